Background: an optimization exercise with open tools, aiming at small area, a short achievable clock period and few clock cycles per item. Do not read the settings as production practice. RTL that was checked went through simulation tests only; none was proved equivalent to the original. Runs are listed by start time; runs that overlapped did not see each other's results, and the first one shown may already differ from the original design. Not every run is shown, and edits may drop behaviour that the tests do not exercise. No functional check of the RTL was part of run 2. Power and IR drop assume default switching activity.

$ cat flow/design.v
`timescale 1ns / 1ps
`default_nettype none
package tma_pkg;
    localparam int MAX_WINDOW = 64;
    localparam int DATA_W     = 32;
    localparam int CFG_W      = 7;
    localparam int SLOT_W     = $clog2(MAX_WINDOW);
    localparam int CNT_W      = $clog2(MAX_WINDOW + 1);
    localparam int SUM_W      = DATA_W + SLOT_W;
    localparam int ITER_W     = $clog2(SUM_W);
    localparam logic [CFG_W-1:0] WINDOW_RESET = CFG_W'(4);
    typedef struct packed {
        logic cfg_write;
        logic accept;
        logic read_old;
        logic update;
        logic div_load;
        logic div_step;
        logic out_load;
    } t_ctrl_cmd;
    typedef struct packed {
        logic div_last;
    } t_dp_status;
    function automatic logic [CNT_W-1:0] eff_window(input logic [CFG_W-1:0] v);
        logic [CNT_W-1:0] w;
        if (v == '0) begin
            w = CNT_W'(1);
        end else if (int'(v) > MAX_WINDOW) begin
            w = CNT_W'(MAX_WINDOW);
        end else begin
            w = CNT_W'(v);
        end
        eff_window = w;
    endfunction
endpackage
`default_nettype wire
`timescale 1ns / 1ps
`default_nettype none
module trailing_moving_average (
    input  wire logic                              i_clk,
    input  wire logic                              i_rst_n,
    input  wire logic                              i_valid,
    output logic                                   o_stall,
    input  wire logic signed [tma_pkg::DATA_W-1:0] i_sample,
    input  wire logic                              i_first_of_set,
    output logic                                   o_valid,
    input  wire logic                              i_stall,
    output logic signed [tma_pkg::DATA_W-1:0]      o_average,
    input  wire logic                              i_cfg_valid,
    output logic                                   o_cfg_ready,
    input  wire logic [tma_pkg::CFG_W-1:0]         i_cfg_data
);
    localparam int DW    = 32;
    localparam int SW    = 38;
    localparam int MAXW  = 64;
    localparam int DIV_K = 2;               
    localparam int DIV_S = DW / DIV_K;      
    logic en;       
    logic sk_v;     
    assign en          = !sk_v;
    assign o_stall     = sk_v;
    assign o_cfg_ready = !sk_v;
    logic          v0, c0, f0;
    logic [DW-1:0] d0;
    logic [6:0]    g0;
    always_ff @(posedge i_clk) begin
        if (!i_rst_n) begin
            v0 <= 1'b0;
            c0 <= 1'b0;
        end else if (en) begin
            v0 <= i_valid;
            c0 <= i_cfg_valid;
        end
    end
    always_ff @(posedge i_clk) begin
        if (en) begin
            d0 <= i_sample;
            f0 <= i_first_of_set;
            g0 <= i_cfg_data;
        end
    end
    logic [5:0]    wm1;                
    logic [6:0]    fill;               
    logic [DW-1:0] sr [MAXW];          
    logic [6:0]    f;
    logic          full;
    logic [5:0]    g_m1;
    assign f    = f0 ? 7'd0 : fill;
    assign full = (f > {1'b0, wm1});
    assign g_m1 = (g0 == 7'd0) ? 6'd0 : (g0 >= 7'd64) ? 6'd63 : 6'(g0 - 7'd1);
    always_ff @(posedge i_clk) begin
        if (!i_rst_n) begin
            wm1  <= 6'd3;
            fill <= 7'd0;
        end else if (en) begin
            if (c0) begin
                wm1  <= g_m1;
                fill <= 7'd0;
            end else if (v0) begin
                fill <= f + {6'd0, !full};
            end
        end
    end
    always_ff @(posedge i_clk) begin
        if (en && v0) begin
            sr[0] <= d0;
            for (int i = 1; i < MAXW; i++) begin
                sr[i] <= sr[i-1];
            end
        end
    end
    logic          v1, clr1;
    logic [DW-1:0] d1, o1;
    logic [6:0]    n1;
    always_ff @(posedge i_clk) begin
        if (!i_rst_n) begin
            v1 <= 1'b0;
        end else if (en) begin
            v1 <= v0;
        end
    end
    always_ff @(posedge i_clk) begin
        if (en) begin
            d1   <= d0;
            o1   <= full ? sr[wm1] : '0;
            clr1 <= (f == 7'd0);
            n1   <= f + {6'd0, !full};
        end
    end
    logic          v2, clr2;
    logic [DW:0]   dl2;
    logic [6:0]    n2;
    always_ff @(posedge i_clk) begin
        if (!i_rst_n) begin
            v2 <= 1'b0;
        end else if (en) begin
            v2 <= v1;
        end
    end
    always_ff @(posedge i_clk) begin
        if (en) begin
            dl2  <= {d1[DW-1], d1} - {o1[DW-1], o1};
            clr2 <= clr1;
            n2   <= n1;
        end
    end
    logic          v3;
    logic [SW-1:0] sum;
    logic [6:0]    n3;
    always_ff @(posedge i_clk) begin
        if (!i_rst_n) begin
            v3 <= 1'b0;
        end else if (en) begin
            v3 <= v2;
        end
    end
    always_ff @(posedge i_clk) begin
        if (en) begin
            n3 <= n2;
            if (v2) begin
                sum <= (clr2 ? '0 : sum) + {{(SW-DW-1){dl2[DW]}}, dl2};
            end
        end
    end
    logic          v4;
    logic [SW-1:0] u4;
    logic [6:0]    n4;
    logic [SW-1:0] corr;
    assign corr = {n3, 24'd0, sum[SW-1] ? (n3 - 7'd1) : 7'd0};
    always_ff @(posedge i_clk) begin
        if (!i_rst_n) begin
            v4 <= 1'b0;
        end else if (en) begin
            v4 <= v3;
        end
    end
    always_ff @(posedge i_clk) begin
        if (en) begin
            u4 <= sum + corr;
            n4 <= n3;
        end
    end
    logic          dv [DIV_S];
    logic [5:0]    dr [DIV_S];
    logic [DW-1:0] dx [DIV_S];
    logic [6:0]    dn [DIV_S];
    for (genvar s = 0; s < DIV_S; s++) begin : g_div
        logic          iv;
        logic [6:0]    in;
        logic [5:0]    r [DIV_K+1];
        logic [DW-1:0] x [DIV_K+1];
        if (s == 0) begin : g_first
            assign iv   = v4;
            assign in   = n4;
            assign r[0] = u4[SW-1:DW];
            assign x[0] = u4[DW-1:0];
        end else begin : g_next
            assign iv   = dv[s-1];
            assign in   = dn[s-1];
            assign r[0] = dr[s-1];
            assign x[0] = dx[s-1];
        end
        for (genvar k = 0; k < DIV_K; k++) begin : g_step
            logic [6:0] trial;
            logic       ge;
            assign trial  = {r[k], x[k][DW-1]};
            assign ge     = (trial >= in);
            assign r[k+1] = ge ? 6'(trial - in) : trial[5:0];
            assign x[k+1] = {x[k][DW-2:0], ge};
        end
        always_ff @(posedge i_clk) begin
            if (!i_rst_n) begin
                dv[s] <= 1'b0;
            end else if (en) begin
                dv[s] <= iv;
            end
        end
        always_ff @(posedge i_clk) begin
            if (en) begin
                dr[s] <= r[DIV_K];
                dx[s] <= x[DIV_K];
                dn[s] <= in;
            end
        end
    end
    logic          vl;
    logic [DW-1:0] res;
    logic          out_v;
    logic [DW-1:0] out_d, sk_d;
    logic          pop, push;
    assign vl   = dv[DIV_S-1];
    assign res  = dx[DIV_S-1] ^ 32'h8000_0000;
    assign pop  = out_v && !i_stall;
    assign push = en && vl;
    always_ff @(posedge i_clk) begin
        if (!i_rst_n) begin
            out_v <= 1'b0;
            sk_v  <= 1'b0;
        end else begin
            out_v <= pop ? (sk_v || push) : (out_v || push);
            sk_v  <= sk_v ? !pop : (out_v && !pop && push);
        end
    end
    always_ff @(posedge i_clk) begin
        if (!out_v || !i_stall) begin
            out_d <= sk_v ? sk_d : res;
        end
        if (en) begin
            sk_d <= res;
        end
    end
    assign o_valid   = out_v;
    assign o_average = out_d;
endmodule
`default_nettype wire
$ cat flow/run.sh
#!/bin/bash
# synth_recipe.tcl (not shown) runs the flow's synth.tcl, then flattens the netlist and writes it again
# the make line also repeats each setting of config.mk as NAME=value (left out here)
make -C /OpenROAD-flow-scripts/flow DESIGN_CONFIG=/design/flow/config.mk WORK_HOME=/design/flow/orfs CLKGATE_MAP_FILE= SYNTH_SCRIPT=/design/flow/synth_recipe.tcl finish
$ cat flow/config.mk
export PLATFORM = sky130hd
export DESIGN_NAME = trailing_moving_average
export DESIGN_NICKNAME = trailing_moving_average
export VERILOG_FILES = /design/flow/design.v
export SDC_FILE = /design/flow/constraint.sdc
export NUM_CORES = 4
export LEC_CHECK = 0
export CAP_MARGIN = 20
export CORE_MARGIN = 2
export CORE_UTILIZATION = 40
export SLEW_MARGIN = 20
$ cat flow/constraint.sdc
create_clock -name core_clock -period 8.0 [get_ports {i_clk}]
set_input_delay 1.6000 -clock core_clock [delete_from_list [all_inputs] [get_ports {i_clk}]]
set_output_delay 1.6000 -clock core_clock [all_outputs]
set_load 0.01 [all_outputs]
==> flow_summary.json, run 1 <==
{
  "grtUsageTotal": 0.2160,
  "ys_top_cells_by_count": "edfxtp_1 (3030), a22oi_1 (935), ha_1 (317)",
  "tightest_slew_ns": 1.209,
  "grtUsageMet2": 0.3283,
  "ys_top_cells_by_area": "edfxtp_1 (76%), a22oi_1 (5.8%), ha_1 (3.3%), mux2_2 (1.5%), nand4_1 (1.3%)",
  "finalCritPeriodShare": 0.5975,
  "ys_seq_area_frac": 0.7682,
  "numCtsBuffers": 316,
  "cts_tree": "built",
  "critPathKind": "reg2reg",
  "grt_pass1_wl_um": 480400,
  "antenna_found_initial": 12,
  "finClkSkew_ns": 0.1117,
  "cp_data_arrival_time_ns": 5.32,
  "wl_per_cell_um": 29.70,
  "clockBufferDepth": 4,
  "area_growth_pct": 13.86,
  "grt-ovfl-total": 0,
  "cp_max_fo": 8,
  "dieArea_um2": 305000,
  "yosysTopAreaCell": "edfxtp_1",
  "via_per_inst": 6.027,
  "synth_nets": 7386,
  "ctsResizeCount": 0,
  "synth-async-reset-ratio": 0,
  "slew-limit-headroom": 0.1920,
  "p_leak_nw": 46.34,
  "drt_wl_total_um": 340600,
  "dp_worst_setup_slack_ns": 3.229,
  "via_count": 69140,
  "dp_hpwl_um": 197700,
  "placeableCoreArea_um2": 299500,
  "cp-end-kind": "flip-flop",
  "ys_ff_latch": 3099,
  "worst_slack_ns": 3.220,
  "fin_tns_setup_ns": 0,
  "hold_class": "reg2reg",
  "cts_root_buf": "clkbuf_16",
  "outcome": "finished clean",
  "post_cts_buffers": 0,
  "synth_edf_count": 3030,
  "start_util": 0.4014,
  "gp_congestion": 0.8919,
  "clock_sinks": 3099,
  "grt_start_max_net_pins": 210,
  "die_y_um": 552.3,
  "synth_area_per_cell_um2": 17.20,
  "io_buffer_count": 79,
  "final_hold_viol_count": 0,
  "cts-htree-levels": 5,
  "syn_inst": 6990,
  "yosysTopAreaCellShare": 0.7567,
  "die-width_um": 552.3,
  "drcViolationCount": 0,
  "utilization": 0.4571,
  "rsz0062_at_grt": "false",
  "power.density_nw_per_um2": 316.2,
  "synth.most_common_cell": "edfxtp_1",
  "clock_latency_ns": 0.90,
  "grt.met1_usage": 0.2940,
  "vdd_drop_max_v": 0.0002056,
  "drv_cap": 0,
  "drive_above_1_share": 0.1134,
  "cts.clk_slew.worst_paths_ns": 0.07,
  "firstDrtPassIters": 6,
  "cts.hold.buffers_added": 0,
  "syn_area_um2": 120200,
  "report.final.setup_viol": 0,
  "grt_use_met3": 0.05351,
  "yosys_warnings": 38,
  "final_nets": 7651,
  "min_period_ns": 4.780,
  "synth_ff_type": "edfxtp_1",
  "post_synth_num_cell_types": 70,
  "cp-start-kind": "flip-flop",
  "top_level_ports": 80,
  "first_global_vias": 66280,
  "drt_iter0_drc": 10600,
  "rows": 201,
  "final_antenna_net_count": 0,
  "max_freq_ghz": 0.2092,
  "drv_slew": 0,
  "holdWs_ns": 0.3776,
  "grt_busiest_layer": "met2",
  "worst_ep_required_time_ns": 8.54
}
==> final timing paths <==
path / cells past startpoint / slack [ns] / from / endpoint
worst min-delay path: 0 / 0.38 / sr[56][1] / sr[57][1]
worst max-delay path: 17 / 3.22 / dn[10][1] / dr[11][2]
worst max register to register: 17 / 3.22 / dn[10][1] / dr[11][2]
worst min register to register: 0 / 0.38 / sr[56][1] / sr[57][1]
==> worst max-delay path, cell delays in order (launching register included) <==
cell and delay (ns):
edfxtp_1 0.44, inv_1 0.21, ha_1 0.28, nor2b_1 0.14, o21ai_0 0.22, nand3b_1 0.11
a21o_1 0.20, a21oi_1 0.14, o21a_1 0.33, mux2i_1 0.38, ha_1 0.32, a21oi_1 0.15
o21bai_1 0.11, a21o_1 0.19, a21o_1 0.20, o41ai_2 0.55, inv_1 0.23, mux2_2 0.33
==> where the power goes <==
group | total [mW] | switching, mW | leakage [nW] | internal (mW)
logic | 7.81 | 4.01 | 11.2 | 3.80
clock network | 14.8 | 6.27 | 5.02 | 8.49
registers | 20.7 | 0.717 | 30.1 | 20.0
==> layer usage <==
layer | vias to the layer above | share of wire
met4 | 2 | 0.048
met2 | 4744 | 0.45
met1 | 34820 | 0.39
met3 | 893 | 0.12
li1 | 28680 | -
met5 | - | 0.000041
==> cell type report <==
cell class                 instances  area (um^2)
fill                           25310       162600
sequential                      3099        92370
clock inverter                   203         1921
clock buffer                     366         8328
timing repair buffer             204         1957
antenna                            7        17.52
tap                             3958         4952
multi-input combinational       3361        26330
inverter                         273         1032
==> cells by family after synthesis <==
kind of cell    synth area share
xor+xnor                 0.01661
simple gates             0.04292
buf+inv                  0.01694
fa+ha+maj                0.03865
mux                      0.01970
flops                     0.7682
compound gates           0.09696
==> state kept, by name (all words and copies together) (netlist names), 16 cells and up <==
signal,count
d1,32
dv,16
out_d,32
dl2,33
dx,512
dn,105
u4,38
o1,32
d0,32
sum,38
sr,2048
dr,90
sk_d,32
==> stage by stage <==
stage / cell area (um^2) / power, mW / std cells
floorplan: 120200 / 27.33 / 6990
global placement: 126500 / 28.57 / 10890
detailed placement: 126600 / 28.79 / 10890
CTS: 136900 / 43.54 / 11460
global route: 136900 / 45.16 / 11470
finish: 136900 / 43.29 / 11470
==> cells in the final DEF, fill, tap and decap left out, types with 80 or more instances in the layout <==
cell type  netlist  final
a21o_1         135    135
a21oi_1        208    208
a22oi_1        935    935
buf_4            1    108
clkbuf_16        0    326
edfxtp_1      3030   3030
ha_1           317    317
inv_1          273    272
mux2_2         160    160
nand2_1        138    137
nand4_1        256    256
nor2_1         175    119
nor2b_1        102     96
o21ai_0         81     80
xnor2_1        122    122
xor2_1         106    106
Testbench counts, summed over its fixed seeds: cycles 5,000, items 4,800.
==> run 2, diff against run 1 <==
--- a/flow/design.v
+++ b/flow/design.v
@@ -53,10 +53,9 @@
     localparam int DW    = 32;
     localparam int SW    = 38;
-    localparam int MAXW  = 64;
+    localparam int LW    = 6;               
     localparam int DIV_K = 2;               
     localparam int DIV_S = DW / DIV_K;      
     logic en;       
     logic sk_v;     
-    assign en          = !sk_v;
     assign o_stall     = sk_v;
     assign o_cfg_ready = !sk_v;
@@ -80,11 +79,10 @@
         end
     end
-    logic [5:0]    wm1;                
-    logic [6:0]    fill;               
-    logic [DW-1:0] sr [MAXW];          
-    logic [6:0]    f;
+    logic [LW-1:0] wm1;                
+    logic [LW:0]   fill;               
+    logic [LW:0]   f;
     logic          full;
-    logic [5:0]    g_m1;
-    assign f    = f0 ? 7'd0 : fill;
+    logic [LW-1:0] g_m1;
+    assign f    = f0 ? '0 : fill;
     assign full = (f > {1'b0, wm1});
     assign g_m1 = (g0 == 7'd0) ? 6'd0 : (g0 >= 7'd64) ? 6'd63 : 6'(g0 - 7'd1);
@@ -92,9 +90,9 @@
         if (!i_rst_n) begin
             wm1  <= 6'd3;
-            fill <= 7'd0;
+            fill <= '0;
         end else if (en) begin
             if (c0) begin
                 wm1  <= g_m1;
-                fill <= 7'd0;
+                fill <= '0;
             end else if (v0) begin
                 fill <= f + {6'd0, !full};
@@ -102,15 +100,29 @@
         end
     end
+    logic [DW-1:0] so [LW+1];          
+    logic [DW-1:0] last;               
+    assign so[0] = d0;
+    for (genvar i = 0; i < LW; i++) begin : g_seg
+        localparam int J = LW - 1 - i;
+        localparam int L = 1 << J;
+        logic [DW-1:0] e [L];
+        always_ff @(posedge i_clk) begin
+            if (en && v0) begin
+                e[0] <= so[i];
+                for (int k = 1; k < L; k++) begin
+                    e[k] <= e[k-1];
+                end
+            end
+        end
+        assign so[i+1] = wm1[J] ? e[L-1] : so[i];
+    end
     always_ff @(posedge i_clk) begin
         if (en && v0) begin
-            sr[0] <= d0;
-            for (int i = 1; i < MAXW; i++) begin
-                sr[i] <= sr[i-1];
-            end
+            last <= so[LW];
         end
     end
     logic          v1, clr1;
     logic [DW-1:0] d1, o1;
-    logic [6:0]    n1;
+    logic [LW-1:0] m1;                 
     always_ff @(posedge i_clk) begin
         if (!i_rst_n) begin
@@ -123,12 +135,12 @@
         if (en) begin
             d1   <= d0;
-            o1   <= full ? sr[wm1] : '0;
-            clr1 <= (f == 7'd0);
-            n1   <= f + {6'd0, !full};
+            o1   <= full ? last : '0;
+            clr1 <= (f == '0);
+            m1   <= full ? wm1 : f[LW-1:0];
         end
     end
     logic          v2, clr2;
     logic [DW:0]   dl2;
-    logic [6:0]    n2;
+    logic [LW-1:0] m2;
     always_ff @(posedge i_clk) begin
         if (!i_rst_n) begin
@@ -142,10 +154,10 @@
             dl2  <= {d1[DW-1], d1} - {o1[DW-1], o1};
             clr2 <= clr1;
-            n2   <= n1;
+            m2   <= m1;
         end
     end
     logic          v3;
     logic [SW-1:0] sum;
-    logic [6:0]    n3;
+    logic [LW-1:0] m3;
     always_ff @(posedge i_clk) begin
         if (!i_rst_n) begin
@@ -157,5 +169,5 @@
     always_ff @(posedge i_clk) begin
         if (en) begin
-            n3 <= n2;
+            m3 <= m2;
             if (v2) begin
                 sum <= (clr2 ? '0 : sum) + {{(SW-DW-1){dl2[DW]}}, dl2};
@@ -165,7 +177,9 @@
     logic          v4;
     logic [SW-1:0] u4;
-    logic [6:0]    n4;
+    logic [LW-1:0] m4;
+    logic [LW:0]   n3;
     logic [SW-1:0] corr;
-    assign corr = {n3, 24'd0, sum[SW-1] ? (n3 - 7'd1) : 7'd0};
+    assign n3   = {1'b0, m3} + 7'd1;
+    assign corr = {n3, 24'd0, sum[SW-1] ? {1'b0, m3} : 7'd0};
     always_ff @(posedge i_clk) begin
         if (!i_rst_n) begin
@@ -178,5 +192,5 @@
         if (en) begin
             u4 <= sum + corr;
-            n4 <= n3;
+            m4 <= m3;
         end
     end
@@ -184,28 +198,45 @@
     logic [5:0]    dr [DIV_S];
     logic [DW-1:0] dx [DIV_S];
-    logic [6:0]    dn [DIV_S];
+    logic [LW-1:0] dm [DIV_S];
     for (genvar s = 0; s < DIV_S; s++) begin : g_div
         logic          iv;
-        logic [6:0]    in;
+        logic [LW-1:0] im;
         logic [5:0]    r [DIV_K+1];
         logic [DW-1:0] x [DIV_K+1];
         if (s == 0) begin : g_first
             assign iv   = v4;
-            assign in   = n4;
+            assign im   = m4;
             assign r[0] = u4[SW-1:DW];
             assign x[0] = u4[DW-1:0];
         end else begin : g_next
             assign iv   = dv[s-1];
-            assign in   = dn[s-1];
+            assign im   = dm[s-1];
             assign r[0] = dr[s-1];
             assign x[0] = dx[s-1];
         end
-        for (genvar k = 0; k < DIV_K; k++) begin : g_step
-            logic [6:0] trial;
-            logic       ge;
-            assign trial  = {r[k], x[k][DW-1]};
-            assign ge     = (trial >= in);
-            assign r[k+1] = ge ? 6'(trial - in) : trial[5:0];
-            assign x[k+1] = {x[k][DW-2:0], ge};
+        for (genvar k = 0; k < DIV_K / 2; k++) begin : g_step
+            logic [7:0] trial;
+            logic [8:0] d1, d2, d3;
+            logic [1:0] q;
+            assign trial = {r[k], x[k][DW-1:DW-2]};
+            assign d1    = {1'b0, trial} + ~{3'b000, im};              
+            assign d2    = {1'b0, trial} + ~{2'b00, im, 1'b1};          
+            assign d3    = {1'b0, trial} + ~{3'b000, im} + ~{2'b00, im, 1'b1};   
+            always_comb begin
+                if (!d3[8]) begin
+                    q      = 2'd3;
+                    r[k+1] = d3[5:0];
+                end else if (!d2[8]) begin
+                    q      = 2'd2;
+                    r[k+1] = d2[5:0];
+                end else if (!d1[8]) begin
+                    q      = 2'd1;
+                    r[k+1] = d1[5:0];
+                end else begin
+                    q      = 2'd0;
+                    r[k+1] = trial[5:0];
+                end
+            end
+            assign x[k+1] = {x[k][DW-3:0], q};
         end
         always_ff @(posedge i_clk) begin
@@ -218,7 +249,7 @@
         always_ff @(posedge i_clk) begin
             if (en) begin
-                dr[s] <= r[DIV_K];
-                dx[s] <= x[DIV_K];
-                dn[s] <= in;
+                dr[s] <= r[DIV_K/2];
+                dx[s] <= x[DIV_K/2];
+                dm[s] <= im;
             end
         end
@@ -237,7 +268,9 @@
             out_v <= 1'b0;
             sk_v  <= 1'b0;
+            en    <= 1'b1;
         end else begin
             out_v <= pop ? (sk_v || push) : (out_v || push);
             sk_v  <= sk_v ? !pop : (out_v && !pop && push);
+            en    <= sk_v ? pop : !(out_v && !pop && push);
         end
     end
--- a/flow/config.mk
+++ b/flow/config.mk
@@ -6,6 +6,8 @@
 export NUM_CORES = 4
 export LEC_CHECK = 0
+export ABC_CLOCK_PERIOD_IN_PS = 3400
 export CAP_MARGIN = 20
 export CORE_MARGIN = 2
 export CORE_UTILIZATION = 40
+export SETUP_SLACK_MARGIN = 4.6
 export SLEW_MARGIN = 20
==> flow_summary.json, run 2 <==
{
  "outcome": "finished clean",
  "grtUsageTotal": 0.1178,
  "drcViolationCount": 0,
  "report.final.setup_viol": 0,
  "gp_congestion": 0.8112,
  "rsz0062_at_grt": "true",
  "grt-ovfl-total": 0,
  "via_count": 50550,
  "top_level_ports": 80,
  "syn_inst": 5893,
  "whs_endpoint": "g_seg[4].e[1][16]",
  "synth_edf_count": 3043,
  "synth_ff_type": "edfxtp_1",
  "ys_ff_latch": 3081,
  "fillCellCount": 23470,
  "dp.cells": 9700,
  "drive_above_1_share": 0.2067,
  "yosysTopAreaCell": "edfxtp_1",
  "reg2regPathDepth": 16,
  "ys_top_cells_by_count": "edfxtp_1 (3043), ha_1 (377), a21oi_1 (251)",
  "place_area_um2": 120300,
  "ys_seq_area_frac": 0.8034,
  "grt_pass1_wl_um": 278800,
  "whs_path_depth": 0,
  "regMostFlops": "g_seg.e",
  "placeableCoreArea_um2": 285200,
  "final_antenna_net_count": 0,
  "io_buffer_count": 79,
  "worst_r2r_startpoint": "dm[5][0]",
  "cp_max_fo": 3,
  "dieArea_um2": 291000,
  "clock_sinks": 3081,
  "cp-start-kind": "flip-flop",
  "clock_latency_ns": 0.88,
  "final_nets": 6957,
  "start_util": 0.4021,
  "syn_area_um2": 114700,
  "yosys_warnings": 44,
  "power_mw": 45.40,
  "drt_iter0_drc": 3869,
  "clockBufferDepth": 4,
  "ys_top_cells_by_area": "edfxtp_1 (80%), ha_1 (4.1%), mux2_4 (1.8%), mux2_2 (1.6%), xnor2_1 (1.3%)",
  "wl_per_cell_um": 16.88,
  "fin_tns_setup_ns": 0,
  "first_global_vias": 50670,
  "finalNonFillerCells": 10500,
  "cp_data_arrival_time_ns": 4.32,
  "finalCritPeriodShare": 0.4705,
  "die-width_um": 539.5,
  "dp_hpwl_um": 99500,
  "die_y_um": 539.5,
  "numCtsBuffers": 316,
  "cts.hold.buffers_added": 0,
  "final_hold_viol_count": 0,
  "worst_ep_required_time_ns": 8.56,
  "cts_root_buf": "clkbuf_16",
  "vdd_drop_max_v": 0.0001955,
  "rrSetupSlack_ns": 4.24,
  "critPathKind": "reg2reg",
  "drv_slew": 0,
  "tightest_slew_ns": 1.138,
  "drt_wl_total_um": 177200,
  "cts.clk_slew.worst_paths_ns": 0.06,
  "yosysTopAreaCellShare": 0.7967,
  "synth_nets": 6364,
  "slew-limit-headroom": 0.2351,
  "synth-async-reset-ratio": 0,
  "min_period_ns": 3.764,
  "grt_start_max_net_pins": 225,
  "synth.most_common_cell": "edfxtp_1",
  "via_per_inst": 4.817,
  "drv_cap": 0,
  "finClkSkew_ns": 0.1130,
  "largest_reg_flops": 2016,
  "firstDrtPassIters": 6,
  "cts-htree-levels": 5,
  "antenna_found_initial": 5,
  "cts_tree": "built",
  "p_leak_nw": 46.85,
  "holdWs_ns": 0.3862,
  "max_freq_ghz": 0.2657,
  "top_regs": "g_seg.e x2016, dx x512",
  "cp-end-kind": "flip-flop",
  "rows": 196,
  "hp-start": "g_seg[4].e[0][16]",
  "hold_class": "reg2reg",
  "synth_area_per_cell_um2": 19.46,
  "power.density_nw_per_um2": 336.9,
  "rr_endpoint": "dr[6][0]",
  "area_growth_pct": 17.50,
  "final_cell_mix": "edfxtp_1 (3043), ha_1 (348), clkbuf_16 (319)",
  "post_synth_num_cell_types": 72,
  "fin_area_um2": 134800,
  "final_common_cell": "edfxtp_1"
}
run 2: cell type report:
cell class / count / area (um^2) / area share
Antenna cell: 2 / 5.005 / 0.00003714
Clock buffer: 385 / 8270 / 0.06137
Clock inverter: 178 / 1912 / 0.01419
Inverter: 237 / 902.1 / 0.006694
Multi-Input combinational cell: 2508 / 23670 / 0.1756
Sequential cell: 3081 / 92150 / 0.6838
Tap cell: 3762 / 4707 / 0.03493
Timing Repair Buffer: 342 / 3153 / 0.02340
run 2: worst max path at each step:
stage             start                to  slack [ns]  depth (start not counted)
2_1_floorplan        en  g_seg[0].e[0][0]      -27.06                          3
3_3_place_gp         f0           fill[4]        3.70                         16
3_5_place_dp         f0           fill[6]        3.86                         16
4_1_cts        dm[5][0]          dr[6][0]        4.27                         16
5_1_grt        dm[0][0]          dr[1][0]        4.08                         16
6_report       dm[5][0]          dr[6][0]        4.24                         16
run 2: cell families (layout without fill, tap and decap cells):
family / Yosys count / count (layout) / synth area share
flops: 3081 / 3081 / 0.8034
compound gates: 707 / 709 / 0.03928
simple gates: 685 / 685 / 0.03228
mux: 427 / 427 / 0.04494
fa+ha+maj: 426 / 426 / 0.04968
buf+inv: 306 / 1142 / 0.01052
xor+xnor: 261 / 261 / 0.01993
other cells: 0 / 2 / 0
run 2: what timing repair did:
item | 4_1_cts | 5_1_grt
gates resized for setup | 394 | 202
setup buffers | 135 | 91
pin swaps | 116 | 150
cloned | 3 | 0
hold endpoints to repair | 0 | 0
endpoints found under the setup margin | 147 | 124
run 2: routing by layer:
layer,vias up,share of wire,track usage
met5,-,0,0
met4,0,0.031,0.04117
met3,379,0.036,0.01927
met2,817,0.45,0.1798
met1,25320,0.48,0.1709
li1,24040,-,-
run 2: power by group:
group          switching (mW)  internal, mW  leakage, nW
Clock                    5.96          8.41         4.94
Sequential              0.700          19.6         29.6
Combinational            5.22          5.56         12.3
Total                    11.9          33.5         46.9
run 2: worst max-delay path: stages, from the launching register on:
cell and delay (ns):
edfxtp_1 0.40, inv_2 0.10, ha_4 0.14, inv_2 0.03, fa_2 0.37, nor2b_2 0.13, o21ai_2 0.08, a21oi_2 0.23
buf_4 0.18, o21ai_2 0.07, nand2b_4 0.11, ha_4 0.19, o211ai_1 0.38, o31ai_4 0.17, a22oi_2 0.26, o41a_1 0.32
mux2_4 0.32
run 2: metrics by stage:
step	utilization	worst slack, ns
after global routing	0.4725	4.081
final	0.4725	4.236
after detailed placement	0.4219	3.861
after global placement	0.4219	3.702
after CTS	0.4666	4.273
after floorplan	-	-27.06
==> run 3, diff against run 2 <==
==> flow/design.v (replaced) <==
`timescale 1ns / 1ps
`default_nettype none
package tma_pkg;
    localparam int MAX_WINDOW = 64;
    localparam int DATA_W     = 32;
    localparam int CFG_W      = 7;
    localparam int SLOT_W     = $clog2(MAX_WINDOW);
    localparam int CNT_W      = $clog2(MAX_WINDOW + 1);
    localparam int SUM_W      = DATA_W + SLOT_W;
    localparam int ITER_W     = $clog2(SUM_W);
    localparam logic [CFG_W-1:0] WINDOW_RESET = CFG_W'(4);
    typedef struct packed {
        logic cfg_write;
        logic accept;
        logic read_old;
        logic update;
        logic div_load;
        logic div_step;
        logic out_load;
    } t_ctrl_cmd;
    typedef struct packed {
        logic div_last;
    } t_dp_status;
    function automatic logic [CNT_W-1:0] eff_window(input logic [CFG_W-1:0] v);
        logic [CNT_W-1:0] w;
        if (v == '0) begin
            w = CNT_W'(1);
        end else if (int'(v) > MAX_WINDOW) begin
            w = CNT_W'(MAX_WINDOW);
        end else begin
            w = CNT_W'(v);
        end
        eff_window = w;
    endfunction
endpackage
`default_nettype wire
`timescale 1ns / 1ps
`default_nettype none
module trailing_moving_average (
    input  wire logic                              i_clk,
    input  wire logic                              i_rst_n,
    input  wire logic                              i_valid,
    output logic                                   o_stall,
    input  wire logic signed [tma_pkg::DATA_W-1:0] i_sample,
    input  wire logic                              i_first_of_set,
    output logic                                   o_valid,
    input  wire logic                              i_stall,
    output logic signed [tma_pkg::DATA_W-1:0]      o_average,
    input  wire logic                              i_cfg_valid,
    output logic                                   o_cfg_ready,
    input  wire logic [tma_pkg::CFG_W-1:0]         i_cfg_data
);
    localparam int DW    = 32;
    localparam int SW    = 38;
    localparam int LW    = 6;               
    localparam int DIV_S = DW / 2;          
    logic en;       
    logic sk_v;     
    assign o_stall     = sk_v;
    assign o_cfg_ready = !sk_v;
    logic [LW-1:0] wm1;                
    logic [LW:0]   fill;               
    logic [LW:0]   f;
    logic          full;
    logic [LW-1:0] g_m1;
    assign f    = i_first_of_set ? '0 : fill;
    assign full = !i_first_of_set && (fill > {1'b0, wm1});
    assign g_m1 = (i_cfg_data == 7'd0) ? 6'd0 : (i_cfg_data >= 7'd64) ? 6'd63 : 6'(i_cfg_data - 7'd1);
    always_ff @(posedge i_clk) begin
        if (!i_rst_n) begin
            wm1  <= 6'd3;
            fill <= '0;
        end else if (en) begin
            if (i_cfg_valid) begin
                wm1  <= g_m1;
                fill <= '0;
            end else if (i_valid) begin
                fill <= i_first_of_set ? 7'd1 : full ? fill : fill + 7'd1;
            end
        end
    end
    logic [DW-1:0] so [LW+1];          
    logic [DW-1:0] last;               
    assign so[0] = i_sample;
    for (genvar i = 0; i < LW; i++) begin : g_seg
        localparam int J = LW - 1 - i;
        localparam int L = 1 << J;
        logic [DW-1:0] e [L];
        always_ff @(posedge i_clk) begin
            if (en && i_valid) begin
                e[0] <= so[i];
                for (int k = 1; k < L; k++) begin
                    e[k] <= e[k-1];
                end
            end
        end
        assign so[i+1] = wm1[J] ? e[L-1] : so[i];
    end
    always_ff @(posedge i_clk) begin
        if (en && i_valid) begin
            last <= so[LW];
        end
    end
    logic          v2, clr2;
    logic [DW:0]   dl2;
    logic [LW-1:0] m2;                 
    logic [DW:0]   dl_full;
    assign dl_full = {i_sample[DW-1], i_sample} - {last[DW-1], last};
    always_ff @(posedge i_clk) begin
        if (!i_rst_n) begin
            v2 <= 1'b0;
        end else if (en) begin
            v2 <= i_valid;
        end
    end
    always_ff @(posedge i_clk) begin
        if (en) begin
            dl2  <= full ? dl_full : {i_sample[DW-1], i_sample};
            clr2 <= i_first_of_set || (fill == '0);
            m2   <= full ? wm1 : f[LW-1:0];
        end
    end
    logic          v3;
    logic [SW-1:0] sum;
    logic [SW-1:0] u3;
    logic [LW-1:0] m3;
    logic [LW+1:0] c3;                 
    logic [SW-1:0] base;
    logic [SW-1:0] dl_x;
    logic [DW-1:0] lo;                 
    logic [LW:0]   n2;
    assign base = clr2 ? '0 : sum;
    assign dl_x = {{(SW-DW-1){dl2[DW]}}, dl2};
    assign n2   = {1'b0, m2} + 7'd1;
    assign lo   = {1'b0, base[DW-2:0]} + {1'b0, dl_x[DW-2:0]};
    always_ff @(posedge i_clk) begin
        if (!i_rst_n) begin
            v3 <= 1'b0;
        end else if (en) begin
            v3 <= v2;
        end
    end
    always_ff @(posedge i_clk) begin
        if (en) begin
            m3 <= m2;
            c3 <= {1'b0, m2, 1'b0} + {2'b00, m2} + 8'd2;
            u3 <= {base[SW-1:DW-1] + dl_x[SW-1:DW-1] + n2 + {6'd0, lo[DW-1]}, lo[DW-2:0]};
            if (v2) begin
                sum <= {base[SW-1:DW-1] + dl_x[SW-1:DW-1] + {6'd0, lo[DW-1]}, lo[DW-2:0]};
            end
        end
    end
    logic          dv [DIV_S];
    logic [5:0]    dr [DIV_S];
    logic [DW-1:0] dx [DIV_S];
    logic [LW-1:0] dm [DIV_S];
    logic [LW+1:0] dc [DIV_S];
    for (genvar s = 0; s < DIV_S; s++) begin : g_div
        logic          iv;
        logic [LW-1:0] im;
        logic [LW+1:0] ic;
        logic [5:0]    r0, r1;
        logic [DW-1:0] x0;
        logic [7:0]    trial;
        logic [8:0]    d1, d2, d3;
        logic [1:0]    q;
        if (s == 0) begin : g_first
            assign iv = v3;
            assign im = m3;
            assign ic = c3;
            assign r0 = u3[SW-1:DW];
            assign x0 = u3[DW-1:0];
        end else begin : g_next
            assign iv = dv[s-1];
            assign im = dm[s-1];
            assign ic = dc[s-1];
            assign r0 = dr[s-1];
            assign x0 = dx[s-1];
        end
        assign trial = {r0, x0[DW-1:DW-2]};
        assign d1    = {1'b0, trial} + ~{3'b000, im};           
        assign d2    = {1'b0, trial} + ~{2'b00, im, 1'b1};       
        assign d3    = {1'b0, trial} + ~{1'b0, ic};              
        always_comb begin
            if (!d3[8]) begin
                q  = 2'd3;
                r1 = d3[5:0];
            end else if (!d2[8]) begin
                q  = 2'd2;
                r1 = d2[5:0];
            end else if (!d1[8]) begin
                q  = 2'd1;
                r1 = d1[5:0];
            end else begin
                q  = 2'd0;
                r1 = trial[5:0];
            end
        end
        always_ff @(posedge i_clk) begin
            if (!i_rst_n) begin
                dv[s] <= 1'b0;
            end else if (en) begin
                dv[s] <= iv;
            end
        end
        always_ff @(posedge i_clk) begin
            if (en) begin
                dr[s] <= r1;
                dx[s] <= {x0[DW-3:0], q};
                dm[s] <= im;
                dc[s] <= ic;
            end
        end
    end
    logic          vl;
    logic [DW-1:0] res;
    logic          out_v;
    logic [DW-1:0] out_d, sk_d;
    logic          pop, push;
    assign vl   = dv[DIV_S-1];
    assign res  = {~dx[DIV_S-1][DW-1], dx[DIV_S-1][DW-2:0]}
                + {31'd0, !dx[DIV_S-1][DW-1] && (dr[DIV_S-1] != '0)};
    assign pop  = out_v && !i_stall;
    assign push = en && vl;
    always_ff @(posedge i_clk) begin
        if (!i_rst_n) begin
            out_v <= 1'b0;
            sk_v  <= 1'b0;
            en    <= 1'b1;
        end else begin
            out_v <= pop ? (sk_v || push) : (out_v || push);
            sk_v  <= sk_v ? !pop : (out_v && !pop && push);
            en    <= sk_v ? pop : !(out_v && !pop && push);
        end
    end
    always_ff @(posedge i_clk) begin
        if (!out_v || !i_stall) begin
            out_d <= sk_v ? sk_d : res;
        end
        if (en) begin
            sk_d <= res;
        end
    end
    assign o_valid   = out_v;
    assign o_average = out_d;
endmodule
`default_nettype wire
--- a/flow/config.mk
+++ b/flow/config.mk
@@ -6,8 +6,9 @@
 export NUM_CORES = 4
 export LEC_CHECK = 0
-export ABC_CLOCK_PERIOD_IN_PS = 3400
 export CAP_MARGIN = 20
 export CORE_MARGIN = 2
 export CORE_UTILIZATION = 40
-export SETUP_SLACK_MARGIN = 4.6
+export CTS_CLUSTER_DIAMETER = 100
+export CTS_CLUSTER_SIZE = 24
+export SETUP_SLACK_MARGIN = 5
 export SLEW_MARGIN = 20
==> flow_summary.json, run 3 <==
{
  "drcViolationCount": 0,
  "p_leak_nw": 45.07,
  "synth.most_common_cell": "edfxtp_1",
  "yosys_warnings": 13,
  "area_growth_pct": 11.47,
  "dp_worst_setup_slack_ns": 2.681,
  "clockBufferDepth": 4,
  "place_area_um2": 120600,
  "cts.hold.buffers_added": 0,
  "worstPathCellList": "buf_6 > buf_12 > nor2b_4 > ha_4 > a21o_1 > nand4_1 > a21oi_2 > o21ai_2 > a2111oi_4 > o2111ai_2 > a21oi_2 > ha_4 > inv_2 > fa_2 > nor2b_2 > o21ai_2 > a21boi_2 > o21ai_1 > nand2b_1 > xnor2_2 > xnor2_1",
  "grt_use_met3": 0.01817,
  "synth_nets": 6569,
  "yosys.area_share.adder": 0.05388,
  "drive_above_1_share": 0.1367,
  "synth-simple-area-share": 0.02639,
  "ys_top_cells_by_count": "edfxtp_1 (3044), ha_1 (409), inv_1 (355)",
  "top_level_ports": 80,
  "final_antenna_net_count": 0,
  "synth_xor_area_frac": 0.02024,
  "yosysTopAreaCell": "edfxtp_1",
  "holdWs_ns": 0.3746,
  "cp-end-kind": "flip-flop",
  "placeableCoreArea_um2": 285200,
  "die-width_um": 539.4,
  "clock_sinks": 3078,
  "worst_slack_ns": 3.878,
  "synth_area_per_cell_um2": 18.92,
  "clock_latency_ns": 0.86,
  "synthMuxAreaShare": 0.03190,
  "dieArea_um2": 291000,
  "cp_data_arrival_time_ns": 4.74,
  "drt_iter0_drc": 4045,
  "dp_hpwl_um": 108500,
  "final_hold_viol_count": 0,
  "final_common_cell": "edfxtp_1",
  "power.density_nw_per_um2": 284.1,
  "top_regs": "g_seg.e x2016, dx x512, dc x105",
  "synth_compound_area_frac": 0.05007,
  "finalCritPeriodShare": 0.5152,
  "power_mw": 36.31,
  "max_freq_ghz": 0.2426,
  "synth_ff_type": "edfxtp_1",
  "max_stage_delay_ns": 0.39,
  "cp.depth": 21,
  "io_buffer_count": 79,
  "fin_tns_setup_ns": 0,
  "multi_input_area_um2": 22060,
  "finalNonFillerCells": 10240,
  "dp.cells": 9898,
  "via_per_inst": 4.937,
  "via_count": 50540,
  "slew-limit-headroom": 0.4584,
  "worstPathBufferInverterCount": 3,
  "outcome": "finished clean",
  "critPathKind": "reg2reg",
  "largest_reg_flops": 2016,
  "drv_cap": 0,
  "vdd_drop_max_v": 0.0001751,
  "rsz0062_at_grt": "true",
  "report.final.setup_viol": 0,
  "whs_path_depth": 0,
  "hold_class": "reg2reg",
  "final_cell_mix": "edfxtp_1 (3044), ha_1 (377), inv_1 (350)",
  "grtUsageMet2": 0.1988,
  "grt_start_max_net_pins": 96,
  "drv_slew": 0,
  "cts_root_buf": "clkbuf_16",
  "reg2regPathDepth": 21,
  "cts_tree": "built",
  "min_period_ns": 4.122,
  "cp_max_fo": 7,
  "ys_top_cells_by_area": "edfxtp_1 (80%), ha_1 (4.5%), mux2_2 (2.4%), a21o_1 (1.4%), xnor2_1 (1.2%)",
  "die_y_um": 539.4,
  "synth_comb_area_leader": "adder cells",
  "rows": 196,
  "syn_inst": 6062,
  "firstDrtPassIters": 5,
  "cts-htree-levels": 4,
  "cp_top_family": "compound AO/OA/AOI/OAI gates",
  "first_global_vias": 50590,
  "syn_area_um2": 114700,
  "fin_area_um2": 127800,
  "seqCellArea_um2": 92100,
  "utilization": 0.4482,
  "grt.met1_usage": 0.1769,
  "cts.clk_slew.worst_paths_ns": 0.09,
  "grtUsageTotal": 0.1240,
  "post_synth_num_cell_types": 71,
  "ys_seq_area_frac": 0.8030,
  "final_nets": 6949,
  "grt_busiest_layer": "met2",
  "numCtsBuffers": 158,
  "synth_edf_count": 3044,
  "ys_ff_latch": 3078,
  "crit_slowest_cell": "edfxtp_1",
  "tightest_slew_ns": 0.8124,
  "cp-start-kind": "flip-flop",
  "regMostFlops": "g_seg.e",
  "fillCellCount": 24250,
  "grt_pass1_wl_um": 287700,
  "yosysTopAreaCellShare": 0.7971,
  "wl_per_cell_um": 18.12,
  "gp_congestion": 0.8009,
  "synth-async-reset-ratio": 0,
  "worst_ep_required_time_ns": 8.61,
  "grt-ovfl-total": 0,
  "start_util": 0.4021,
  "drt_wl_total_um": 185500,
  "finClkSkew_ns": 0.08895,
  "antenna_found_initial": 17
}
[run 3: final cells by class]
cell class                      count  area share
Timing Repair Buffer              294     0.02602
Clock buffer                      173     0.03187
Sequential cell                  3078      0.7205
Antenna cell                        2  0.00003915
Multi-Input combinational cell   2549      0.1726
Clock inverter                     18    0.001498
Tap cell                         3762     0.03682
Timing Repair inverter              1  0.00005873
Inverter                          360     0.01066
[run 3: routing by layer]
metal | wire (um) | up-vias | part of all wire
met5 | 46 | - | 0.00025
met4 | 4393 | 8 | 0.024
met1 | 88050 | 25690 | 0.47
met2 | 86740 | 654 | 0.47
li1 | - | 23910 | -
met3 | 6310 | 282 | 0.034
[run 3: report_power, final]
| group | switching, mW | internal, mW | total (mW) |
|---|---|---|---|
| sequential | 0.839 | 20.0 | 20.9 |
| clock | 4.73 | 3.68 | 8.41 |
| combinational | 3.79 | 3.24 | 7.03 |
| total | 9.37 | 26.9 | 36.3 |
[run 3: cells by family (layout without fill, tap and decap cells)]
logic type | count (synthesis) | count (layout)
other cells | 0 | 2
buf+inv | 435 | 846
compound gates | 879 | 879
flops | 3078 | 3078
simple gates | 620 | 620
xor+xnor | 265 | 265
mux | 323 | 323
fa+ha+maj | 462 | 462
[run 3: repair_timing]
action | 4_1_cts | 5_1_grt
endpoints found under the setup margin | 2462 | 869
gates resized for setup | 469 | 149
pin swaps | 58 | 53
cloned | 19 | 6
setup buffers | 96 | 25
[run 3: path summary, 6_finish.rpt]
| check | start | endpoint | slack [ns] |
|---|---|---|---|
| min | dx[14][0] | dx[15][2] | 0.37 |
| min reg2reg | dx[14][0] | dx[15][2] | 0.37 |
| max | clr2 | u3[37] | 3.88 |
| max reg2reg | clr2 | u3[37] | 3.88 |
Testbench counts for the RTL of run 3, summed over its fixed seeds: cycles 4,976, items 4,800.
==> run 4, diff against run 3 <==
--- a/flow/design.v
+++ b/flow/design.v
@@ -130,8 +130,14 @@
     logic [DW-1:0] lo;                 
     logic [LW:0]   n2;
+    logic [LW:0]   s_hi0, s_hi1;       
+    logic [LW:0]   u_hi0, u_hi1;       
     assign base = clr2 ? '0 : sum;
     assign dl_x = {{(SW-DW-1){dl2[DW]}}, dl2};
     assign n2   = {1'b0, m2} + 7'd1;
     assign lo   = {1'b0, base[DW-2:0]} + {1'b0, dl_x[DW-2:0]};
+    assign s_hi0 = base[SW-1:DW-1] + dl_x[SW-1:DW-1];
+    assign s_hi1 = base[SW-1:DW-1] + dl_x[SW-1:DW-1] + 7'd1;
+    assign u_hi0 = base[SW-1:DW-1] + dl_x[SW-1:DW-1] + n2;
+    assign u_hi1 = base[SW-1:DW-1] + dl_x[SW-1:DW-1] + {1'b0, m2} + 7'd2;
     always_ff @(posedge i_clk) begin
         if (!i_rst_n) begin
@@ -145,7 +151,7 @@
             m3 <= m2;
             c3 <= {1'b0, m2, 1'b0} + {2'b00, m2} + 8'd2;
-            u3 <= {base[SW-1:DW-1] + dl_x[SW-1:DW-1] + n2 + {6'd0, lo[DW-1]}, lo[DW-2:0]};
+            u3 <= {lo[DW-1] ? u_hi1 : u_hi0, lo[DW-2:0]};
             if (v2) begin
-                sum <= {base[SW-1:DW-1] + dl_x[SW-1:DW-1] + {6'd0, lo[DW-1]}, lo[DW-2:0]};
+                sum <= {lo[DW-1] ? s_hi1 : s_hi0, lo[DW-2:0]};
             end
         end
==> flow_summary.json, run 4 <==
{
  "finClkSkew_ns": 0.08081,
  "drt_iter0_drc": 4211,
  "max_freq_ghz": 0.3023,
  "hp-start": "g_seg[0].e[22][15]",
  "die_y_um": 540.1,
  "final_nets": 7016,
  "synth-async-reset-ratio": 0,
  "top_level_ports": 80,
  "clock_sinks": 3078,
  "grt_start_max_net_pins": 201,
  "ys_top_cells_by_area": "edfxtp_1 (80%), ha_1 (4.5%), mux2_4 (1.9%), xnor2_1 (1.7%), mux2_2 (1.4%)",
  "power.density_nw_per_um2": 282.6,
  "synth_ff_type": "edfxtp_1",
  "vdd_drop_max_v": 0.0001748,
  "cp-end-kind": "flip-flop",
  "p_leak_nw": 46.18,
  "report.final.setup_viol": 0,
  "cp-startpoint": "clr2",
  "area_growth_pct": 12.71,
  "synth_comb_area_leader": "adder cells",
  "final_antenna_net_count": 0,
  "cts.clk_slew.worst_paths_ns": 0.09,
  "synth-simple-area-share": 0.02655,
  "largest_reg_flops": 2016,
  "synth_nets": 6591,
  "synthMuxAreaShare": 0.03736,
  "drive_above_1_share": 0.1714,
  "final_hold_viol_count": 0,
  "drt_wl_total_um": 183900,
  "combPwrFrac": 0.196,
  "gp_congestion": 0.8221,
  "via_per_inst": 4.866,
  "worst_r2r_startpoint": "clr2",
  "first_global_vias": 49720,
  "fin_tns_setup_ns": 0,
  "clockBufferDepth": 4,
  "cp-start-kind": "flip-flop",
  "ys_seq_area_frac": 0.8011,
  "reg2regPathDepth": 15,
  "swShare": 0.2563,
  "worstPathCellList": "buf_12 > nor2b_4 > ha_1 > a21o_1 > a21oi_4 > xnor2_2 > inv_1 > fa_1 > nor2_1 > nor2_1 > o21bai_1 > a21oi_2 > xor2_1 > mux2i_1 > xnor2_1",
  "drv_slew": 0,
  "rrSetupSlack_ns": 4.69,
  "dp_hpwl_um": 106100,
  "cp_data_arrival_time_ns": 3.89,
  "synth.most_common_cell": "edfxtp_1",
  "min_period_ns": 3.308,
  "drcViolationCount": 0,
  "yosysTopAreaCellShare": 0.7952,
  "placeableCoreArea_um2": 285500,
  "synth_xor_area_frac": 0.02217,
  "numCtsBuffers": 157,
  "synth_area_per_cell_um2": 18.91,
  "yosys.area_share.adder": 0.05455,
  "top_regs": "g_seg.e x2016, dx x512, dc x106",
  "clock_latency_ns": 0.87,
  "hold_class": "reg2reg",
  "worstPathBufferInverterCount": 2,
  "whs_endpoint": "g_seg[0].e[23][15]",
  "whs_path_depth": 0,
  "p_int_mw": 27.23,
  "final_common_cell": "edfxtp_1",
  "final_cell_mix": "edfxtp_1 (3044), inv_1 (369), ha_1 (361)",
  "cts-htree-levels": 4,
  "firstDrtPassIters": 7,
  "yosys_warnings": 13,
  "outcome": "finished clean",
  "drv_cap": 0,
  "power_frac_clock": 0.235,
  "syn_inst": 6079,
  "critPathKind": "reg2reg",
  "die-width_um": 540.1,
  "crit_slowest_cell": "fa_1",
  "max_stage_delay_ns": 0.54,
  "netSwitchingPower_mw": 9.384,
  "ys_top_cells_by_count": "edfxtp_1 (3044), ha_1 (410), inv_1 (377)",
  "seqPwrFrac": 0.569,
  "yosysTopAreaCell": "edfxtp_1",
  "slew-limit-headroom": 0.4156,
  "cp_max_fo": 9,
  "worst_ep_required_time_ns": 8.58,
  "wl_per_cell_um": 17.80,
  "rows": 196,
  "utilization": 0.4539,
  "cts_root_buf": "clkbuf_16",
  "grtUsageTotal": 0.1213,
  "cpMostUsedCell": "nor2_1",
  "post_synth_num_cell_types": 69,
  "cp_top_family": "adder cells",
  "cts.hold.buffers_added": 0,
  "rsz0062_at_grt": "true",
  "grt_pass1_wl_um": 283400,
  "io_buffer_count": 79,
  "antenna_found_initial": 7,
  "ys_ff_latch": 3078,
  "rr_endpoint": "u3[37]",
  "grt-ovfl-total": 0,
  "finalCritPeriodShare": 0.4135,
  "start_util": 0.4027,
  "synth_edf_count": 3044,
  "synth_compound_area_frac": 0.04247,
  "dieArea_um2": 291700,
  "tightest_slew_ns": 0.8674,
  "regMostFlops": "g_seg.e",
  "via_count": 50270,
  "cts_tree": "built",
  "syn_area_um2": 114900
}
==> run 4: logic make-up after synthesis <==
kind of cell	after synthesis
flops	3078
compound gates	778
simple gates	657
buf+inv	469
fa+ha+maj	467
mux	339
xor+xnor	291
==> run 4: layer usage <==
| layer | wire [um] | up-vias | share of wire | GRT usage |
|---|---|---|---|---|
| li1 | - | 23790 | - | - |
| met3 | 6852 | 294 | 0.037 | 0.01742 |
| met2 | 85360 | 798 | 0.46 | 0.1935 |
| met5 | 0 | - | 0 | 0 |
| met4 | 4466 | 0 | 0.024 | 0.03164 |
| met1 | 87210 | 25380 | 0.47 | 0.1747 |
==> run 4: through the flow <==
step / instances / instance area (um^2) / worst slack (ns) / total power [mW] / hold WS [ns]
2_1_floorplan: 6079 / 115000 / -27.48 / 26.37 / 0.4003
3_3_place_gp: 9889 / 120700 / 2.767 / 27.30 / 0.4002
3_5_place_dp: 9890 / 120700 / 2.790 / 27.49 / 0.4045
4_1_cts: 10240 / 128000 / 4.697 / 36.65 / 0.3580
5_1_grt: 10330 / 129600 / 4.559 / 38.62 / 0.3626
6_report: 10330 / 129600 / 4.692 / 36.62 / 0.3603
==> run 4: repair_timing <==
action | CTS | global route
endpoints found under the setup margin | 2391 | 1350
setup buffers | 120 | 76
pin swaps | 83 | 84
cloned | 9 | 12
resized for setup | 629 | 202
==> run 4: cell type report <==
cell class | instances | area, um^2
multi-input combinational | 2534 | 23260
timing repair buffer | 351 | 3526
clock inverter | 27 | 335.3
inverter | 382 | 1450
tap | 3762 | 4707
clock buffer | 192 | 4167
sequential | 3078 | 92100
antenna | 5 | 12.51
fill | 24250 | 155900
==> run 4: power by group through the flow <==
stage / sequential [mW] / combinational (mW) / clock (mW)
floorplan: 21.5 / 4.88 / 0
global placement: 21.2 / 6.10 / 0
detailed placement: 21.2 / 6.24 / 0
CTS: 20.9 / 6.71 / 9.04
global route: 21.1 / 8.01 / 9.54
finish: 20.8 / 7.16 / 8.61
==> run 4: how the worst max path moves through the flow <==
stage,slack [ns],depth (start not counted),to
3_5_place_dp,2.79,12,dl2[30]
4_1_cts,4.70,16,u3[37]
6_report,4.69,15,u3[37]
2_1_floorplan,-27.48,2,g_seg[0].e[0][0]
5_1_grt,4.56,16,u3[37]
3_3_place_gp,2.77,12,dl2[30]
Testbench counts for the RTL of run 4, summed over its fixed seeds: cycles 4,976, items 4,800.
==> run 5, diff against run 4 <==
--- a/flow/design.v
+++ b/flow/design.v
@@ -123,5 +123,4 @@
     logic          v3;
     logic [SW-1:0] sum;
-    logic [SW-1:0] u3;
     logic [LW-1:0] m3;
     logic [LW+1:0] c3;                 
@@ -129,15 +128,10 @@
     logic [SW-1:0] dl_x;
     logic [DW-1:0] lo;                 
-    logic [LW:0]   n2;
     logic [LW:0]   s_hi0, s_hi1;       
-    logic [LW:0]   u_hi0, u_hi1;       
     assign base = clr2 ? '0 : sum;
     assign dl_x = {{(SW-DW-1){dl2[DW]}}, dl2};
-    assign n2   = {1'b0, m2} + 7'd1;
     assign lo   = {1'b0, base[DW-2:0]} + {1'b0, dl_x[DW-2:0]};
     assign s_hi0 = base[SW-1:DW-1] + dl_x[SW-1:DW-1];
     assign s_hi1 = base[SW-1:DW-1] + dl_x[SW-1:DW-1] + 7'd1;
-    assign u_hi0 = base[SW-1:DW-1] + dl_x[SW-1:DW-1] + n2;
-    assign u_hi1 = base[SW-1:DW-1] + dl_x[SW-1:DW-1] + {1'b0, m2} + 7'd2;
     always_ff @(posedge i_clk) begin
         if (!i_rst_n) begin
@@ -151,5 +145,4 @@
             m3 <= m2;
             c3 <= {1'b0, m2, 1'b0} + {2'b00, m2} + 8'd2;
-            u3 <= {lo[DW-1] ? u_hi1 : u_hi0, lo[DW-2:0]};
             if (v2) begin
                 sum <= {lo[DW-1] ? s_hi1 : s_hi0, lo[DW-2:0]};
@@ -166,39 +159,56 @@
         logic [LW-1:0] im;
         logic [LW+1:0] ic;
-        logic [5:0]    r0, r1;
-        logic [DW-1:0] x0;
-        logic [7:0]    trial;
-        logic [8:0]    d1, d2, d3;
+        logic [5:0]    r1;
+        logic [DW-3:0] x1;
         logic [1:0]    q;
         if (s == 0) begin : g_first
+            logic [8:0] t0, e3, e1;
             assign iv = v3;
             assign im = m3;
             assign ic = c3;
-            assign r0 = u3[SW-1:DW];
-            assign x0 = u3[DW-1:0];
+            assign x1 = sum[DW-3:0];
+            assign t0 = {sum[SW-1], sum[SW-1:DW-2]};
+            assign e3 = t0 + ~{3'b000, im};                      
+            assign e1 = t0 + {3'b000, im} + 9'd1;                
+            always_comb begin
+                if (!e3[8]) begin
+                    q  = 2'd3;
+                    r1 = e3[5:0];
+                end else if (!t0[8]) begin
+                    q  = 2'd2;
+                    r1 = t0[5:0];
+                end else if (!e1[8]) begin
+                    q  = 2'd1;
+                    r1 = e1[5:0];
+                end else begin
+                    q  = 2'd0;
+                    r1 = t0[5:0] + {im[4:0], 1'b0} + 6'd2;       
+                end
+            end
         end else begin : g_next
-            assign iv = dv[s-1];
-            assign im = dm[s-1];
-            assign ic = dc[s-1];
-            assign r0 = dr[s-1];
-            assign x0 = dx[s-1];
-        end
-        assign trial = {r0, x0[DW-1:DW-2]};
-        assign d1    = {1'b0, trial} + ~{3'b000, im};           
-        assign d2    = {1'b0, trial} + ~{2'b00, im, 1'b1};       
-        assign d3    = {1'b0, trial} + ~{1'b0, ic};              
-        always_comb begin
-            if (!d3[8]) begin
-                q  = 2'd3;
-                r1 = d3[5:0];
-            end else if (!d2[8]) begin
-                q  = 2'd2;
-                r1 = d2[5:0];
-            end else if (!d1[8]) begin
-                q  = 2'd1;
-                r1 = d1[5:0];
-            end else begin
-                q  = 2'd0;
-                r1 = trial[5:0];
+            logic [7:0] trial;
+            logic [8:0] d1, d2, d3;
+            assign iv    = dv[s-1];
+            assign im    = dm[s-1];
+            assign ic    = dc[s-1];
+            assign x1    = dx[s-1][DW-3:0];
+            assign trial = {dr[s-1], dx[s-1][DW-1:DW-2]};
+            assign d1    = {1'b0, trial} + ~{3'b000, im};           
+            assign d2    = {1'b0, trial} + ~{2'b00, im, 1'b1};       
+            assign d3    = {1'b0, trial} + ~{1'b0, ic};              
+            always_comb begin
+                if (!d3[8]) begin
+                    q  = 2'd3;
+                    r1 = d3[5:0];
+                end else if (!d2[8]) begin
+                    q  = 2'd2;
+                    r1 = d2[5:0];
+                end else if (!d1[8]) begin
+                    q  = 2'd1;
+                    r1 = d1[5:0];
+                end else begin
+                    q  = 2'd0;
+                    r1 = trial[5:0];
+                end
             end
         end
@@ -213,5 +223,5 @@
             if (en) begin
                 dr[s] <= r1;
-                dx[s] <= {x0[DW-3:0], q};
+                dx[s] <= {x1, q};
                 dm[s] <= im;
                 dc[s] <= ic;
==> flow_summary.json, run 5 <==
{
  "combPwrFrac": 0.183,
  "cp_max_fo": 5,
  "cp-start-kind": "flip-flop",
  "worst_ep_required_time_ns": 8.57,
  "grt-ovfl-total": 0,
  "slew-limit-headroom": 0.2799,
  "drive_above_1_share": 0.1571,
  "final_nets": 6754,
  "grtUsageTotal": 0.1181,
  "rrSetupSlack_ns": 4.62,
  "first_global_vias": 48010,
  "min_period_ns": 3.380,
  "cp-endpoint": "sum[28]",
  "yosysTopAreaCell": "edfxtp_1",
  "gp_congestion": 0.8213,
  "synth_ff_type": "edfxtp_1",
  "dieArea_um2": 287200,
  "synth_area_per_cell_um2": 19.20,
  "synth_xor_area_frac": 0.02159,
  "placeableCoreArea_um2": 281800,
  "area_growth_pct": 11.55,
  "rsz0062_at_grt": "true",
  "yosysTopAreaCellShare": 0.7976,
  "yosys_warnings": 13,
  "grt_pass1_wl_um": 271300,
  "seqCellArea_um2": 90960,
  "top_regs": "g_seg.e x2016, dx x512, dc x106",
  "outcome": "finished clean",
  "multi_input_area_um2": 21810,
  "syn_area_um2": 113200,
  "fin_tns_setup_ns": 0,
  "synth_nets": 6390,
  "ys_top_cells_by_count": "edfxtp_1 (3006), ha_1 (398), inv_1 (367)",
  "finalCritPeriodShare": 0.4224,
  "max_freq_ghz": 0.2959,
  "seqPwrFrac": 0.576,
  "tightest_slew_ns": 1.080,
  "cts.hold.buffers_added": 0,
  "cp_data_arrival_time_ns": 3.95,
  "dp_hpwl_um": 101900,
  "antenna_found_initial": 11,
  "numCtsBuffers": 158,
  "ys_top_cells_by_area": "edfxtp_1 (80%), ha_1 (4.4%), mux2_4 (1.9%), mux2_2 (1.4%), xnor2_1 (1.3%)",
  "yosys.area_share.adder": 0.05320,
  "synth-async-reset-ratio": 0,
  "p_int_mw": 26.47,
  "netSwitchingPower_mw": 8.757,
  "report.final.setup_viol": 0,
  "firstDrtPassIters": 7,
  "cts_root_buf": "clkbuf_16",
  "final_cell_mix": "edfxtp_1 (3006), inv_1 (358), ha_1 (341)",
  "largest_reg_flops": 2016,
  "final_antenna_net_count": 0,
  "top_level_ports": 80,
  "worstPathCellList": "buf_12 > nor2b_4 > ha_4 > inv_2 > fa_2 > nand2b_4 > a21oi_4 > o211ai_1 > o31ai_2 > nand4_1 > a311oi_2 > buf_4 > nor3_2 > xnor2_1",
  "final_common_cell": "edfxtp_1",
  "die_y_um": 535.9,
  "rr_endpoint": "sum[28]",
  "regMostFlops": "g_seg.e",
  "drcViolationCount": 0,
  "cp-end-kind": "flip-flop",
  "power.density_nw_per_um2": 279.0,
  "power_frac_clock": 0.241,
  "hold_class": "reg2reg",
  "cts_tree": "built",
  "io_buffer_count": 79,
  "ys_ff_latch": 3040,
  "critPathKind": "reg2reg",
  "synth.most_common_cell": "edfxtp_1",
  "wl_per_cell_um": 17.37,
  "synth_compound_area_frac": 0.04511,
  "reg2regPathDepth": 14,
  "worst_r2r_startpoint": "clr2",
  "die-width_um": 535.9,
  "via_count": 48650,
  "synth_comb_area_leader": "adder cells",
  "clock_sinks": 3040,
  "drv_cap": 0,
  "syn_inst": 5895,
  "final_hold_viol_count": 0,
  "cp-startpoint": "clr2",
  "synthMuxAreaShare": 0.03887,
  "synth_edf_count": 3006,
  "crit_slowest_cell": "edfxtp_1",
  "drv_slew": 0,
  "cts.clk_slew.worst_paths_ns": 0.09,
  "holdWs_ns": 0.3862,
  "synth-simple-area-share": 0.02198,
  "clock_latency_ns": 0.82,
  "rows": 195,
  "fillCellCount": 23960,
  "start_util": 0.4016,
  "finClkSkew_ns": 0.08082,
  "ys_seq_area_frac": 0.8036,
  "drt_wl_total_um": 174700,
  "clockBufferDepth": 4,
  "via_per_inst": 4.839,
  "post_synth_num_cell_types": 67,
  "vdd_drop_max_v": 0.0001769,
  "cts-htree-levels": 4,
  "grt_start_max_net_pins": 183,
  "drt_iter0_drc": 3743,
  "swShare": 0.2486,
  "p_leak_nw": 44.95,
  "max_stage_delay_ns": 0.46
}
run 5: area by class of cell:
type	instances	area share
diodes	2	0.00003964
clock inverters	22	0.002438
flip-flops and latches	3040	0.7205
well taps	3743	0.03709
repair buffers	288	0.02319
repair inverters	1	0.00003964
multi-input cells	2397	0.1727
inverters	373	0.01121
clock buffers	188	0.03279
run 5: worst min-delay path by stage:
stage	from	end	cells past startpoint
after floorplan	c3[1]	dc[0][1]	0
after global placement	g_seg[2].e[1][31]	g_seg[2].e[2][31]	0
after detailed placement	c3[1]	dc[0][1]	0
after CTS	g_seg[1].e[11][24]	g_seg[1].e[12][24]	0
after global routing	g_seg[1].e[11][24]	g_seg[1].e[12][24]	0
final	g_seg[1].e[6][31]	g_seg[1].e[7][31]	0
run 5: cell families (layout without fill, tap and decap cells):
family                     after synthesis  in the layout
and+or+nand+nor                        523            523
buffers and inverters                  458            872
xor gates and xnor gates               279            279
DFF                                   3040           3040
AOI/OAI and AO/OA                      795            795
adders and majority gates              450            450
other                                    0              2
muxes                                  350            350
run 5: per-layer routing:
layer  part of all wire  global-route usage
met1               0.48              0.1736
met2               0.46              0.1860
met3              0.032             0.01533
met5                  0                   0
met4              0.023             0.03033
run 5: worst max-delay path, delay by kind of cell, from the launching register on:
family | cells | cell delay, ns
flops | 1 | 0.46
simple gates | 4 | 0.61
fa+ha+maj | 2 | 0.48
xor+xnor | 1 | 0.13
compound gates | 4 | 1.05
buf+inv | 3 | 0.39
run 5: timing repair:
item                                     CTS  global route
gates cloned                               8             8
setup buffers                             69            58
endpoints found under the setup margin  2445          1474
resized for setup                        483           206
pin swaps                                 55            59
run 5: through the flow:
step	total power, mW	instances	worst slack, ns	area [um^2]	util
6_report	35.23	10050	4.620	126300	0.4480
5_1_grt	37.10	10050	4.541	126300	0.4480
4_1_cts	35.36	9986	4.661	125100	0.4438
3_3_place_gp	26.31	9699	2.350	119000	0.4222
2_1_floorplan	25.49	5895	-27.34	113200	-
3_5_place_dp	26.49	9699	2.352	119000	0.4222
run 5: power by group through the flow:
stage	registers (mW)	logic [mW]	clock network (mW)
after floorplan	21.0	4.48	0
after detailed placement	20.7	5.81	0
after global routing	20.5	7.20	9.39
after CTS	20.3	6.13	8.90
final	20.3	6.45	8.49
after global placement	20.6	5.68	0
Testbench counts for the RTL of run 5, summed over its fixed seeds: cycles 4,976, items 4,800.
==> run 6, diff against run 5 <==
--- a/flow/design.v
+++ b/flow/design.v
@@ -124,5 +124,4 @@
     logic [SW-1:0] sum;
     logic [LW-1:0] m3;
-    logic [LW+1:0] c3;                 
     logic [SW-1:0] base;
     logic [SW-1:0] dl_x;
@@ -144,5 +143,4 @@
         if (en) begin
             m3 <= m2;
-            c3 <= {1'b0, m2, 1'b0} + {2'b00, m2} + 8'd2;
             if (v2) begin
                 sum <= {lo[DW-1] ? s_hi1 : s_hi0, lo[DW-2:0]};
@@ -151,65 +149,31 @@
     end
     logic          dv [DIV_S];
-    logic [5:0]    dr [DIV_S];
-    logic [DW-1:0] dx [DIV_S];
+    logic [LW:0]   dp [DIV_S];         
+    logic [DW-1:0] dx [DIV_S];         
     logic [LW-1:0] dm [DIV_S];
-    logic [LW+1:0] dc [DIV_S];
     for (genvar s = 0; s < DIV_S; s++) begin : g_div
+        localparam int K = (s == DIV_S - 1) ? 1 : 2;     
         logic          iv;
         logic [LW-1:0] im;
-        logic [LW+1:0] ic;
-        logic [5:0]    r1;
-        logic [DW-3:0] x1;
-        logic [1:0]    q;
+        logic [LW:0]   p [K+1];
+        logic [DW-1:0] x [K+1];
         if (s == 0) begin : g_first
-            logic [8:0] t0, e3, e1;
-            assign iv = v3;
-            assign im = m3;
-            assign ic = c3;
-            assign x1 = sum[DW-3:0];
-            assign t0 = {sum[SW-1], sum[SW-1:DW-2]};
-            assign e3 = t0 + ~{3'b000, im};                      
-            assign e1 = t0 + {3'b000, im} + 9'd1;                
-            always_comb begin
-                if (!e3[8]) begin
-                    q  = 2'd3;
-                    r1 = e3[5:0];
-                end else if (!t0[8]) begin
-                    q  = 2'd2;
-                    r1 = t0[5:0];
-                end else if (!e1[8]) begin
-                    q  = 2'd1;
-                    r1 = e1[5:0];
-                end else begin
-                    q  = 2'd0;
-                    r1 = t0[5:0] + {im[4:0], 1'b0} + 6'd2;       
-                end
-            end
+            assign iv   = v3;
+            assign im   = m3;
+            assign p[0] = sum[SW-1:DW-1];
+            assign x[0] = {sum[DW-2:0], !sum[SW-1]};
         end else begin : g_next
-            logic [7:0] trial;
-            logic [8:0] d1, d2, d3;
-            assign iv    = dv[s-1];
-            assign im    = dm[s-1];
-            assign ic    = dc[s-1];
-            assign x1    = dx[s-1][DW-3:0];
-            assign trial = {dr[s-1], dx[s-1][DW-1:DW-2]};
-            assign d1    = {1'b0, trial} + ~{3'b000, im};           
-            assign d2    = {1'b0, trial} + ~{2'b00, im, 1'b1};       
-            assign d3    = {1'b0, trial} + ~{1'b0, ic};              
-            always_comb begin
-                if (!d3[8]) begin
-                    q  = 2'd3;
-                    r1 = d3[5:0];
-                end else if (!d2[8]) begin
-                    q  = 2'd2;
-                    r1 = d2[5:0];
-                end else if (!d1[8]) begin
-                    q  = 2'd1;
-                    r1 = d1[5:0];
-                end else begin
-                    q  = 2'd0;
-                    r1 = trial[5:0];
-                end
-            end
+            assign iv   = dv[s-1];
+            assign im   = dm[s-1];
+            assign p[0] = dp[s-1];
+            assign x[0] = dx[s-1];
+        end
+        for (genvar k = 0; k < K; k++) begin : g_step
+            logic [LW:0] trial, pm, pp;
+            assign trial  = {p[k][LW-1:0], x[k][DW-1]};
+            assign pm     = trial + {1'b1, ~im};                 
+            assign pp     = trial + {1'b0, im} + 7'd1;           
+            assign p[k+1] = p[k][LW] ? pp : pm;
+            assign x[k+1] = {x[k][DW-2:0], !p[k+1][LW]};
         end
         always_ff @(posedge i_clk) begin
@@ -222,8 +186,7 @@
         always_ff @(posedge i_clk) begin
             if (en) begin
-                dr[s] <= r1;
-                dx[s] <= {x1, q};
+                dp[s] <= p[K];
+                dx[s] <= x[K];
                 dm[s] <= im;
-                dc[s] <= ic;
             end
         end
@@ -234,7 +197,10 @@
     logic [DW-1:0] out_d, sk_d;
     logic          pop, push;
-    assign vl   = dv[DIV_S-1];
-    assign res  = {~dx[DIV_S-1][DW-1], dx[DIV_S-1][DW-2:0]}
-                + {31'd0, !dx[DIV_S-1][DW-1] && (dr[DIV_S-1] != '0)};
+    logic rem_nz;
+    assign rem_nz = dp[DIV_S-1][LW] ? (dp[DIV_S-1] != {1'b1, ~dm[DIV_S-1]})
+                                    : (dp[DIV_S-1] != '0);
+    assign vl     = dv[DIV_S-1];
+    assign res    = {~dx[DIV_S-1][DW-1], dx[DIV_S-1][DW-2:0]}
+                  + {31'd0, !dx[DIV_S-1][DW-1] && rem_nz};
     assign pop  = out_v && !i_stall;
     assign push = en && vl;
==> flow_summary.json, run 6 <==
{
  "outcome": "finished clean",
  "cts.clk_slew.worst_paths_ns": 0.09,
  "area_growth_pct": 14.03,
  "dp_worst_setup_slack_ns": 2.603,
  "cts-htree-levels": 4,
  "clockBufferDepth": 4,
  "worst_slack_ns": 4.669,
  "tightest_slew_ns": 1.093,
  "ys_seq_area_frac": 0.7925,
  "synth_ff_type": "edfxtp_1",
  "drcViolationCount": 0,
  "fin_tns_setup_ns": 0,
  "report.final.setup_viol": 0,
  "gp_congestion": 0.8024,
  "syn_inst": 5907,
  "cpMostUsedCell": "a21o_1",
  "worstPathCellList": "buf_2 > ha_2 > a21o_1 > a21o_1 > a21oi_2 > o21ai_0 > o211ai_1 > o41ai_2 > nor4bb_1 > or3_1",
  "final_antenna_net_count": 0,
  "grt-ovfl-total": 0,
  "yosysTopAreaCell": "edfxtp_1",
  "synth_edf_count": 2916,
  "ys_top_cells_by_count": "edfxtp_1 (2916), ha_1 (454), inv_1 (394)",
  "ys_top_cells_by_area": "edfxtp_1 (79%), ha_1 (5.1%), mux2_4 (1.9%), xnor2_1 (1.6%), inv_1 (1.3%)",
  "cp_data_arrival_time_ns": 3.88,
  "final_cell_mix": "edfxtp_1 (2916), ha_1 (379), inv_1 (328)",
  "start_util": 0.4024,
  "yosysTopAreaCellShare": 0.7864,
  "wl_per_cell_um": 16.77,
  "critPathKind": "in2reg",
  "largest_reg_flops": 2016,
  "grtUsageTotal": 0.1166,
  "antenna_found_initial": 6,
  "p_leak_nw": 46.40,
  "worst_ep_required_time_ns": 8.55,
  "rows": 193,
  "finalCritPeriodShare": 0.4164,
  "synth_nets": 6471,
  "finClkSkew_ns": 0.07245,
  "ys_ff_latch": 2950,
  "cp-start-kind": "input pin",
  "rsz0062_at_grt": "true",
  "via_count": 48480,
  "regMostFlops": "g_seg.e",
  "drt_wl_total_um": 171200,
  "numCtsBuffers": 155,
  "drv_slew": 0,
  "top_level_ports": 80,
  "max_stage_delay_ns": 0.38,
  "synth-async-reset-ratio": 0,
  "dieArea_um2": 282600,
  "drive_above_1_share": 0.2058,
  "cts_tree": "built",
  "slew-limit-headroom": 0.2714,
  "top_regs": "g_seg.e x2016, dx x512, dp x112",
  "clock_sinks": 2950,
  "firstDrtPassIters": 5,
  "die-width_um": 531.6,
  "clock_latency_ns": 0.86,
  "power.density_nw_per_um2": 286.6,
  "syn_area_um2": 111400,
  "min_period_ns": 3.331,
  "worstPathBufferInverterCount": 1,
  "via_per_inst": 4.749,
  "first_global_vias": 47970,
  "synth.most_common_cell": "edfxtp_1",
  "die_y_um": 531.6,
  "cp_top_family": "compound AO/OA/AOI/OAI gates",
  "final_nets": 7016,
  "dp_hpwl_um": 96310,
  "grt_start_max_net_pins": 188,
  "post_synth_num_cell_types": 73,
  "final_hold_viol_count": 0,
  "grt_pass1_wl_um": 267000,
  "synth_area_per_cell_um2": 18.85,
  "crit_slowest_cell": "ha_2",
  "cts_root_buf": "clkbuf_16",
  "final_common_cell": "edfxtp_1",
  "max_freq_ghz": 0.3002,
  "vdd_drop_max_v": 0.0002175,
  "cp_max_fo": 7,
  "io_buffer_count": 79,
  "placeableCoreArea_um2": 276700,
  "drv_cap": 0,
  "drt_iter0_drc": 3763,
  "cp-end-kind": "flip-flop",
  "yosys_warnings": 44,
  "hold_class": "reg2reg"
}
## run 6: repair_timing
item,CTS,global route
gates cloned,11,0
pin swaps,120,289
hold buffers,0,0
gates resized for setup,562,421
setup buffers,155,158
endpoints found under the setup margin,2083,701
## run 6: final cells by class
type	instances	area, um^2
Clock inverter	34	498.0
Tap cell	3705	4636
Antenna cell	2	5.005
Timing Repair Buffer	459	4212
Fill cell	23340	149800
Multi-Input combinational cell	2486	23840
Inverter	400	1520
Clock buffer	172	4006
Sequential cell	2950	88250
## run 6: report_power, final
group | internal [mW] | switching, mW
clock | 3.72 | 4.71
combinational | 3.84 | 3.81
sequential | 19.5 | 0.800
total | 27.1 | 9.32
## run 6: stage by stage
step	power, mW	area (um^2)	std cells	util	hold WS, ns
6_report	36.39	127000	10210	0.4588	0.3625
5_1_grt	38.32	127000	10210	0.4588	0.3870
3_5_place_dp	26.81	117000	9676	0.4229	0.4045
4_1_cts	35.98	124300	10050	0.4492	0.3566
3_3_place_gp	26.57	117000	9676	0.4229	0.4002
2_1_floorplan	25.83	111400	5907	-	0.4003
## run 6: routing by layer
metal  up-vias  wire length (um)  GRT usage
li1      23140                 -          -
met1     24420             80690     0.1665
met2       666             79020     0.1844
met3       262              5902    0.01592
met4         0              5552    0.03872
met5         -                 0          0
## run 6: worst paths after layout
path	start	end	slack [ns]	cells past startpoint
hold / removal	g_seg[0].e[13][15]	g_seg[0].e[14][15]	0.36	0
setup reg to reg	clr2	sum[32]	4.69	13
setup / recovery	i_sample[24]	dl2[31]	4.67	10
hold reg to reg	g_seg[0].e[13][15]	g_seg[0].e[14][15]	0.36	0
## run 6: worst register-to-register path: stages (launching register included)
cell and delay [ns]:
edfxtp_1 0.42, buf_12 0.17, buf_12 0.15, nor2b_1 0.23
ha_4 0.28, and3_1 0.25, nand4_1 0.17, nor2_1 0.07
a211oi_2 0.28, o31ai_4 0.15, buf_4 0.17, a21oi_4 0.28
buf_4 0.17, mux2_4 0.28
## run 6: cells by family after synthesis
group,share of synthesized area
buffers and inverters,0.01637
multiplexers,0.03973
XOR/XNOR,0.02338
AO/OA/AOI/OAI,0.03997
flip-flops,0.7925
AND/OR/NAND/NOR,0.02535
adder cells (fa/ha/maj),0.06270
Testbench counts for the RTL of run 6, summed over its fixed seeds: cycles 4,976, items 4,800.
==> run 7, diff against run 6 <==
--- a/flow/design.v
+++ b/flow/design.v
@@ -59,4 +59,23 @@
     assign o_stall     = sk_v;
     assign o_cfg_ready = !sk_v;
+    logic          v0, c0, f0;
+    logic [DW-1:0] d0;
+    logic [6:0]    g0;
+    always_ff @(posedge i_clk) begin
+        if (!i_rst_n) begin
+            v0 <= 1'b0;
+            c0 <= 1'b0;
+        end else if (en) begin
+            v0 <= i_valid;
+            c0 <= i_cfg_valid;
+        end
+    end
+    always_ff @(posedge i_clk) begin
+        if (en) begin
+            d0 <= i_sample;
+            f0 <= i_first_of_set;
+            g0 <= i_cfg_data;
+        end
+    end
     logic [LW-1:0] wm1;                
     logic [LW:0]   fill;               
@@ -64,7 +83,7 @@
     logic          full;
     logic [LW-1:0] g_m1;
-    assign f    = i_first_of_set ? '0 : fill;
-    assign full = !i_first_of_set && (fill > {1'b0, wm1});
-    assign g_m1 = (i_cfg_data == 7'd0) ? 6'd0 : (i_cfg_data >= 7'd64) ? 6'd63 : 6'(i_cfg_data - 7'd1);
+    assign f    = f0 ? '0 : fill;
+    assign full = !f0 && (fill > {1'b0, wm1});
+    assign g_m1 = (g0 == 7'd0) ? 6'd0 : (g0 >= 7'd64) ? 6'd63 : 6'(g0 - 7'd1);
     always_ff @(posedge i_clk) begin
         if (!i_rst_n) begin
@@ -72,9 +91,9 @@
             fill <= '0;
         end else if (en) begin
-            if (i_cfg_valid) begin
+            if (c0) begin
                 wm1  <= g_m1;
                 fill <= '0;
-            end else if (i_valid) begin
-                fill <= i_first_of_set ? 7'd1 : full ? fill : fill + 7'd1;
+            end else if (v0) begin
+                fill <= f0 ? 7'd1 : full ? fill : fill + 7'd1;
             end
         end
@@ -82,5 +101,5 @@
     logic [DW-1:0] so [LW+1];          
     logic [DW-1:0] last;               
-    assign so[0] = i_sample;
+    assign so[0] = d0;
     for (genvar i = 0; i < LW; i++) begin : g_seg
         localparam int J = LW - 1 - i;
@@ -88,5 +107,5 @@
         logic [DW-1:0] e [L];
         always_ff @(posedge i_clk) begin
-            if (en && i_valid) begin
+            if (en && v0) begin
                 e[0] <= so[i];
                 for (int k = 1; k < L; k++) begin
@@ -98,5 +117,5 @@
     end
     always_ff @(posedge i_clk) begin
-        if (en && i_valid) begin
+        if (en && v0) begin
             last <= so[LW];
         end
@@ -106,43 +125,68 @@
     logic [LW-1:0] m2;                 
     logic [DW:0]   dl_full;
-    assign dl_full = {i_sample[DW-1], i_sample} - {last[DW-1], last};
+    assign dl_full = {d0[DW-1], d0} - {last[DW-1], last};
     always_ff @(posedge i_clk) begin
         if (!i_rst_n) begin
             v2 <= 1'b0;
         end else if (en) begin
-            v2 <= i_valid;
-        end
-    end
-    always_ff @(posedge i_clk) begin
-        if (en) begin
-            dl2  <= full ? dl_full : {i_sample[DW-1], i_sample};
-            clr2 <= i_first_of_set || (fill == '0);
+            v2 <= v0;
+        end
+    end
+    always_ff @(posedge i_clk) begin
+        if (en) begin
+            dl2  <= full ? dl_full : {d0[DW-1], d0};
+            clr2 <= f0 || (fill == '0);
             m2   <= full ? wm1 : f[LW-1:0];
         end
     end
-    logic          v3;
+    localparam int HB = 19;            
+    localparam int HW = SW - HB;       
+    logic          v3, clr3, c3;
+    logic [HB-1:0] lo;
+    logic [HW-1:0] dh3;
+    logic [LW-1:0] m3;
+    logic [SW-1:0] dl_x;
+    logic [HB:0]   lo_n;
+    assign dl_x = {{(SW-DW-1){dl2[DW]}}, dl2};
+    assign lo_n = {1'b0, clr2 ? {HB{1'b0}} : lo} + {1'b0, dl_x[HB-1:0]};
+    always_ff @(posedge i_clk) begin
+        if (!i_rst_n) begin
+            v3 <= 1'b0;
+        end else if (en) begin
+            v3 <= v2;
+        end
+    end
+    always_ff @(posedge i_clk) begin
+        if (en) begin
+            m3   <= m2;
+            clr3 <= clr2;
+            dh3  <= dl_x[SW-1:HB];
+            c3   <= lo_n[HB];
+            if (v2) begin
+                lo <= lo_n[HB-1:0];
+            end
+        end
+    end
+    logic          v4;
+    logic [HW-1:0] hi;
+    logic [HB-1:0] lo4;                
+    logic [LW-1:0] m4;
+    logic [HW:0]   hi_n;
     logic [SW-1:0] sum;
-    logic [LW-1:0] m3;
-    logic [SW-1:0] base;
-    logic [SW-1:0] dl_x;
-    logic [DW-1:0] lo;                 
-    logic [LW:0]   s_hi0, s_hi1;       
-    assign base = clr2 ? '0 : sum;
-    assign dl_x = {{(SW-DW-1){dl2[DW]}}, dl2};
-    assign lo   = {1'b0, base[DW-2:0]} + {1'b0, dl_x[DW-2:0]};
-    assign s_hi0 = base[SW-1:DW-1] + dl_x[SW-1:DW-1];
-    assign s_hi1 = base[SW-1:DW-1] + dl_x[SW-1:DW-1] + 7'd1;
-    always_ff @(posedge i_clk) begin
-        if (!i_rst_n) begin
-            v3 <= 1'b0;
-        end else if (en) begin
-            v3 <= v2;
-        end
-    end
-    always_ff @(posedge i_clk) begin
-        if (en) begin
-            m3 <= m2;
-            if (v2) begin
-                sum <= {lo[DW-1] ? s_hi1 : s_hi0, lo[DW-2:0]};
+    assign hi_n = {clr3 ? {HW{1'b0}} : hi, 1'b1} + {dh3, c3};
+    assign sum  = {hi, lo4};
+    always_ff @(posedge i_clk) begin
+        if (!i_rst_n) begin
+            v4 <= 1'b0;
+        end else if (en) begin
+            v4 <= v3;
+        end
+    end
+    always_ff @(posedge i_clk) begin
+        if (en) begin
+            m4  <= m3;
+            lo4 <= lo;
+            if (v3) begin
+                hi <= hi_n[HW:1];
             end
         end
@@ -159,6 +203,6 @@
         logic [DW-1:0] x [K+1];
         if (s == 0) begin : g_first
-            assign iv   = v3;
-            assign im   = m3;
+            assign iv   = v4;
+            assign im   = m4;
             assign p[0] = sum[SW-1:DW-1];
             assign x[0] = {sum[DW-2:0], !sum[SW-1]};
==> flow_summary.json, run 7 <==
{
  "report.final.setup_viol": 0,
  "rrSetupSlack_ns": 4.95,
  "hold_class": "reg2reg",
  "via_count": 49550,
  "clock_latency_ns": 0.87,
  "cp-start-kind": "flip-flop",
  "clockBufferDepth": 4,
  "tightest_slew_ns": 1.062,
  "netSwitchingPower_mw": 9.202,
  "placeableCoreArea_um2": 284500,
  "finalCritPeriodShare": 0.3809,
  "slew-limit-headroom": 0.2918,
  "cp-end-kind": "flip-flop",
  "die_y_um": 538.2,
  "finClkSkew_ns": 0.1054,
  "worstPathCellList": "inv_2 > ha_4 > inv_2 > fa_2 > nor2b_2 > o21ai_2 > a21oi_2 > a21oi_2 > xnor2_2 > ha_1 > o31a_1 > mux2_4 > xor2_1",
  "yosysTopAreaCellShare": 0.7885,
  "cp_max_fo": 3,
  "synth-async-reset-ratio": 0,
  "drv_slew": 0,
  "drt_wl_total_um": 175200,
  "ys_ff_latch": 3034,
  "regMostFlops": "g_seg.e",
  "fin_area_um2": 128300,
  "drv_cap": 0,
  "syn_area_um2": 114100,
  "ys_seq_area_frac": 0.7950,
  "power.density_nw_per_um2": 283.6,
  "syn_inst": 6012,
  "cts.hold.buffers_added": 0,
  "top_level_ports": 80,
  "synth_area_per_cell_um2": 18.99,
  "rsz0062_at_grt": "true",
  "final_antenna_net_count": 0,
  "max_stage_delay_ns": 0.41,
  "grt_start_max_net_pins": 181,
  "hp-start": "g_seg[1].e[5][3]",
  "numCtsBuffers": 162,
  "die-width_um": 538.2,
  "whs_endpoint": "g_seg[1].e[6][3]",
  "drt_iter0_drc": 3877,
  "worstPathBufferInverterCount": 2,
  "largest_reg_flops": 2016,
  "worst_r2r_startpoint": "dm[7][0]",
  "final_hold_viol_count": 0,
  "ys_top_cells_by_count": "edfxtp_1 (2997), ha_1 (453), inv_1 (379)",
  "synth_nets": 6575,
  "rr_endpoint": "dx[8][0]",
  "clock_sinks": 3034,
  "max_freq_ghz": 0.3282,
  "grt-ovfl-total": 0,
  "drcViolationCount": 0,
  "via_per_inst": 4.804,
  "gp_congestion": 0.8134,
  "synth.most_common_cell": "edfxtp_1",
  "final_cell_mix": "edfxtp_1 (2997), ha_1 (414), inv_1 (308)",
  "whs_path_depth": 0,
  "dp_worst_setup_slack_ns": 4.428,
  "seqPwrFrac": 0.559,
  "first_global_vias": 49080,
  "final_nets": 7052,
  "combPwrFrac": 0.205,
  "min_period_ns": 3.047,
  "cts_root_buf": "clkbuf_16",
  "cp_top_family": "adder cells",
  "outcome": "finished clean",
  "antenna_found_initial": 7,
  "top_regs": "g_seg.e x2016, dx x512, dp x112",
  "firstDrtPassIters": 5,
  "io_buffer_count": 79,
  "worst_slack_ns": 4.953,
  "p_int_mw": 27.17,
  "yosysTopAreaCell": "edfxtp_1",
  "p_leak_nw": 45.73,
  "vdd_drop_max_v": 0.0002054,
  "area_growth_pct": 12.37,
  "drive_above_1_share": 0.1741,
  "grtUsageTotal": 0.1165,
  "cts_tree": "built",
  "dp_hpwl_um": 102000,
  "critPathKind": "reg2reg",
  "utilization": 0.4509,
  "start_util": 0.4012,
  "wl_per_cell_um": 16.99,
  "fin_tns_setup_ns": 0,
  "synth_edf_count": 2997,
  "swShare": 0.2530,
  "cts.clk_slew.worst_paths_ns": 0.10,
  "post_synth_num_cell_types": 70,
  "cp_data_arrival_time_ns": 3.57,
  "worst_ep_required_time_ns": 8.52,
  "power_frac_clock": 0.237,
  "synth_ff_type": "edfxtp_1",
  "dieArea_um2": 289600,
  "yosys_warnings": 44,
  "reg2regPathDepth": 13,
  "final_common_cell": "edfxtp_1",
  "place_area_um2": 119800,
  "crit_slowest_cell": "edfxtp_1",
  "cts-htree-levels": 4,
  "rows": 196,
  "grt_pass1_wl_um": 271200,
  "ys_top_cells_by_area": "edfxtp_1 (79%), ha_1 (5.0%), mux2_4 (1.9%), xnor2_1 (1.3%), inv_1 (1.2%)"
}
[run 7: changes by cell type in the layout (fill, tap and decap cells not counted), sizes merged, moves of 25 or more]
| cell | before | now |
|---|---|---|
| buf | 436 | 334 |
| edfxtp | 2916 | 2997 |
| nor2 | 274 | 209 |
| a21o | 89 | 52 |
| xnor2 | 209 | 172 |
| a21oi | 244 | 278 |
| clkdlybuf4s50 | 12 | 43 |
| clkbuf | 174 | 201 |
| nor2b | 74 | 101 |
| mux2i | 118 | 93 |
[run 7: metal layers]
| metal | up-vias | global-route usage | part of all wire |
|---|---|---|---|
| li1 | 23580 | - | - |
| met1 | 25120 | 0.1683 | 0.48 |
| met2 | 602 | 0.1842 | 0.47 |
| met3 | 252 | 0.01581 | 0.029 |
| met4 | 0 | 0.03464 | 0.027 |
| met5 | - | 0 | 0 |
[run 7: worst max-delay path by stage]
stage              from                to  slack, ns  cells past startpoint
5_1_grt            clr2            lo[17]       4.81                      9
3_5_place_dp         en            d0[25]       4.43                      3
6_report       dm[7][0]          dx[8][0]       4.95                     13
3_3_place_gp         en         dx[12][2]       4.53                      3
4_1_cts            sk_v       o_cfg_ready       4.80                      3
2_1_floorplan        en  g_seg[0].e[0][0]     -26.93                      3
[run 7: power by group through the flow]
| stage | logic (mW) | registers [mW] | clock network (mW) |
|---|---|---|---|
| 3_3_place_gp | 5.66 | 20.6 | 0 |
| 3_5_place_dp | 5.87 | 20.7 | 0 |
| 5_1_grt | 8.20 | 20.5 | 9.54 |
| 2_1_floorplan | 4.67 | 21.0 | 0 |
| 6_report | 7.44 | 20.3 | 8.61 |
| 4_1_cts | 6.58 | 20.3 | 9.02 |
[run 7: cell type report]
type	count	area (um^2)
Timing Repair Buffer	389	3720
Clock buffer	196	4224
Tap cell	3762	4707
Inverter	384	1448
Multi-Input combinational cell	2517	23050
Sequential cell	3034	90750
Antenna cell	3	7.507
Clock inverter	28	346.6
Fill cell	24100	156200
Timing Repair inverter	1	5.005
[run 7: worst register-to-register path: cells and delay by family (launching register included)]
| kind | cells | cell delay, ns |
|---|---|---|
| AOI/OAI and AO/OA | 4 | 0.60 |
| xor gates and xnor gates | 2 | 0.32 |
| adders and majority gates | 3 | 0.86 |
| buffers and inverters | 2 | 0.15 |
| DFF | 1 | 0.41 |
| muxes | 1 | 0.29 |
| and+or+nand+nor | 1 | 0.13 |
[run 7: repair_timing]
action / CTS / global route
pin swaps: 99 / 208
gates cloned: 8 / 6
setup buffers: 151 / 101
setup endpoints to repair: 1990 / 1495
resized for setup: 334 / 291
[run 7: cell families (layout without fill, tap and decap cells)]
| group | count (synthesis) | after routing | share of synthesized area |
|---|---|---|---|
| muxes | 347 | 347 | 0.03795 |
| AOI/OAI and AO/OA | 762 | 762 | 0.04202 |
| adders and majority gates | 518 | 518 | 0.06106 |
| DFF | 3034 | 3034 | 0.7950 |
| and+or+nand+nor | 612 | 612 | 0.02591 |
| other | 0 | 3 | 0 |
| buffers and inverters | 461 | 998 | 0.01591 |
| xor gates and xnor gates | 278 | 278 | 0.02219 |
[run 7: stage by stage]
stage | hold slack (ns) | power [mW] | cells
floorplan | 0.4003 | 25.65 | 6012
global placement | 0.4006 | 26.30 | 9821
detailed placement | 0.4045 | 26.57 | 9821
CTS | 0.3720 | 35.94 | 10200
global route | 0.3987 | 38.25 | 10310
finish | 0.3752 | 36.37 | 10310
Testbench counts for the RTL of run 7, summed over its fixed seeds: cycles 4,992, items 4,800.
==> run 8, diff against run 7 <==
--- a/flow/config.mk
+++ b/flow/config.mk
@@ -8,5 +8,5 @@
 export CAP_MARGIN = 20
 export CORE_MARGIN = 2
-export CORE_UTILIZATION = 40
+export CORE_UTILIZATION = 55
 export CTS_CLUSTER_DIAMETER = 100
 export CTS_CLUSTER_SIZE = 24
==> flow_summary.json, run 8 <==
{
  "outcome": "finished clean",
  "gp_congestion": 0.8382,
  "syn_inst": 6012,
  "min_period_ns": 3.094,
  "cp-end-kind": "output port",
  "max_stage_delay_ns": 0.38,
  "first_global_vias": 48290,
  "clockBufferDepth": 3,
  "worst_r2r_startpoint": "dm[6][0]",
  "clock_latency_ns": 0.86,
  "synth_nets": 6575,
  "drt_wl_total_um": 174800,
  "ys_seq_area_frac": 0.7950,
  "die-width_um": 459.6,
  "synth.most_common_cell": "edfxtp_1",
  "grt-ovfl-total": 0,
  "cp-start-kind": "flip-flop",
  "drt_iter0_drc": 4165,
  "p_leak_nw": 45.57,
  "io_buffer_count": 79,
  "rrSetupSlack_ns": 4.93,
  "drv_slew": 0,
  "cts_tree": "built",
  "wl_per_cell_um": 18.91,
  "reg2regPathDepth": 15,
  "worstPathCellList": "inv_4 > buf_12 > buf_6",
  "synth_edf_count": 2997,
  "drive_above_1_share": 0.1744,
  "critPathKind": "reg2out",
  "vdd_drop_max_v": 0.0002423,
  "drcViolationCount": 0,
  "synth_ff_type": "edfxtp_1",
  "crit_slowest_cell": "dfxtp_4",
  "slew-limit-headroom": 0.2737,
  "final_antenna_net_count": 0,
  "final_cell_mix": "edfxtp_1 (2997), ha_1 (410), inv_1 (313)",
  "start_util": 0.5523,
  "rsz0062_at_grt": "true",
  "firstDrtPassIters": 5,
  "fin_tns_setup_ns": 0,
  "dieArea_um2": 211200,
  "via_count": 49280,
  "largest_reg_flops": 2016,
  "top_level_ports": 80,
  "cp_top_family": "flip-flops",
  "placeableCoreArea_um2": 206700,
  "grt_start_max_net_pins": 230,
  "rr_endpoint": "dx[7][0]",
  "final_nets": 7044,
  "antenna_found_initial": 7,
  "clock_sinks": 3034,
  "cts_root_buf": "clkbuf_16",
  "synth-async-reset-ratio": 0,
  "drv_cap": 0,
  "finClkSkew_ns": 0.04096,
  "cp_max_fo": 2,
  "dp_hpwl_um": 102700,
  "yosysTopAreaCell": "edfxtp_1",
  "tightest_slew_ns": 1.090,
  "report.final.setup_viol": 0,
  "post_synth_num_cell_types": 70,
  "area_growth_pct": 10.87,
  "yosys_warnings": 44,
  "syn_area_um2": 114100,
  "grtUsageTotal": 0.1638,
  "numCtsBuffers": 147,
  "fillCellCount": 14770,
  "cp-startpoint": "sk_v",
  "utilization": 0.6124,
  "top_regs": "g_seg.e x2016, dx x512, dp x112",
  "ys_ff_latch": 3034,
  "cts-htree-levels": 4,
  "cp.depth": 3,
  "grt_pass1_wl_um": 271000,
  "cp-endpoint": "o_cfg_ready",
  "ys_top_cells_by_count": "edfxtp_1 (2997), ha_1 (453), inv_1 (379)",
  "rows": 167,
  "power_mw": 35.99,
  "hold_class": "reg2reg",
  "power.density_nw_per_um2": 284.4,
  "cp_data_arrival_time_ns": 1.49,
  "final_common_cell": "edfxtp_1",
  "yosysTopAreaCellShare": 0.7885,
  "ys_top_cells_by_area": "edfxtp_1 (79%), ha_1 (5.0%), mux2_4 (1.9%), xnor2_1 (1.3%), inv_1 (1.2%)",
  "max_freq_ghz": 0.3232,
  "via_per_inst": 5.332,
  "regMostFlops": "g_seg.e",
  "synth_area_per_cell_um2": 18.99,
  "final_hold_viol_count": 0,
  "cts.clk_slew.worst_paths_ns": 0.09,
  "die_y_um": 459.6,
  "worst_ep_required_time_ns": 6.40,
  "worstPathBufferInverterCount": 3,
  "finalCritPeriodShare": 0.3868
}
[run 8: cell count changes in the layout (fill, tap and decap cells not counted), sizes merged, moves of 2 or more]
| cell | change |
|---|---|
| clkbuf | -16 |
| clkinvlp | -3 |
| buf | +10 |
| clkinv | -3 |
| diode | -2 |
| inv | -2 |
[run 8: what timing repair did]
item,in CTS,in global routing
pin swaps,101,208
setup buffers,148,108
resized for setup,329,313
setup endpoints to repair,1807,399
hold buffers,0,0
cloned,7,1
endpoints found under the hold margin,0,0
[run 8: final cells by class]
cell class | count | area, um^2 | area share
sequential | 3034 | 90750 | 0.7171
timing repair inverter | 1 | 5.005 | 0.00003955
clock buffer | 184 | 3860 | 0.03050
inverter | 384 | 1450 | 0.01146
clock inverter | 21 | 352.8 | 0.002788
tap | 2704 | 3383 | 0.02673
timing repair buffer | 396 | 3580 | 0.02829
multi-input combinational | 2517 | 23170 | 0.1831
antenna | 1 | 2.502 | 0.00001977
[run 8: how the worst min path moves through the flow]
stage | startpoint | endpoint | slack, ns | depth (start not counted)
after floorplan | dl2[19] | dh3[0] | 0.40 | 0
after global placement | dx[3][4] | dx[4][6] | 0.40 | 0
after detailed placement | dl2[25] | dh3[6] | 0.40 | 0
after CTS | dx[5][13] | dx[6][15] | 0.40 | 0
after global routing | g_seg[3].e[2][16] | g_seg[3].e[3][16] | 0.40 | 0
final | dx[4][24] | dx[5][26] | 0.40 | 0
[run 8: through the flow]
stage / hold WS (ns) / setup WS, ns / std cells / cell area [um^2]
2_1_floorplan: 0.4003 / -26.93 / 6012 / 114100
3_3_place_gp: 0.4000 / 4.170 / 8771 / 118500
3_5_place_dp: 0.4045 / 4.395 / 8771 / 118500
4_1_cts: 0.4038 / 4.786 / 9131 / 124500
5_1_grt: 0.3979 / 4.764 / 9242 / 126600
6_report: 0.3995 / 4.906 / 9242 / 126600
[run 8: cell families after synthesis]
family | share of synthesized area
DFF | 0.7950
xor gates and xnor gates | 0.02219
AOI/OAI and AO/OA | 0.04202
and+or+nand+nor | 0.02591
adders and majority gates | 0.06106
muxes | 0.03795
buffers and inverters | 0.01591
[run 8: layer usage]
layer,global-route usage,share of wire
met5,0,0
met1,0.2451,0.48
met4,0.04747,0.025
met2,0.2534,0.47
met3,0.02380,0.032
[run 8: where the power goes]
group / switching [mW] / internal, mW
sequential: 0.741 / 19.6
combinational: 3.65 / 3.79
clock: 4.68 / 3.52
total: 9.08 / 26.9
==> run 9, diff against run 8 <==
--- a/flow/design.v
+++ b/flow/design.v
@@ -55,8 +55,10 @@
     localparam int LW    = 6;               
     localparam int DIV_S = DW / 2;          
-    logic en;       
     logic sk_v;     
+    logic en;
+    logic en_d;
+    logic rdy;
     assign o_stall     = sk_v;
-    assign o_cfg_ready = !sk_v;
+    assign o_cfg_ready = rdy;
     logic          v0, c0, f0;
     logic [DW-1:0] d0;
@@ -224,10 +226,10 @@
             if (!i_rst_n) begin
                 dv[s] <= 1'b0;
-            end else if (en) begin
+            end else if (en_d) begin
                 dv[s] <= iv;
             end
         end
         always_ff @(posedge i_clk) begin
-            if (en) begin
+            if (en_d) begin
                 dp[s] <= p[K];
                 dx[s] <= x[K];
@@ -249,4 +251,6 @@
     assign pop  = out_v && !i_stall;
     assign push = en && vl;
+    logic fill_sk;                     
+    assign fill_sk = out_v && !pop && push;
     always_ff @(posedge i_clk) begin
         if (!i_rst_n) begin
@@ -254,15 +258,19 @@
             sk_v  <= 1'b0;
             en    <= 1'b1;
+            en_d  <= 1'b1;
+            rdy   <= 1'b1;
         end else begin
             out_v <= pop ? (sk_v || push) : (out_v || push);
-            sk_v  <= sk_v ? !pop : (out_v && !pop && push);
-            en    <= sk_v ? pop : !(out_v && !pop && push);
+            sk_v  <= sk_v ? !pop : fill_sk;
+            en    <= sk_v ? pop : !fill_sk;
+            en_d  <= en_d ? !fill_sk : pop;
+            rdy   <= rdy ? !fill_sk : pop;
         end
     end
     always_ff @(posedge i_clk) begin
         if (!out_v || !i_stall) begin
-            out_d <= sk_v ? sk_d : res;
-        end
-        if (en) begin
+            out_d <= en_d ? res : sk_d;
+        end
+        if (en_d) begin
             sk_d <= res;
         end
--- a/flow/config.mk
+++ b/flow/config.mk
@@ -8,5 +8,5 @@
 export CAP_MARGIN = 20
 export CORE_MARGIN = 2
-export CORE_UTILIZATION = 55
+export CORE_UTILIZATION = 40
 export CTS_CLUSTER_DIAMETER = 100
 export CTS_CLUSTER_SIZE = 24
==> flow_summary.json, run 9 <==
{
  "final_common_cell": "edfxtp_1",
  "synth_xor_area_frac": 0.02201,
  "area_growth_pct": 10.63,
  "min_period_ns": 2.951,
  "dp_hpwl_um": 102100,
  "final_hold_viol_count": 0,
  "post_synth_num_cell_types": 71,
  "gp_congestion": 0.8326,
  "io_buffer_count": 79,
  "vdd_drop_max_v": 0.0001774,
  "finalCritPeriodShare": 0.3689,
  "dp.cells": 9789,
  "cts_root_buf": "clkbuf_16",
  "fin_tns_setup_ns": 0,
  "largest_reg_flops": 2016,
  "synth_nets": 6554,
  "synth_edf_count": 2965,
  "fin_area_um2": 125600,
  "slew-limit-headroom": 0.2105,
  "die-width_um": 536.8,
  "cts-htree-levels": 4,
  "ys_top_cells_by_area": "edfxtp_1 (78%), ha_1 (5.0%), mux2_4 (1.9%), xnor2_1 (1.4%), a21oi_1 (1.3%)",
  "yosys_warnings": 44,
  "wl_per_cell_um": 16.95,
  "synth_compound_area_frac": 0.04246,
  "regMostFlops": "g_seg.e",
  "finalNonFillerCells": 10140,
  "placeableCoreArea_um2": 282300,
  "syn_area_um2": 113500,
  "syn_inst": 5991,
  "final_cell_mix": "edfxtp_1 (2965), ha_1 (429), inv_1 (308)",
  "antenna_found_initial": 13,
  "worstPathBufferInverterCount": 2,
  "grtUsageTotal": 0.1150,
  "clockBufferDepth": 4,
  "ys_seq_area_frac": 0.7968,
  "rsz0062_at_grt": "true",
  "synth-async-reset-ratio": 0,
  "power.density_nw_per_um2": 280.7,
  "finClkSkew_ns": 0.1029,
  "start_util": 0.4022,
  "drive_above_1_share": 0.1316,
  "synth.most_common_cell": "edfxtp_1",
  "ys_ff_latch": 3036,
  "max_freq_ghz": 0.3388,
  "fillCellCount": 23980,
  "rows": 195,
  "dieArea_um2": 288100,
  "grt_pass1_wl_um": 265300,
  "grt_start_max_net_pins": 214,
  "cp_top_family": "adder cells",
  "worstPathCellList": "inv_2 > ha_4 > inv_1 > fa_2 > nor2b_1 > o21a_1 > nor3_1 > nor2_1 > xnor2_1 > ha_1 > o31a_1 > mux2_4 > xor2_1",
  "drcViolationCount": 0,
  "cp-start-kind": "flip-flop",
  "drv_slew": 0,
  "place_area_um2": 119200,
  "cts.clk_slew.worst_paths_ns": 0.09,
  "ys_top_cells_by_count": "edfxtp_1 (2965), ha_1 (453), inv_1 (345)",
  "top_regs": "g_seg.e x2016, dx x512, dp x112",
  "yosys.area_share.adder": 0.06139,
  "report.final.setup_viol": 0,
  "via_per_inst": 4.798,
  "cp-end-kind": "flip-flop",
  "synth_ff_type": "edfxtp_1",
  "grt-ovfl-total": 0,
  "synth_comb_area_leader": "adder cells",
  "final_nets": 6903,
  "synth-simple-area-share": 0.02710,
  "crit_slowest_cell": "edfxtp_1",
  "cts_tree": "built",
  "synth_area_per_cell_um2": 18.95,
  "yosysTopAreaCell": "edfxtp_1",
  "drt_wl_total_um": 171700,
  "synthMuxAreaShare": 0.03566,
  "drv_cap": 0,
  "final_antenna_net_count": 0,
  "clock_latency_ns": 0.87,
  "p_leak_nw": 44.36,
  "utilization": 0.4449,
  "via_count": 48630,
  "cp_data_arrival_time_ns": 3.46,
  "firstDrtPassIters": 5,
  "drt_iter0_drc": 3993,
  "numCtsBuffers": 156,
  "die_y_um": 536.8,
  "critPathKind": "reg2reg",
  "cp_max_fo": 3,
  "yosysTopAreaCellShare": 0.7842,
  "clock_sinks": 3036,
  "max_stage_delay_ns": 0.41,
  "worst_ep_required_time_ns": 8.51,
  "first_global_vias": 47560,
  "top_level_ports": 80,
  "tightest_slew_ns": 1.184,
  "outcome": "finished clean",
  "hold_class": "reg2reg"
}
==> run 9: cell count changes after synthesis, sizes merged, moves of 12 or more <==
| cell | previous run | this run |
|---|---|---|
| mux2 | 254 | 196 |
| nor2 | 209 | 255 |
| mux2i | 93 | 130 |
| dfxtp | 37 | 71 |
| inv | 381 | 348 |
| edfxtp | 2997 | 2965 |
| o21ba | 2 | 29 |
| xor2 | 106 | 80 |
| xnor2 | 172 | 195 |
| nor2b | 101 | 83 |
| o21ai | 143 | 128 |
| o31a | 17 | 5 |
==> run 9: what timing repair did <==
| action | in CTS | in global routing |
|---|---|---|
| cloned | 4 | 5 |
| pin swaps | 25 | 116 |
| resized for setup | 209 | 231 |
| setup buffers | 60 | 67 |
| setup endpoints to repair | 1626 | 1023 |
| hold buffers | 0 | 0 |
==> run 9: per-stage QoR <==
stage | power (mW) | hold WS (ns) | worst slack, ns
final | 35.25 | 0.3668 | 5.049
after CTS | 35.11 | 0.3625 | 4.790
after global routing | 37.08 | 0.3666 | 4.891
after detailed placement | 26.45 | 0.4045 | 4.523
after floorplan | 25.61 | 0.4003 | -24.17
after global placement | 26.24 | 0.4000 | 4.588
==> run 9: worst paths after layout <==
path / from / endpoint / slack (ns) / cells past startpoint
min: g_seg[1].e[2][30] / g_seg[1].e[3][30] / 0.37 / 0
max reg2reg: dm[1][0] / dx[2][0] / 5.05 / 13
max: dm[1][0] / dx[2][0] / 5.05 / 13
min reg2reg: g_seg[1].e[2][30] / g_seg[1].e[3][30] / 0.37 / 0
==> run 9: kinds of logic after synthesis <==
logic type      count (synthesis)
flops                        3036
fa+ha+maj                     518
xor+xnor                      275
compound gates                761
buf+inv                       425
simple gates                  650
mux                           326
==> run 9: layer usage <==
layer	vias up	global-route usage	routed length, um
li1	23210	-	-
met1	24510	0.1687	83140
met2	670	0.1790	78620
met3	241	0.01577	5780
met4	0	0.03417	4203
met5	-	0	0
==> run 9: layout make-up <==
class	count	area, um^2	share of cell area
clock buffers	188	4024	0.03204
repair inverters	2	10.01	0.00007969
clock inverters	19	231.5	0.001843
diodes	3	7.507	0.00005977
inverters	352	1328	0.01057
multi-input cells	2530	22380	0.1782
flip-flops and latches	3036	90470	0.7203
well taps	3743	4683	0.03729
repair buffers	262	2466	0.01963
==> run 9: power breakdown <==
part / leakage, nW / internal [mW] / total [mW] / switching (mW)
Sequential: 29.7 / 19.6 / 20.3 / 0.712
Clock: 2.07 / 3.67 / 8.30 / 4.63
Combinational: 12.6 / 3.30 / 6.66 / 3.37
Total: 44.4 / 26.5 / 35.3 / 8.71
Testbench counts for the RTL of run 9, summed over its fixed seeds: cycles 4,992, items 4,800.
==> run 10, diff against run 9 <==
==> flow/flow/run.sh (new file) <==
#!/bin/bash
set -euo pipefail
bash standard.sh SETUP_SLACK_MARGIN=5.15 finish > flow_make.log 2>&1
==> flow/standard.sh (new file) <==
#!/bin/bash
# synth_recipe.tcl (not shown) runs the flow's synth.tcl, then flattens the netlist and writes it again
# the make line also repeats each setting of config.mk as NAME=value (left out here)
make -C /OpenROAD-flow-scripts/flow DESIGN_CONFIG=/design/flow/config.mk WORK_HOME=/design/flow/orfs CLKGATE_MAP_FILE= SYNTH_SCRIPT=/design/flow/synth_recipe.tcl "${@:-finish}"
--- a/flow/config.mk
+++ b/flow/config.mk
@@ -11,4 +11,3 @@
 export CTS_CLUSTER_DIAMETER = 100
 export CTS_CLUSTER_SIZE = 24
-export SETUP_SLACK_MARGIN = 5
 export SLEW_MARGIN = 20
removed: flow/run.sh
==> flow_summary.json, run 10 <==
{
  "outcome": "finished clean",
  "tightest_slew_ns": 1.120,
  "final_cell_mix": "edfxtp_1 (2965), ha_1 (394), inv_1 (287)",
  "rsz0062_at_grt": "true",
  "drv_slew": 0,
  "regMostFlops": "g_seg.e",
  "top_regs": "g_seg.e x2016, dx x512, dp x112",
  "report.final.setup_viol": 0,
  "die_y_um": 536.8,
  "drt_wl_total_um": 174700,
  "synth.most_common_cell": "edfxtp_1",
  "yosysTopAreaCellShare": 0.7842,
  "io_buffer_count": 79,
  "power.density_nw_per_um2": 283.2,
  "via_per_inst": 4.809,
  "via_count": 49320,
  "top_level_ports": 80,
  "numCtsBuffers": 156,
  "place_area_um2": 119200,
  "area_growth_pct": 12.72,
  "drt_iter0_drc": 4157,
  "dp_hpwl_um": 102100,
  "syn_area_um2": 113500,
  "dieArea_um2": 288100,
  "gp_congestion": 0.8326,
  "grt_pass1_wl_um": 269200,
  "first_global_vias": 48310,
  "synth_ff_type": "edfxtp_1",
  "fin_tns_setup_ns": 0,
  "clock_latency_ns": 0.87,
  "fillCellCount": 23790,
  "final_common_cell": "edfxtp_1",
  "final_antenna_net_count": 0,
  "synth_area_per_cell_um2": 18.95,
  "cp_max_fo": 3,
  "ys_ff_latch": 3036,
  "drv_cap": 0,
  "final_nets": 7021,
  "p_leak_nw": 45.23,
  "yosys_warnings": 44,
  "ys_seq_area_frac": 0.7968,
  "placeableCoreArea_um2": 282300,
  "finalCritPeriodShare": 0.3777,
  "grtUsageTotal": 0.1169,
  "critPathKind": "reg2reg",
  "drcViolationCount": 0,
  "cp-start-kind": "flip-flop",
  "cts.clk_slew.worst_paths_ns": 0.09,
  "firstDrtPassIters": 7,
  "grt-ovfl-total": 0,
  "antenna_found_initial": 12,
  "rrSetupSlack_ns": 4.98,
  "ys_top_cells_by_area": "edfxtp_1 (78%), ha_1 (5.0%), mux2_4 (1.9%), xnor2_1 (1.4%), a21oi_1 (1.3%)",
  "clock_sinks": 3036,
  "final_hold_viol_count": 0,
  "cts_root_buf": "clkbuf_16",
  "synth-async-reset-ratio": 0,
  "wl_per_cell_um": 17.04,
  "synth_edf_count": 2965,
  "hold_class": "reg2reg",
  "vdd_drop_max_v": 0.0001774,
  "max_freq_ghz": 0.3309,
  "post_synth_num_cell_types": 71,
  "min_period_ns": 3.022,
  "slew-limit-headroom": 0.2531,
  "clockBufferDepth": 4,
  "ys_top_cells_by_count": "edfxtp_1 (2965), ha_1 (453), inv_1 (345)",
  "cp_data_arrival_time_ns": 3.53,
  "die-width_um": 536.8,
  "syn_inst": 5991,
  "cp-end-kind": "flip-flop",
  "largest_reg_flops": 2016,
  "fin_area_um2": 128000,
  "finClkSkew_ns": 0.1059,
  "cts-htree-levels": 4,
  "synth_nets": 6554,
  "cts_tree": "built",
  "drive_above_1_share": 0.1789,
  "worst_ep_required_time_ns": 8.51,
  "start_util": 0.4022,
  "grt_start_max_net_pins": 195,
  "multi_input_area_um2": 23630,
  "yosysTopAreaCell": "edfxtp_1",
  "rows": 195,
  "seqCellArea_um2": 90480
}
-- run 10: metal layers --
| metal | GRT usage | wire [um] | vias to the layer above |
|---|---|---|---|
| met5 | 0 | 0 | - |
| met4 | 0.03420 | 4772 | 0 |
| met3 | 0.01588 | 6020 | 266 |
| met2 | 0.1834 | 80580 | 687 |
| met1 | 0.1703 | 83350 | 24910 |
| li1 | - | - | 23460 |
-- run 10: cells by family (layout without fill, tap and decap cells) --
family,count (synthesis),in the layout,synth area share
simple gates,650,650,0.02710
other cells,0,5,0
buf+inv,425,941,0.01462
mux,326,326,0.03566
compound gates,761,761,0.04246
xor+xnor,275,275,0.02201
fa+ha+maj,518,518,0.06139
flops,3036,3036,0.7968
-- run 10: what timing repair did --
action / 4_1_cts / 5_1_grt
setup endpoints to repair: 1705 / 998
hold buffers: 0 / 0
pin swaps: 112 / 235
setup buffers: 135 / 108
gates resized for setup: 367 / 380
gates cloned: 8 / 3
-- run 10: metrics by stage --
step / power [mW] / util / setup slack [ns] / hold WS [ns] / cells
finish: 36.24 / 0.4533 / 4.978 / 0.3626 / 10260
floorplan: 25.61 / - / -24.17 / 0.4003 / 5991
global placement: 26.24 / 0.4222 / 4.588 / 0.4000 / 9789
CTS: 35.58 / 0.4439 / 4.790 / 0.3625 / 10140
global route: 38.08 / 0.4533 / 4.867 / 0.3666 / 10250
detailed placement: 26.45 / 0.4222 / 4.523 / 0.4045 / 9789
-- run 10: cell type report --
type / instances / area share
clock buffers: 188 / 0.03144
inverters: 352 / 0.01039
multi-input cells: 2530 / 0.1846
diodes: 5 / 0.00009777
clock inverters: 19 / 0.001809
flip-flops and latches: 3036 / 0.7070
well taps: 3743 / 0.03660
repair buffers: 380 / 0.02794
repair inverters: 2 / 0.00007822
-- run 10: where the power goes --
group	total, mW	internal [mW]	switching (mW)
sequential	20.3	19.6	0.729
clock	8.30	3.67	4.64
combinational	7.63	3.93	3.70
-- run 10: worst paths after layout --
path / cells after the start / endpoint / start
max: 14 / dx[2][0] / dm[1][0]
min: 0 / g_seg[1].e[3][30] / g_seg[1].e[2][30]
max reg2reg: 14 / dx[2][0] / dm[1][0]
min reg2reg: 0 / g_seg[1].e[3][30] / g_seg[1].e[2][30]
-- run 10: critical path: stages, from the launching register on --
cell and delay [ns]:
edfxtp_1 0.41, inv_2 0.13, ha_4 0.15, inv_2 0.04
fa_2 0.52, mux2i_2 0.08, ha_1 0.31, buf_4 0.14
inv_2 0.05, a21oi_1 0.05, nor2_1 0.10, nor2_1 0.07
o31a_1 0.28, mux2_4 0.27, xor2_1 0.16
==> run 11, diff against run 10 <==
--- a/flow/design.v
+++ b/flow/design.v
@@ -216,9 +216,18 @@
         end
         for (genvar k = 0; k < K; k++) begin : g_step
-            logic [LW:0] trial, pm, pp;
-            assign trial  = {p[k][LW-1:0], x[k][DW-1]};
-            assign pm     = trial + {1'b1, ~im};                 
-            assign pp     = trial + {1'b0, im} + 7'd1;           
-            assign p[k+1] = p[k][LW] ? pp : pm;
+            logic [LW:0] trial;
+            assign trial = {p[k][LW-1:0], x[k][DW-1]};
+            if (k == 0) begin : g_one
+                logic          sub;
+                logic [LW+1:0] acc;
+                assign sub    = !p[k][LW];
+                assign acc    = {trial, 1'b1} + {{1'b0, im} ^ {(LW+1){sub}}, !sub};
+                assign p[k+1] = acc[LW+1:1];
+            end else begin : g_two
+                logic [LW:0] pm, pp;
+                assign pm     = trial + {1'b1, ~im};             
+                assign pp     = trial + {1'b0, im} + 7'd1;       
+                assign p[k+1] = p[k][LW] ? pp : pm;
+            end
             assign x[k+1] = {x[k][DW-2:0], !p[k+1][LW]};
         end
==> flow/run.sh (new file) <==
#!/bin/bash
# synth_recipe.tcl (not shown) runs the flow's synth.tcl, then flattens the netlist and writes it again
# the make line also repeats each setting of config.mk as NAME=value (left out here)
make -C /OpenROAD-flow-scripts/flow DESIGN_CONFIG=/design/flow/config.mk WORK_HOME=/design/flow/orfs CLKGATE_MAP_FILE= SYNTH_SCRIPT=/design/flow/synth_recipe.tcl finish
--- a/flow/config.mk
+++ b/flow/config.mk
@@ -11,3 +11,4 @@
 export CTS_CLUSTER_DIAMETER = 100
 export CTS_CLUSTER_SIZE = 24
+export SETUP_SLACK_MARGIN = 5
 export SLEW_MARGIN = 20
removed: flow/flow/run.sh
removed: flow/standard.sh
==> flow_summary.json, run 11 <==
{
  "synthMuxAreaShare": 0.03570,
  "synth_ff_type": "edfxtp_1",
  "p_int_mw": 29.98,
  "drt_wl_total_um": 168100,
  "firstDrtPassIters": 5,
  "grt_pass1_wl_um": 258600,
  "synth_nets": 6225,
  "numCtsBuffers": 156,
  "yosys_warnings": 44,
  "io_buffer_count": 79,
  "cts.hold.buffers_added": 0,
  "max_freq_ghz": 0.3269,
  "placeableCoreArea_um2": 277000,
  "power_mw": 41.34,
  "seqPwrFrac": 0.497,
  "clock_latency_ns": 0.88,
  "start_util": 0.4031,
  "clockBufferDepth": 4,
  "die-width_um": 532.4,
  "drt_iter0_drc": 3731,
  "synth.most_common_cell": "edfxtp_1",
  "largest_reg_flops": 2016,
  "power_frac_clock": 0.203,
  "rrSetupSlack_ns": 4.94,
  "yosysTopAreaCellShare": 0.7974,
  "cp-startpoint": "dm[15][2]",
  "ys_ff_latch": 3036,
  "synth-simple-area-share": 0.02545,
  "rows": 193,
  "outcome": "finished clean",
  "syn_inst": 5760,
  "synth_comb_area_leader": "adder cells",
  "worst_ep_required_time_ns": 8.54,
  "synth_edf_count": 2965,
  "cts-htree-levels": 4,
  "hold_class": "reg2reg",
  "drv_slew": 0,
  "cts_root_buf": "clkbuf_16",
  "rsz0062_at_grt": "true",
  "cts_tree": "built",
  "cp-end-kind": "flip-flop",
  "critPathKind": "reg2reg",
  "gp_congestion": 0.7979,
  "worst_r2r_startpoint": "dm[15][2]",
  "ys_top_cells_by_area": "edfxtp_1 (80%), ha_1 (4.3%), xnor2_1 (2.5%), mux2_4 (1.9%), dfxtp_1 (1.3%)",
  "synth_area_per_cell_um2": 19.39,
  "synth-async-reset-ratio": 0,
  "die_y_um": 532.4,
  "swShare": 0.2747,
  "wl_per_cell_um": 16.92,
  "dp_hpwl_um": 95550,
  "p_leak_nw": 43.98,
  "yosys.area_share.adder": 0.04928,
  "dp_worst_setup_slack_ns": 4.414,
  "finClkSkew_ns": 0.09671,
  "cp-endpoint": "out_d[29]",
  "grtUsageTotal": 0.1129,
  "tightest_slew_ns": 1.104,
  "top_regs": "g_seg.e x2016, dx x512, dp x112",
  "post_synth_num_cell_types": 74,
  "cp_max_fo": 2,
  "rr_endpoint": "out_d[29]",
  "ys_top_cells_by_count": "edfxtp_1 (2965), ha_1 (387), xnor2_1 (320)",
  "reg2regPathDepth": 14,
  "report.final.setup_viol": 0,
  "drcViolationCount": 0,
  "slew-limit-headroom": 0.2640,
  "regMostFlops": "g_seg.e",
  "fillCellCount": 23390,
  "grt_start_max_net_pins": 196,
  "synth_xor_area_frac": 0.03287,
  "fin_tns_setup_ns": 0,
  "hp-start": "g_seg[1].e[5][31]",
  "cts.clk_slew.worst_paths_ns": 0.09,
  "vdd_drop_max_v": 0.0002195,
  "yosysTopAreaCell": "edfxtp_1",
  "final_hold_viol_count": 0,
  "grt-ovfl-total": 0,
  "min_period_ns": 3.059,
  "finalCritPeriodShare": 0.3824,
  "worst_slack_ns": 4.941,
  "dp.cells": 9522,
  "area_growth_pct": 12.20,
  "syn_area_um2": 111700,
  "ys_seq_area_frac": 0.8101,
  "clock_sinks": 3036,
  "fin_area_um2": 125300,
  "dieArea_um2": 283400,
  "cp-start-kind": "flip-flop",
  "antenna_found_initial": 5,
  "final_cell_mix": "edfxtp_1 (2965), ha_1 (346), inv_1 (271)",
  "final_nets": 6640,
  "cp_data_arrival_time_ns": 3.60,
  "via_count": 47260,
  "place_area_um2": 117300,
  "combPwrFrac": 0.300,
  "synth_compound_area_frac": 0.03349,
  "utilization": 0.4523,
  "final_common_cell": "edfxtp_1",
  "drv_cap": 0,
  "via_per_inst": 4.758,
  "netSwitchingPower_mw": 11.36,
  "first_global_vias": 46690,
  "drive_above_1_share": 0.1584,
  "power.density_nw_per_um2": 330.0,
  "holdWs_ns": 0.3541,
  "finalNonFillerCells": 9933,
  "final_antenna_net_count": 0,
  "top_level_ports": 80
}
run 11: cell types whose count changed after synthesis, moves of 14 or more:
| cell | before | now |
|---|---|---|
| fa_1 | 65 | 33 |
| a21oi_1 | 285 | 235 |
| nor2_1 | 255 | 222 |
| o21ai_0 | 128 | 76 |
| xnor2_1 | 183 | 320 |
| ha_1 | 453 | 387 |
| o21ba_2 | 29 | 0 |
| o311ai_0 | 15 | 1 |
| xor2_1 | 80 | 99 |
| inv_1 | 345 | 293 |
run 11: power groups by stage:
| stage | clock network [mW] | registers (mW) | logic, mW |
|---|---|---|---|
| CTS | 8.81 | 20.6 | 10.4 |
| finish | 8.39 | 20.6 | 12.4 |
| global placement | 0 | 21.0 | 9.50 |
| detailed placement | 0 | 21.0 | 9.80 |
| floorplan | 0 | 21.3 | 8.08 |
| global route | 9.34 | 20.7 | 13.7 |
run 11: what timing repair did:
action	in CTS	in global routing
resized for setup	235	303
setup buffers	74	116
pin swaps	29	203
cloned	4	4
endpoints found under the setup margin	956	329
run 11: worst min-delay path by stage:
stage | endpoint | slack, ns | cells after the start
CTS | g_seg[0].e[16][0] | 0.35 | 0
floorplan | dh3[0] | 0.40 | 0
finish | g_seg[1].e[6][31] | 0.35 | 0
detailed placement | dh3[10] | 0.40 | 0
global placement | dx[11][19] | 0.40 | 0
global route | g_seg[1].e[6][31] | 0.36 | 0
run 11: area by class of cell:
type	count	area [um^2]	area share
multi-input combinational	2355	21620	0.1725
antenna	3	7.507	0.00005992
inverter	298	1122	0.008959
clock inverter	14	244.0	0.001947
clock buffer	194	4110	0.03281
tap	3705	4636	0.03700
sequential	3036	90470	0.7222
timing repair buffer	327	3067	0.02448
timing repair inverter	1	5.005	0.00003995
run 11: critical path: stages (launching register included):
cell	delay (ns)
edfxtp_1	0.40
xor2_1	0.18
nand4_1	0.09
nor4_1	0.06
nor3_1	0.15
ha_2	0.24
nand2_4	0.06
nor4_4	0.24
buf_4	0.16
or3b_4	0.39
or3_4	0.38
buf_12	0.15
nor2_4	0.07
xnor2_1	0.12
a21oi_1	0.09
run 11: cell families after synthesis:
group                    Yosys count
multiplexers                     321
AO/OA/AOI/OAI                    596
AND/OR/NAND/NOR                  599
flip-flops                      3036
buffers and inverters            369
adder cells (fa/ha/maj)          420
XOR/XNOR                         419
run 11: routing by layer:
layer / vias up / routed length (um) / share of wire / global-route usage
met4: 0 / 3949 / 0.023 / 0.03001
met2: 602 / 78080 / 0.46 / 0.1778
met1: 24060 / 80410 / 0.48 / 0.1643
met5: - / 0 / 0 / 0
met3: 238 / 5625 / 0.033 / 0.01629
li1: 22370 / - / - / -
Testbench counts for the RTL of run 11, summed over its fixed seeds: cycles 4,992, items 4,800.
==> run 12, diff against run 11 <==
--- a/flow/config.mk
+++ b/flow/config.mk
@@ -10,5 +10,5 @@
 export CORE_UTILIZATION = 40
 export CTS_CLUSTER_DIAMETER = 100
-export CTS_CLUSTER_SIZE = 24
+export CTS_CLUSTER_SIZE = 27
 export SETUP_SLACK_MARGIN = 5
 export SLEW_MARGIN = 20
==> flow_summary.json, run 12 <==
{
  "outcome": "finished clean",
  "fin_tns_setup_ns": 0,
  "gp_congestion": 0.7979,
  "cts_root_buf": "clkbuf_16",
  "die_y_um": 532.4,
  "cp_data_arrival_time_ns": 3.69,
  "drt_iter0_drc": 3533,
  "clock_latency_ns": 0.86,
  "regMostFlops": "g_seg.e",
  "worst_slack_ns": 4.884,
  "min_period_ns": 3.116,
  "tightest_slew_ns": 1.104,
  "clockBufferDepth": 4,
  "ys_ff_latch": 3036,
  "critPathKind": "reg2reg",
  "report.final.setup_viol": 0,
  "vdd_drop_max_v": 0.0002218,
  "place_area_um2": 117300,
  "post_synth_num_cell_types": 74,
  "cts.hold.buffers_added": 0,
  "final_nets": 6627,
  "cp-start-kind": "flip-flop",
  "rrSetupSlack_ns": 4.88,
  "max_freq_ghz": 0.3209,
  "cts_tree": "built",
  "drcViolationCount": 0,
  "fin_area_um2": 125000,
  "cp-startpoint": "d0[1]",
  "via_count": 47250,
  "dp_hpwl_um": 95550,
  "rows": 193,
  "p_leak_nw": 43.81,
  "cts-htree-levels": 4,
  "rr_endpoint": "dl2[31]",
  "numCtsBuffers": 144,
  "drv_slew": 0,
  "wl_per_cell_um": 16.70,
  "ys_seq_area_frac": 0.8101,
  "synth_area_per_cell_um2": 19.39,
  "start_util": 0.4031,
  "yosysTopAreaCell": "edfxtp_1",
  "cp-end-kind": "flip-flop",
  "yosys_warnings": 44,
  "synth_edf_count": 2965,
  "grtUsageTotal": 0.1111,
  "cp_max_fo": 4,
  "final_hold_viol_count": 0,
  "worst_r2r_startpoint": "d0[1]",
  "drive_above_1_share": 0.1587,
  "rsz0062_at_grt": "true",
  "firstDrtPassIters": 6,
  "finClkSkew_ns": 0.07182,
  "final_cell_mix": "edfxtp_1 (2965), ha_1 (347), inv_1 (272)",
  "cts.clk_slew.worst_paths_ns": 0.10,
  "finalCritPeriodShare": 0.3895,
  "placeableCoreArea_um2": 277000,
  "clock_sinks": 3036,
  "io_buffer_count": 79,
  "antenna_found_initial": 3,
  "largest_reg_flops": 2016,
  "top_level_ports": 80,
  "ys_top_cells_by_count": "edfxtp_1 (2965), ha_1 (387), xnor2_1 (320)",
  "synth-async-reset-ratio": 0,
  "worst_ep_required_time_ns": 8.57,
  "hold_class": "reg2reg",
  "via_per_inst": 4.759,
  "dp_worst_setup_slack_ns": 4.414,
  "die-width_um": 532.4,
  "area_growth_pct": 11.92,
  "synth.most_common_cell": "edfxtp_1",
  "first_global_vias": 46450,
  "slew-limit-headroom": 0.2641,
  "grt_start_max_net_pins": 196,
  "dieArea_um2": 283400,
  "ys_top_cells_by_area": "edfxtp_1 (80%), ha_1 (4.3%), xnor2_1 (2.5%), mux2_4 (1.9%), dfxtp_1 (1.3%)",
  "grt_pass1_wl_um": 255500,
  "drv_cap": 0,
  "final_common_cell": "edfxtp_1",
  "grt-ovfl-total": 0,
  "synth_ff_type": "edfxtp_1",
  "reg2regPathDepth": 9,
  "drt_wl_total_um": 165800,
  "yosysTopAreaCellShare": 0.7974,
  "synth_nets": 6225,
  "top_regs": "g_seg.e x2016, dx x512, dp x112",
  "syn_area_um2": 111700,
  "syn_inst": 5760,
  "final_antenna_net_count": 0,
  "power.density_nw_per_um2": 329.0,
  "cp-endpoint": "dl2[31]"
}
run 12: cell counts after synthesis:
Identical to the previous run, type by type.
run 12: worst min path at each step:
| stage | cells past startpoint | end | slack [ns] | start |
|---|---|---|---|---|
| floorplan | 0 | dh3[0] | 0.40 | dl2[19] |
| global placement | 0 | dx[11][19] | 0.40 | dx[10][17] |
| detailed placement | 0 | dh3[10] | 0.40 | dl2[29] |
| CTS | 0 | g_seg[0].e[27][9] | 0.39 | g_seg[0].e[26][9] |
| global route | 0 | g_seg[1].e[6][15] | 0.40 | g_seg[1].e[5][15] |
| finish | 0 | g_seg[0].e[27][9] | 0.39 | g_seg[0].e[26][9] |
run 12: report_power, final:
part / total [mW] / internal [mW] / switching [mW]
clock network: 8.10 / 3.46 / 4.63
logic: 12.4 / 6.36 / 6.09
registers: 20.6 / 19.9 / 0.637
total: 41.1 / 29.8 / 11.4
run 12: logic make-up after synthesis:
logic type / count (synthesis) / share of synthesized area
AOI/OAI and AO/OA: 596 / 0.03349
xor gates and xnor gates: 419 / 0.03287
muxes: 321 / 0.03570
DFF: 3036 / 0.8101
buffers and inverters: 369 / 0.01311
adders and majority gates: 420 / 0.04928
and+or+nand+nor: 599 / 0.02545
run 12: timing repair:
item,in CTS,in global routing
cloned,1,6
gates resized for setup,217,331
pin swaps,13,212
endpoints found under the setup margin,954,753
setup buffers,68,122
run 12: critical path, cell delays in order (launching register included):
cell	delay [ns]
edfxtp_1	0.45
ha_1	0.33
nor2b_4	0.13
o31a_1	0.33
o21a_1	0.24
o311a_1	0.35
o211ai_1	0.32
a21oi_2	0.16
o211a_1	0.23
a211o_1	0.28
run 12: area by class of cell:
cell class | count | area, um^2
sequential | 3036 | 90470
antenna | 4 | 10.01
timing repair buffer | 326 | 2968
multi-input combinational | 2355 | 21690
tap | 3705 | 4636
inverter | 298 | 1122
fill | 23430 | 152000
clock buffer | 182 | 3831
clock inverter | 20 | 236.5
timing repair inverter | 1 | 5.005
run 12: routing by layer:
metal	track usage	vias to the layer above	part of all wire
met4	0.03061	0	0.024
met2	0.1752	569	0.47
li1	-	22370	-
met3	0.01510	236	0.030
met1	0.1618	24080	0.48
met5	0	-	0
run 12: stage by stage:
step	power (mW)	hold WS (ns)	utilization	std cells
after global placement	30.49	0.4003	0.4235	9522
after CTS	39.46	0.3889	0.4410	9793
after global routing	43.53	0.3966	0.4512	9926
final	41.11	0.3856	0.4512	9927
after detailed placement	30.84	0.4045	0.4235	9522
after floorplan	29.38	0.4003	-	5760
==> run 13, diff against run 12 <==
--- a/flow/design.v
+++ b/flow/design.v
@@ -198,4 +198,7 @@
     logic [DW-1:0] dx [DIV_S];         
     logic [LW-1:0] dm [DIV_S];
+    logic [LW:0]   p_last;             
+    logic [DW-1:0] x_last;
+    logic [LW-1:0] m_last;
     for (genvar s = 0; s < DIV_S; s++) begin : g_div
         localparam int K = (s == DIV_S - 1) ? 1 : 2;     
@@ -216,18 +219,9 @@
         end
         for (genvar k = 0; k < K; k++) begin : g_step
-            logic [LW:0] trial;
-            assign trial = {p[k][LW-1:0], x[k][DW-1]};
-            if (k == 0) begin : g_one
-                logic          sub;
-                logic [LW+1:0] acc;
-                assign sub    = !p[k][LW];
-                assign acc    = {trial, 1'b1} + {{1'b0, im} ^ {(LW+1){sub}}, !sub};
-                assign p[k+1] = acc[LW+1:1];
-            end else begin : g_two
-                logic [LW:0] pm, pp;
-                assign pm     = trial + {1'b1, ~im};             
-                assign pp     = trial + {1'b0, im} + 7'd1;       
-                assign p[k+1] = p[k][LW] ? pp : pm;
-            end
+            logic [LW:0] trial, pm, pp;
+            assign trial  = {p[k][LW-1:0], x[k][DW-1]};
+            assign pm     = trial + {1'b1, ~im};                 
+            assign pp     = trial + {1'b0, im} + 7'd1;           
+            assign p[k+1] = p[k][LW] ? pp : pm;
             assign x[k+1] = {x[k][DW-2:0], !p[k+1][LW]};
         end
@@ -239,4 +233,9 @@
             end
         end
+        if (s == DIV_S - 1) begin : g_last
+            assign p_last = p[K];
+            assign x_last = x[K];
+            assign m_last = im;
+        end
         always_ff @(posedge i_clk) begin
             if (en_d) begin
@@ -247,4 +246,12 @@
         end
     end
+    logic          inc_n, inc;
+    assign inc_n  = !x_last[DW-1]
+                    && (p_last[LW] ? (p_last != {1'b1, ~m_last}) : (p_last != '0));
+    always_ff @(posedge i_clk) begin
+        if (en_d) begin
+            inc <= inc_n;
+        end
+    end
     logic          vl;
     logic [DW-1:0] res;
@@ -252,10 +259,6 @@
     logic [DW-1:0] out_d, sk_d;
     logic          pop, push;
-    logic rem_nz;
-    assign rem_nz = dp[DIV_S-1][LW] ? (dp[DIV_S-1] != {1'b1, ~dm[DIV_S-1]})
-                                    : (dp[DIV_S-1] != '0);
     assign vl     = dv[DIV_S-1];
-    assign res    = {~dx[DIV_S-1][DW-1], dx[DIV_S-1][DW-2:0]}
-                  + {31'd0, !dx[DIV_S-1][DW-1] && rem_nz};
+    assign res    = {~dx[DIV_S-1][DW-1], dx[DIV_S-1][DW-2:0]} + {31'd0, inc};
     assign pop  = out_v && !i_stall;
     assign push = en && vl;
--- a/flow/config.mk
+++ b/flow/config.mk
@@ -10,5 +10,5 @@
 export CORE_UTILIZATION = 40
 export CTS_CLUSTER_DIAMETER = 100
-export CTS_CLUSTER_SIZE = 27
+export CTS_CLUSTER_SIZE = 24
 export SETUP_SLACK_MARGIN = 5
 export SLEW_MARGIN = 20
==> flow_summary.json, run 13 <==
{
  "outcome": "finished clean",
  "yosysTopAreaCellShare": 0.7859,
  "cts_root_buf": "clkbuf_16",
  "fin_tns_setup_ns": 0,
  "ys_top_cells_by_area": "edfxtp_1 (79%), ha_1 (5.0%), mux2_4 (1.9%), nor2_1 (1.3%), dfxtp_1 (1.3%)",
  "dp_hpwl_um": 99290,
  "drive_above_1_share": 0.1573,
  "clock_sinks": 3024,
  "cp_max_fo": 4,
  "finalCritPeriodShare": 0.3862,
  "ys_ff_latch": 3024,
  "largest_reg_flops": 2016,
  "tightest_slew_ns": 1.059,
  "grt-ovfl-total": 0,
  "vdd_drop_max_v": 0.0001753,
  "final_nets": 6987,
  "min_period_ns": 3.090,
  "netSwitchingPower_mw": 8.913,
  "ys_seq_area_frac": 0.7985,
  "grt_pass1_wl_um": 264800,
  "top_regs": "g_seg.e x2016, dx x512, dp x105",
  "final_hold_viol_count": 0,
  "final_cell_mix": "edfxtp_1 (2953), ha_1 (402), nor2_1 (362)",
  "via_count": 48330,
  "combPwrFrac": 0.191,
  "die-width_um": 535.1,
  "dieArea_um2": 286300,
  "power.density_nw_per_um2": 282.5,
  "cts.hold.buffers_added": 0,
  "first_global_vias": 47270,
  "drt_iter0_drc": 3770,
  "drt_wl_total_um": 171300,
  "synth-async-reset-ratio": 0,
  "seqCellArea_um2": 90110,
  "synth.most_common_cell": "edfxtp_1",
  "clockBufferDepth": 4,
  "drv_cap": 0,
  "fillCellCount": 23710,
  "seqPwrFrac": 0.567,
  "p_leak_nw": 45.19,
  "yosys_warnings": 44,
  "hold_class": "reg2reg",
  "antenna_found_initial": 5,
  "area_growth_pct": 11.88,
  "cp-end-kind": "flip-flop",
  "rsz0062_at_grt": "true",
  "final_common_cell": "edfxtp_1",
  "firstDrtPassIters": 5,
  "grt_start_max_net_pins": 213,
  "yosysTopAreaCell": "edfxtp_1",
  "top_level_ports": 80,
  "post_synth_num_cell_types": 69,
  "drcViolationCount": 0,
  "die_y_um": 535.1,
  "worst_ep_required_time_ns": 8.56,
  "power_frac_clock": 0.242,
  "ys_top_cells_by_count": "edfxtp_1 (2953), ha_1 (453), nor2_1 (383)",
  "start_util": 0.4032,
  "p_int_mw": 26.75,
  "cts-htree-levels": 4,
  "via_per_inst": 4.729,
  "cts_tree": "built",
  "numCtsBuffers": 160,
  "synth_area_per_cell_um2": 18.88,
  "drv_slew": 0,
  "multi_input_area_um2": 22510,
  "synth_ff_type": "edfxtp_1",
  "slew-limit-headroom": 0.2941,
  "finClkSkew_ns": 0.06471,
  "syn_area_um2": 112800,
  "final_antenna_net_count": 0,
  "critPathKind": "reg2reg",
  "cp_data_arrival_time_ns": 3.65,
  "utilization": 0.4510,
  "wl_per_cell_um": 16.76,
  "placeableCoreArea_um2": 279900,
  "grtUsageTotal": 0.1156,
  "max_freq_ghz": 0.3236,
  "synth_edf_count": 2953,
  "swShare": 0.2499,
  "synth_nets": 6539,
  "cp-start-kind": "flip-flop",
  "rows": 194,
  "gp_congestion": 0.7888,
  "cts.clk_slew.worst_paths_ns": 0.09,
  "clock_latency_ns": 0.86,
  "io_buffer_count": 79,
  "report.final.setup_viol": 0,
  "syn_inst": 5976,
  "regMostFlops": "g_seg.e"
}
==> run 13: kinds of logic after synthesis <==
family,Yosys count,synth area share
buf+inv,419,0.01440
simple gates,692,0.02705
mux,318,0.03530
compound gates,723,0.04043
flops,3024,0.7985
fa+ha+maj,518,0.06177
xor+xnor,282,0.02256
==> run 13: layer usage <==
metal,track usage,vias up,routed length (um)
met2,0.1765,598,76850
met5,0,-,0
li1,-,23160,-
met1,0.1724,24360,84300
met4,0.02995,0,3696
met3,0.01872,217,6411
==> run 13: critical path, cell delays in order (launching register included) <==
cell and delay, ns:
edfxtp_1 0.54, inv_2 0.10, ha_4 0.17, fa_2 0.34, nand2b_4 0.15, a211o_1 0.27
a21o_1 0.27, a21oi_4 0.20, a21o_1 0.20, a21oi_4 0.09, nand4b_1 0.20, a41oi_2 0.20
o21ai_1 0.07
==> run 13: repair_timing <==
action,in CTS,in global routing
setup endpoints to repair,277,433
endpoints found under the hold margin,0,0
setup buffers,119,114
gates resized for setup,221,299
pin swaps,59,257
cloned,0,1
==> run 13: area by class of cell <==
type / count / area share
diodes: 4 / 0.00007929
clock buffers: 203 / 0.03384
clock inverters: 26 / 0.002805
inverters: 354 / 0.01056
multi-input cells: 2533 / 0.1783
flip-flops and latches: 3024 / 0.7139
well taps: 3724 / 0.03691
repair buffers: 351 / 0.02362
==> run 13: power groups by stage <==
stage / clock network, mW / registers [mW] / logic, mW
after detailed placement: 0 / 20.6 / 5.62
after global routing: 9.57 / 20.4 / 7.59
after global placement: 0 / 20.5 / 5.47
final: 8.64 / 20.2 / 6.81
after CTS: 9.07 / 20.2 / 6.08
after floorplan: 0 / 20.9 / 4.53
==> run 13: path summary, 6_finish.rpt <==
| kind | from | end | slack (ns) | cells after the start |
|---|---|---|---|---|
| max reg2reg | d0[0] | dl2[32] | 4.91 | 12 |
| min reg2reg | g_seg[1].e[11][6] | g_seg[1].e[12][6] | 0.38 | 0 |
| max | d0[0] | dl2[32] | 4.91 | 12 |
| min | g_seg[1].e[11][6] | g_seg[1].e[12][6] | 0.38 | 0 |
==> run 13: through the flow <==
step / area (um^2) / hold slack [ns] / total power [mW] / cells / worst slack, ns
2_1_floorplan: 112800 / 0.4003 / 25.40 / 5976 / -24.17
3_3_place_gp: 118500 / 0.4001 / 26.01 / 9750 / 4.180
3_5_place_dp: 118500 / 0.4045 / 26.22 / 9750 / 4.209
4_1_cts: 124100 / 0.3882 / 35.38 / 10100 / 4.834
5_1_grt: 126200 / 0.3974 / 37.56 / 10220 / 4.826
6_report: 126200 / 0.3806 / 35.66 / 10220 / 4.910
Testbench counts for the RTL of run 13, summed over its fixed seeds: cycles 4,992, items 4,800.
==> run 14, diff against run 13 <==
--- a/flow/design.v
+++ b/flow/design.v
@@ -123,9 +123,12 @@
         end
     end
-    logic          v2, clr2;
-    logic [DW:0]   dl2;
+    localparam int HB = 19;            
+    localparam int HW = SW - HB;       
+    logic          v2, clr2, bw2;
+    logic [HB-1:0] dlo2;               
+    logic [DW-HB-1:0] dhi2, ohi2;      
     logic [LW-1:0] m2;                 
-    logic [DW:0]   dl_full;
-    assign dl_full = {d0[DW-1], d0} - {last[DW-1], last};
+    logic [HB:0]   dlo_full;
+    assign dlo_full = {1'b0, d0[HB-1:0]} - {1'b0, last[HB-1:0]};
     always_ff @(posedge i_clk) begin
         if (!i_rst_n) begin
@@ -137,19 +140,21 @@
     always_ff @(posedge i_clk) begin
         if (en) begin
-            dl2  <= full ? dl_full : {d0[DW-1], d0};
+            dlo2 <= full ? dlo_full[HB-1:0] : d0[HB-1:0];
+            bw2  <= full && dlo_full[HB];
+            dhi2 <= d0[DW-1:HB];
+            ohi2 <= full ? last[DW-1:HB] : '0;
             clr2 <= f0 || (fill == '0);
             m2   <= full ? wm1 : f[LW-1:0];
         end
     end
-    localparam int HB = 19;            
-    localparam int HW = SW - HB;       
     logic          v3, clr3, c3;
     logic [HB-1:0] lo;
     logic [HW-1:0] dh3;
     logic [LW-1:0] m3;
-    logic [SW-1:0] dl_x;
     logic [HB:0]   lo_n;
-    assign dl_x = {{(SW-DW-1){dl2[DW]}}, dl2};
-    assign lo_n = {1'b0, clr2 ? {HB{1'b0}} : lo} + {1'b0, dl_x[HB-1:0]};
+    logic [HW:0]   dh_n;
+    assign lo_n = {1'b0, clr2 ? {HB{1'b0}} : lo} + {1'b0, dlo2};
+    assign dh_n = {{(SW-DW){dhi2[DW-HB-1]}}, dhi2, 1'b1}
+                + {~{{(SW-DW){ohi2[DW-HB-1]}}, ohi2}, !bw2};
     always_ff @(posedge i_clk) begin
         if (!i_rst_n) begin
@@ -163,5 +168,5 @@
             m3   <= m2;
             clr3 <= clr2;
-            dh3  <= dl_x[SW-1:HB];
+            dh3  <= dh_n[HW:1];
             c3   <= lo_n[HB];
             if (v2) begin
@@ -219,9 +224,18 @@
         end
         for (genvar k = 0; k < K; k++) begin : g_step
-            logic [LW:0] trial, pm, pp;
-            assign trial  = {p[k][LW-1:0], x[k][DW-1]};
-            assign pm     = trial + {1'b1, ~im};                 
-            assign pp     = trial + {1'b0, im} + 7'd1;           
-            assign p[k+1] = p[k][LW] ? pp : pm;
+            logic [LW:0] trial;
+            assign trial = {p[k][LW-1:0], x[k][DW-1]};
+            if (k == 0) begin : g_one
+                logic          sub;
+                logic [LW+1:0] acc;
+                assign sub    = !p[k][LW];
+                assign acc    = {trial, 1'b1} + {{1'b0, im} ^ {(LW+1){sub}}, !sub};
+                assign p[k+1] = acc[LW+1:1];
+            end else begin : g_two
+                logic [LW:0] pm, pp;
+                assign pm     = trial + {1'b1, ~im};             
+                assign pp     = trial + {1'b0, im} + 7'd1;       
+                assign p[k+1] = p[k][LW] ? pp : pm;
+            end
             assign x[k+1] = {x[k][DW-2:0], !p[k+1][LW]};
         end
==> flow_summary.json, run 14 <==
{
  "outcome": "finished clean",
  "synth_area_per_cell_um2": 19.58,
  "power_frac_clock": 0.208,
  "finalCritPeriodShare": 0.3655,
  "hp-start": "g_seg[1].e[4][6]",
  "cts.clk_slew.worst_paths_ns": 0.09,
  "drt_iter0_drc": 3866,
  "cp-end-kind": "flip-flop",
  "cp-start-kind": "flip-flop",
  "grt_busiest_layer": "met2",
  "grt_use_met3": 0.01730,
  "hold_class": "reg2reg",
  "antenna_found_initial": 11,
  "vdd_drop_max_v": 0.0002437,
  "grt_start_max_net_pins": 227,
  "grtUsageMet2": 0.1671,
  "post_synth_num_cell_types": 66,
  "tightest_slew_ns": 1.145,
  "ys_top_cells_by_count": "edfxtp_1 (2971), ha_1 (387), xnor2_1 (325)",
  "syn_inst": 5699,
  "finClkSkew_ns": 0.06744,
  "syn_area_um2": 111600,
  "cp_max_fo": 6,
  "power.density_nw_per_um2": 333.8,
  "final_cell_mix": "edfxtp_1 (2971), ha_1 (376), xnor2_1 (279)",
  "largest_reg_flops": 2016,
  "regMostFlops": "g_seg.e",
  "final_antenna_net_count": 0,
  "dp_worst_setup_slack_ns": 4.230,
  "synth.most_common_cell": "edfxtp_1",
  "wl_per_cell_um": 16.35,
  "start_util": 0.4029,
  "p_int_mw": 29.73,
  "grt-ovfl-total": 0,
  "die-width_um": 532.2,
  "ys_top_cells_by_area": "edfxtp_1 (80%), ha_1 (4.3%), xnor2_1 (2.6%), mux2_4 (1.6%), dfxtp_1 (1.3%)",
  "top_regs": "g_seg.e x2016, dx x512, dp x105",
  "worst_r2r_startpoint": "dp[5][6]",
  "combPwrFrac": 0.295,
  "grt.met1_usage": 0.1597,
  "rsz0062_at_grt": "true",
  "final_hold_viol_count": 0,
  "cts.hold.buffers_added": 0,
  "seqPwrFrac": 0.497,
  "synth_ff_type": "edfxtp_1",
  "ys_ff_latch": 3042,
  "clock_latency_ns": 0.87,
  "via_count": 46440,
  "drv_cap": 0,
  "io_buffer_count": 79,
  "worst_slack_ns": 5.076,
  "placeableCoreArea_um2": 277000,
  "cp-startpoint": "dp[5][6]",
  "grt_pass1_wl_um": 251500,
  "rrSetupSlack_ns": 5.08,
  "numCtsBuffers": 160,
  "clock_sinks": 3042,
  "synth_nets": 6165,
  "drcViolationCount": 0,
  "synth_edf_count": 2971,
  "min_period_ns": 2.924,
  "yosys_warnings": 44,
  "power_mw": 41.44,
  "clockBufferDepth": 4,
  "synth-async-reset-ratio": 0,
  "drt_wl_total_um": 160200,
  "grtUsageTotal": 0.1086,
  "area_growth_pct": 11.26,
  "dp_hpwl_um": 91960,
  "top_level_ports": 80,
  "dieArea_um2": 283200,
  "firstDrtPassIters": 5,
  "cts_tree": "built",
  "yosysTopAreaCell": "edfxtp_1",
  "p_leak_nw": 43.10,
  "gp_congestion": 0.7840,
  "ys_seq_area_frac": 0.8123,
  "via_per_inst": 4.738,
  "final_nets": 6493,
  "worst_ep_required_time_ns": 8.54,
  "report.final.setup_viol": 0,
  "netSwitchingPower_mw": 11.70,
  "cp_data_arrival_time_ns": 3.47,
  "cts_root_buf": "clkbuf_16",
  "max_freq_ghz": 0.3420,
  "drv_slew": 0,
  "drive_above_1_share": 0.1407,
  "final_common_cell": "edfxtp_1",
  "yosysTopAreaCellShare": 0.7995,
  "slew-limit-headroom": 0.2365,
  "critPathKind": "reg2reg",
  "die_y_um": 532.2,
  "swShare": 0.2824,
  "cts-htree-levels": 4,
  "first_global_vias": 45880,
  "rows": 193
}
[run 14: critical path, cell delays in order, from the launching register on]
cell	delay [ns]
edfxtp_1	0.54
xnor2_1	0.18
ha_1	0.36
xor2_2	0.24
inv_2	0.08
fa_2	0.37
o21bai_1	0.18
a21oi_2	0.09
o21bai_1	0.16
a21oi_1	0.09
nor2_1	0.19
a21oi_4	0.06
xor2_1	0.15
[run 14: final timing paths]
check	endpoint	cells after the start
min reg2reg	g_seg[1].e[5][6]	0
max reg2reg	dx[6][0]	12
min	g_seg[1].e[5][6]	0
max	dx[6][0]	12
[run 14: metrics by stage]
step	instances	hold WS, ns	setup TNS (ns)	area, um^2	util
floorplan	5699	0.4003	-1.339	111600	-
finish	9800	0.3866	0	124200	0.4482
detailed placement	9455	0.4045	0	117100	0.4229
global route	9800	0.3886	0	124200	0.4482
CTS	9740	0.3785	0	122400	0.4418
global placement	9455	0.4003	0	117100	0.4229
[run 14: cell families after synthesis]
group                      share of synthesized area
and+or+nand+nor                              0.02208
adders and majority gates                    0.04949
xor gates and xnor gates                     0.03289
DFF                                           0.8123
AOI/OAI and AO/OA                            0.03826
buffers and inverters                        0.01281
muxes                                        0.03221
[run 14: layout make-up]
cell class | count | area [um^2]
fill | 23360 | 152800
sequential | 3042 | 90660
multi-input combinational | 2299 | 21040
tap | 3705 | 4636
clock buffer | 203 | 4197
timing repair buffer | 228 | 2115
inverter | 296 | 1140
clock inverter | 25 | 362.8
antenna | 2 | 5.005
[run 14: power groups by stage]
stage / registers (mW) / logic (mW) / clock network [mW]
2_1_floorplan: 20.8 / 8.45 / 0
3_3_place_gp: 21.0 / 9.94 / 0
3_5_place_dp: 21.1 / 10.3 / 0
4_1_cts: 20.6 / 10.8 / 9.03
5_1_grt: 20.8 / 13.6 / 9.55
6_report: 20.6 / 12.2 / 8.61
[run 14: what timing repair did]
action / in CTS / in global routing
cloned: 2 / 3
endpoints found under the hold margin: 0 / 0
pin swaps: 0 / 133
gates resized for setup: 210 / 251
setup buffers: 55 / 54
setup endpoints to repair: 969 / 769
[run 14: routing by layer]
layer	up-vias	wire [um]
met3	228	5531
met5	-	24
li1	22130	-
met2	614	73160
met4	4	3977
met1	23460	77490
Testbench counts for the RTL of run 14, summed over its fixed seeds: cycles 4,992, items 4,800.
==> run 15, diff against run 14 <==
--- a/flow/design.v
+++ b/flow/design.v
@@ -224,18 +224,9 @@
         end
         for (genvar k = 0; k < K; k++) begin : g_step
-            logic [LW:0] trial;
-            assign trial = {p[k][LW-1:0], x[k][DW-1]};
-            if (k == 0) begin : g_one
-                logic          sub;
-                logic [LW+1:0] acc;
-                assign sub    = !p[k][LW];
-                assign acc    = {trial, 1'b1} + {{1'b0, im} ^ {(LW+1){sub}}, !sub};
-                assign p[k+1] = acc[LW+1:1];
-            end else begin : g_two
-                logic [LW:0] pm, pp;
-                assign pm     = trial + {1'b1, ~im};             
-                assign pp     = trial + {1'b0, im} + 7'd1;       
-                assign p[k+1] = p[k][LW] ? pp : pm;
-            end
+            logic [LW:0] trial, pm, pp;
+            assign trial  = {p[k][LW-1:0], x[k][DW-1]};
+            assign pm     = trial + {1'b1, ~im};                 
+            assign pp     = trial + {1'b0, im} + 7'd1;           
+            assign p[k+1] = p[k][LW] ? pp : pm;
             assign x[k+1] = {x[k][DW-2:0], !p[k+1][LW]};
         end
==> flow_summary.json, run 15 <==
{
  "report.final.setup_viol": 0,
  "hp-start": "g_seg[4].e[0][21]",
  "cp_data_arrival_time_ns": 3.47,
  "rr_endpoint": "dp[11][6]",
  "worstPathBufferInverterCount": 2,
  "holdWs_ns": 0.3866,
  "synth_ff_type": "edfxtp_1",
  "ys_ff_latch": 3042,
  "dp_hpwl_um": 99360,
  "yosys_warnings": 44,
  "ys_top_cells_by_area": "edfxtp_1 (79%), ha_1 (5.0%), mux2_4 (1.5%), xnor2_1 (1.5%), inv_1 (1.3%)",
  "whs_endpoint": "g_seg[4].e[1][21]",
  "whs_path_depth": 0,
  "cts.clk_slew.worst_paths_ns": 0.09,
  "worst_ep_required_time_ns": 8.52,
  "syn_area_um2": 113300,
  "firstDrtPassIters": 7,
  "drv_cap": 0,
  "cp_top_family": "adder cells",
  "clock_latency_ns": 0.87,
  "grtUsageTotal": 0.1127,
  "final_hold_viol_count": 0,
  "largest_reg_flops": 2016,
  "area_growth_pct": 11.06,
  "synth-async-reset-ratio": 0,
  "synth.most_common_cell": "edfxtp_1",
  "rows": 195,
  "io_buffer_count": 79,
  "yosysTopAreaCell": "edfxtp_1",
  "worst_r2r_startpoint": "dm[10][0]",
  "final_antenna_net_count": 0,
  "placeableCoreArea_um2": 282000,
  "drv_slew": 0,
  "hold_class": "reg2reg",
  "antenna_found_initial": 9,
  "syn_inst": 5955,
  "vdd_drop_max_v": 0.0002298,
  "dp_worst_setup_slack_ns": 4.281,
  "via_count": 48090,
  "finalNonFillerCells": 10120,
  "first_global_vias": 47250,
  "place_area_um2": 118900,
  "grt_start_max_net_pins": 189,
  "rsz0062_at_grt": "true",
  "cts_tree": "built",
  "reg2regPathDepth": 12,
  "crit_slowest_cell": "fa_2",
  "top_regs": "g_seg.e x2016, dx x512, dp x105",
  "cp-end-kind": "flip-flop",
  "synth_edf_count": 2971,
  "cts-htree-levels": 4,
  "yosysTopAreaCellShare": 0.7874,
  "drt_wl_total_um": 167600,
  "dieArea_um2": 287500,
  "ys_seq_area_frac": 0.8000,
  "outcome": "finished clean",
  "grt_pass1_wl_um": 261200,
  "synth_area_per_cell_um2": 19.03,
  "utilization": 0.4461,
  "power_mw": 35.72,
  "worst_slack_ns": 5.056,
  "regMostFlops": "g_seg.e",
  "via_per_inst": 4.750,
  "synth_nets": 6519,
  "wl_per_cell_um": 16.56,
  "multi_input_area_um2": 22140,
  "finClkSkew_ns": 0.06970,
  "gp_congestion": 0.7892,
  "fin_area_um2": 125800,
  "synthMuxAreaShare": 0.03379,
  "power.density_nw_per_um2": 283.9,
  "worstPathCellList": "inv_2 > ha_4 > inv_2 > fa_2 > mux2i_2 > ha_1 > o21bai_1 > a21oi_2 > o21bai_1 > a21oi_1 > mux2_4 > xor2_1",
  "rrSetupSlack_ns": 5.06,
  "grt-ovfl-total": 0,
  "drive_above_1_share": 0.1416,
  "min_period_ns": 2.944,
  "synth_compound_area_frac": 0.04293,
  "max_stage_delay_ns": 0.52,
  "fin_tns_setup_ns": 0,
  "tightest_slew_ns": 1.125,
  "start_util": 0.4017,
  "die-width_um": 536.2,
  "drt_iter0_drc": 4051,
  "clockBufferDepth": 4,
  "final_nets": 6886,
  "slew-limit-headroom": 0.2503,
  "dp.cells": 9754,
  "p_leak_nw": 44.38,
  "yosys.area_share.adder": 0.06169,
  "cts.hold.buffers_added": 0,
  "final_common_cell": "edfxtp_1",
  "ys_top_cells_by_count": "edfxtp_1 (2971), ha_1 (453), inv_1 (380)",
  "seqCellArea_um2": 90660,
  "fillCellCount": 24180,
  "synth_xor_area_frac": 0.02185,
  "cp_max_fo": 3,
  "final_cell_mix": "edfxtp_1 (2971), ha_1 (430), inv_1 (329)",
  "max_freq_ghz": 0.3397,
  "cp-start-kind": "flip-flop",
  "cts_root_buf": "clkbuf_16",
  "synth-simple-area-share": 0.02430,
  "synth_comb_area_leader": "adder cells",
  "finalCritPeriodShare": 0.3680,
  "critPathKind": "reg2reg",
  "numCtsBuffers": 160,
  "die_y_um": 536.2,
  "clock_sinks": 3042,
  "top_level_ports": 80,
  "post_synth_num_cell_types": 73,
  "drcViolationCount": 0
}
[run 15: changes by cell type after synthesis, moves of 13 or more]
cell      previous run  this run
a211oi_1            16        29
a21oi_1            262       278
and3_1              13        28
fa_1                34        66
ha_1               387       453
inv_1              292       380
mux2_2              73        95
nand2_1            120       107
nor2_1             155       223
o21ai_0             77       141
o21bai_1           112       139
xnor2_1            325       191
[run 15: area by class of cell]
cell class,count,area share
Sequential cell,3042,0.7205
Multi-Input combinational cell,2463,0.1759
Tap cell,3743,0.03722
Clock buffer,192,0.03311
Timing Repair Buffer,269,0.01893
Inverter,384,0.01151
Clock inverter,24,0.002575
Timing Repair inverter,2,0.00009944
Antenna cell,5,0.00009944
[run 15: logic make-up (layout without fill, tap and decap cells)]
| group | Yosys count | after routing |
|---|---|---|
| AOI/OAI and AO/OA | 770 | 770 |
| xor gates and xnor gates | 281 | 281 |
| adders and majority gates | 519 | 519 |
| buffers and inverters | 450 | 871 |
| DFF | 3042 | 3042 |
| muxes | 314 | 314 |
| other | 0 | 5 |
| and+or+nand+nor | 579 | 579 |
[run 15: worst max-delay path by stage]
stage / slack [ns] / startpoint / cells past startpoint / end
after detailed placement: 4.28 / clr3 / 10 / hi[18]
final: 5.06 / dm[10][0] / 12 / dp[11][6]
after global routing: 4.88 / dx[1][31] / 13 / dx[2][0]
after floorplan: -24.24 / en / 2 / g_seg[0].e[0][0]
after global placement: 4.25 / clr3 / 10 / hi[18]
after CTS: 4.79 / out_v / 1 / o_valid
[run 15: timing repair]
item	CTS	global route
cloned	5	1
pin swaps	22	167
setup buffers	50	93
resized for setup	231	262
setup endpoints to repair	1283	816
[run 15: routing by layer]
layer  GRT usage  vias to the layer above  wire length, um
li1            -                    23060                -
met1      0.1662                    24220            81930
met2      0.1747                      557            76180
met3     0.01728                      245             5857
met4     0.02946                        0             3659
met5           0                        -                0
[run 15: power breakdown]
part           total [mW]  internal, mW  switching (mW)
sequential           20.3          19.6           0.735
combinational        6.82          3.37            3.46
clock                8.55          3.80            4.75
total                35.7          26.8            8.94
Testbench counts for the RTL of run 15, summed over its fixed seeds: cycles 4,992, items 4,800.

[afterwards: timing with drivers on the ports]
The results above use ideal ports. As a check the final layouts listed here were re-extracted and re-timed, cells and wires unchanged. Step 1 sets driving cells, clkbuf_16 on the clock port and buf_2 on the other inputs (assumed; they add their load-dependent delay and slew). Step 2, shift: input delay + t, output delay - t, t = (earliest + latest rising clock arrival at the registers) / 2. This alone moves slack from input paths to output paths. Three values: no drivers, after step 1, after step 2; two values: the first two.
run | t, ns | setup WS [ns] | worst register clock-pin slew, ns
run 1 | 0.941 | 3.220 / 3.220 / 3.220 | 0.07 / 0.07
run 2 | 0.919 | 4.236 / 4.236 / 4.236 | 0.06 / 0.06
run 3 | 0.905 | 3.878 / 3.878 / 3.878 | 0.10 / 0.10
run 4 | 0.917 | 4.692 / 4.692 / 3.995 | 0.10 / 0.10
run 5 | 0.897 | 4.620 / 4.620 / 3.821 | 0.10 / 0.10
run 6 | 0.903 | 4.669 / 4.643 / 3.802 | 0.10 / 0.10
run 7 | 0.913 | 4.953 / 4.891 / 4.953 | 0.10 / 0.10
run 8 | 0.919 | 4.906 / 4.821 / 4.659 | 0.10 / 0.10
run 9 | 0.911 | 5.049 / 4.959 / 4.585 | 0.10 / 0.10
run 10 | 0.914 | 4.978 / 4.914 / 4.550 | 0.10 / 0.10
run 11 | 0.921 | 4.941 / 4.941 / 4.726 | 0.10 / 0.10
run 12 | 0.909 | 4.884 / 4.884 / 4.731 | 0.12 / 0.12
run 13 | 0.897 | 4.910 / 4.910 / 4.712 | 0.10 / 0.10
run 14 | 0.904 | 5.076 / 5.006 / 4.746 | 0.10 / 0.10
run 15 | 0.924 | 5.056 / 4.959 / 4.713 | 0.10 / 0.10
After both steps setup and hold are still met in every run listed. For run 6, which loses most, drivers alone change the setup slack by -0.026 ns; drivers and shift together by -0.867 ns.
